Source: an optimization exercise on an open RTL-to-GDS flow (aim: small area and a short achievable clock period). Production flows keep margins and buffers that such runs may drop. Where RTL was checked, it was by simulation tests only, not by an equivalence proof against the original. The runs stand in the order in which they began. Some may have run side by side, so a run need not build on the results above it, and the first need not be the original design. Not every run is shown, and edits may drop behaviour that the tests do not exercise. The RTL of runs 5, 6, 8 and 9 was laid out without a check of its function. Power figures rest on the tool's default switching activity, not on a simulated workload.

==> flow/design.v <==
`timescale 1ns/1ns
module hostBridge (
    input  logic                        clk,
    input  logic                        RSTn,
    input  logic                        hostCyc,
    input  logic                        hostStb,
    input  logic                        hostWe,
    input  logic [10-1:0]  hostAdr,
    input  logic [32-1:0]      hostDatW,
    output logic [32-1:0]      hostDatR,
    output logic                        hostAck,
    output logic                        ramCyc,
    output logic                        ramStb,
    output logic                        ramWe,
    output logic [6-1:0]   ramAdr,
    output logic [32-1:0]      ramDatW,
    input  logic [32-1:0]      ramDatR,
    input  logic                        ramAck,
    output logic [6-1:0]   ctrlStartAdr,
    output logic [6-1:0]   ctrlLength,
    output logic                        ctrlGo,
    input  logic                        ctrlBusy
);
    logic                        regSel;
    logic [1:0]                  regOff;
    logic                        regAccess;
    logic                        regAck;
    logic [32-1:0]      regDat;
    logic [6-1:0]   startReg;
    logic [6-1:0]   lenReg;
    logic                        goReg;
    assign regSel    = hostAdr[9];
    assign regOff    = hostAdr[1:0];
    assign regAccess = hostCyc && hostStb && regSel && !regAck;
    assign ramCyc  = hostCyc && !regSel;
    assign ramStb  = hostStb && !regSel;
    assign ramWe   = hostWe;
    assign ramAdr  = hostAdr[6-1:0];
    assign ramDatW = hostDatW;
    assign hostAck  = regAck || ramAck;
    assign hostDatR = regAck ? regDat : ramDatR;
    assign ctrlStartAdr = startReg;
    assign ctrlLength   = lenReg;
    assign ctrlGo       = goReg;
    always_ff @(posedge clk or negedge RSTn) begin
        if (!RSTn) begin
            regAck   <= 1'b0;
            goReg    <= 1'b0;
            startReg <= '0;
            lenReg   <= '0;
        end else begin
            regAck <= regAccess;
            goReg  <= regAccess && hostWe && (regOff == 2'd2) && hostDatW[0];
            if (regAccess && hostWe && regOff == 2'd0) begin
                startReg <= hostDatW[6-1:0];
            end
            if (regAccess && hostWe && regOff == 2'd1) begin
                lenReg <= hostDatW[6-1:0];
            end
        end
    end
    always_ff @(posedge clk) begin
        if (regAccess) begin
            if (regOff == 2'd0) begin
                regDat <= {{(32-6){1'b0}}, startReg};
            end else if (regOff == 2'd1) begin
                regDat <= {{(32-6){1'b0}}, lenReg};
            end else if (regOff == 2'd2) begin
                regDat <= {{(32-1){1'b0}}, ctrlBusy};
            end else begin
                regDat <= '0;
            end
        end
    end
endmodule
`timescale 1ns/1ns
module busArbiter (
    input  logic                       clk,
    input  logic                       RSTn,
    input  logic                       hostCyc,
    input  logic                       hostStb,
    input  logic                       hostWe,
    input  logic [6-1:0]  hostAdr,
    input  logic [32-1:0]     hostDatW,
    output logic [32-1:0]     hostDatR,
    output logic                       hostAck,
    input  logic                       dmaCyc,
    input  logic                       dmaStb,
    input  logic                       dmaWe,
    input  logic [6-1:0]  dmaAdr,
    input  logic [32-1:0]     dmaDatW,
    output logic [32-1:0]     dmaDatR,
    output logic                       dmaAck,
    output logic                       ramCyc,
    output logic                       ramStb,
    output logic                       ramWe,
    output logic [6-1:0]  ramAdr,
    output logic [32-1:0]     ramDatW,
    input  logic [32-1:0]     ramDatR,
    input  logic                       ramAck
);
    logic ownerDma;
    logic locked;
    logic lastDma;
    logic holding;
    logic selDma;
    assign holding = locked && (ownerDma ? dmaCyc : hostCyc);
    always_comb begin
        if (holding) begin
            selDma = ownerDma;
        end else if (hostCyc && dmaCyc) begin
            selDma = !lastDma;
        end else begin
            selDma = dmaCyc;
        end
    end
    assign ramCyc  = selDma ? dmaCyc  : hostCyc;
    assign ramStb  = selDma ? dmaStb  : hostStb;
    assign ramWe   = selDma ? dmaWe   : hostWe;
    assign ramAdr  = selDma ? dmaAdr  : hostAdr;
    assign ramDatW = selDma ? dmaDatW : hostDatW;
    assign hostAck  = ramAck && !selDma;
    assign dmaAck   = ramAck && selDma;
    assign hostDatR = selDma ? '0 : ramDatR;
    assign dmaDatR  = selDma ? ramDatR : '0;
    always_ff @(posedge clk or negedge RSTn) begin
        if (!RSTn) begin
            locked   <= 1'b0;
            ownerDma <= 1'b0;
            lastDma  <= 1'b0;
        end else begin
            locked   <= ramCyc;
            ownerDma <= selDma;
            if (ramAck) begin
                lastDma <= selDma;
            end
        end
    end
endmodule
`timescale 1ns/1ns
module sampleRam (
    input  logic                       clk,
    input  logic                       RSTn,
    input  logic                       cyc,
    input  logic                       stb,
    input  logic                       we,
    input  logic [6-1:0]  adr,
    input  logic [32-1:0]     datW,
    output logic [32-1:0]     datR,
    output logic                       ack
);
    logic [32-1:0] words [64];
    logic                   access;
    assign access = cyc && stb && !ack;
    always_ff @(posedge clk or negedge RSTn) begin
        if (!RSTn) begin
            ack <= 1'b0;
        end else begin
            ack <= access;
        end
    end
    always_ff @(posedge clk) begin
        if (access && we) begin
            words[adr] <= datW;
        end
    end
    always_ff @(posedge clk) begin
        if (access) begin
            datR <= words[adr];
        end
    end
endmodule
`timescale 1ns/1ns
module playbackDma (
    input  logic                       clk,
    input  logic                       RSTn,
    input  logic [6-1:0]  ctrlStartAdr,
    input  logic [6-1:0]  ctrlLength,
    input  logic                       ctrlGo,
    output logic                       ctrlBusy,
    output logic                       memCyc,
    output logic                       memStb,
    output logic                       memWe,
    output logic [6-1:0]  memAdr,
    output logic [32-1:0]     memDatW,
    input  logic [32-1:0]     memDatR,
    input  logic                       memAck,
    output logic [8-1:0]   sample,
    output logic                       sampleValid,
    input  logic                       sampleReady
);
    localparam logic [1:0] DMA_IDLE   = 2'd0;
    localparam logic [1:0] DMA_FETCH  = 2'd1;
    localparam logic [1:0] DMA_UNPACK = 2'd2;
    logic [1:0]                  state;
    logic [6-1:0]   curAdr;
    logic [6-1:0]   wordsLeft;
    logic [32-1:0]      word;
    logic [1:0]                  byteIdx;
    logic                        take;
    assign take        = sampleValid && sampleReady;
    assign sampleValid = (state == DMA_UNPACK);
    assign sample      = word[8-1:0];
    assign ctrlBusy    = (state != DMA_IDLE);
    assign memCyc  = (state == DMA_FETCH);
    assign memStb  = (state == DMA_FETCH);
    assign memWe   = 1'b0;
    assign memAdr  = curAdr;
    assign memDatW = '0;
    always_ff @(posedge clk or negedge RSTn) begin
        if (!RSTn) begin
            state     <= DMA_IDLE;
            curAdr    <= '0;
            wordsLeft <= '0;
            byteIdx   <= '0;
        end else begin
            case (state)
                DMA_IDLE: begin
                    if (ctrlGo && ctrlLength != '0) begin
                        curAdr    <= ctrlStartAdr;
                        wordsLeft <= ctrlLength;
                        state     <= DMA_FETCH;
                    end
                end
                DMA_FETCH: begin
                    if (memAck) begin
                        curAdr    <= curAdr + 1'b1;
                        wordsLeft <= wordsLeft - 1'b1;
                        byteIdx   <= '0;
                        state     <= DMA_UNPACK;
                    end
                end
                DMA_UNPACK: begin
                    if (take) begin
                        byteIdx <= byteIdx + 1'b1;
                        if (byteIdx == 2'd3) begin
                            state <= (wordsLeft == '0) ? DMA_IDLE : DMA_FETCH;
                        end
                    end
                end
                default: state <= DMA_IDLE;
            endcase
        end
    end
    always_ff @(posedge clk) begin
        if (state == DMA_FETCH && memAck) begin
            word <= memDatR;
        end else if (take) begin
            word <= word >> 8;
        end
    end
endmodule
`timescale 1ns/1ns
module pwmTone (
    input  logic                      clk,
    input  logic                      RSTn,
    input  logic [8-1:0]  sample,
    input  logic                      sampleValid,
    output logic                      sampleReady,
    output logic                      pwm
);
    logic [8-1:0]  bufData;
    logic                      bufValid;
    logic [8-1:0]  duty;
    logic [8-1:0]  cnt;
    logic                      running;
    logic                      take;
    logic                      periodEnd;
    logic                      newPeriod;
    assign sampleReady = !bufValid;
    assign take        = sampleValid && sampleReady;
    assign periodEnd   = running && (cnt == 8'(256 - 1));
    assign newPeriod   = (!running || periodEnd) && (bufValid || take);
    assign pwm         = running && (cnt < duty);
    always_ff @(posedge clk or negedge RSTn) begin
        if (!RSTn) begin
            running  <= 1'b0;
            cnt      <= '0;
            bufValid <= 1'b0;
        end else if (newPeriod) begin
            running  <= 1'b1;
            cnt      <= '0;
            bufValid <= 1'b0;
        end else if (periodEnd || !running) begin
            running <= 1'b0;
        end else begin
            cnt <= cnt + 1'b1;
            if (take) begin
                bufValid <= 1'b1;
            end
        end
    end
    always_ff @(posedge clk) begin
        if (newPeriod) begin
            duty <= bufValid ? bufData : sample;
        end
        if (take && !newPeriod) begin
            bufData <= sample;
        end
    end
endmodule
`timescale 1ns/1ns
module BuzzerSubsystem (
    input  logic                        clk,
    input  logic                        RSTn,
    input  logic                        hostCyc,
    input  logic                        hostStb,
    input  logic                        hostWe,
    input  logic [10-1:0]  hostAdr,
    input  logic [32-1:0]      hostDatW,
    output logic [32-1:0]      hostDatR,
    output logic                        hostAck,
    output logic                        pwm
);
    logic                       hbCyc, hbStb, hbWe, hbAck;
    logic [6-1:0]  hbAdr;
    logic [32-1:0]     hbDatW, hbDatR;
    logic                       dmCyc, dmStb, dmWe, dmAck;
    logic [6-1:0]  dmAdr;
    logic [32-1:0]     dmDatW, dmDatR;
    logic                       rmCyc, rmStb, rmWe, rmAck;
    logic [6-1:0]  rmAdr;
    logic [32-1:0]     rmDatW, rmDatR;
    logic [6-1:0]  ctrlStartAdr, ctrlLength;
    logic                       ctrlGo, ctrlBusy;
    logic [8-1:0]   sample;
    logic                       sampleValid;
    logic                       sampleReady;
    hostBridge uHostBridge (
        .clk          (clk),
        .RSTn         (RSTn),
        .hostCyc      (hostCyc),
        .hostStb      (hostStb),
        .hostWe       (hostWe),
        .hostAdr      (hostAdr),
        .hostDatW     (hostDatW),
        .hostDatR     (hostDatR),
        .hostAck      (hostAck),
        .ramCyc       (hbCyc),
        .ramStb       (hbStb),
        .ramWe        (hbWe),
        .ramAdr       (hbAdr),
        .ramDatW      (hbDatW),
        .ramDatR      (hbDatR),
        .ramAck       (hbAck),
        .ctrlStartAdr (ctrlStartAdr),
        .ctrlLength   (ctrlLength),
        .ctrlGo       (ctrlGo),
        .ctrlBusy     (ctrlBusy)
    );
    playbackDma uPlaybackDma (
        .clk          (clk),
        .RSTn         (RSTn),
        .ctrlStartAdr (ctrlStartAdr),
        .ctrlLength   (ctrlLength),
        .ctrlGo       (ctrlGo),
        .ctrlBusy     (ctrlBusy),
        .memCyc       (dmCyc),
        .memStb       (dmStb),
        .memWe        (dmWe),
        .memAdr       (dmAdr),
        .memDatW      (dmDatW),
        .memDatR      (dmDatR),
        .memAck       (dmAck),
        .sample       (sample),
        .sampleValid  (sampleValid),
        .sampleReady  (sampleReady)
    );
    busArbiter uBusArbiter (
        .clk      (clk),
        .RSTn     (RSTn),
        .hostCyc  (hbCyc),
        .hostStb  (hbStb),
        .hostWe   (hbWe),
        .hostAdr  (hbAdr),
        .hostDatW (hbDatW),
        .hostDatR (hbDatR),
        .hostAck  (hbAck),
        .dmaCyc   (dmCyc),
        .dmaStb   (dmStb),
        .dmaWe    (dmWe),
        .dmaAdr   (dmAdr),
        .dmaDatW  (dmDatW),
        .dmaDatR  (dmDatR),
        .dmaAck   (dmAck),
        .ramCyc   (rmCyc),
        .ramStb   (rmStb),
        .ramWe    (rmWe),
        .ramAdr   (rmAdr),
        .ramDatW  (rmDatW),
        .ramDatR  (rmDatR),
        .ramAck   (rmAck)
    );
    sampleRam uSampleRam (
        .clk  (clk),
        .RSTn (RSTn),
        .cyc  (rmCyc),
        .stb  (rmStb),
        .we   (rmWe),
        .adr  (rmAdr),
        .datW (rmDatW),
        .datR (rmDatR),
        .ack  (rmAck)
    );
    pwmTone uPwmTone (
        .clk         (clk),
        .RSTn        (RSTn),
        .sample      (sample),
        .sampleValid (sampleValid),
        .sampleReady (sampleReady),
        .pwm         (pwm)
    );
endmodule
==> flow/run.sh <==
#!/bin/bash
# synth_recipe.tcl (not shown) runs the flow's synth.tcl, then flattens the netlist and writes it again
# the make line also repeats each setting of config.mk as NAME=value (left out here)
make -C /OpenROAD-flow-scripts/flow DESIGN_CONFIG=/design/flow/config.mk WORK_HOME=/design/flow/orfs CLKGATE_MAP_FILE= SYNTH_SCRIPT=/design/flow/synth_recipe.tcl finish
==> flow/config.mk <==
export PLATFORM = sky130hd
export DESIGN_NAME = BuzzerSubsystem
export DESIGN_NICKNAME = BuzzerSubsystem
export VERILOG_FILES = /design/flow/design.v
export SDC_FILE = /design/flow/constraint.sdc
export NUM_CORES = 4
export LEC_CHECK = 0
export CAP_MARGIN = 20
export CORE_MARGIN = 2
export CORE_UTILIZATION = 40
export SLEW_MARGIN = 20
export SYNTH_MEMORY_MAX_BITS = 16384
==> flow/constraint.sdc <==
create_clock -name core_clock -period 10.0 [get_ports {clk}]
set_input_delay 2.0000 -clock core_clock [delete_from_list [all_inputs] [get_ports {clk}]]
set_output_delay 2.0000 -clock core_clock [all_outputs]
set_load 0.01 [all_outputs]
==> impl_metrics.json, run 1 <==
{
  "h-tree-depth": 4,
  "fin_skew_ns": 0.0599,
  "syn_inst": 4646,
  "swShare": 0.297,
  "wirelength_um": 240000,
  "grt_pass1_vias": 44858,
  "drtIter0Drc": 6587,
  "rows": 166,
  "pwr-share-clk": 0.332,
  "hold_path_depth": 0,
  "gp_congestion": 0.926,
  "fin_nets": 4847,
  "clock_sinks": 2178,
  "maxSlewViolCount": 0,
  "port_buffers": 77,
  "cp.arrival_ns": 5.44,
  "num_io_pins": 81,
  "grt.total_usage": 0.225,
  "first_pass_iters": 6,
  "peakVddDrop_v": 0.000213,
  "cts_buffers": 211,
  "r2r_cells": 8,
  "final-seq-area_um2": 65200,
  "multi_input_area_um2": 16000,
  "critical-path-top-delay-family": "buffers and inverters",
  "critPathLaunchType": "input port",
  "r2r_setup_slack_ns": 4.28,
  "ys_seq_elements": 2178,
  "worst_skew_pair.late_latency_ns": 0.87,
  "cts_hold_buf": 0,
  "min_period_ns": 7.44,
  "relSlewSlack": 0.185,
  "cp-end-kind": "primary output",
  "final_hold_viol_count": 0,
  "tightest_slew_ns": 1.21,
  "total_power_mw": 23.3,
  "leakage_nw": 29.6,
  "fill_cells": 17343,
  "core-area_um2": 204000,
  "path_cells": "clkdlybuf4s50_1 > nand2b_4 > o31ai_4 > buf_4 > inv_2 > nor2_2 > and2_1 > clkdlybuf4s50_1",
  "fmax_ghz": 0.134,
  "synth_edf_count": 2134,
  "ys_seq_area_frac": 0.795,
  "path_class": "input port to primary output",
  "hold_end": "uPwmTone.bufData[2]",
  "slowest_delay_ns": 0.64,
  "cts.repair.resized": 0,
  "path_buf_inv": 4,
  "cts.path.max_buffers": 3,
  "wl_per_cell_um": 31.4,
  "fp.dieH_um": 457,
  "powerDensity_nw_per_um2": 249,
  "synth.distinct_cells": 61,
  "cts_tree": "done",
  "syn_avg_cell_area_um2": 17.6,
  "cts_setup_buffers": 0,
  "p_int_mw": 16.4,
  "grt_setup_unrepaired": "false",
  "die_w_um": 457,
  "drv_cap": 0,
  "antenna_found_initial": 18,
  "min_from": "uPlaybackDma.word[2]",
  "route.detailed.drc": 0,
  "holdWs_ns": 0.423,
  "via_per_inst": 6.08,
  "clk_pin_slew_ns": 0.06,
  "rr_endpoint": "uSampleRam.words[4][31]",
  "dp_hpwl_um": 132000,
  "grt_max_degree": 101,
  "crit_fanout": 35,
  "ys.flop_type": "edfxtp_1",
  "seqPwrFrac": 0.469,
  "hold_class": "flop to flop",
  "fin_crit_sh": 0.744,
  "worstPathRequired_ns": 8.00,
  "pwr-share-comb": 0.199,
  "root_buffer": "clkbuf_16",
  "vias": 46563,
  "setup_violations": 0,
  "grt_pass1_wl_um": 337000,
  "cp_slowest_cell": "nor2_2",
  "synth_fp_nets": 4704,
  "yosys_warnings": 5,
  "r2r_start": "uPlaybackDma.state[0]",
  "switchingPower_mw": 6.93,
  "drtAntennaViolNets": 0,
  "crit_top_cell": "clkdlybuf4s50_1",
  "syn_to_final_growth_pct": 14.4,
  "status": "complete, no violations",
  "initial_core_util": 0.401,
  "async_reset_ff_frac": 0.0202,
  "gr-total-overflow": 0,
  "drive_gt1_frac": 0.140,
  "synth_area_um2": 82000,
  "fin_tns_setup_ns": 0,
  "die_area_um2": 209000
}
how the worst max path moves through the flow:
stage	startpoint	to	slack, ns	cells after the start
detailed placement	hostCyc	hostDatR[19]	2.23	8
floorplan	hostAdr[9]	uSampleRam.words[0][0]	3.41	9
global placement	hostCyc	hostDatR[30]	2.38	8
global route	hostCyc	hostDatR[17]	2.39	8
CTS	hostCyc	hostDatR[19]	2.22	8
finish	hostCyc	hostDatR[26]	2.56	8
metal layers:
metal,GRT usage,share of wire,vias up
li1,-,-,19613
met2,0.352,0.46,2425
met4,0.0907,0.041,2
met3,0.0506,0.096,387
met5,0,0.000054,-
met1,0.306,0.40,24136
sequential cells by signal (all words and copies together), names as in the netlist:
register / cells
uSampleRam.words: 2048
uPlaybackDma.word: 32
uPwmTone.bufData: 8
uHostBridge.startReg: 6
uHostBridge.goReg: 1
uBusArbiter.lastDma: 1
uBusArbiter.ownerDma: 1
uSampleRam.ack: 1
uPlaybackDma.byteIdx: 2
uPlaybackDma.curAdr: 6
uHostBridge.regAck: 1
uSampleRam.datR: 32
uPwmTone.cnt: 8
uPwmTone.running: 1
uHostBridge.regDat: 6
uPlaybackDma.state: 2
uPwmTone.duty: 8
uPlaybackDma.wordsLeft: 6
uBusArbiter.locked: 1
uHostBridge.lenReg: 6
uPwmTone.bufValid: 1
synth_stat cells, types with 21 or more instances:
| cell type | instances | area share |
|---|---|---|
| buf_1 | 46 | 0.0021 |
| mux2i_1 | 156 | 0.019 |
| a21oi_1 | 109 | 0.0067 |
| dfrtp_1 | 44 | 0.013 |
| a31oi_1 | 149 | 0.011 |
| a222oi_1 | 21 | 0.0026 |
| mux2_2 | 48 | 0.0066 |
| nor2_1 | 105 | 0.0048 |
| nand3_1 | 21 | 0.0013 |
| a221oi_2 | 42 | 0.0077 |
| o22ai_1 | 129 | 0.0098 |
| a22oi_1 | 362 | 0.033 |
| nand2_1 | 203 | 0.0093 |
| nor3_1 | 32 | 0.0020 |
| and2_1 | 60 | 0.0046 |
| nor4_1 | 24 | 0.0018 |
| a22o_1 | 176 | 0.019 |
| a221o_1 | 42 | 0.0051 |
| o21ai_0 | 127 | 0.0078 |
| clkbuf_1 | 133 | 0.0061 |
| edfxtp_1 | 2134 | 0.78 |
| a221oi_1 | 175 | 0.019 |
| buf_2 | 114 | 0.0070 |
power groups by stage:
stage          clock (mW)  combinational, mW  sequential (mW)
2_1_floorplan           0               2.54             11.0
3_3_place_gp            0               4.49             11.1
3_5_place_dp            0               4.56             11.1
4_1_cts              7.82               4.57             10.9
5_1_grt              8.18               4.88             10.9
6_report             7.74               4.64             10.9
layout make-up:
cell class | count | area share
inverter | 20 | 0.000801
clock inverter | 137 | 0.0132
multi-input combinational | 2127 | 0.171
antenna | 6 | 0.000160
tap | 2688 | 0.0359
timing repair buffer | 251 | 0.0254
clock buffer | 254 | 0.0583
sequential | 2178 | 0.695
cell families (layout without fill, tap and decap cells):
group	count (synthesis)	in the layout	synth area share
other	0	6	0
muxes	210	210	0.0267
AOI/OAI and AO/OA	1385	1385	0.127
and+or+nand+nor	519	519	0.0302
buffers and inverters	341	662	0.0191
DFF	2178	2178	0.795
adders and majority gates	11	11	0.00168
xor gates and xnor gates	2	2	0.000214
layout by cell type (no fill, tap or decap), types with 127 or more instances in the layout:
cell | Yosys | layout
clkbuf_16 | 0 | 212
a22o_1 | 176 | 176
buf_4 | 19 | 150
o21ai_0 | 127 | 127
nand2_1 | 203 | 200
a31oi_1 | 149 | 149
o22ai_1 | 129 | 129
mux2i_1 | 156 | 153
edfxtp_1 | 2134 | 2134
a221oi_1 | 175 | 175
a22oi_1 | 362 | 362
metrics by stage:
step / std cells / setup WS (ns) / cell area, um2 / util
2_1_floorplan: 4646 / 3.41 / 82000 / -
3_3_place_gp: 7260 / 2.38 / 86900 / 0.426
3_5_place_dp: 7261 / 2.23 / 86900 / 0.426
6_report: 7661 / 2.56 / 93700 / 0.459
5_1_grt: 7656 / 2.39 / 93700 / 0.459
4_1_cts: 7652 / 2.22 / 93600 / 0.459
==> inputs of run 2 (changes only) <==
==> flow/design.v (replaced) <==
`timescale 1ns/1ns
module BuzzerSubsystem (
    input  logic                        clk,
    input  logic                        RSTn,
    input  logic                        hostCyc,
    input  logic                        hostStb,
    input  logic                        hostWe,
    input  logic [10-1:0]  hostAdr,
    input  logic [32-1:0]      hostDatW,
    output logic [32-1:0]      hostDatR,
    output logic                        hostAck,
    output logic                        pwm
);
    localparam int AW = 6;
    localparam int DW = 32;
    localparam int SW = 8;
    localparam int ND = 64;
    localparam logic [1:0] DMA_IDLE   = 2'd0;
    localparam logic [1:0] DMA_FETCH  = 2'd1;
    localparam logic [1:0] DMA_UNPACK = 2'd2;
    logic                regAck;
    logic                goReg;
    logic [AW-1:0]       startReg;
    logic [AW-1:0]       lenReg;
    logic                hostAckQ;
    logic [DW-1:0]       hostDatQ;
    logic                locked;
    logic                ownerDma;
    logic                lastDma;
    logic                ack;
    logic [ND-1:0][DW-1:0] words;
    logic [1:0]          state;
    logic [AW-1:0]       curAdr;
    logic [AW-1:0]       wordsLeft;
    logic [DW-1:0]       word;
    logic [1:0]          byteIdx;
    logic [SW-1:0]       bufData;
    logic                bufValid;
    logic [SW-1:0]       duty;
    logic [SW-1:0]       cnt;
    logic                running;
    logic                pwmQ;
    assign hostAck  = hostAckQ;
    assign hostDatR = hostDatQ;
    assign pwm      = pwmQ;
    logic       regSel;
    logic [1:0] regOff;
    logic       regAccess;
    logic       hbCyc, hbStb;
    assign regSel    = hostAdr[9];
    assign regOff    = hostAdr[1:0];
    assign regAccess = hostCyc && hostStb && regSel && !regAck;
    assign hbCyc     = hostCyc && !regSel;
    assign hbStb     = hostStb && !regSel;
    logic dmaCyc;
    logic holding;
    logic selDma;
    logic ramCyc, ramStb;
    logic access;
    logic hostWr;
    logic dmaAck;
    assign dmaCyc  = (state == DMA_FETCH);
    assign holding = locked && (ownerDma ? dmaCyc : hbCyc);
    always_comb begin
        if (holding) begin
            selDma = ownerDma;
        end else if (hbCyc && dmaCyc) begin
            selDma = !lastDma;
        end else begin
            selDma = dmaCyc;
        end
    end
    assign ramCyc = selDma ? dmaCyc : hbCyc;
    assign ramStb = selDma ? dmaCyc : hbStb;
    assign access = ramCyc && ramStb && !ack;
    assign hostWr = access && !selDma && hostWe;
    assign dmaAck = ack && ownerDma;
    always_ff @(posedge clk or negedge RSTn) begin
        if (!RSTn) begin
            locked   <= 1'b0;
            ownerDma <= 1'b0;
            lastDma  <= 1'b0;
            ack      <= 1'b0;
            regAck   <= 1'b0;
            hostAckQ <= 1'b0;
        end else begin
            locked   <= ramCyc;
            ownerDma <= selDma;
            if (ack) begin
                lastDma <= selDma;
            end
            ack      <= access;
            regAck   <= regAccess;
            hostAckQ <= regAccess || (access && !selDma);
        end
    end
    logic [AW-1:0] radr;
    logic [ND-1:0] rsel;
    logic [DW-1:0] ramRead;
    assign radr = dmaAck ? curAdr : hostAdr[AW-1:0];
    always_comb begin
        for (int r = 0; r < ND; r++) begin
            rsel[r] = (radr == AW'(r));
        end
    end
    always_comb begin
        ramRead = '0;
        for (int r = 0; r < ND; r++) begin
            ramRead = ramRead | ({DW{rsel[r]}} & words[r]);
        end
    end
    always_ff @(posedge clk) begin
        for (int r = 0; r < ND; r++) begin
            if (hostWr && rsel[r]) begin
                words[r] <= hostDatW;
            end
        end
    end
    logic [DW-1:0] regVal;
    always_comb begin
        regVal = '0;
        case (regOff)
            2'd0: regVal[AW-1:0] = startReg;
            2'd1:   regVal[AW-1:0] = lenReg;
            2'd2:  regVal[0]      = (state != DMA_IDLE);
            default:        regVal         = '0;
        endcase
    end
    always_ff @(posedge clk or negedge RSTn) begin
        if (!RSTn) begin
            goReg    <= 1'b0;
            startReg <= '0;
            lenReg   <= '0;
        end else begin
            goReg <= regAccess && hostWe && (regOff == 2'd2) && hostDatW[0];
            if (regAccess && hostWe && regOff == 2'd0) begin
                startReg <= hostDatW[AW-1:0];
            end
            if (regAccess && hostWe && regOff == 2'd1) begin
                lenReg <= hostDatW[AW-1:0];
            end
        end
    end
    always_ff @(posedge clk) begin
        hostDatQ <= regSel ? regVal : ramRead;
    end
    logic sampleValid, sampleReady, take;
    logic [SW-1:0] sample;
    assign sampleValid = (state == DMA_UNPACK);
    assign sample      = word[SW-1:0];
    assign take        = sampleValid && sampleReady;
    always_ff @(posedge clk or negedge RSTn) begin
        if (!RSTn) begin
            state     <= DMA_IDLE;
            curAdr    <= '0;
            wordsLeft <= '0;
            byteIdx   <= '0;
        end else begin
            case (state)
                DMA_IDLE: begin
                    if (goReg && lenReg != '0) begin
                        curAdr    <= startReg;
                        wordsLeft <= lenReg;
                        state     <= DMA_FETCH;
                    end
                end
                DMA_FETCH: begin
                    if (dmaAck) begin
                        curAdr    <= curAdr + 1'b1;
                        wordsLeft <= wordsLeft - 1'b1;
                        byteIdx   <= '0;
                        state     <= DMA_UNPACK;
                    end
                end
                DMA_UNPACK: begin
                    if (take) begin
                        byteIdx <= byteIdx + 1'b1;
                        if (byteIdx == 2'd3) begin
                            state <= (wordsLeft == '0) ? DMA_IDLE : DMA_FETCH;
                        end
                    end
                end
                default: state <= DMA_IDLE;
            endcase
        end
    end
    always_ff @(posedge clk) begin
        if (state == DMA_FETCH && dmaAck) begin
            word <= ramRead;
        end else if (take) begin
            word <= word >> SW;
        end
    end
    logic periodEnd, newPeriod;
    logic [SW-1:0] dutyNext;
    assign sampleReady = !bufValid;
    assign periodEnd   = running && (cnt == SW'(256 - 1));
    assign newPeriod   = (!running || periodEnd) && (bufValid || take);
    assign dutyNext    = bufValid ? bufData : sample;
    always_ff @(posedge clk or negedge RSTn) begin
        if (!RSTn) begin
            running  <= 1'b0;
            cnt      <= '0;
            bufValid <= 1'b0;
            pwmQ     <= 1'b0;
        end else if (newPeriod) begin
            running  <= 1'b1;
            cnt      <= '0;
            bufValid <= 1'b0;
            pwmQ     <= (dutyNext != '0);
        end else if (periodEnd || !running) begin
            running <= 1'b0;
            pwmQ    <= 1'b0;
        end else begin
            cnt  <= cnt + 1'b1;
            pwmQ <= ((cnt + 1'b1) < duty);
            if (take) begin
                bufValid <= 1'b1;
            end
        end
    end
    always_ff @(posedge clk) begin
        if (newPeriod) begin
            duty <= dutyNext;
        end
        if (take && !newPeriod) begin
            bufData <= sample;
        end
    end
endmodule
==> impl_metrics.json, run 2 <==
{
  "yosys_warnings": 1,
  "gp_congestion": 0.932,
  "async_reset_ff_frac": 0.0212,
  "r2r_cells": 8,
  "cts_tree": "done",
  "p_int_mw": 15.2,
  "synth_fp_nets": 4630,
  "setup_violations": 0,
  "vias": 54126,
  "die_area_um2": 205000,
  "drtIter0Drc": 11361,
  "fmax_ghz": 0.153,
  "root_buffer": "clkbuf_16",
  "cts_setup_buffers": 0,
  "drtAntennaViolNets": 0,
  "h-tree-depth": 4,
  "port_buffers": 77,
  "initial_core_util": 0.402,
  "reg_top3": "words x2048, hostDatQ x32, word x32",
  "min_from": "word[6]",
  "crit_fanout": 40,
  "relSlewSlack": 0.154,
  "fill_cells": 16766,
  "dp_hpwl_um": 189000,
  "rows": 164,
  "r2r_setup_slack_ns": 4.35,
  "ys.flop_type": "edfxtp_1",
  "maxSlewViolCount": 0,
  "swShare": 0.253,
  "clk_pin_slew_ns": 0.06,
  "synthTopCellsByCount": "edfxtp_1, a22oi_1, nor2_1",
  "peakVddDrop_v": 0.000177,
  "grt_pass1_vias": 48519,
  "cp-end-kind": "flop",
  "clock_sinks": 2174,
  "tightest_slew_ns": 1.27,
  "worst_skew_pair.late_latency_ns": 0.90,
  "cp_slowest_cell": "nand2_1",
  "wl_met1_um": 111000,
  "grt_setup_unrepaired": "false",
  "highest_layer": "met5",
  "route.detailed.drc": 0,
  "fp.dieH_um": 452,
  "path_cells": "clkdlybuf4s50_1 > nor2b_1 > mux2_8 > nand2_1 > o22ai_1 > a221oi_1 > nand2_1 > nor4_2 > o21ai_0",
  "largest_reg_flops": 2048,
  "fin_nets": 4923,
  "dr_wl_met3_um": 57500,
  "synth_edf_count": 2096,
  "fin_tns_setup_ns": 0,
  "gr-total-overflow": 0,
  "rr_endpoint": "word[5]",
  "fin_crit_sh": 0.653,
  "wirelength_um": 329000,
  "ys_seq_area_frac": 0.805,
  "num_io_pins": 81,
  "wl_per_cell_um": 42.6,
  "path_class": "input port to flop",
  "grt_pass1_wl_um": 432000,
  "drv_cap": 0,
  "wl_met2_um": 137000,
  "leakage_nw": 29.1,
  "hold_path_depth": 0,
  "synth_top_area_cell": "edfxtp_1",
  "core-area_um2": 200000,
  "yosysTopAreaCellShare": 0.783,
  "cts.path.max_buffers": 3,
  "grt_max_degree": 78,
  "powerDensity_nw_per_um2": 218,
  "critPathLaunchType": "input port",
  "final_common_cell": "edfxtp_1",
  "pwr-share-comb": 0.099,
  "ys_seq_elements": 2174,
  "hold_class": "flop to flop",
  "syn_avg_cell_area_um2": 17.6,
  "final_hold_viol_count": 0,
  "synth.distinct_cells": 72,
  "synth.most_common_cell": "edfxtp_1",
  "syn_to_final_growth_pct": 16.3,
  "switchingPower_mw": 5.17,
  "cts_hold_buf": 0,
  "first_pass_iters": 9,
  "hold_end": "bufData[6]",
  "via_per_inst": 7.00,
  "cts.repair.resized": 0,
  "seqPwrFrac": 0.501,
  "antenna_found_initial": 29,
  "status": "complete, no violations",
  "syn_inst": 4571,
  "final_cell_mix": "edfxtp_1, a22oi_1, buf_4",
  "crit_top_cell": "nand2_1",
  "cts_buffers": 212,
  "pwr-share-clk": 0.400,
  "drive_gt1_frac": 0.165,
  "synth_area_leaders": "edfxtp_1, a22oi_1, a221oi_1",
  "die_w_um": 452,
  "synth_area_um2": 80400,
  "top_register": "words",
  "worstPathRequired_ns": 10.57,
  "slowest_delay_ns": 1.01,
  "grt.total_usage": 0.314,
  "min_period_ns": 6.53,
  "postLayoutCoreUtil": 0.468,
  "r2r_start": "ack",
  "fin_skew_ns": 0.0685,
  "cp.arrival_ns": 7.10
}
[run 2: cell count changes after synthesis, moves of 72 or more]
cell / change
mux2i_1: -147
a31oi_1: -147
a22oi_1: +289
o21ai_0: -75
a22o_1: -88
nor3_1: +74
nand4_1: +76
o2bb2ai_1: +72
[run 2: worst max path at each step]
stage	start	to	slack, ns	cells past startpoint
floorplan	hostAdr[0]	words[1920]	4.08	6
global placement	hostAdr[0]	word[7]	2.87	10
detailed placement	hostAdr[0]	word[23]	2.84	11
CTS	hostAdr[0]	word[7]	3.73	10
global route	hostAdr[0]	word[6]	3.48	11
finish	hostAdr[0]	word[5]	3.47	9
[run 2: area by class of cell]
type	instances	area (um2)	share of cell area
clock buffers	269	5660	0.0605
diodes	27	67.6	0.000723
repair buffers	367	2970	0.0317
clock inverters	130	1400	0.0150
well taps	2656	3320	0.0355
flip-flops and latches	2174	64700	0.692
inverters	15	56.3	0.000602
multi-input cells	2094	15300	0.163
[run 2: stage by stage]
stage	setup WS, ns	hold WS (ns)	instance area [um2]	cells	total power, mW
2_1_floorplan	4.08	0.422	80400	4571	11.2
3_3_place_gp	2.87	0.429	86100	7302	12.3
3_5_place_dp	2.84	0.431	86200	7304	12.3
4_1_cts	3.73	0.450	93300	7703	20.3
5_1_grt	3.48	0.469	93400	7705	20.8
6_report	3.47	0.452	93500	7732	20.4
[run 2: kinds of logic after synthesis]
group / Yosys count / synth area share
xor+xnor: 6 / 0.000654
buf+inv: 303 / 0.0168
simple gates: 685 / 0.0431
mux: 31 / 0.00439
flops: 2174 / 0.805
fa+ha+maj: 12 / 0.00187
compound gates: 1360 / 0.128
[run 2: routing by layer]
layer | vias to the layer above | global-route usage
met5 | - | 0.00350
met4 | 23 | 0.183
met3 | 1286 | 0.134
met2 | 5666 | 0.442
met1 | 27277 | 0.402
li1 | 19874 | -
[run 2: worst max-delay path: cells and delay by family]
family          cells  cell delay, ns
compound gates      3            1.23
simple gates        4            2.54
buf+inv             1            0.71
mux                 1            0.51
[run 2: power by group through the flow]
stage                     logic (mW)  clock network, mW  registers [mW]
final                           2.02               8.15            10.2
after global routing            2.04               8.51            10.2
after CTS                       1.90               8.16            10.2
after detailed placement        1.89                  0            10.4
after global placement          1.87                  0            10.4
after floorplan                0.825                  0            10.4
==> inputs of run 3 (changes only) <==
--- a/flow/config.mk
+++ b/flow/config.mk
@@ -5,8 +5,11 @@
 export SDC_FILE = /design/flow/constraint.sdc
 export NUM_CORES = 4
 export LEC_CHECK = 0
+export ABC_CLOCK_PERIOD_IN_PS = 3000
 export CAP_MARGIN = 20
 export CORE_MARGIN = 2
-export CORE_UTILIZATION = 40
+export CORE_UTILIZATION = 60
+export GPL_TIMING_DRIVEN = 1
+export SETUP_SLACK_MARGIN = 5
 export SLEW_MARGIN = 20
 export SYNTH_MEMORY_MAX_BITS = 16384
==> impl_metrics.json, run 3 <==
{
  "status": "complete, no violations",
  "wl_met1_um": 106000,
  "clock_sinks": 2174,
  "fin_nets": 4981,
  "die_w_um": 370,
  "fin_skew_ns": 0.0499,
  "synthTopCellsByCount": "edfxtp_1, a22oi_1, nor2_1",
  "cts_hold_buf": 0,
  "rows": 134,
  "tightest_slew_ns": 1.22,
  "port_buffers": 77,
  "synth_fp_nets": 4630,
  "gp_congestion": 0.951,
  "fp.dieH_um": 370,
  "syn_avg_cell_area_um2": 17.6,
  "holdWs_ns": 0.447,
  "worstPathRequired_ns": 10.68,
  "top_register": "words",
  "initial_core_util": 0.603,
  "wl_met2_um": 135000,
  "grt.total_usage": 0.476,
  "worst_skew_pair.late_latency_ns": 0.87,
  "synth.most_common_cell": "edfxtp_1",
  "grt_pass1_vias": 48469,
  "fin_tns_setup_ns": 0,
  "peakVddDrop_v": 0.000186,
  "dp_slack_ns": 2.95,
  "fill_cells": 8620,
  "async_reset_ff_frac": 0.0212,
  "ys_seq_elements": 2174,
  "cp_slowest_cell": "buf_4",
  "powerDensity_nw_per_um2": 213,
  "final-seq-area_um2": 64700,
  "critPathLaunchType": "input port",
  "fin_area_um2": 93200,
  "cp.arrival_ns": 5.89,
  "drv_cap": 0,
  "die_area_um2": 137000,
  "wirelength_um": 328000,
  "num_io_pins": 81,
  "grt_setup_unrepaired": "true",
  "multi_input_area_um2": 16100,
  "gr-total-overflow": 0,
  "drive_gt1_frac": 0.176,
  "yosysTopAreaCellShare": 0.783,
  "dr_wl_met3_um": 60100,
  "syn_to_final_growth_pct": 15.9,
  "final_common_cell": "edfxtp_1",
  "path_cells": "clkdlybuf4s50_1 > nand2b_1 > o21ai_4 > buf_12 > buf_4 > nand2_2 > o22ai_1 > nor4_1 > nand4_1 > nor4_4 > buf_4 > nor2_1",
  "cts_buffers": 208,
  "fmax_ghz": 0.192,
  "placedInstanceArea_um2": 85200,
  "core-area_um2": 133000,
  "dp_hpwl_um": 187000,
  "drtIter0Drc": 12607,
  "worst_slack_ns": 4.80,
  "final_hold_viol_count": 0,
  "via_per_inst": 7.92,
  "relSlewSlack": 0.186,
  "crit_fanout": 72,
  "ys.flop_type": "edfxtp_1",
  "synth_area_leaders": "edfxtp_1, a22oi_1, a221oi_1",
  "fin_cells": 6874,
  "fin_crit_sh": 0.520,
  "grt_pass1_wl_um": 428000,
  "route.detailed.drc": 0,
  "cts.path.max_buffers": 3,
  "reg_top3": "words x2048, hostDatQ x32, word x32",
  "synth_edf_count": 2096,
  "leakage_nw": 29.8,
  "total_power_mw": 19.8,
  "ys_seq_area_frac": 0.805,
  "maxSlewViolCount": 0,
  "cp-end-kind": "flop",
  "clk_pin_slew_ns": 0.06,
  "antenna_found_initial": 27,
  "highest_layer": "met5",
  "largest_reg_flops": 2048,
  "grt_max_degree": 73,
  "final_cell_mix": "edfxtp_1, a22oi_1, buf_4",
  "post-place-cells": 6396,
  "wl_per_cell_um": 47.7,
  "synth.distinct_cells": 72,
  "postLayoutCoreUtil": 0.699,
  "syn_inst": 4571,
  "h-tree-depth": 4,
  "root_buffer": "clkbuf_16",
  "crit_top_cell": "buf_4",
  "synth_area_um2": 80400,
  "min_period_ns": 5.20,
  "hold_class": "flop to flop",
  "first_pass_iters": 8,
  "synth_top_area_cell": "edfxtp_1",
  "yosys_warnings": 1,
  "setup_violations": 0,
  "cts_tree": "done",
  "slowest_delay_ns": 0.59,
  "path_class": "input port to flop",
  "drtAntennaViolNets": 0,
  "vias": 54461
}
-- run 3: cell counts after synthesis --
No cell type changed its count.
-- run 3: final cells by class --
type                            count  share of cell area
Antenna cell                       17            0.000457
Clock buffer                      281              0.0601
Clock inverter                     96             0.00705
Inverter                           15            0.000604
Multi-Input combinational cell   2099               0.173
Sequential cell                  2174               0.695
Tap cell                         1768              0.0237
Timing Repair Buffer              424              0.0403
-- run 3: critical path: cells and delay by family --
family / cells / cell delay [ns]
buf+inv: 4 / 1.72
simple gates: 6 / 1.27
compound gates: 2 / 0.65
-- run 3: kinds of logic (layout without fill, tap and decap cells) --
| family | Yosys count | count (layout) | synth area share |
|---|---|---|---|
| buf+inv | 303 | 816 | 0.0168 |
| compound gates | 1360 | 1360 | 0.128 |
| xor+xnor | 6 | 6 | 0.000654 |
| simple gates | 685 | 688 | 0.0431 |
| mux | 31 | 33 | 0.00439 |
| fa+ha+maj | 12 | 12 | 0.00187 |
| other cells | 0 | 17 | 0 |
| flops | 2174 | 2174 | 0.805 |
-- run 3: repair_timing --
action | in CTS | in global routing
setup buffers | 33 | 43
pin swaps | 29 | 29
setup endpoints to repair | 948 | 243
gates resized for setup | 93 | 78
gates cloned | 4 | 1
-- run 3: power breakdown --
part	total, mW	switching [mW]	internal, mW
logic	2.21	1.59	0.614
registers	10.2	0.111	10.1
clock network	7.39	3.36	4.04
-- run 3: final timing paths --
| kind | end | slack [ns] | startpoint | depth (start not counted) |
|---|---|---|---|---|
| max | word[28] | 4.80 | hostAdr[3] | 12 |
| min | bufData[5] | 0.45 | word[5] | 0 |
| max reg2reg | word[2] | 4.96 | ack | 10 |
| min reg2reg | bufData[5] | 0.45 | word[5] | 0 |
| max in group asynchronous | cnt[3] | 8.41 | RSTn | 1 |
| min in group asynchronous | wordsLeft[2] | 1.18 | RSTn | 1 |
-- run 3: routing by layer --
metal | vias up | track usage
met4 | 29 | 0.276
met2 | 5878 | 0.658
met3 | 1424 | 0.219
met1 | 27135 | 0.619
li1 | 19995 | -
met5 | - | 0.0241
==> inputs of run 4 (changes only) <==
==> flow/flow/run.sh (new file) <==
#!/bin/bash
set -uo pipefail
bash standard.sh synth > synth.log 2>&1 || { tail -20 synth.log; exit 1; }
bash standard.sh SETUP_SLACK_MARGIN=6.8 finish > layout.log 2>&1 || { tail -20 layout.log; exit 1; }
test -f out/final.def
==> flow/standard.sh (new file) <==
#!/bin/bash
# synth_recipe.tcl (not shown) runs the flow's synth.tcl, then flattens the netlist and writes it again
# the make line also repeats each setting of config.mk as NAME=value (left out here)
make -C /OpenROAD-flow-scripts/flow DESIGN_CONFIG=/design/flow/config.mk WORK_HOME=/design/flow/orfs CLKGATE_MAP_FILE= SYNTH_SCRIPT=/design/flow/synth_recipe.tcl "${@:-finish}"
==> flow/config.mk (replaced) <==
export PLATFORM = sky130hd
export DESIGN_NAME = BuzzerSubsystem
export DESIGN_NICKNAME = BuzzerSubsystem
export VERILOG_FILES = /design/flow/design.v
export SDC_FILE = /design/flow/constraint.sdc
export NUM_CORES = 4
export LEC_CHECK = 0
export CAP_MARGIN = 20
export CORE_MARGIN = 2
export CORE_UTILIZATION = 65
export CTS_BUF_LIST = sky130_fd_sc_hd__clkbuf_4 sky130_fd_sc_hd__clkbuf_8
export GPL_TIMING_DRIVEN = 1
export SLEW_MARGIN = 20
export SYNTH_MEMORY_MAX_BITS = 16384
removed: flow/run.sh
==> impl_metrics.json, run 4 <==
{
  "synth_edf_count": 2096,
  "dp_slack_ns": 2.84,
  "rows": 129,
  "synth_top_area_cell": "edfxtp_1",
  "gr-total-overflow": 3,
  "synth_area_leaders": "edfxtp_1, a22oi_1, a221oi_1",
  "grt.total_usage": 0.752,
  "cts_buffers": 350,
  "synth.most_common_cell": "edfxtp_1",
  "h-tree-depth": 5,
  "clock_sinks": 2174,
  "cts.path.max_buffers": 4,
  "ys.flop_type": "edfxtp_1",
  "initial_core_util": 0.653,
  "yosys_warnings": 1,
  "syn_inst": 4571,
  "gp_congestion": 0.950,
  "syn_avg_cell_area_um2": 17.6,
  "ys_seq_elements": 2174,
  "ys_seq_area_frac": 0.805,
  "haltStage": "5_1_grt",
  "synthTopCellsByCount": "edfxtp_1, a22oi_1, nor2_1",
  "grt_max_degree": 68,
  "root_buffer": "clkbuf_8",
  "status": "did not finish",
  "yosysTopAreaCellShare": 0.783,
  "dp_hpwl_um": 180000,
  "die_w_um": 356,
  "firstError": "[ERROR GRT-0232] Routing congestion too high. Check the congestion heatmap in the GUI.",
  "async_reset_ff_frac": 0.0212,
  "port_buffers": 77,
  "synth_area_um2": 80400,
  "synth.distinct_cells": 72,
  "fp.dieH_um": 356,
  "synth_fp_nets": 4630,
  "num_io_pins": 81
}
run 4: cell counts after synthesis:
No cell type changed its count.
run 4: kinds of logic after synthesis:
kind of cell	Yosys count	synth area share
mux	31	0.00439
flops	2174	0.805
simple gates	685	0.0431
xor+xnor	6	0.000654
compound gates	1360	0.128
buf+inv	303	0.0168
fa+ha+maj	12	0.00187
run 4: how the worst max path moves through the flow:
stage,start,to,slack (ns),cells after the start
after floorplan,hostCyc,words[672],5.63,7
after global placement,hostAdr[0],word[17],2.90,12
after detailed placement,hostAdr[1],word[17],2.84,12
after CTS,hostAdr[0],word[5],6.16,11
run 4: power by group through the flow:
| stage | combinational [mW] | sequential (mW) | clock, mW |
|---|---|---|---|
| 3_3_place_gp | 1.89 | 10.4 | 0 |
| 4_1_cts | 2.86 | 10.2 | 7.17 |
| 3_5_place_dp | 1.91 | 10.4 | 0 |
| 2_1_floorplan | 0.988 | 10.4 | 0 |
run 4: timing repair:
action | CTS
endpoints found under the setup margin | 2179
hold endpoints to repair | 0
pin swaps | 228
cloned | 167
setup buffers | 464
hold buffers | 0
resized for setup | 1324
run 4: metrics by stage:
stage                     std cells  cell area, um2
after floorplan                4571           82400
after global placement         6236           85400
after detailed placement       6237           85500
after CTS                      7462          106000
run 4: per-layer routing:
layer	global-route usage	overflow
met4	0.678	2
met3	0.666	0
met5	0.519	0
met1	0.777	0
met2	0.851	1
==> inputs of run 5 (changes only) <==
--- a/flow/design.v
+++ b/flow/design.v
@@ -28,7 +28,11 @@
     logic                ownerDma;
     logic                lastDma;
     logic                ack;
+    logic                dmaRd;
     logic [ND-1:0][DW-1:0] words;
+    logic                wEn;
+    logic [AW-1:0]       wAdr;
+    logic [DW-1:0]       wDat;
     logic [1:0]          state;
     logic [AW-1:0]       curAdr;
     logic [AW-1:0]       wordsLeft;
@@ -81,6 +85,7 @@
             ownerDma <= 1'b0;
             lastDma  <= 1'b0;
             ack      <= 1'b0;
+            dmaRd    <= 1'b0;
             regAck   <= 1'b0;
             hostAckQ <= 1'b0;
         end else begin
@@ -90,6 +95,7 @@
                 lastDma <= selDma;
             end
             ack      <= access;
+            dmaRd    <= access && selDma;
             regAck   <= regAccess;
             hostAckQ <= regAccess || (access && !selDma);
         end
@@ -97,22 +103,32 @@
     logic [AW-1:0] radr;
     logic [ND-1:0] rsel;
     logic [DW-1:0] ramRead;
-    assign radr = dmaAck ? curAdr : hostAdr[AW-1:0];
+    assign radr = dmaRd ? curAdr : hostAdr[AW-1:0];
+    logic [7:0] loSel;
+    logic [7:0] hiSel;
+    logic [7:0][DW-1:0] grp;
+    assign rsel = '0;
     always_comb begin
+        for (int i = 0; i < 8; i++) loSel[i] = (radr[2:0] == 3'(i));
+        for (int i = 0; i < 8; i++) hiSel[i] = (radr[5:3] == 3'(i));
+        for (int g = 0; g < 8; g++) begin
+            grp[g] = '0;
+            for (int i = 0; i < 8; i++) begin
+                grp[g] = grp[g] | ({DW{loSel[i]}} & words[8*g+i]);
+            end
+        end
+        ramRead = '0;
+        for (int g = 0; g < 8; g++) begin
+            ramRead = ramRead | ({DW{hiSel[g]}} & grp[g]);
+        end
+    end
+    always_ff @(posedge clk) begin
+        wEn  <= hostWr;
+        wAdr <= hostAdr[AW-1:0];
+        wDat <= hostDatW;
         for (int r = 0; r < ND; r++) begin
-            rsel[r] = (radr == AW'(r));
-        end
-    end
-    always_comb begin
-        ramRead = '0;
-        for (int r = 0; r < ND; r++) begin
-            ramRead = ramRead | ({DW{rsel[r]}} & words[r]);
-        end
-    end
-    always_ff @(posedge clk) begin
-        for (int r = 0; r < ND; r++) begin
-            if (hostWr && rsel[r]) begin
-                words[r] <= hostDatW;
+            if (wEn && wAdr == AW'(r)) begin
+                words[r] <= wDat;
             end
         end
     end
@@ -185,7 +201,7 @@
         end
     end
     always_ff @(posedge clk) begin
-        if (state == DMA_FETCH && dmaAck) begin
+        if (dmaRd) begin
             word <= ramRead;
         end else if (take) begin
             word <= word >> SW;
==> flow/flow/run.sh (replaced) <==
#!/bin/bash
set -uo pipefail
bash standard.sh synth > synth.log 2>&1 || { tail -20 synth.log; exit 1; }
bash standard.sh SETUP_SLACK_MARGIN=6.0 finish > layout.log 2>&1 || { tail -20 layout.log; exit 1; }
test -f out/final.def
--- a/flow/config.mk
+++ b/flow/config.mk
@@ -7,8 +7,7 @@
 export LEC_CHECK = 0
 export CAP_MARGIN = 20
 export CORE_MARGIN = 2
-export CORE_UTILIZATION = 65
-export CTS_BUF_LIST = sky130_fd_sc_hd__clkbuf_4 sky130_fd_sc_hd__clkbuf_8
+export CORE_UTILIZATION = 55
 export GPL_TIMING_DRIVEN = 1
 export SLEW_MARGIN = 20
 export SYNTH_MEMORY_MAX_BITS = 16384
==> impl_metrics.json, run 5 <==
{
  "cp_slowest_cell": "a222oi_1",
  "grt_pass1_vias": 47863,
  "drive_gt1_frac": 0.203,
  "hold_end": "regAck",
  "cp-end-kind": "flop",
  "crit_fanout": 30,
  "synth_fp_nets": 4687,
  "fmax_ghz": 0.244,
  "clock_sinks": 2214,
  "core-area_um2": 148000,
  "root_buffer": "clkbuf_16",
  "initial_core_util": 0.555,
  "grt_setup_unrepaired": "true",
  "peakVddDrop_v": 0.000194,
  "clk_pin_slew_ns": 0.06,
  "yosysTopAreaCellShare": 0.766,
  "cts.path.max_buffers": 3,
  "fin_crit_sh": 0.410,
  "path_buf_inv": 3,
  "fin_nets": 4960,
  "async_reset_ff_frac": 0.0212,
  "hold_path_depth": 1,
  "first_pass_iters": 7,
  "critPathLaunchType": "input port",
  "r2r_cells": 8,
  "slowest_delay_ns": 0.46,
  "final_hold_viol_count": 0,
  "grt_pass1_wl_um": 380000,
  "grt.total_usage": 0.361,
  "synth.distinct_cells": 75,
  "setup_violations": 0,
  "via_per_inst": 7.24,
  "fp.dieH_um": 390,
  "vias": 50787,
  "die_w_um": 390,
  "gr-total-overflow": 0,
  "path_cells": "buf_2 > buf_12 > nand4bb_1 > nand2_8 > buf_16 > a222oi_1 > a21oi_2 > a2111oi_4 > a31oi_2",
  "gp_congestion": 0.881,
  "min_period_ns": 4.10,
  "r2r_setup_slack_ns": 6.01,
  "cts_hold_buf": 0,
  "ys.flop_type": "edfxtp_1",
  "hold_class": "flop to flop",
  "total_power_mw": 21.7,
  "grt_max_degree": 92,
  "worst_skew_pair.late_latency_ns": 0.84,
  "leakage_nw": 29.9,
  "route.detailed.drc": 0,
  "path_class": "input port to flop",
  "die_area_um2": 152000,
  "wl_per_cell_um": 39.6,
  "worstPathRequired_ns": 10.52,
  "fin_skew_ns": 0.0332,
  "post-place-cells": 6454,
  "wirelength_um": 278000,
  "dp_hpwl_um": 130000,
  "drtIter0Drc": 7670,
  "powerDensity_nw_per_um2": 223,
  "critical-path-top-delay-family": "compound AO/OA/AOI/OAI gates",
  "ys_seq_area_frac": 0.798,
  "rr_endpoint": "word[30]",
  "syn_inst": 4629,
  "status": "complete, no violations",
  "final_cell_mix": "edfxtp_1, a22oi_1, a221oi_1",
  "fin_tns_setup_ns": 0,
  "yosys_warnings": 1,
  "cp.arrival_ns": 4.63,
  "antenna_found_initial": 12,
  "num_io_pins": 81,
  "synth_area_um2": 82100,
  "synth_edf_count": 2096,
  "syn_to_final_growth_pct": 18.1,
  "largest_reg_flops": 2048,
  "fin_cells": 7015,
  "relSlewSlack": 0.274,
  "cts_tree": "done",
  "synthTopCellsByCount": "edfxtp_1, a22oi_1, a221oi_1",
  "syn_avg_cell_area_um2": 17.7,
  "r2r_start": "dmaRd",
  "drtAntennaViolNets": 0,
  "tightest_slew_ns": 1.09,
  "final_common_cell": "edfxtp_1",
  "drv_cap": 0,
  "cts_buffers": 214,
  "synth_top_area_cell": "edfxtp_1",
  "synth_area_leaders": "edfxtp_1, a22oi_1, a221oi_1",
  "h-tree-depth": 4,
  "rows": 141,
  "min_from": "regAck",
  "top_register": "words",
  "ys_seq_elements": 2214,
  "port_buffers": 77,
  "maxSlewViolCount": 0,
  "synth.most_common_cell": "edfxtp_1"
}
-- run 5: cell types whose count changed after synthesis, sizes merged, moves of 82 or more --
cell | before | now
a221oi | 144 | 407
a22o | 88 | 1
a22oi | 651 | 477
a41oi | 0 | 138
clkbuf | 125 | 220
o22ai | 151 | 17
o2bb2ai | 83 | 1
-- run 5: cell type report --
class	instances	area, um2
Antenna cell	6	15.0
Clock buffer	305	5920
Clock inverter	88	778
Fill cell	10078	51000
Inverter	25	106
Multi-Input combinational cell	2068	17700
Sequential cell	2214	65600
Tap cell	1930	2410
Timing Repair Buffer	379	4440
-- run 5: what timing repair did --
| item | CTS | global route |
|---|---|---|
| endpoints found under the setup margin | 76 | 64 |
| pin swaps | 60 | 19 |
| setup buffers | 84 | 36 |
| gates resized for setup | 321 | 61 |
| gates cloned | 38 | 4 |
-- run 5: worst max path at each step --
stage	end	from	slack [ns]	depth (start not counted)
floorplan	word[30]	hostAdr[2]	5.97	8
global placement	word[26]	hostAdr[2]	3.28	8
detailed placement	word[28]	hostAdr[2]	3.20	8
CTS	word[28]	hostAdr[2]	5.93	8
global route	word[24]	hostAdr[0]	5.94	9
finish	word[28]	hostAdr[0]	5.90	9
-- run 5: metal layers --
metal	wire (um)	share of wire	GRT usage	vias to the layer above
li1	-	-	-	20271
met1	104000	0.37	0.498	26150
met2	127000	0.45	0.549	3676
met3	34200	0.12	0.0875	688
met4	13600	0.049	0.162	2
met5	15	0.000054	0	-
-- run 5: worst reg2reg max path, delay by kind of cell (launching register included) --
kind / cells / cell delay, ns
AOI/OAI and AO/OA: 5 / 1.89
buffers and inverters: 3 / 1.09
DFF: 1 / 0.69
-- run 5: cell families after synthesis --
group,after synthesis,share of synthesized area
adder cells (fa/ha/maj),11,0.00168
AND/OR/NAND/NOR,582,0.0356
XOR/XNOR,6,0.000640
AO/OA/AOI/OAI,1312,0.126
flip-flops,2214,0.798
buffers and inverters,362,0.0189
multiplexers,142,0.0191
-- run 5: where the power goes --
group / internal, mW / total [mW] / switching, mW
clock network: 4.41 / 7.80 / 3.40
logic: 1.15 / 3.38 / 2.22
registers: 10.3 / 10.5 / 0.198
total: 15.8 / 21.7 / 5.82
-- run 5: metrics by stage --
stage	hold WS (ns)	util	area [um2]	worst slack, ns
global placement	0.437	0.581	86000	3.28
finish	0.468	0.655	97000	5.90
detailed placement	0.445	0.582	86100	3.20
floorplan	0.413	-	82200	5.97
CTS	0.454	0.650	96200	5.93
global route	0.480	0.655	97000	5.94
==> inputs of run 6 (changes only) <==
==> flow/flow/run.sh (replaced) <==
#!/bin/bash
set -uo pipefail
bash standard.sh synth > synth.log 2>&1 || { tail -20 synth.log; exit 1; }
bash standard.sh SETUP_SLACK_MARGIN=6.6 finish > layout.log 2>&1 || { tail -20 layout.log; exit 1; }
test -f out/final.def
==> impl_metrics.json, run 6 <==
{
  "gr-total-overflow": 0,
  "final_cell_mix": "edfxtp_1, a22oi_1, buf_4",
  "grt_max_degree": 65,
  "drive_gt1_frac": 0.359,
  "rows": 141,
  "worst_skew_pair.late_latency_ns": 0.84,
  "clock_sinks": 2214,
  "powerDensity_nw_per_um2": 220,
  "path_class": "input port to flop",
  "synth.distinct_cells": 75,
  "grt.total_usage": 0.404,
  "drtAntennaViolNets": 0,
  "synth_comb_area_leader": "compound AO/OA/AOI/OAI gates",
  "cp.arrival_ns": 4.62,
  "synth_top_area_cell": "edfxtp_1",
  "route.detailed.drc": 0,
  "min_period_ns": 3.97,
  "cts_buffers": 216,
  "dp_hpwl_um": 131000,
  "peakVddDrop_v": 0.000180,
  "synth_edf_count": 2096,
  "via_per_inst": 7.42,
  "synth_area_um2": 82100,
  "synthTopCellsByCount": "edfxtp_1, a22oi_1, a221oi_1",
  "rr_endpoint": "hostDatQ[30]",
  "hold_end": "regAck",
  "initial_core_util": 0.555,
  "synth_area_leaders": "edfxtp_1, a22oi_1, a221oi_1",
  "async_reset_ff_frac": 0.0212,
  "num_io_pins": 81,
  "wl_per_cell_um": 42.9,
  "leakage_nw": 33.2,
  "r2r_cells": 8,
  "tightest_slew_ns": 1.13,
  "ys.flop_type": "edfxtp_1",
  "synth-simple-area-share": 0.0356,
  "vias": 54293,
  "core-area_um2": 148000,
  "ys_seq_area_frac": 0.798,
  "yosys_warnings": 1,
  "cts.path.max_buffers": 3,
  "grt_setup_unrepaired": "true",
  "fin_skew_ns": 0.0294,
  "clk_pin_slew_ns": 0.06,
  "gp_congestion": 0.872,
  "crit_fanout": 38,
  "cp-end-kind": "flop",
  "die_w_um": 390,
  "fp.dieH_um": 390,
  "setup_violations": 0,
  "antenna_found_initial": 12,
  "yosysTopAreaCellShare": 0.766,
  "dp_slack_ns": 3.43,
  "fin_tns_setup_ns": 0,
  "final_common_cell": "edfxtp_1",
  "root_buffer": "clkbuf_16",
  "syn_inst": 4629,
  "die_area_um2": 152000,
  "hold_class": "flop to flop",
  "postLayoutCoreUtil": 0.716,
  "critPathLaunchType": "input port",
  "drtIter0Drc": 9189,
  "fmax_ghz": 0.252,
  "fill_cells": 8893,
  "port_buffers": 77,
  "synth_mux_area_frac": 0.0191,
  "fin_nets": 5248,
  "grt_pass1_wl_um": 419000,
  "fin_crit_sh": 0.397,
  "r2r_setup_slack_ns": 6.22,
  "min_from": "regAck",
  "worst_slack_ns": 6.03,
  "h-tree-depth": 4,
  "synth_fa_ha_area_frac": 0.00168,
  "status": "complete, no violations",
  "final_hold_viol_count": 0,
  "drv_cap": 0,
  "synth_compound_area_frac": 0.126,
  "top_register": "words",
  "wirelength_um": 314000,
  "r2r_start": "dmaRd",
  "synth.most_common_cell": "edfxtp_1",
  "hold_path_depth": 1,
  "relSlewSlack": 0.249,
  "syn_avg_cell_area_um2": 17.7,
  "worstPathRequired_ns": 10.64,
  "largest_reg_flops": 2048,
  "synth_xor_xnor_area_share": 0.000640,
  "synth_fp_nets": 4687,
  "grt_pass1_vias": 50478,
  "syn_to_final_growth_pct": 29.0,
  "maxSlewViolCount": 0,
  "cts_tree": "done",
  "ys_seq_elements": 2214,
  "first_pass_iters": 7
}
## run 6: cell counts after synthesis
Identical to the previous run, type by type.
## run 6: report_power, final
group | switching (mW) | leakage, nW | internal [mW] | total (mW)
Combinational | 2.87 | 9.76 | 1.86 | 4.73
Clock | 3.54 | 3.38 | 4.49 | 8.02
Sequential | 0.243 | 20.1 | 10.3 | 10.5
Total | 6.65 | 33.2 | 16.6 | 23.3
## run 6: final cells by class
cell class	count	area, um2	area share
Sequential cell	2214	65700	0.619
Multi-Input combinational cell	2073	21900	0.207
Timing Repair Buffer	660	8930	0.0843
Clock buffer	297	5930	0.0560
Tap cell	1930	2410	0.0228
Clock inverter	113	986	0.00930
Inverter	25	118	0.00111
Antenna cell	3	7.51	0.0000708
## run 6: cells by family after synthesis
logic type               after synthesis
AO/OA/AOI/OAI                       1312
XOR/XNOR                               6
adder cells (fa/ha/maj)               11
buffers and inverters                362
flip-flops                          2214
multiplexers                         142
AND/OR/NAND/NOR                      582
## run 6: worst max-delay path: stages
cell and delay, ns:
buf_12 0.10, buf_16 0.12, or3_4 0.27, nand2_8 0.17
buf_16 0.22, a221o_1 0.41, a221o_1 0.39, a2111oi_4 0.46
buf_4 0.19, a31oi_4 0.11
## run 6: layer usage
metal | global-route usage | vias up | routed length (um)
met3 | 0.108 | 949 | 42500
met2 | 0.608 | 4514 | 141000
li1 | - | 20966 | -
met4 | 0.220 | 8 | 20500
met5 | 0 | - | 162
met1 | 0.541 | 27856 | 110000
## run 6: what timing repair did
item,4_1_cts,5_1_grt
pin swaps,271,148
hold buffers,0,0
resized for setup,982,237
gates cloned,108,6
setup buffers,269,64
endpoints found under the setup margin,111,76
## run 6: metrics by stage
stage | cell area, um2 | std cells | power, mW | hold WS, ns
global placement | 87200 | 6454 | 13.4 | 0.435
global route | 106000 | 7312 | 23.7 | 0.460
detailed placement | 87200 | 6455 | 13.4 | 0.446
floorplan | 84000 | 4629 | 12.3 | 0.418
CTS | 104000 | 7242 | 22.8 | 0.455
finish | 106000 | 7315 | 23.3 | 0.447
## run 6: worst max path at each step
stage / from / end / slack (ns) / depth (start not counted)
after floorplan: hostAdr[0] / word[30] / 6.02 / 7
after detailed placement: hostAdr[2] / word[28] / 3.43 / 8
after global routing: hostAdr[0] / word[30] / 6.12 / 10
after global placement: hostAdr[0] / hostDatQ[25] / 3.31 / 10
after CTS: hostAdr[0] / word[30] / 6.14 / 9
final: hostAdr[1] / hostDatQ[30] / 6.03 / 10
==> inputs of run 7 (changes only) <==
--- a/flow/design.v
+++ b/flow/design.v
@@ -23,7 +23,6 @@
     logic [AW-1:0]       startReg;
     logic [AW-1:0]       lenReg;
     logic                hostAckQ;
-    logic [DW-1:0]       hostDatQ;
     logic                locked;
     logic                ownerDma;
     logic                lastDma;
@@ -45,7 +44,6 @@
     logic                running;
     logic                pwmQ;
     assign hostAck  = hostAckQ;
-    assign hostDatR = hostDatQ;
     assign pwm      = pwmQ;
     logic       regSel;
     logic [1:0] regOff;
@@ -101,25 +99,21 @@
         end
     end
     logic [AW-1:0] radr;
-    logic [ND-1:0] rsel;
-    logic [DW-1:0] ramRead;
+    logic [7:0]    s0;
+    logic [3:0]    s1;
+    logic [3:0][DW-1:0] gLo, gHi;
+    logic [DW-1:0] rdLo, rdHi;
     assign radr = dmaRd ? curAdr : hostAdr[AW-1:0];
-    logic [7:0] loSel;
-    logic [7:0] hiSel;
-    logic [7:0][DW-1:0] grp;
-    assign rsel = '0;
-    always_comb begin
-        for (int i = 0; i < 8; i++) loSel[i] = (radr[2:0] == 3'(i));
-        for (int i = 0; i < 8; i++) hiSel[i] = (radr[5:3] == 3'(i));
-        for (int g = 0; g < 8; g++) begin
-            grp[g] = '0;
-            for (int i = 0; i < 8; i++) begin
-                grp[g] = grp[g] | ({DW{loSel[i]}} & words[8*g+i]);
-            end
-        end
-        ramRead = '0;
-        for (int g = 0; g < 8; g++) begin
-            ramRead = ramRead | ({DW{hiSel[g]}} & grp[g]);
+    assign s0 = '0;
+    assign s1 = '0;
+    assign gLo = '0;
+    assign gHi = '0;
+    always_comb begin
+        rdLo = '0;
+        rdHi = '0;
+        for (int i = 0; i < 32; i++) begin
+            rdLo = rdLo | ({DW{radr[4:0] == 5'(i)}} & words[i]);
+            rdHi = rdHi | ({DW{radr[4:0] == 5'(i)}} & words[32+i]);
         end
     end
     always_ff @(posedge clk) begin
@@ -132,14 +126,13 @@
             end
         end
     end
-    logic [DW-1:0] regVal;
-    always_comb begin
-        regVal = '0;
+    logic [AW-1:0] regVal;
+    always_comb begin
         case (regOff)
-            2'd0: regVal[AW-1:0] = startReg;
-            2'd1:   regVal[AW-1:0] = lenReg;
-            2'd2:  regVal[0]      = (state != DMA_IDLE);
-            default:        regVal         = '0;
+            2'd0: regVal = startReg;
+            2'd1:   regVal = lenReg;
+            2'd2:  regVal = AW'(state != DMA_IDLE);
+            default:        regVal = '0;
         endcase
     end
     always_ff @(posedge clk or negedge RSTn) begin
@@ -157,14 +150,41 @@
             end
         end
     end
-    always_ff @(posedge clk) begin
-        hostDatQ <= regSel ? regVal : ramRead;
+    logic [DW-1:0] ramLo, ramHi;
+    logic          ramHiQ;
+    logic          hostLoQ, hostHiQ;
+    logic [AW-1:0] regDatQ;
+    always_ff @(posedge clk) begin
+        ramLo   <= rdLo;
+        ramHi   <= rdHi;
+        ramHiQ  <= radr[AW-1];
+        hostLoQ <= !regSel && !hostAdr[AW-1];
+        hostHiQ <= !regSel && hostAdr[AW-1];
+        regDatQ <= regSel ? regVal : '0;
+    end
+    always_comb begin
+        hostDatR = ({DW{hostLoQ}} & ramLo) | ({DW{hostHiQ}} & ramHi);
+        hostDatR[AW-1:0] = hostDatR[AW-1:0] | regDatQ;
     end
     logic sampleValid, sampleReady, take;
     logic [SW-1:0] sample;
+    logic          firstQ;
+    logic [DW-1:0] fetched;
+    assign fetched     = ramHiQ ? ramHi : ramLo;
     assign sampleValid = (state == DMA_UNPACK);
-    assign sample      = word[SW-1:0];
     assign take        = sampleValid && sampleReady;
+    always_comb begin
+        if (firstQ) begin
+            sample = fetched[SW-1:0];
+        end else begin
+            case (byteIdx)
+                2'd0: sample = word[SW-1:0];
+                2'd1: sample = word[2*SW-1:SW];
+                2'd2: sample = word[3*SW-1:2*SW];
+                default: sample = word[4*SW-1:3*SW];
+            endcase
+        end
+    end
     always_ff @(posedge clk or negedge RSTn) begin
         if (!RSTn) begin
             state     <= DMA_IDLE;
@@ -181,7 +201,7 @@
                     end
                 end
                 DMA_FETCH: begin
-                    if (dmaAck) begin
+                    if (dmaRd) begin
                         curAdr    <= curAdr + 1'b1;
                         wordsLeft <= wordsLeft - 1'b1;
                         byteIdx   <= '0;
@@ -201,10 +221,9 @@
         end
     end
     always_ff @(posedge clk) begin
-        if (dmaRd) begin
-            word <= ramRead;
-        end else if (take) begin
-            word <= word >> SW;
+        firstQ <= dmaRd;
+        if (firstQ) begin
+            word <= fetched;
         end
     end
     logic periodEnd, newPeriod;
==> flow/flow/run.sh (replaced) <==
#!/bin/bash
set -uo pipefail
bash standard.sh synth > synth.log 2>&1 || { tail -20 synth.log; exit 1; }
bash standard.sh SETUP_SLACK_MARGIN=6.0 finish > layout.log 2>&1 || { tail -20 layout.log; exit 1; }
test -f out/final.def
--- a/flow/config.mk
+++ b/flow/config.mk
@@ -8,6 +8,8 @@
 export CAP_MARGIN = 20
 export CORE_MARGIN = 2
 export CORE_UTILIZATION = 55
+export CTS_CLUSTER_DIAMETER = 100
+export CTS_CLUSTER_SIZE = 30
 export GPL_TIMING_DRIVEN = 1
 export SLEW_MARGIN = 20
 export SYNTH_MEMORY_MAX_BITS = 16384
==> impl_metrics.json, run 7 <==
{
  "syn_to_final_growth_pct": 9.59,
  "initial_core_util": 0.553,
  "p_int_mw": 13.1,
  "drtIter0Drc": 8669,
  "antenna_found_initial": 11,
  "ys_seq_area_frac": 0.814,
  "final_hold_viol_count": 0,
  "setup_violations": 0,
  "rr_endpoint": "ramLo[4]",
  "gp_congestion": 0.915,
  "r2r_cells": 8,
  "hold_class": "flop to flop",
  "powerDensity_nw_per_um2": 199,
  "h-tree-depth": 3,
  "largest_reg_flops": 2048,
  "leakage_nw": 27.6,
  "syn_avg_cell_area_um2": 18.2,
  "min_from": "words[1363]",
  "path_class": "input port to flop",
  "fin_cells": 6623,
  "grt_pass1_wl_um": 375000,
  "root_buffer": "clkbuf_16",
  "fill_cells": 10590,
  "fp.dieH_um": 389,
  "synth.distinct_cells": 76,
  "wirelength_um": 281000,
  "final_common_cell": "edfxtp_1",
  "crit_path_start": "hostAdr[1]",
  "fin_nets": 4679,
  "total_power_mw": 17.8,
  "grt.total_usage": 0.366,
  "synth.most_common_cell": "edfxtp_1",
  "die_area_um2": 151000,
  "die_w_um": 389,
  "drive_gt1_frac": 0.127,
  "grt_setup_unrepaired": "true",
  "fin_crit_sh": 0.405,
  "synth_area_leaders": "edfxtp_1, a22oi_1, dfxtp_1",
  "cts_buffers": 85,
  "status": "complete, no violations",
  "vias": 47899,
  "worst_skew_pair.late_latency_ns": 0.76,
  "ys.flop_type": "edfxtp_1",
  "synthTopCellsByCount": "edfxtp_1, a22oi_1, nand4_1",
  "min_period_ns": 4.05,
  "num_io_pins": 81,
  "cts_hold_buf": 0,
  "route.detailed.drc": 0,
  "syn_inst": 4482,
  "cp-end-kind": "flop",
  "gr-total-overflow": 0,
  "yosysTopAreaCellShare": 0.772,
  "r2r_start": "dmaRd",
  "r2r_setup_slack_ns": 6.08,
  "grt_max_degree": 65,
  "port_buffers": 77,
  "wl_per_cell_um": 42.5,
  "fin_skew_ns": 0.0260,
  "critPathCapture": "ramLo[31]",
  "fin_tns_setup_ns": 0,
  "synth_top_area_cell": "edfxtp_1",
  "synth_fp_nets": 4544,
  "synth_area_um2": 81600,
  "via_per_inst": 7.23,
  "dp_slack_ns": 3.75,
  "fmax_ghz": 0.247,
  "clock_sinks": 2256,
  "pwr-share-clk": 0.253,
  "swShare": 0.264,
  "seqPwrFrac": 0.627,
  "ys_seq_elements": 2256,
  "worst_slack_ns": 5.95,
  "grt_pass1_vias": 43705,
  "rows": 141,
  "switchingPower_mw": 4.68,
  "post-place-cells": 6352,
  "top_register": "words",
  "final_cell_mix": "edfxtp_1, a22oi_1, nand4_1",
  "yosys_warnings": 1,
  "pwr-share-comb": 0.120,
  "tightest_slew_ns": 1.43,
  "async_reset_ff_frac": 0.0208,
  "drtAntennaViolNets": 0,
  "relSlewSlack": 0.0486,
  "peakVddDrop_v": 0.000135,
  "cp.arrival_ns": 4.74,
  "drv_cap": 0,
  "worstPathRequired_ns": 10.69,
  "cts.path.max_buffers": 3,
  "cts_tree": "done",
  "crit_fanout": 29,
  "first_pass_iters": 6,
  "clk_pin_slew_ns": 0.12,
  "critPathLaunchType": "input port",
  "dp_hpwl_um": 128000,
  "maxSlewViolCount": 0,
  "synth_edf_count": 2096,
  "core-area_um2": 147000
}
## run 7: changes by cell type after synthesis, sizes merged, moves of 65 or more
cell	change
a22oi	+475
buf	+87
a22o	+65
nor4	-66
nor3	-165
a221oi	-369
nand4	+192
clkbuf	-160
a41oi	-138
## run 7: final cells by class
| cell class | count | area [um2] | area share |
|---|---|---|---|
| Inverter | 18 | 67.6 | 0.000756 |
| Clock inverter | 5 | 68.8 | 0.000770 |
| Clock buffer | 154 | 2470 | 0.0276 |
| Antenna cell | 4 | 10.0 | 0.000112 |
| Multi-Input combinational cell | 1967 | 15000 | 0.168 |
| Timing Repair Buffer | 289 | 2860 | 0.0320 |
| Sequential cell | 2256 | 66500 | 0.744 |
| Tap cell | 1930 | 2410 | 0.0270 |
## run 7: repair_timing
| item | CTS | global route |
|---|---|---|
| gates cloned | 28 | 1 |
| resized for setup | 218 | 44 |
| setup buffers | 72 | 5 |
| setup endpoints to repair | 96 | 44 |
| pin swaps | 26 | 16 |
## run 7: kinds of logic after synthesis
| family | after synthesis | share of synthesized area |
|---|---|---|
| flip-flops | 2256 | 0.814 |
| AO/OA/AOI/OAI | 1186 | 0.112 |
| AND/OR/NAND/NOR | 683 | 0.0455 |
| buffers and inverters | 282 | 0.0187 |
| multiplexers | 54 | 0.00736 |
| adder cells (fa/ha/maj) | 15 | 0.00230 |
| XOR/XNOR | 6 | 0.000644 |
## run 7: metrics by stage
step / cell area, um2 / hold WS, ns / util
floorplan: 81600 / 0.430 / -
global placement: 85000 / 0.453 / 0.576
detailed placement: 85000 / 0.459 / 0.577
CTS: 89200 / 0.484 / 0.605
global route: 89400 / 0.504 / 0.606
finish: 89400 / 0.481 / 0.606
## run 7: layer usage
metal  GRT usage  share of wire  routed length, um
met1       0.515           0.37             104000
met2       0.550           0.44             125000
met3      0.0906           0.14              38100
met4       0.158          0.051              14500
met5           0        0.00045                128
## run 7: critical path, cell delays in order
cell and delay, ns:
buf_2 0.44, nor4bb_4 0.30, buf_4 0.26, o22a_4 0.58, buf_6 0.47, a22oi_1 0.11
and4_1 0.25, nand4_1 0.13, or3_1 0.14
## run 7: worst min-delay path by stage
stage / end / slack [ns] / cells after the start
after global placement: ramLo[27] / 0.45 / 2
after CTS: ramLo[11] / 0.48 / 2
after global routing: ramLo[17] / 0.50 / 2
final: ramHi[19] / 0.48 / 2
after floorplan: firstQ / 0.43 / 0
after detailed placement: ramLo[11] / 0.46 / 2
## run 7: power groups by stage
stage	Combinational, mW	Clock [mW]	Sequential [mW]
after global routing	2.22	4.80	11.1
after CTS	2.04	4.50	11.1
after floorplan	1.12	0	11.0
after global placement	1.83	0	11.3
final	2.14	4.49	11.1
after detailed placement	1.85	0	11.3
==> inputs of run 8 (changes only) <==
--- a/flow/design.v
+++ b/flow/design.v
@@ -99,21 +99,18 @@
         end
     end
     logic [AW-1:0] radr;
-    logic [7:0]    s0;
-    logic [3:0]    s1;
-    logic [3:0][DW-1:0] gLo, gHi;
+    logic [ND-1:0] rsel;
     logic [DW-1:0] rdLo, rdHi;
     assign radr = dmaRd ? curAdr : hostAdr[AW-1:0];
-    assign s0 = '0;
-    assign s1 = '0;
-    assign gLo = '0;
-    assign gHi = '0;
-    always_comb begin
+    always_comb begin
+        for (int r = 0; r < ND; r++) begin
+            rsel[r] = (radr == AW'(r));
+        end
         rdLo = '0;
         rdHi = '0;
-        for (int i = 0; i < 32; i++) begin
-            rdLo = rdLo | ({DW{radr[4:0] == 5'(i)}} & words[i]);
-            rdHi = rdHi | ({DW{radr[4:0] == 5'(i)}} & words[32+i]);
+        for (int i = 0; i < ND/2; i++) begin
+            rdLo = rdLo | ({DW{rsel[i]}} & words[i]);
+            rdHi = rdHi | ({DW{rsel[ND/2+i]}} & words[ND/2+i]);
         end
     end
     always_ff @(posedge clk) begin
@@ -151,19 +148,18 @@
         end
     end
     logic [DW-1:0] ramLo, ramHi;
+    logic [AW-1:0] regDatQ;
+    logic          hostRamQ;
     logic          ramHiQ;
-    logic          hostLoQ, hostHiQ;
-    logic [AW-1:0] regDatQ;
     always_ff @(posedge clk) begin
         ramLo   <= rdLo;
         ramHi   <= rdHi;
-        ramHiQ  <= radr[AW-1];
-        hostLoQ <= !regSel && !hostAdr[AW-1];
-        hostHiQ <= !regSel && hostAdr[AW-1];
         regDatQ <= regSel ? regVal : '0;
-    end
-    always_comb begin
-        hostDatR = ({DW{hostLoQ}} & ramLo) | ({DW{hostHiQ}} & ramHi);
+        hostRamQ <= !regSel;
+        ramHiQ   <= radr[AW-1];
+    end
+    always_comb begin
+        hostDatR = (ramLo | ramHi) & {DW{hostRamQ}};
         hostDatR[AW-1:0] = hostDatR[AW-1:0] | regDatQ;
     end
     logic sampleValid, sampleReady, take;
==> flow/flow/run.sh (replaced) <==
#!/bin/bash
set -uo pipefail
bash standard.sh synth > synth.log 2>&1 || { tail -20 synth.log; exit 1; }
bash standard.sh SETUP_SLACK_MARGIN=6.4 finish > layout.log 2>&1 || { tail -20 layout.log; exit 1; }
test -f out/final.def
--- a/flow/config.mk
+++ b/flow/config.mk
@@ -8,8 +8,8 @@
 export CAP_MARGIN = 20
 export CORE_MARGIN = 2
 export CORE_UTILIZATION = 55
-export CTS_CLUSTER_DIAMETER = 100
-export CTS_CLUSTER_SIZE = 30
+export CTS_CLUSTER_DIAMETER = 90
+export CTS_CLUSTER_SIZE = 24
 export GPL_TIMING_DRIVEN = 1
 export SLEW_MARGIN = 20
 export SYNTH_MEMORY_MAX_BITS = 16384
==> impl_metrics.json, run 8 <==
{
  "status": "complete, no violations",
  "top_register": "words",
  "synth_comb_area_leader": "compound AO/OA/AOI/OAI gates",
  "fin_nets": 4896,
  "cp-end-kind": "primary output",
  "synth.distinct_cells": 55,
  "syn_avg_cell_area_um2": 18.6,
  "h-tree-depth": 3,
  "grt_pass1_vias": 44892,
  "crit_fanout": 8,
  "first_pass_iters": 14,
  "maxSlewViolCount": 0,
  "cts.path.max_buffers": 3,
  "synth_fp_nets": 4441,
  "fin_tns_setup_ns": 0,
  "fin_area_um2": 94800,
  "clk_pin_slew_ns": 0.10,
  "vias": 51479,
  "synth_mux_area_frac": 0.00751,
  "wirelength_um": 310000,
  "ys_seq_area_frac": 0.816,
  "cts_buffers": 105,
  "largest_reg_flops": 2048,
  "dp_hpwl_um": 125000,
  "gr-total-overflow": 0,
  "cts_tree": "done",
  "syn_inst": 4380,
  "p_int_mw": 13.4,
  "via_per_inst": 7.51,
  "drive_gt1_frac": 0.227,
  "route.detailed.drc": 0,
  "synth_edf_count": 2096,
  "pwr-share-comb": 0.114,
  "ys_seq_elements": 2255,
  "fin_skew_ns": 0.0330,
  "multi_input_area_um2": 15600,
  "synthTopCellsByCount": "edfxtp_1, a22oi_1, nand3_1",
  "worst_skew_pair.late_latency_ns": 0.78,
  "async_reset_ff_frac": 0.0208,
  "setup_violations": 0,
  "hold_class": "flop to flop",
  "worstPathRequired_ns": 8.00,
  "yosys_warnings": 1,
  "relSlewSlack": 0.203,
  "wl_per_cell_um": 45.3,
  "postLayoutCoreUtil": 0.644,
  "final_common_cell": "edfxtp_1",
  "clock_sinks": 2255,
  "drtAntennaViolNets": 0,
  "port_buffers": 77,
  "grt_max_degree": 65,
  "powerDensity_nw_per_um2": 190,
  "final_cell_mix": "edfxtp_1, a22oi_1, buf_4",
  "synth_fa_ha_area_frac": 0.00215,
  "cp.arrival_ns": 1.87,
  "fill_cells": 10027,
  "dp_slack_ns": 4.15,
  "synth_area_um2": 81300,
  "fin_cells": 6855,
  "gp_congestion": 0.846,
  "root_buffer": "clkbuf_16",
  "ys.flop_type": "edfxtp_1",
  "holdWs_ns": 0.441,
  "total_power_mw": 18.0,
  "synth_top_area_cell": "edfxtp_1",
  "post-place-cells": 6292,
  "antenna_found_initial": 15,
  "synth-simple-area-share": 0.0368,
  "grt_pass1_wl_um": 387000,
  "cts_hold_buf": 0,
  "worst_slack_ns": 6.13,
  "initial_core_util": 0.552,
  "grt.total_usage": 0.380,
  "placedInstanceArea_um2": 85300,
  "syn_to_final_growth_pct": 16.6,
  "die_area_um2": 151000,
  "leakage_nw": 30.5,
  "seqPwrFrac": 0.610,
  "grt_setup_unrepaired": "true",
  "synth_xor_xnor_area_share": 0.000646,
  "switchingPower_mw": 4.55,
  "tightest_slew_ns": 1.20,
  "synth.most_common_cell": "edfxtp_1",
  "pwr-share-clk": 0.276,
  "die_w_um": 389,
  "final-seq-area_um2": 66500,
  "path_class": "flop to primary output",
  "fin_crit_sh": 0.387,
  "fp.dieH_um": 389,
  "critPathLaunchType": "flop",
  "peakVddDrop_v": 0.000145,
  "synth_compound_area_frac": 0.119,
  "drv_cap": 0,
  "fmax_ghz": 0.258,
  "synth_area_leaders": "edfxtp_1, a22oi_1, dfxtp_1",
  "core-area_um2": 147000,
  "min_period_ns": 3.87,
  "drtIter0Drc": 11366,
  "rows": 141,
  "num_io_pins": 81,
  "final_hold_viol_count": 0,
  "swShare": 0.253,
  "yosysTopAreaCellShare": 0.774
}
-- run 8: kinds of logic after synthesis --
kind of cell | Yosys count
AO/OA/AOI/OAI | 1215
XOR/XNOR | 6
adder cells (fa/ha/maj) | 14
buffers and inverters | 283
flip-flops | 2255
multiplexers | 55
AND/OR/NAND/NOR | 552
-- run 8: layout make-up --
type                    instances  area share
flip-flops and latches       2255       0.701
multi-input cells            1850       0.165
repair buffers                601      0.0751
clock buffers                 183      0.0313
well taps                    1930      0.0255
clock inverters                 8    0.000963
inverters                      22    0.000871
diodes                          6    0.000158
-- run 8: power by group through the flow --
stage | logic, mW | clock network (mW) | registers (mW)
2_1_floorplan | 0.894 | 0 | 10.9
5_1_grt | 2.08 | 5.22 | 11.0
4_1_cts | 1.77 | 4.95 | 11.0
3_3_place_gp | 1.55 | 0 | 11.1
6_report | 2.05 | 4.97 | 11.0
3_5_place_dp | 1.55 | 0 | 11.1
-- run 8: critical path, stage by stage (launching register included) --
cell	delay, ns
dfxtp_4	0.40
buf_8	0.17
buf_16	0.17
o21a_1	0.20
buf_2	0.15
-- run 8: worst paths after layout --
kind                          start           end  slack, ns  depth (start not counted)
max reg2reg                   dmaRd     ramHi[11]       6.34                          9
min in group asynchronous      RSTn  wordsLeft[1]       1.32                          2
min                          regAck        regAck       0.44                          1
max                        hostRamQ  hostDatR[25]       6.13                          4
max in group asynchronous      RSTn         dmaRd       8.21                          2
min reg2reg                  regAck        regAck       0.44                          1
-- run 8: what timing repair did --
item | 4_1_cts | 5_1_grt
pin swaps | 46 | 133
cloned | 35 | 38
resized for setup | 458 | 274
endpoints found under the setup margin | 98 | 101
setup buffers | 154 | 139
-- run 8: per-layer routing --
metal | track usage | up-vias | wire [um] | share of wire
met5 | 0 | - | 195 | 0.00063
met4 | 0.137 | 8 | 13900 | 0.045
met3 | 0.107 | 776 | 52200 | 0.17
met2 | 0.549 | 4837 | 133000 | 0.43
met1 | 0.555 | 26494 | 111000 | 0.36
li1 | - | 19364 | - | -
==> inputs of run 9 (changes only) <==
==> flow/flow/run.sh (replaced) <==
#!/bin/bash
set -uo pipefail
bash standard.sh synth > synth.log 2>&1 || { tail -20 synth.log; exit 1; }
bash standard.sh SETUP_SLACK_MARGIN=6.45 IO_CONSTRAINTS=$PWD/flow/io.tcl finish > layout.log 2>&1 || { tail -20 layout.log; exit 1; }
test -f out/final.def
==> flow/flow/io.tcl (new file) <==
# Keep the host read-data outputs (and the other host-side ports) together
# on one edge, so the output gates and the nets that feed all of them stay
# short.
set outs {hostAck pwm}
for {set i 0} {$i < 32} {incr i} { lappend outs "hostDatR\[$i\]" }
set_io_pin_constraint -pin_names $outs -region right:130-250
set ins {hostCyc hostStb hostWe}
for {set i 0} {$i < 10} {incr i} { lappend ins "hostAdr\[$i\]" }
set_io_pin_constraint -pin_names $ins -region right:*
==> impl_metrics.json, run 9 <==
{
  "vias": 52108,
  "drtAntennaViolNets": 0,
  "grt_max_degree": 65,
  "setup_violations": 0,
  "syn_to_final_growth_pct": 18.1,
  "path_class": "flop to primary output",
  "top_register": "words",
  "yosys_warnings": 1,
  "via_per_inst": 7.57,
  "fin_tns_setup_ns": 0,
  "placedInstanceArea_um2": 85300,
  "cts_hold_buf": 0,
  "synth_area_leaders": "edfxtp_1, a22oi_1, dfxtp_1",
  "postLayoutCoreUtil": 0.652,
  "grt_setup_unrepaired": "true",
  "yosysTopAreaCellShare": 0.774,
  "crit_fanout": 7,
  "ys_seq_elements": 2255,
  "final_common_cell": "edfxtp_1",
  "hold_class": "flop to flop",
  "synth_area_um2": 81300,
  "relSlewSlack": 0.201,
  "fin_area_um2": 96100,
  "dp_hpwl_um": 128000,
  "fin_nets": 4923,
  "fin_crit_sh": 0.387,
  "syn_inst": 4380,
  "min_period_ns": 3.87,
  "cts_buffers": 104,
  "synth.distinct_cells": 55,
  "initial_core_util": 0.552,
  "synth_fp_nets": 4441,
  "final_hold_viol_count": 0,
  "maxSlewViolCount": 0,
  "core-area_um2": 147000,
  "leakage_nw": 31.0,
  "rows": 141,
  "synthTopCellsByCount": "edfxtp_1, a22oi_1, nand3_1",
  "port_buffers": 77,
  "largest_reg_flops": 2048,
  "peakVddDrop_v": 0.000152,
  "worstPathRequired_ns": 8.00,
  "tightest_slew_ns": 1.20,
  "first_pass_iters": 12,
  "wirelength_um": 318000,
  "synth_edf_count": 2096,
  "grt.total_usage": 0.391,
  "syn_avg_cell_area_um2": 18.6,
  "powerDensity_nw_per_um2": 188,
  "gp_congestion": 0.886,
  "antenna_found_initial": 13,
  "cts.path.max_buffers": 3,
  "root_buffer": "clkbuf_16",
  "synth_top_area_cell": "edfxtp_1",
  "num_io_pins": 81,
  "ys.flop_type": "edfxtp_1",
  "drtIter0Drc": 12595,
  "drv_cap": 0,
  "worst_skew_pair.late_latency_ns": 0.77,
  "fin_skew_ns": 0.0413,
  "worst_slack_ns": 6.13,
  "async_reset_ff_frac": 0.0208,
  "final_cell_mix": "edfxtp_1, a22oi_1, buf_4",
  "gr-total-overflow": 0,
  "synth.most_common_cell": "edfxtp_1",
  "drive_gt1_frac": 0.242,
  "cts_tree": "done",
  "die_w_um": 389,
  "wl_per_cell_um": 46.2,
  "cp-end-kind": "primary output",
  "dp_slack_ns": 4.10,
  "status": "complete, no violations",
  "critPathLaunchType": "flop",
  "ys_seq_area_frac": 0.816,
  "fmax_ghz": 0.259,
  "h-tree-depth": 3,
  "clock_sinks": 2255,
  "grt_pass1_vias": 45396,
  "clk_pin_slew_ns": 0.10,
  "die_area_um2": 151000,
  "cp.arrival_ns": 1.87,
  "fp.dieH_um": 389,
  "grt_pass1_wl_um": 397000,
  "route.detailed.drc": 0
}
[run 9: cell count changes in the layout (fill, tap and decap cells not counted), moves of 6 or more]
| cell | change |
|---|---|
| a22oi_1 | -21 |
| a22oi_2 | +21 |
| a221oi_1 | -20 |
| buf_12 | +18 |
| buf_6 | +16 |
| a221oi_2 | +15 |
| buf_16 | +15 |
| buf_4 | -12 |
| buf_8 | -9 |
| buf_2 | -6 |
| clkbuf_16 | +6 |
| or4_1 | -6 |
| or4_4 | +6 |
[run 9: repair_timing]
action                                  in CTS  in global routing
endpoints found under the setup margin     104                 96
gates cloned                                40                 36
hold endpoints to repair                     0                  0
pin swaps                                   61                229
setup buffers                              175                144
resized for setup                          555                322
[run 9: report_power, final]
part	switching, mW	internal (mW)
logic	1.21	0.868
registers	0.462	10.6
clock network	2.91	2.04
[run 9: area by class of cell]
class,count,area [um2]
Timing Repair Buffer,632,8040
Clock inverter,6,65.1
Tap cell,1930,2410
Sequential cell,2255,66500
Fill cell,9762,51200
Multi-Input combinational cell,1847,16000
Clock buffer,186,2970
Inverter,22,82.6
Antenna cell,6,15.0
[run 9: cell families after synthesis]
family	synth area share
flops	0.816
mux	0.00751
buf+inv	0.0182
xor+xnor	0.000646
compound gates	0.119
fa+ha+maj	0.00215
simple gates	0.0368
[run 9: per-stage QoR]
step	instances	hold WS [ns]	total power [mW]
after floorplan	4380	0.404	11.8
after global placement	6290	0.420	12.7
after detailed placement	6291	0.456	12.7
after CTS	6698	0.469	17.7
after global routing	6878	0.497	18.4
final	6884	0.482	18.1
[run 9: routing by layer]
metal / GRT usage / routed length [um]
met1: 0.567 / 112000
met2: 0.561 / 133000
met3: 0.119 / 56800
met4: 0.146 / 16000
met5: 0 / 91
[run 9: worst max-delay path, stage by stage (launching register included)]
cell,delay (ns)
dfxtp_4,0.42
buf_12,0.17
buf_8,0.13
o21a_4,0.24
buf_6,0.14
[run 9: final timing paths]
check                          endpoint  slack, ns      from  cells past startpoint
min in group asynchronous  wordsLeft[1]       1.36      RSTn                      2
setup reg to reg              ramLo[14]       6.35     dmaRd                      7
hold / removal                   regAck       0.48    regAck                      1
setup / recovery           hostDatR[16]       6.13  hostRamQ                      4
hold reg to reg                  regAck       0.48    regAck                      1
max in group asynchronous         dmaRd       8.15      RSTn                      2
==> inputs of run 10 (changes only) <==
--- a/flow/design.v
+++ b/flow/design.v
@@ -99,18 +99,21 @@
         end
     end
     logic [AW-1:0] radr;
-    logic [ND-1:0] rsel;
+    logic [7:0]    s0;
+    logic [3:0]    s1;
+    logic [3:0][DW-1:0] gLo, gHi;
     logic [DW-1:0] rdLo, rdHi;
     assign radr = dmaRd ? curAdr : hostAdr[AW-1:0];
-    always_comb begin
-        for (int r = 0; r < ND; r++) begin
-            rsel[r] = (radr == AW'(r));
-        end
+    assign s0 = '0;
+    assign s1 = '0;
+    assign gLo = '0;
+    assign gHi = '0;
+    always_comb begin
         rdLo = '0;
         rdHi = '0;
-        for (int i = 0; i < ND/2; i++) begin
-            rdLo = rdLo | ({DW{rsel[i]}} & words[i]);
-            rdHi = rdHi | ({DW{rsel[ND/2+i]}} & words[ND/2+i]);
+        for (int i = 0; i < 32; i++) begin
+            rdLo = rdLo | ({DW{radr[4:0] == 5'(i)}} & words[i]);
+            rdHi = rdHi | ({DW{radr[4:0] == 5'(i)}} & words[32+i]);
         end
     end
     always_ff @(posedge clk) begin
@@ -148,18 +151,19 @@
         end
     end
     logic [DW-1:0] ramLo, ramHi;
+    logic          ramHiQ;
+    logic          hostLoQ, hostHiQ;
     logic [AW-1:0] regDatQ;
-    logic          hostRamQ;
-    logic          ramHiQ;
     always_ff @(posedge clk) begin
         ramLo   <= rdLo;
         ramHi   <= rdHi;
+        ramHiQ  <= radr[AW-1];
+        hostLoQ <= !regSel && !hostAdr[AW-1];
+        hostHiQ <= !regSel && hostAdr[AW-1];
         regDatQ <= regSel ? regVal : '0;
-        hostRamQ <= !regSel;
-        ramHiQ   <= radr[AW-1];
-    end
-    always_comb begin
-        hostDatR = (ramLo | ramHi) & {DW{hostRamQ}};
+    end
+    always_comb begin
+        hostDatR = ({DW{hostLoQ}} & ramLo) | ({DW{hostHiQ}} & ramHi);
         hostDatR[AW-1:0] = hostDatR[AW-1:0] | regDatQ;
     end
     logic sampleValid, sampleReady, take;
==> flow/flow/run.sh (replaced) <==
#!/bin/bash
set -uo pipefail
bash standard.sh synth > synth.log 2>&1 || { tail -20 synth.log; exit 1; }
bash standard.sh SETUP_SLACK_MARGIN=6.4 finish > layout.log 2>&1 || { tail -20 layout.log; exit 1; }
test -f out/final.def
--- a/flow/config.mk
+++ b/flow/config.mk
@@ -8,8 +8,8 @@
 export CAP_MARGIN = 20
 export CORE_MARGIN = 2
 export CORE_UTILIZATION = 55
-export CTS_CLUSTER_DIAMETER = 90
-export CTS_CLUSTER_SIZE = 24
+export CTS_CLUSTER_DIAMETER = 100
+export CTS_CLUSTER_SIZE = 30
 export GPL_TIMING_DRIVEN = 1
 export SLEW_MARGIN = 20
 export SYNTH_MEMORY_MAX_BITS = 16384
removed: flow/flow/io.tcl
==> impl_metrics.json, run 10 <==
{
  "wirelength_um": 305000,
  "setup_violations": 0,
  "multi_input_area_um2": 15400,
  "drive_gt1_frac": 0.172,
  "highest_layer": "met5",
  "slowest_delay_ns": 0.43,
  "first_pass_iters": 7,
  "synth.most_common_cell": "edfxtp_1",
  "synth_area_um2": 81600,
  "clock_sinks": 2256,
  "core-area_um2": 147000,
  "final_hold_viol_count": 0,
  "largest_reg_flops": 2048,
  "gp_congestion": 0.902,
  "min_period_ns": 3.90,
  "cts_buffers": 85,
  "dp_slack_ns": 3.94,
  "leakage_nw": 29.0,
  "yosysTopAreaCellShare": 0.772,
  "dr_wl_met3_um": 47700,
  "fmax_ghz": 0.256,
  "maxSlewViolCount": 0,
  "drtAntennaViolNets": 0,
  "root_buffer": "clkbuf_16",
  "fin_skew_ns": 0.0283,
  "wl_per_cell_um": 44.9,
  "synth_top_area_cell": "edfxtp_1",
  "powerDensity_nw_per_um2": 196,
  "worst_skew_pair.late_latency_ns": 0.75,
  "dp_hpwl_um": 128000,
  "tightest_slew_ns": 1.29,
  "pwr-share-comb": 0.132,
  "grt_pass1_wl_um": 397000,
  "peakVddDrop_v": 0.000150,
  "swShare": 0.270,
  "fin_nets": 4835,
  "relSlewSlack": 0.138,
  "wl_met2_um": 133000,
  "synth_fp_nets": 4544,
  "route.detailed.drc": 0,
  "rows": 141,
  "p_int_mw": 13.2,
  "top_register": "words",
  "final_common_cell": "edfxtp_1",
  "drtIter0Drc": 9777,
  "synthTopCellsByCount": "edfxtp_1, a22oi_1, nand4_1",
  "cts_hold_buf": 0,
  "path_class": "flop to primary output",
  "final-seq-area_um2": 66500,
  "initial_core_util": 0.553,
  "worstPathRequired_ns": 8.00,
  "synth_edf_count": 2096,
  "synth_area_leaders": "edfxtp_1, a22oi_1, dfxtp_1",
  "synth.distinct_cells": 76,
  "crit_fanout": 5,
  "path_cells": "bufbuf_16 > a22o_4 > buf_6",
  "fp.dieH_um": 389,
  "grt_max_degree": 65,
  "async_reset_ff_frac": 0.0208,
  "antenna_found_initial": 18,
  "cts_tree": "done",
  "critPathLaunchType": "flop",
  "drv_cap": 0,
  "cp-end-kind": "primary output",
  "ys.flop_type": "edfxtp_1",
  "fin_crit_sh": 0.390,
  "grt.total_usage": 0.391,
  "fill_cells": 10313,
  "fin_tns_setup_ns": 0,
  "syn_inst": 4482,
  "syn_avg_cell_area_um2": 18.2,
  "yosys_warnings": 1,
  "cp_slowest_cell": "dfxtp_4",
  "port_buffers": 77,
  "hold_class": "flop to flop",
  "status": "complete, no violations",
  "grt_pass1_vias": 44938,
  "gr-total-overflow": 0,
  "cp.arrival_ns": 1.90,
  "ys_seq_elements": 2256,
  "ys_seq_area_frac": 0.814,
  "worst_slack_ns": 6.10,
  "die_w_um": 389,
  "vias": 49984,
  "grt_setup_unrepaired": "true",
  "final_cell_mix": "edfxtp_1, a22oi_1, buf_4",
  "seqPwrFrac": 0.619,
  "switchingPower_mw": 4.88,
  "syn_to_final_growth_pct": 13.2,
  "wl_met1_um": 106000,
  "die_area_um2": 151000,
  "pwr-share-clk": 0.249,
  "clk_pin_slew_ns": 0.12,
  "cts.path.max_buffers": 3,
  "num_io_pins": 81,
  "h-tree-depth": 3,
  "via_per_inst": 7.37
}
run 10: cell type report:
cell class,instances,area share
clock inverters,7,0.000840
diodes,11,0.000298
clock buffers,147,0.0260
repair buffers,447,0.0592
inverters,18,0.000732
flip-flops and latches,2256,0.720
multi-input cells,1965,0.166
well taps,1930,0.0262
run 10: critical path: cells and delay by family (launching register included):
family                 cells  cell delay, ns
buffers and inverters      2            0.42
AO/OA/AOI/OAI              1            0.29
flip-flops                 1            0.43
run 10: per-layer routing:
| metal | global-route usage | vias up |
|---|---|---|
| met4 | 0.197 | 8 |
| met3 | 0.121 | 728 |
| met5 | 0 | - |
| met2 | 0.572 | 4438 |
| met1 | 0.535 | 25648 |
| li1 | - | 19162 |
run 10: final timing paths:
path | startpoint | endpoint | slack, ns | depth (start not counted)
setup / recovery | hostLoQ | hostDatR[15] | 6.10 | 3
hold / removal | words[1796] | ramHi[4] | 0.48 | 2
max in group asynchronous | RSTn | cnt[4] | 8.20 | 2
hold reg to reg | words[1796] | ramHi[4] | 0.48 | 2
min in group asynchronous | RSTn | goReg | 1.34 | 2
setup reg to reg | dmaRd | ramLo[9] | 6.28 | 9
run 10: logic make-up after synthesis:
group                      count (synthesis)  synth area share
AOI/OAI and AO/OA                       1186             0.112
adders and majority gates                 15           0.00230
and+or+nand+nor                          683            0.0455
DFF                                     2256             0.814
buffers and inverters                    282            0.0187
xor gates and xnor gates                   6          0.000644
muxes                                     54           0.00736
run 10: what timing repair did:
action / 4_1_cts / 5_1_grt
pin swaps: 60 / 46
hold endpoints to repair: 0 / 0
gates cloned: 52 / 11
gates resized for setup: 396 / 85
setup buffers: 143 / 51
setup endpoints to repair: 98 / 91
run 10: power groups by stage:
| stage | logic [mW] | clock network (mW) | registers [mW] |
|---|---|---|---|
| CTS | 2.21 | 4.48 | 11.1 |
| global route | 2.45 | 4.78 | 11.2 |
| floorplan | 1.14 | 0 | 11.0 |
| detailed placement | 1.84 | 0 | 11.3 |
| finish | 2.39 | 4.50 | 11.2 |
| global placement | 1.82 | 0 | 11.3 |
run 10: per-stage QoR:
stage / utilization / hold slack, ns / power, mW / cells / instance area, um2
global placement: 0.578 / 0.459 / 13.1 / 6357 / 85200
global route: 0.626 / 0.505 / 18.4 / 6770 / 92300
CTS: 0.618 / 0.481 / 17.8 / 6707 / 91100
detailed placement: 0.578 / 0.458 / 13.2 / 6358 / 85200
floorplan: - / 0.430 / 12.1 / 4482 / 81900
finish: 0.626 / 0.483 / 18.1 / 6781 / 92300
==> inputs of run 11 (changes only) <==
==> flow/config.mk (replaced) <==
export PLATFORM = sky130hd
export DESIGN_NAME = BuzzerSubsystem
export DESIGN_NICKNAME = BuzzerSubsystem
export VERILOG_FILES = /design/flow/design.v
export SDC_FILE = /design/flow/constraint.sdc
export NUM_CORES = 4
export LEC_CHECK = 0
export CAP_MARGIN = 10
export CORE_MARGIN = 2
export CORE_UTILIZATION = 60
export CTS_CLUSTER_DIAMETER = 90
export CTS_CLUSTER_SIZE = 24
export GPL_TIMING_DRIVEN = 1
export SLEW_MARGIN = 10
export SYNTH_MEMORY_MAX_BITS = 16384
==> impl_metrics.json, run 11 <==
{
  "status": "complete, no violations",
  "core-area_um2": 135000,
  "final_hold_viol_count": 0,
  "die_area_um2": 139000,
  "cp.arrival_ns": 1.94,
  "met1_usage": 0.581,
  "cts.path.max_buffers": 3,
  "synth_area_um2": 81600,
  "setup_violations": 0,
  "fin_tns_setup_ns": 0,
  "synth_fp_nets": 4544,
  "fmax_ghz": 0.254,
  "placedInstanceArea_um2": 85000,
  "post-place-cells": 6207,
  "drive_gt1_frac": 0.169,
  "synthTopCellsByCount": "edfxtp_1, a22oi_1, nand4_1",
  "num_io_pins": 81,
  "yosys_warnings": 1,
  "use_met3": 0.141,
  "cts_tree": "done",
  "syn_to_final_growth_pct": 13.2,
  "tightest_slew_ns": 1.33,
  "root_buffer": "clkbuf_16",
  "relSlewSlack": 0.116,
  "drtIter0Drc": 9989,
  "syn_inst": 4482,
  "final_common_cell": "edfxtp_1",
  "syn_avg_cell_area_um2": 18.2,
  "hold_class": "flop to flop",
  "gp_congestion": 0.880,
  "grt_pass1_vias": 45223,
  "cp-end-kind": "primary output",
  "ys.flop_type": "edfxtp_1",
  "gr-total-overflow": 0,
  "dp_slack_ns": 3.82,
  "wirelength_um": 298000,
  "fin_cells": 6662,
  "cts_buffers": 104,
  "grt_pass1_wl_um": 392000,
  "vias": 49999,
  "ys_seq_area_frac": 0.814,
  "fin_nets": 4852,
  "first_pass_iters": 6,
  "crit_fanout": 6,
  "final_cell_mix": "edfxtp_1, a22oi_1, buf_4",
  "wl_per_cell_um": 44.7,
  "synth_top_area_cell": "edfxtp_1",
  "top_register": "words",
  "worst_skew_pair.late_latency_ns": 0.78,
  "worst_slack_ns": 6.06,
  "critPathLaunchType": "flop",
  "synth_area_leaders": "edfxtp_1, a22oi_1, dfxtp_1",
  "fin_area_um2": 92300,
  "antenna_found_initial": 14,
  "die_w_um": 373,
  "yosysTopAreaCellShare": 0.772,
  "synth.distinct_cells": 76,
  "clk_pin_slew_ns": 0.10,
  "path_class": "flop to primary output",
  "port_buffers": 77,
  "gr-max-usage-layer": "met2",
  "rows": 135,
  "leakage_nw": 29.1,
  "peakVddDrop_v": 0.000171,
  "ys_seq_elements": 2256,
  "r2r_setup_slack_ns": 6.47,
  "holdWs_ns": 0.470,
  "grt_setup_unrepaired": "true",
  "dp_hpwl_um": 128000,
  "synth.most_common_cell": "edfxtp_1",
  "drv_cap": 0,
  "async_reset_ff_frac": 0.0208,
  "h-tree-depth": 3,
  "grt.total_usage": 0.419,
  "drtAntennaViolNets": 0,
  "largest_reg_flops": 2048,
  "initial_core_util": 0.604,
  "grt_max_degree": 65,
  "fp.dieH_um": 373,
  "powerDensity_nw_per_um2": 199,
  "via_per_inst": 7.51,
  "cts_hold_buf": 0,
  "route.detailed.drc": 0,
  "synth_edf_count": 2096,
  "fin_crit_sh": 0.394,
  "fin_skew_ns": 0.0299,
  "use_met2": 0.608,
  "min_period_ns": 3.94,
  "worstPathRequired_ns": 8.00,
  "clock_sinks": 2256,
  "maxSlewViolCount": 0
}
[run 11: cell types whose count changed in the layout (fill, tap and decap cells not counted), moves of 5 or more]
cell,before,now
buf_6,49,42
clkbuf_16,98,111
bufbuf_16,24,15
dfxtp_1,62,71
buf_12,38,62
dfxtp_2,30,38
a221oi_1,15,20
clkbuf_1,60,81
buf_16,25,19
diode_2,11,4
dfxtp_4,21,4
[run 11: final timing paths]
path	from	cells past startpoint	endpoint
worst min-delay path	words[890]	2	ramLo[26]
min in group asynchronous	RSTn	2	wordsLeft[1]
worst min register to register	words[890]	2	ramLo[26]
worst max-delay path	hostLoQ	4	hostDatR[23]
worst max register to register	curAdr[0]	8	ramLo[18]
max in group asynchronous	RSTn	2	cnt[3]
[run 11: routing by layer]
layer | vias to the layer above | wire length [um] | part of all wire
li1 | 19228 | - | -
met1 | 25759 | 105000 | 0.35
met2 | 4231 | 129000 | 0.43
met5 | - | 55 | 0.00018
met3 | 773 | 46600 | 0.16
met4 | 8 | 17200 | 0.058
[run 11: final cells by class]
type                       instances  area (um2)
sequential                      2256       66400
fill                            8821       42800
multi-input combinational       1966       15300
timing repair buffer             444        5240
clock buffer                     187        2960
tap                             1781        2230
inverter                          18        67.6
clock inverter                     6        66.3
antenna                            4        10.0
[run 11: through the flow]
stage | utilization | power [mW]
final | 0.683 | 18.4
after CTS | 0.676 | 18.1
after global placement | 0.629 | 13.1
after global routing | 0.683 | 18.8
after detailed placement | 0.629 | 13.1
after floorplan | - | 12.1
[run 11: where the power goes]
part | switching [mW] | leakage [nW] | total [mW] | internal, mW
logic | 1.47 | 7.22 | 2.36 | 0.898
clock network | 2.86 | 1.43 | 4.89 | 2.03
registers | 0.541 | 20.4 | 11.1 | 10.6
[run 11: repair_timing]
item	4_1_cts	5_1_grt
cloned	43	8
setup buffers	152	53
pin swaps	50	25
gates resized for setup	375	69
hold endpoints to repair	0	0
setup endpoints to repair	98	71
[run 11: cell families (layout without fill, tap and decap cells)]
kind of cell | count (synthesis) | in the layout | synth area share
adder cells (fa/ha/maj) | 15 | 15 | 0.00230
XOR/XNOR | 6 | 6 | 0.000644
buffers and inverters | 282 | 655 | 0.0187
AO/OA/AOI/OAI | 1186 | 1207 | 0.112
multiplexers | 54 | 54 | 0.00736
other | 0 | 4 | 0
flip-flops | 2256 | 2256 | 0.814
AND/OR/NAND/NOR | 683 | 684 | 0.0455
[run 11: worst max-delay path: stages (launching register included)]
cell	delay (ns)
dfxtp_4	0.42
buf_12	0.15
buf_16	0.14
a22o_4	0.32
buf_6	0.14
==> inputs of run 12 (changes only) <==
==> flow/flow/run.sh (replaced) <==
#!/bin/bash
set -uo pipefail
bash standard.sh synth > synth.log 2>&1 || { tail -20 synth.log; exit 1; }
bash standard.sh SETUP_SLACK_MARGIN=6.2 finish > layout.log 2>&1 || { tail -20 layout.log; exit 1; }
test -f out/final.def
--- a/flow/config.mk
+++ b/flow/config.mk
@@ -5,11 +5,11 @@
 export SDC_FILE = /design/flow/constraint.sdc
 export NUM_CORES = 4
 export LEC_CHECK = 0
-export CAP_MARGIN = 10
+export CAP_MARGIN = 20
 export CORE_MARGIN = 2
 export CORE_UTILIZATION = 60
 export CTS_CLUSTER_DIAMETER = 90
 export CTS_CLUSTER_SIZE = 24
 export GPL_TIMING_DRIVEN = 1
-export SLEW_MARGIN = 10
+export SLEW_MARGIN = 20
 export SYNTH_MEMORY_MAX_BITS = 16384
==> impl_metrics.json, run 12 <==
{
  "die_w_um": 373,
  "clock_sinks": 2256,
  "tightest_slew_ns": 1.19,
  "cts.path.max_buffers": 3,
  "vias": 48793,
  "synth.distinct_cells": 76,
  "fp.dieH_um": 373,
  "cts_buffers": 103,
  "fill_cells": 9252,
  "syn_inst": 4482,
  "route.detailed.drc": 0,
  "async_reset_ff_frac": 0.0208,
  "relSlewSlack": 0.210,
  "synthTopCellsByCount": "edfxtp_1, a22oi_1, nand4_1",
  "grt_setup_unrepaired": "true",
  "largest_reg_flops": 2048,
  "rows": 135,
  "die_area_um2": 139000,
  "drtIter0Drc": 9111,
  "final_common_cell": "edfxtp_1",
  "synth_edf_count": 2096,
  "h-tree-depth": 3,
  "setup_violations": 0,
  "ys_seq_area_frac": 0.814,
  "maxSlewViolCount": 0,
  "syn_avg_cell_area_um2": 18.2,
  "drive_gt1_frac": 0.144,
  "first_pass_iters": 9,
  "via_per_inst": 7.46,
  "wirelength_um": 285000,
  "crit_fanout": 11,
  "gr-total-overflow": 0,
  "ys.flop_type": "edfxtp_1",
  "grt_pass1_vias": 44341,
  "postLayoutCoreUtil": 0.666,
  "multi_input_area_um2": 15000,
  "fin_tns_setup_ns": 0,
  "synth_area_leaders": "edfxtp_1, a22oi_1, dfxtp_1",
  "root_buffer": "clkbuf_16",
  "cts_hold_buf": 0,
  "fin_cells": 6543,
  "worst_skew_pair.late_latency_ns": 0.77,
  "grt_max_degree": 65,
  "clk_pin_slew_ns": 0.10,
  "fin_nets": 4728,
  "peakVddDrop_v": 0.000153,
  "cp-end-kind": "flop",
  "post-place-cells": 6215,
  "yosys_warnings": 1,
  "critPathLaunchType": "input port",
  "cp.arrival_ns": 4.78,
  "synth_area_um2": 81600,
  "antenna_found_initial": 17,
  "num_io_pins": 81,
  "ys_seq_elements": 2256,
  "synth_fp_nets": 4544,
  "final_hold_viol_count": 0,
  "path_class": "input port to flop",
  "syn_to_final_growth_pct": 10.4,
  "drtAntennaViolNets": 0,
  "min_period_ns": 4.09,
  "final-seq-area_um2": 66500,
  "synth_top_area_cell": "edfxtp_1",
  "grt_pass1_wl_um": 378000,
  "worstPathRequired_ns": 10.69,
  "leakage_nw": 28.0,
  "port_buffers": 77,
  "dp_hpwl_um": 132000,
  "synth.most_common_cell": "edfxtp_1",
  "status": "complete, no violations",
  "top_register": "words",
  "grt.total_usage": 0.402,
  "fin_crit_sh": 0.409,
  "core-area_um2": 135000,
  "initial_core_util": 0.604,
  "gp_congestion": 0.867,
  "wl_per_cell_um": 43.6,
  "hold_class": "flop to flop",
  "yosysTopAreaCellShare": 0.772,
  "fin_skew_ns": 0.0316,
  "final_cell_mix": "edfxtp_1, a22oi_1, nand4_1",
  "powerDensity_nw_per_um2": 202,
  "drv_cap": 0,
  "fmax_ghz": 0.244,
  "cts_tree": "done"
}
## run 12: cell counts after synthesis
No cell type changed its count.
## run 12: timing repair
item | 4_1_cts | 5_1_grt
resized for setup | 304 | 43
endpoints found under the setup margin | 96 | 58
gates cloned | 26 | 7
setup buffers | 84 | 9
pin swaps | 26 | 10
## run 12: cells by family (layout without fill, tap and decap cells)
| family | Yosys count | after routing | share of synthesized area |
|---|---|---|---|
| other | 0 | 12 | 0 |
| AO/OA/AOI/OAI | 1186 | 1207 | 0.112 |
| multiplexers | 54 | 54 | 0.00736 |
| adder cells (fa/ha/maj) | 15 | 15 | 0.00230 |
| AND/OR/NAND/NOR | 683 | 683 | 0.0455 |
| buffers and inverters | 282 | 529 | 0.0187 |
| XOR/XNOR | 6 | 6 | 0.000644 |
| flip-flops | 2256 | 2256 | 0.814 |
## run 12: layout make-up
| class | count | area share |
|---|---|---|
| clock buffer | 186 | 0.0323 |
| clock inverter | 3 | 0.000500 |
| inverter | 18 | 0.000750 |
| antenna | 12 | 0.000333 |
| sequential | 2256 | 0.739 |
| timing repair buffer | 322 | 0.0359 |
| tap | 1781 | 0.0247 |
| multi-input combinational | 1965 | 0.167 |
## run 12: path summary, 6_finish.rpt
path,from,to,slack (ns),cells past startpoint
worst min register to register,words[1893],ramHi[5],0.48,2
worst min-delay path,words[1893],ramHi[5],0.48,2
worst max-delay path,hostAdr[2],ramHi[31],5.91,9
max in group asynchronous,RSTn,cnt[7],8.21,2
worst max register to register,dmaRd,ramHi[5],6.33,9
min in group asynchronous,RSTn,byteIdx[0],1.36,2
## run 12: critical path: stages
cell	delay, ns
buf_4	0.21
nor3b_4	0.60
buf_4	0.33
buf_4	0.26
o22a_2	0.85
a22oi_1	0.23
nand4_1	0.13
nor2_1	0.06
nand4_1	0.08
## run 12: through the flow
stage | hold WS (ns) | instance area (um2) | power, mW | setup slack [ns]
after floorplan | 0.430 | 81600 | 12.1 | 6.20
after global placement | 0.451 | 84900 | 13.2 | 3.85
after detailed placement | 0.456 | 84900 | 13.2 | 3.75
after CTS | 0.480 | 89800 | 18.1 | 6.08
after global routing | 0.504 | 90000 | 18.6 | 6.11
final | 0.479 | 90000 | 18.2 | 5.91
## run 12: per-layer routing
layer | up-vias | global-route usage | share of wire
li1 | 18966 | - | -
met2 | 3907 | 0.599 | 0.44
met4 | 16 | 0.171 | 0.054
met5 | - | 0 | 0.00070
met1 | 25206 | 0.568 | 0.36
met3 | 698 | 0.108 | 0.14
## run 12: report_power, final
part	switching, mW	internal (mW)	leakage, nW
Combinational	1.39	0.767	6.16
Sequential	0.606	10.6	20.4
Clock	2.85	1.99	1.40
Total	4.84	13.4	28.0
==> inputs of run 13 (changes only) <==
--- a/flow/design.v
+++ b/flow/design.v
@@ -98,22 +98,23 @@
             hostAckQ <= regAccess || (access && !selDma);
         end
     end
+    localparam int NL = DW / SW;    
     logic [AW-1:0] radr;
-    logic [7:0]    s0;
-    logic [3:0]    s1;
-    logic [3:0][DW-1:0] gLo, gHi;
     logic [DW-1:0] rdLo, rdHi;
     assign radr = dmaRd ? curAdr : hostAdr[AW-1:0];
-    assign s0 = '0;
-    assign s1 = '0;
-    assign gLo = '0;
-    assign gHi = '0;
     always_comb begin
         rdLo = '0;
         rdHi = '0;
-        for (int i = 0; i < 32; i++) begin
-            rdLo = rdLo | ({DW{radr[4:0] == 5'(i)}} & words[i]);
-            rdHi = rdHi | ({DW{radr[4:0] == 5'(i)}} & words[32+i]);
+        for (int g = 0; g < NL; g++) begin
+            for (int r = 0; r < ND; r++) begin
+                if (r[AW-1-g]) begin
+                    rdHi[SW*g +: SW] = rdHi[SW*g +: SW]
+                        | ({SW{((radr ^ AW'(r)) & ~(AW'(1) << (AW-1-g))) == '0}} & words[r][SW*g +: SW]);
+                end else begin
+                    rdLo[SW*g +: SW] = rdLo[SW*g +: SW]
+                        | ({SW{((radr ^ AW'(r)) & ~(AW'(1) << (AW-1-g))) == '0}} & words[r][SW*g +: SW]);
+                end
+            end
         end
     end
     always_ff @(posedge clk) begin
@@ -151,26 +152,35 @@
         end
     end
     logic [DW-1:0] ramLo, ramHi;
-    logic          ramHiQ;
-    logic          hostLoQ, hostHiQ;
+    logic [NL-1:0] ramHiQ;
+    logic [NL-1:0] hostLoQ, hostHiQ;
     logic [AW-1:0] regDatQ;
     always_ff @(posedge clk) begin
         ramLo   <= rdLo;
         ramHi   <= rdHi;
-        ramHiQ  <= radr[AW-1];
-        hostLoQ <= !regSel && !hostAdr[AW-1];
-        hostHiQ <= !regSel && hostAdr[AW-1];
+        for (int g = 0; g < NL; g++) begin
+            ramHiQ[g]  <= radr[AW-1-g];
+            hostLoQ[g] <= !regSel && !hostAdr[AW-1-g];
+            hostHiQ[g] <= !regSel && hostAdr[AW-1-g];
+        end
         regDatQ <= regSel ? regVal : '0;
     end
     always_comb begin
-        hostDatR = ({DW{hostLoQ}} & ramLo) | ({DW{hostHiQ}} & ramHi);
+        for (int g = 0; g < NL; g++) begin
+            hostDatR[SW*g +: SW] = ({SW{hostLoQ[g]}} & ramLo[SW*g +: SW])
+                                 | ({SW{hostHiQ[g]}} & ramHi[SW*g +: SW]);
+        end
         hostDatR[AW-1:0] = hostDatR[AW-1:0] | regDatQ;
     end
     logic sampleValid, sampleReady, take;
     logic [SW-1:0] sample;
     logic          firstQ;
     logic [DW-1:0] fetched;
-    assign fetched     = ramHiQ ? ramHi : ramLo;
+    always_comb begin
+        for (int g = 0; g < NL; g++) begin
+            fetched[SW*g +: SW] = ramHiQ[g] ? ramHi[SW*g +: SW] : ramLo[SW*g +: SW];
+        end
+    end
     assign sampleValid = (state == DMA_UNPACK);
     assign take        = sampleValid && sampleReady;
     always_comb begin
==> flow/flow/run.sh (replaced) <==
#!/bin/bash
set -uo pipefail
bash standard.sh synth > synth.log 2>&1 || { tail -20 synth.log; exit 1; }
bash standard.sh SETUP_SLACK_MARGIN=6.45 finish > layout.log 2>&1 || { tail -20 layout.log; exit 1; }
test -f out/final.def
==> impl_metrics.json, run 13 <==
{
  "cp-end-kind": "primary output",
  "fill_cells": 9053,
  "grt_setup_unrepaired": "true",
  "rows": 136,
  "hold_class": "flop to flop",
  "synth.distinct_cells": 68,
  "cts.path.max_buffers": 3,
  "synth_comb_area_leader": "compound AO/OA/AOI/OAI gates",
  "via_per_inst": 7.48,
  "core-area_um2": 137000,
  "synth_xor_xnor_area_share": 0.000637,
  "cts_buffers": 104,
  "die_area_um2": 140000,
  "h-tree-depth": 3,
  "dp_slack_ns": 4.34,
  "syn_avg_cell_area_um2": 18.1,
  "tightest_slew_ns": 1.29,
  "ys.flop_type": "edfxtp_1",
  "clk_pin_slew_ns": 0.10,
  "antenna_found_initial": 7,
  "top_register": "words",
  "path_class": "flop to primary output",
  "worst_skew_pair.late_latency_ns": 0.78,
  "synth_area_um2": 82500,
  "gr-total-overflow": 0,
  "yosys_warnings": 1,
  "drive_gt1_frac": 0.192,
  "fmax_ghz": 0.267,
  "clock_sinks": 2265,
  "grt.total_usage": 0.410,
  "gp_congestion": 0.878,
  "fin_nets": 4966,
  "fin_cells": 6788,
  "ys_seq_area_frac": 0.807,
  "min_period_ns": 3.74,
  "fin_crit_sh": 0.374,
  "synth_mux_area_frac": 0.00877,
  "synth_compound_area_frac": 0.120,
  "synthTopCellsByCount": "edfxtp_1, a22oi_1, nand2_1",
  "synth_fp_nets": 4625,
  "powerDensity_nw_per_um2": 199,
  "syn_inst": 4563,
  "cp.arrival_ns": 1.74,
  "final-seq-area_um2": 66700,
  "final_common_cell": "edfxtp_1",
  "die_w_um": 375,
  "peakVddDrop_v": 0.000182,
  "initial_core_util": 0.602,
  "crit_fanout": 6,
  "wl_per_cell_um": 43.0,
  "first_pass_iters": 8,
  "post-place-cells": 6421,
  "root_buffer": "clkbuf_16",
  "fin_tns_setup_ns": 0,
  "vias": 50778,
  "largest_reg_flops": 2048,
  "ys_seq_elements": 2265,
  "multi_input_area_um2": 16500,
  "critPathLaunchType": "flop",
  "relSlewSlack": 0.140,
  "synth.most_common_cell": "edfxtp_1",
  "drtAntennaViolNets": 0,
  "maxSlewViolCount": 0,
  "grt_pass1_vias": 46322,
  "synth-simple-area-share": 0.0478,
  "syn_to_final_growth_pct": 13.2,
  "drtIter0Drc": 10106,
  "synth_top_area_cell": "edfxtp_1",
  "fp.dieH_um": 375,
  "worst_slack_ns": 6.26,
  "synth_area_leaders": "edfxtp_1, a22oi_1, dfxtp_1",
  "synth_fa_ha_area_frac": 0.00228,
  "status": "complete, no violations",
  "fin_skew_ns": 0.0322,
  "r2r_setup_slack_ns": 6.60,
  "async_reset_ff_frac": 0.0208,
  "cts_tree": "done",
  "num_io_pins": 81,
  "grt_pass1_wl_um": 389000,
  "wirelength_um": 292000,
  "synth_edf_count": 2096,
  "route.detailed.drc": 0,
  "yosysTopAreaCellShare": 0.763,
  "port_buffers": 77,
  "final_hold_viol_count": 0,
  "leakage_nw": 29.6,
  "dp_hpwl_um": 154000,
  "grt_max_degree": 85,
  "worstPathRequired_ns": 8.00,
  "final_cell_mix": "edfxtp_1, a22oi_1, buf_4",
  "setup_violations": 0,
  "drv_cap": 0
}
## run 13: changes by cell type after synthesis, sizes merged, moves of 14 or more
cell    change
a22o       +44
o22a       -14
a222oi     +45
clkbuf     +68
nand2      +41
nand3      +37
a221oi     +45
nor2       -54
buf       -101
or4        +17
a22oi      -63
nand4      -58
## run 13: worst paths after layout
path                            startpoint           end  cells past startpoint
worst min register to register  words[113]     ramLo[17]                      2
worst max register to register       dmaRd      ramHi[7]                      8
min in group asynchronous             RSTn  wordsLeft[4]                      2
worst min-delay path            words[113]     ramLo[17]                      2
max in group asynchronous             RSTn         dmaRd                      2
worst max-delay path            hostLoQ[1]  hostDatR[15]                      3
## run 13: kinds of logic after synthesis
kind of cell,count (synthesis)
AO/OA/AOI/OAI,1245
XOR/XNOR,6
adder cells (fa/ha/maj),15
buffers and inverters,254
flip-flops,2265
multiplexers,64
AND/OR/NAND/NOR,714
## run 13: layout make-up
class / count / area share
repair buffers: 464 / 0.0513
diodes: 1 / 0.0000268
well taps: 1794 / 0.0240
clock inverters: 9 / 0.00110
clock buffers: 186 / 0.0315
flip-flops and latches: 2265 / 0.714
inverters: 23 / 0.000979
multi-input cells: 2046 / 0.177
## run 13: metrics by stage
step	hold WS [ns]	power [mW]	area (um2)	util
4_1_cts	0.469	18.4	92600	0.676
2_1_floorplan	0.421	12.5	83900	-
3_5_place_dp	0.448	13.5	87400	0.638
3_3_place_gp	0.430	13.4	87400	0.638
6_report	0.469	18.5	93300	0.681
5_1_grt	0.487	18.9	93300	0.681
## run 13: worst max-delay path: stages (launching register included)
cell	delay (ns)
dfxtp_4	0.42
buf_6	0.15
a22o_4	0.27
buf_6	0.13
## run 13: timing repair
item                                    4_1_cts  5_1_grt
hold buffers                                  0        0
pin swaps                                    60       44
gates cloned                                  9        3
gates resized for setup                     375       63
setup buffers                               120       36
endpoints found under the setup margin      105       87
## run 13: per-layer routing
metal,vias to the layer above,routed length [um],part of all wire,GRT usage
met1,26026,105000,0.36,0.575
met4,12,15100,0.052,0.173
met3,784,41200,0.14,0.102
met5,-,103,0.00035,0
met2,4191,131000,0.45,0.620
li1,19765,-,-,-
## run 13: where the power goes
group	internal, mW	switching (mW)	total (mW)
registers	10.7	0.399	11.1
clock network	2.02	2.89	4.91
logic	0.993	1.56	2.55
total	13.7	4.85	18.5
==> inputs of run 14 (changes only) <==
==> flow/flow/run.sh (replaced) <==
#!/bin/bash
set -uo pipefail
bash standard.sh synth > synth.log 2>&1 || { tail -20 synth.log; exit 1; }
bash standard.sh SETUP_SLACK_MARGIN=6.3 IO_CONSTRAINTS=$PWD/flow/io.tcl finish > layout.log 2>&1 || { tail -20 layout.log; exit 1; }
test -f out/final.def
==> flow/flow/io.tcl (new file) <==
# Keep the host read-data outputs (and the other host-side ports) together
# on one edge, so the output gates and the nets that feed all of them stay
# short.
set outs {hostAck pwm}
for {set i 0} {$i < 32} {incr i} { lappend outs "hostDatR\[$i\]" }
set_io_pin_constraint -pin_names $outs -region right:130-250
set ins {hostCyc hostStb hostWe}
for {set i 0} {$i < 10} {incr i} { lappend ins "hostAdr\[$i\]" }
set_io_pin_constraint -pin_names $ins -region right:*
==> impl_metrics.json, run 14 <==
{
  "port_buffers": 77,
  "wirelength_um": 290000,
  "synthTopCellsByCount": "edfxtp_1, a22oi_1, nand2_1",
  "yosysTopAreaCellShare": 0.763,
  "async_reset_ff_frac": 0.0208,
  "fp.dieH_um": 375,
  "die_area_um2": 140000,
  "die_w_um": 375,
  "dp_hpwl_um": 156000,
  "drtIter0Drc": 9828,
  "min_from": "words[1841]",
  "critical-path-top-delay-family": "flip-flops",
  "peakVddDrop_v": 0.000189,
  "grt_max_degree": 87,
  "powerDensity_nw_per_um2": 201,
  "synth.most_common_cell": "edfxtp_1",
  "clock_sinks": 2265,
  "synth.distinct_cells": 68,
  "syn_avg_cell_area_um2": 18.1,
  "final_hold_viol_count": 0,
  "ys_seq_area_frac": 0.807,
  "route.detailed.drc": 0,
  "cts.path.max_buffers": 3,
  "cts_tree": "done",
  "hold_class": "flop to flop",
  "dp_slack_ns": 4.39,
  "worst_slack_ns": 6.26,
  "worstPathRequired_ns": 8.00,
  "synth_area_um2": 82500,
  "num_io_pins": 81,
  "postLayoutCoreUtil": 0.673,
  "cts_hold_buf": 0,
  "path_buf_inv": 2,
  "status": "complete, no violations",
  "cp-end-kind": "primary output",
  "maxSlewViolCount": 0,
  "largest_reg_flops": 2048,
  "fin_nets": 4894,
  "root_buffer": "clkbuf_16",
  "grt_setup_unrepaired": "true",
  "setup_violations": 0,
  "relSlewSlack": 0.178,
  "leakage_nw": 29.0,
  "hold_path_depth": 2,
  "hold_end": "ramHi[17]",
  "antenna_found_initial": 8,
  "grt_pass1_wl_um": 387000,
  "r2r_cells": 8,
  "fin_tns_setup_ns": 0,
  "final_common_cell": "edfxtp_1",
  "synth_area_leaders": "edfxtp_1, a22oi_1, dfxtp_1",
  "drive_gt1_frac": 0.175,
  "r2r_start": "dmaRd",
  "holdWs_ns": 0.458,
  "critPathLaunchType": "flop",
  "fin_skew_ns": 0.0353,
  "drtAntennaViolNets": 0,
  "gp_congestion": 0.877,
  "first_pass_iters": 12,
  "crit_path_start": "hostLoQ[2]",
  "syn_to_final_growth_pct": 11.8,
  "top_register": "words",
  "synth_fp_nets": 4625,
  "vias": 50416,
  "wl_per_cell_um": 43.1,
  "cp.arrival_ns": 1.74,
  "yosys_warnings": 1,
  "gr-total-overflow": 0,
  "min_period_ns": 3.74,
  "r2r_setup_slack_ns": 6.39,
  "path_cells": "buf_6 > a22o_4 > buf_6",
  "h-tree-depth": 3,
  "drv_cap": 0,
  "rows": 136,
  "tightest_slew_ns": 1.23,
  "via_per_inst": 7.51,
  "core-area_um2": 137000,
  "initial_core_util": 0.602,
  "slowest_delay_ns": 0.39,
  "crit_fanout": 6,
  "synth_edf_count": 2096,
  "synth_top_area_cell": "edfxtp_1",
  "ys_seq_elements": 2265,
  "fill_cells": 9162,
  "grt.total_usage": 0.408,
  "crit_top_cell": "buf_6",
  "grt_pass1_vias": 45992,
  "clk_pin_slew_ns": 0.09,
  "rr_endpoint": "ramHi[28]",
  "final-seq-area_um2": 66700,
  "fin_crit_sh": 0.374,
  "cp_slowest_cell": "dfxtp_4",
  "ys.flop_type": "edfxtp_1",
  "syn_inst": 4563,
  "path_class": "flop to primary output",
  "cts_buffers": 104,
  "fmax_ghz": 0.267,
  "final_cell_mix": "edfxtp_1, a22oi_1, buf_4",
  "multi_input_area_um2": 16200,
  "worst_skew_pair.late_latency_ns": 0.78,
  "total_power_mw": 18.5
}
## run 14: power breakdown
group          internal (mW)  switching (mW)  leakage, nW  total, mW
Clock                   2.04            2.88         1.44       4.92
Sequential              10.7           0.469         20.5       11.2
Combinational          0.919            1.54         7.05       2.46
Total                   13.6            4.88         29.0       18.5
## run 14: worst register-to-register path, delay by kind of cell (launching register included)
family | cells | cell delay (ns)
and+or+nand+nor | 4 | 1.53
DFF | 1 | 0.36
AOI/OAI and AO/OA | 2 | 0.58
buffers and inverters | 2 | 1.10
## run 14: repair_timing
action,in CTS,in global routing
cloned,9,1
setup buffers,71,16
resized for setup,351,53
endpoints found under the setup margin,96,47
pin swaps,59,26
## run 14: how the worst max path moves through the flow
| stage | slack, ns | to | cells after the start |
|---|---|---|---|
| detailed placement | 4.39 | ramHi[22] | 9 |
| CTS | 6.20 | hostDatR[4] | 2 |
| global route | 6.23 | ramLo[7] | 9 |
| finish | 6.26 | hostDatR[18] | 3 |
| global placement | 4.37 | ramHi[22] | 9 |
| floorplan | 6.17 | ramHi[26] | 9 |
## run 14: layout make-up
cell class | instances | area share
inverter | 23 | 0.000991
timing repair buffer | 390 | 0.0418
tap | 1794 | 0.0244
antenna | 2 | 0.0000543
clock buffer | 187 | 0.0323
sequential | 2265 | 0.724
clock inverter | 5 | 0.000516
multi-input combinational | 2048 | 0.176
## run 14: kinds of logic (layout without fill, tap and decap cells)
family,after synthesis,after routing,synth area share
buffers and inverters,254,605,0.0136
flip-flops,2265,2265,0.807
multiplexers,64,64,0.00877
AND/OR/NAND/NOR,714,718,0.0478
adder cells (fa/ha/maj),15,15,0.00228
other,0,2,0
AO/OA/AOI/OAI,1245,1245,0.120
XOR/XNOR,6,6,0.000637
## run 14: per-stage QoR
step,std cells,cell area [um2]
5_1_grt,6712,92200
4_1_cts,6692,91700
2_1_floorplan,4563,82900
3_3_place_gp,6416,87000
6_report,6714,92200
3_5_place_dp,6420,87100
## run 14: per-layer routing
layer  global-route usage  wire, um  up-vias
met4                0.154     12900       11
met2                0.609    129000     4105
li1                     -         -    19629
met5              0.00480       155        -
met3                0.128     42900      675
met1                0.571    105000    25996
==> inputs of run 15 (changes only) <==
==> flow/flow/run.sh (replaced) <==
#!/bin/bash
set -uo pipefail
bash standard.sh synth > synth.log 2>&1 || { tail -20 synth.log; exit 1; }
bash standard.sh SETUP_SLACK_MARGIN=6.3 finish > layout.log 2>&1 || { tail -20 layout.log; exit 1; }
test -f out/final.def
removed: flow/flow/io.tcl
==> impl_metrics.json, run 15 <==
{
  "status": "complete, no violations",
  "fp.dieH_um": 375,
  "h-tree-depth": 3,
  "cts_tree": "done",
  "fin_nets": 4878,
  "worstPathRequired_ns": 8.00,
  "peakVddDrop_v": 0.000172,
  "top_register": "words",
  "vias": 50531,
  "syn_avg_cell_area_um2": 18.1,
  "clk_pin_slew_ns": 0.10,
  "first_pass_iters": 8,
  "synthTopCellsByCount": "edfxtp_1, a22oi_1, nand2_1",
  "rr_endpoint": "ramLo[14]",
  "initial_core_util": 0.602,
  "die_w_um": 375,
  "yosys_warnings": 1,
  "syn_inst": 4563,
  "slowest_delay_ns": 0.39,
  "wl_per_cell_um": 43.2,
  "drv_cap": 0,
  "fin_tns_setup_ns": 0,
  "fin_crit_sh": 0.377,
  "gp_congestion": 0.888,
  "r2r_setup_slack_ns": 6.36,
  "hold_path_depth": 2,
  "gr-total-overflow": 0,
  "crit_fanout": 3,
  "root_buffer": "clkbuf_16",
  "core-area_um2": 137000,
  "synth.distinct_cells": 68,
  "clock_sinks": 2265,
  "path_cells": "buf_6 > buf_6 > a22o_4 > buf_6",
  "cts_buffers": 104,
  "rows": 136,
  "post-place-cells": 6416,
  "cp.arrival_ns": 1.77,
  "drtIter0Drc": 10642,
  "grt_pass1_vias": 46099,
  "wirelength_um": 290000,
  "critPathLaunchType": "flop",
  "r2r_cells": 8,
  "powerDensity_nw_per_um2": 200,
  "num_io_pins": 81,
  "dp_slack_ns": 4.14,
  "min_from": "words[1840]",
  "cp-end-kind": "primary output",
  "route.detailed.drc": 0,
  "maxSlewViolCount": 0,
  "grt.total_usage": 0.409,
  "synth.most_common_cell": "edfxtp_1",
  "setup_violations": 0,
  "drive_gt1_frac": 0.168,
  "dr_wl_met3_um": 40400,
  "worst_skew_pair.late_latency_ns": 0.78,
  "final_cell_mix": "edfxtp_1, a22oi_1, buf_4",
  "port_buffers": 77,
  "grt_max_degree": 85,
  "antenna_found_initial": 16,
  "ys_seq_area_frac": 0.807,
  "final_common_cell": "edfxtp_1",
  "tightest_slew_ns": 1.25,
  "largest_reg_flops": 2048,
  "synth_area_um2": 82500,
  "dp_hpwl_um": 153000,
  "grt_setup_unrepaired": "true",
  "async_reset_ff_frac": 0.0208,
  "synth_area_leaders": "edfxtp_1, a22oi_1, dfxtp_1",
  "cts_hold_buf": 0,
  "synth_edf_count": 2096,
  "drtAntennaViolNets": 0,
  "syn_to_final_growth_pct": 11.4,
  "wl_met1_um": 105000,
  "fmax_ghz": 0.265,
  "ys.flop_type": "edfxtp_1",
  "cts.path.max_buffers": 3,
  "wl_met2_um": 130000,
  "synth_top_area_cell": "edfxtp_1",
  "yosysTopAreaCellShare": 0.763,
  "hold_end": "ramHi[16]",
  "fin_skew_ns": 0.0294,
  "path_class": "flop to primary output",
  "relSlewSlack": 0.163,
  "cp_slowest_cell": "dfxtp_4",
  "fill_cells": 9235,
  "crit_top_cell": "buf_6",
  "min_period_ns": 3.77,
  "highest_layer": "met5",
  "ys_seq_elements": 2265,
  "final_hold_viol_count": 0,
  "worst_slack_ns": 6.23,
  "die_area_um2": 140000,
  "hold_class": "flop to flop",
  "leakage_nw": 28.9,
  "synth_fp_nets": 4625,
  "fin_cells": 6698,
  "via_per_inst": 7.54,
  "grt_pass1_wl_um": 387000,
  "r2r_start": "dmaRd"
}
[run 15: cell types whose count changed in the layout (fill, tap and decap cells not counted), moves of 4 or more]
cell	before	now
dfxtp_1	54	80
dfxtp_2	42	26
clkdlybuf4s15_1	7	0
dfxtp_4	26	16
buf_2	17	13
[run 15: worst max-delay path, delay by kind of cell (launching register included)]
kind                   cells  cell delay (ns)
AO/OA/AOI/OAI              1             0.25
buffers and inverters      3             0.35
flip-flops                 1             0.39
[run 15: timing repair]
| item | CTS | global route |
|---|---|---|
| endpoints found under the hold margin | 0 | 0 |
| pin swaps | 39 | 10 |
| gates cloned | 5 | 0 |
| gates resized for setup | 324 | 30 |
| setup buffers | 68 | 10 |
| setup endpoints to repair | 98 | 61 |
[run 15: cell families (layout without fill, tap and decap cells)]
kind of cell,count (synthesis),in the layout,share of synthesized area
buffers and inverters,254,591,0.0136
flip-flops,2265,2265,0.807
AND/OR/NAND/NOR,714,716,0.0478
XOR/XNOR,6,6,0.000637
AO/OA/AOI/OAI,1245,1245,0.120
multiplexers,64,64,0.00877
adder cells (fa/ha/maj),15,15,0.00228
other,0,2,0
[run 15: power breakdown]
part / total, mW / leakage, nW / switching, mW / internal, mW
clock: 4.92 / 1.44 / 2.88 / 2.04
sequential: 11.1 / 20.5 / 0.409 / 10.7
combinational: 2.41 / 6.94 / 1.50 / 0.904
[run 15: worst max path at each step]
stage / startpoint / end / slack (ns)
after CTS: hostLoQ[3] / hostDatR[26] / 6.18
after global placement: hostAdr[5] / ramLo[8] / 4.16
after global routing: hostHiQ[1] / hostDatR[12] / 6.21
after floorplan: hostAdr[1] / ramHi[26] / 6.17
final: hostHiQ[1] / hostDatR[12] / 6.23
after detailed placement: hostAdr[5] / ramLo[8] / 4.14
[run 15: area by class of cell]
type | count | area [um2] | area share
flip-flops and latches | 2265 | 66700 | 0.726
diodes | 2 | 5.00 | 0.0000545
inverters | 23 | 91.3 | 0.000995
multi-input cells | 2046 | 16200 | 0.176
well taps | 1794 | 2240 | 0.0244
repair buffers | 376 | 3640 | 0.0397
clock inverters | 5 | 46.3 | 0.000504
clock buffers | 187 | 2980 | 0.0324
[run 15: metrics by stage]
stage               hold slack (ns)  instance area [um2]   util  total power [mW]
floorplan                     0.421                82900      -              12.4
global placement              0.427                87000  0.635              13.4
detailed placement            0.436                87000  0.635              13.4
CTS                           0.456                91500  0.668              18.3
global route                  0.463                91800  0.670              18.8
finish                        0.454                91800  0.670              18.4
[run 15: metal layers]
metal / up-vias / global-route usage
met5: - / 0
met4: 14 / 0.175
met3: 777 / 0.103
met2: 4348 / 0.613
met1: 25795 / 0.576
li1: 19597 / -
==> inputs of run 16 (changes only) <==
--- a/flow/config.mk
+++ b/flow/config.mk
@@ -8,8 +8,8 @@
 export CAP_MARGIN = 20
 export CORE_MARGIN = 2
 export CORE_UTILIZATION = 60
-export CTS_CLUSTER_DIAMETER = 90
-export CTS_CLUSTER_SIZE = 24
+export CTS_CLUSTER_DIAMETER = 100
+export CTS_CLUSTER_SIZE = 30
 export GPL_TIMING_DRIVEN = 1
 export SLEW_MARGIN = 20
 export SYNTH_MEMORY_MAX_BITS = 16384
==> impl_metrics.json, run 16 <==
{
  "postLayoutCoreUtil": 0.669,
  "maxSlewViolCount": 0,
  "syn_inst": 4563,
  "syn_avg_cell_area_um2": 18.1,
  "die_area_um2": 140000,
  "final_common_cell": "edfxtp_1",
  "crit_top_cell": "buf_4",
  "antenna_found_initial": 11,
  "synth_fp_nets": 4625,
  "wl_per_cell_um": 43.3,
  "top_register": "words",
  "worst_skew_pair.late_latency_ns": 0.76,
  "clk_pin_slew_ns": 0.12,
  "ys_seq_area_frac": 0.807,
  "synth_edf_count": 2096,
  "path_cells": "clkbuf_4 > bufbuf_16 > nand3b_1 > buf_4 > a22oi_2 > buf_4 > a221oi_1 > nand4_1 > or4_4",
  "slowest_delay_ns": 0.56,
  "grt_pass1_vias": 45835,
  "synth-simple-area-share": 0.0478,
  "synth_top_area_cell": "edfxtp_1",
  "ys_seq_elements": 2265,
  "path_class": "input port to flop",
  "grt_max_degree": 85,
  "synth.distinct_cells": 68,
  "route.detailed.drc": 0,
  "synth_area_um2": 82500,
  "async_reset_ff_frac": 0.0208,
  "synth_fa_ha_area_frac": 0.00228,
  "synth.most_common_cell": "edfxtp_1",
  "gp_congestion": 0.888,
  "fin_nets": 4891,
  "leakage_nw": 28.8,
  "largest_reg_flops": 2048,
  "num_io_pins": 81,
  "drv_cap": 0,
  "cp.arrival_ns": 4.40,
  "grt.total_usage": 0.408,
  "wirelength_um": 290000,
  "worstPathRequired_ns": 10.62,
  "dp_hpwl_um": 153000,
  "cts_buffers": 85,
  "cp-end-kind": "flop",
  "synth_area_leaders": "edfxtp_1, a22oi_1, dfxtp_1",
  "root_buffer": "clkbuf_16",
  "synth_mux_area_frac": 0.00877,
  "clock_sinks": 2265,
  "synth_compound_area_frac": 0.120,
  "initial_core_util": 0.602,
  "synth_xor_xnor_area_share": 0.000637,
  "fin_skew_ns": 0.0317,
  "vias": 50377,
  "min_period_ns": 3.77,
  "crit_fanout": 16,
  "final_hold_viol_count": 0,
  "grt_pass1_wl_um": 386000,
  "cts.path.max_buffers": 3,
  "h-tree-depth": 3,
  "cts_tree": "done",
  "yosys_warnings": 1,
  "total_power_mw": 18.0,
  "peakVddDrop_v": 0.000180,
  "yosysTopAreaCellShare": 0.763,
  "first_pass_iters": 9,
  "die_w_um": 375,
  "fin_tns_setup_ns": 0,
  "hold_class": "flop to flop",
  "syn_to_final_growth_pct": 11.2,
  "fin_crit_sh": 0.377,
  "via_per_inst": 7.52,
  "gr-total-overflow": 0,
  "drive_gt1_frac": 0.172,
  "rows": 136,
  "ys.flop_type": "edfxtp_1",
  "synth_comb_area_leader": "compound AO/OA/AOI/OAI gates",
  "final_cell_mix": "edfxtp_1, a22oi_1, buf_4",
  "relSlewSlack": 0.158,
  "grt_setup_unrepaired": "true",
  "fp.dieH_um": 375,
  "port_buffers": 77,
  "critPathLaunchType": "input port",
  "setup_violations": 0,
  "synthTopCellsByCount": "edfxtp_1, a22oi_1, nand2_1",
  "drtIter0Drc": 10314,
  "drtAntennaViolNets": 0,
  "core-area_um2": 137000,
  "powerDensity_nw_per_um2": 196,
  "tightest_slew_ns": 1.26,
  "fmax_ghz": 0.265,
  "status": "complete, no violations",
  "cp_slowest_cell": "or4_4"
}
run 16: cell counts after synthesis:
Identical to the previous run, type by type.
run 16: final cells by class:
| type | count | area (um2) |
|---|---|---|
| Sequential cell | 2265 | 66700 |
| Fill cell | 9241 | 45300 |
| Multi-Input combinational cell | 2046 | 16200 |
| Timing Repair Buffer | 408 | 4010 |
| Clock buffer | 153 | 2420 |
| Tap cell | 1794 | 2240 |
| Inverter | 23 | 91.3 |
| Clock inverter | 6 | 60.1 |
| Antenna cell | 1 | 2.50 |
run 16: worst paths after layout:
path | slack [ns] | startpoint | depth (start not counted) | to
worst min-delay path | 0.47 | words[1840] | 2 | ramHi[16]
worst max-delay path | 6.23 | hostAdr[0] | 9 | ramHi[4]
max in group asynchronous | 8.29 | RSTn | 1 | dmaRd
worst min register to register | 0.47 | words[1840] | 2 | ramHi[16]
min in group asynchronous | 1.24 | RSTn | 1 | lenReg[5]
worst max register to register | 6.37 | dmaRd | 8 | ramLo[14]
run 16: kinds of logic after synthesis:
kind of cell    Yosys count
simple gates            714
fa+ha+maj                15
flops                  2265
buf+inv                 254
compound gates         1245
mux                      64
xor+xnor                  6
run 16: metal layers:
layer	wire length, um	up-vias	GRT usage
met5	232	-	0
met4	15700	14	0.174
met3	40000	805	0.0965
met2	129000	4183	0.612
met1	105000	25787	0.579
li1	-	19588	-
run 16: power by group:
| part | switching (mW) | leakage (nW) | internal (mW) | total, mW |
|---|---|---|---|---|
| Combinational | 1.51 | 7.15 | 0.925 | 2.43 |
| Clock | 2.80 | 1.18 | 1.69 | 4.49 |
| Sequential | 0.409 | 20.5 | 10.7 | 11.1 |
| Total | 4.72 | 28.8 | 13.3 | 18.0 |
run 16: per-stage QoR:
step	hold WS (ns)	cells	setup slack, ns	area (um2)
floorplan	0.421	4563	6.17	82900
global placement	0.427	6416	4.16	87000
detailed placement	0.436	6416	4.14	87000
CTS	0.464	6662	6.19	91200
global route	0.466	6695	6.21	91700
finish	0.466	6696	6.23	91700
run 16: repair_timing:
item	in CTS	in global routing
hold endpoints to repair	0	0
gates resized for setup	345	38
pin swaps	41	20
endpoints found under the setup margin	97	58
hold buffers	0	0
setup buffers	82	27
cloned	5	2
run 16: critical path: cells and delay by family:
kind | cells | cell delay [ns]
simple gates | 3 | 0.93
buf+inv | 4 | 1.01
compound gates | 2 | 0.42
==> inputs of run 17 (changes only) <==
--- a/flow/config.mk
+++ b/flow/config.mk
@@ -7,9 +7,9 @@
 export LEC_CHECK = 0
 export CAP_MARGIN = 20
 export CORE_MARGIN = 2
-export CORE_UTILIZATION = 60
-export CTS_CLUSTER_DIAMETER = 100
-export CTS_CLUSTER_SIZE = 30
+export CORE_UTILIZATION = 65
+export CTS_CLUSTER_DIAMETER = 90
+export CTS_CLUSTER_SIZE = 24
 export GPL_TIMING_DRIVEN = 1
 export SLEW_MARGIN = 20
 export SYNTH_MEMORY_MAX_BITS = 16384
==> impl_metrics.json, run 17 <==
{
  "wirelength_um": 276000,
  "port_buffers": 77,
  "drtAntennaViolNets": 0,
  "synth_top_area_cell": "edfxtp_1",
  "cp-end-kind": "primary output",
  "num_io_pins": 81,
  "fin_nets": 4862,
  "gr-total-overflow": 0,
  "cp_slowest_cell": "dfxtp_4",
  "final_hold_viol_count": 0,
  "path_class": "flop to primary output",
  "fin_area_um2": 91300,
  "die_w_um": 360,
  "synth_xor_xnor_area_share": 0.000637,
  "synthTopCellsByCount": "edfxtp_1, a22oi_1, nand2_1",
  "synth_compound_area_frac": 0.120,
  "crit_fanout": 6,
  "synth_edf_count": 2096,
  "die_area_um2": 130000,
  "grt_max_degree": 85,
  "critical-path-top-delay-family": "flip-flops",
  "crit_top_cell": "buf_6",
  "final_common_cell": "edfxtp_1",
  "antenna_found_initial": 9,
  "ys_seq_elements": 2265,
  "cp.arrival_ns": 1.74,
  "core-area_um2": 126000,
  "postLayoutCoreUtil": 0.726,
  "drive_gt1_frac": 0.165,
  "placedInstanceArea_um2": 86800,
  "yosysTopAreaCellShare": 0.763,
  "synth_area_leaders": "edfxtp_1, a22oi_1, dfxtp_1",
  "first_pass_iters": 8,
  "holdWs_ns": 0.457,
  "leakage_nw": 28.7,
  "slowest_delay_ns": 0.42,
  "cts_buffers": 104,
  "fin_tns_setup_ns": 0,
  "synth-simple-area-share": 0.0478,
  "synth.most_common_cell": "edfxtp_1",
  "clock_sinks": 2265,
  "grt_setup_unrepaired": "true",
  "r2r_setup_slack_ns": 6.40,
  "synth_comb_area_leader": "compound AO/OA/AOI/OAI gates",
  "root_buffer": "clkbuf_16",
  "path_cells": "buf_6 > a22o_4 > buf_6",
  "yosys_warnings": 1,
  "ys_seq_area_frac": 0.807,
  "async_reset_ff_frac": 0.0208,
  "drv_cap": 0,
  "largest_reg_flops": 2048,
  "wl_per_cell_um": 42.3,
  "critPathCapture": "hostDatR[14]",
  "syn_inst": 4563,
  "final_cell_mix": "edfxtp_1, a22oi_1, buf_4",
  "grt_pass1_vias": 45877,
  "path_buf_inv": 2,
  "drtIter0Drc": 10237,
  "gp_congestion": 0.875,
  "grt_pass1_wl_um": 373000,
  "fin_crit_sh": 0.374,
  "worst_skew_pair.late_latency_ns": 0.78,
  "powerDensity_nw_per_um2": 201,
  "h-tree-depth": 3,
  "status": "complete, no violations",
  "synth.distinct_cells": 68,
  "tightest_slew_ns": 1.18,
  "fin_skew_ns": 0.0271,
  "ys.flop_type": "edfxtp_1",
  "synth_mux_area_frac": 0.00877,
  "top_register": "words",
  "cts_hold_buf": 0,
  "setup_violations": 0,
  "syn_avg_cell_area_um2": 18.1,
  "rows": 130,
  "synth_fa_ha_area_frac": 0.00228,
  "peakVddDrop_v": 0.000202,
  "crit_path_start": "hostLoQ[1]",
  "hold_class": "flop to flop",
  "via_per_inst": 7.66,
  "route.detailed.drc": 0,
  "dp_hpwl_um": 149000,
  "cts_tree": "done",
  "total_power_mw": 18.3,
  "cts.path.max_buffers": 3,
  "synth_fp_nets": 4625,
  "r2r_cells": 8,
  "grt.total_usage": 0.423,
  "critPathLaunchType": "flop",
  "initial_core_util": 0.656,
  "vias": 50100,
  "path_depth": 3,
  "synth_area_um2": 82500,
  "clk_pin_slew_ns": 0.10,
  "syn_to_final_growth_pct": 10.7,
  "fp.dieH_um": 360,
  "rr_endpoint": "ramLo[29]",
  "fmax_ghz": 0.267,
  "min_period_ns": 3.74,
  "relSlewSlack": 0.211,
  "worstPathRequired_ns": 8.00,
  "r2r_start": "dmaRd",
  "maxSlewViolCount": 0
}
-- run 17: changes by cell type in the layout (fill, tap and decap cells not counted), sizes merged --
cell / previous run / this run
buf: 359 / 310
clkbuf: 160 / 193
clkdlybuf4s15: 1 / 6
clkinv: 0 / 3
bufbuf: 3 / 2
dlygate4sd2: 1 / 0
dlymetal6s2s: 0 / 1
inv: 29 / 28
-- run 17: worst min-delay path by stage --
stage	from	endpoint	slack, ns	cells after the start
finish	words[1840]	ramHi[16]	0.46	2
global route	words[1587]	ramLo[19]	0.51	2
CTS	words[1840]	ramHi[16]	0.46	2
detailed placement	words[1840]	ramHi[16]	0.44	2
global placement	words[1841]	ramHi[17]	0.43	2
floorplan	words[1840]	ramHi[16]	0.42	2
-- run 17: final cells by class --
class / count / area, um2
tap: 1650 / 2060
sequential: 2265 / 66700
antenna: 1 / 2.50
multi-input combinational: 2046 / 16100
inverter: 23 / 91.3
clock buffer: 189 / 2940
fill: 7772 / 34500
clock inverter: 8 / 98.8
timing repair buffer: 360 / 3270
-- run 17: routing by layer --
metal,up-vias,share of wire,track usage
li1,19556,-,-
met1,25345,0.35,0.594
met2,4385,0.45,0.628
met3,798,0.15,0.110
met4,16,0.054,0.198
met5,-,0.00039,0.00925
-- run 17: worst register-to-register path, cell delays in order, from the launching register on --
cell     delay [ns]
dfrtp_2        0.35
buf_4          0.67
nand4_1        0.99
a22oi_2        0.43
buf_4          0.43
a22oi_1        0.16
and4_1         0.21
nand4_1        0.17
or3_1          0.14
-- run 17: power breakdown --
part / switching, mW / total [mW] / internal, mW
Clock: 2.85 / 4.88 / 2.02
Combinational: 1.49 / 2.37 / 0.881
Sequential: 0.399 / 11.1 / 10.7
Total: 4.74 / 18.3 / 13.6
-- run 17: repair_timing --
item,4_1_cts,5_1_grt
setup buffers,52,17
endpoints found under the hold margin,0,0
pin swaps,29,21
endpoints found under the setup margin,96,57
cloned,4,2
resized for setup,276,47
-- run 17: cells by family (layout without fill, tap and decap cells) --
group	after synthesis	after routing
AOI/OAI and AO/OA	1245	1245
xor gates and xnor gates	6	6
adders and majority gates	15	15
buffers and inverters	254	580
DFF	2265	2265
muxes	64	64
other	0	1
and+or+nand+nor	714	716
-- run 17: per-stage QoR --
stage               worst slack [ns]  instances
floorplan                       6.17       4563
global placement                3.92       6267
detailed placement              3.86       6267
CTS                             6.23       6520
global route                    6.25       6541
finish                          6.26       6542

[separate check: timing with driven ports]
The results above use ideal ports. As a check the final layouts listed here were re-extracted and re-timed, cells and wires unchanged.
Step 1, drivers: a clkbuf_16 drives clk and a buf_2 each remaining input, both assumed.
Step 2 also shifts input and output timing later by t, the mid clock arrival at the registers, as if the neighbouring blocks saw the same clock.
Three values: ideal, step 1, step 2; two values: the first two.
run	t, ns	setup slack, ns	worst setup path after step 2
run 1	0.933	2.559 / 2.527 / 2.366	input to register
run 2	0.953	3.470 / 3.527 / 2.574	input to register
run 3	0.924	4.796 / 4.835 / 3.911	input to register
run 5	0.909	5.899 / 5.952 / 5.043	input to register
run 6	0.911	6.027 / 6.036 / 5.125	input to register
run 7	0.832	5.950 / 5.900 / 5.184	input to register
run 8	0.845	6.126 / 6.042 / 5.419	input to register
run 9	0.843	6.133 / 6.043 / 5.385	input to register
run 10	0.829	6.096 / 6.006 / 5.541	input to register
run 11	0.851	6.056 / 5.967 / 5.503	input to register
run 12	0.845	5.907 / 5.970 / 5.124	input to register
run 13	0.859	6.258 / 6.165 / 5.517	input to register
run 14	0.854	6.257 / 6.164 / 5.402	input to register
run 15	0.845	6.226 / 6.149 / 5.394	input to register
run 16	0.822	6.225 / 6.177 / 5.420	input to register
run 17	0.843	6.257 / 6.181 / 5.402	input to register
After both steps every run listed still meets setup and hold. For run 6, which loses most, drivers alone change the setup slack by +0.009 ns; drivers and shift together by -0.902 ns.
